This is an optimization exercise on Yosys and OpenROAD, whose aim is small area and a short achievable clock period, not a production implementation. RTL that was checked went through simulation tests only; none was proved equivalent to the original. The runs stand in the order in which they began. Some may have run side by side, so a run need not build on the results above it, and the first need not be the original design. The series may have gaps, and a smaller design here may also do less where the tests do not look. For runs 2 to 9, 13 to 15 and 17 to 19, only the layout was checked, not whether the RTL still works.

`design/flow/design.v`:
```
package rv_pkg;
  localparam int REG_ADDR_W  = 5;
  localparam int COMMIT_XLEN = 32;
  typedef struct packed {
    logic [COMMIT_XLEN-1:0] pc;
    logic [REG_ADDR_W-1:0]  rd;
    logic                   we;
    logic [COMMIT_XLEN-1:0] data;
  } commit_entry_t;
  function automatic commit_entry_t force_fields(input commit_entry_t e, input logic valid);
    force_fields = e;
    if (!valid) force_fields = '0;
    else if (e.rd == '0) force_fields = {e.pc, e.rd, 1'b0, e.data};
  endfunction
endpackage
module commit_fifo_2w
#(
  parameter int DEPTH = 8
) (
  input  logic                     clk,
  input  logic                     rst_i,
  input  logic [1:0]               push_cnt,
  input  rv_pkg::commit_entry_t                 push0,
  input  rv_pkg::commit_entry_t                 push1,
  input  logic [1:0]               pop_cnt,
  output rv_pkg::commit_entry_t                 head0,
  output rv_pkg::commit_entry_t                 head1,
  output logic [$clog2(DEPTH):0]   count
);
  localparam int PW = $clog2(DEPTH);
  localparam int CW = PW + 1;
  logic [69:0]     mem [0:DEPTH-1];   
  logic [PW-1:0]   wr_ptr;
  logic [PW-1:0]   rd_ptr;
  logic [PW-1:0]   wr_ptr_p1;
  logic [PW-1:0]   rd_ptr_p1;
  assign wr_ptr_p1 = wr_ptr + PW'(1);
  assign rd_ptr_p1 = rd_ptr + PW'(1);
  always_ff @(posedge clk or posedge rst_i) begin
    if (rst_i) begin
      wr_ptr <= '0;
      rd_ptr <= '0;
      count  <= '0;
    end else begin
      wr_ptr <= wr_ptr + PW'(push_cnt);
      rd_ptr <= rd_ptr + PW'(pop_cnt);
      count  <= count + CW'(push_cnt) - CW'(pop_cnt);
    end
  end
  always_ff @(posedge clk) begin
    if (push_cnt != 2'd0) mem[wr_ptr]    <= push0;
    if (push_cnt == 2'd2) mem[wr_ptr_p1] <= push1;
  end
  assign head0 = mem[rd_ptr];
  assign head1 = mem[rd_ptr_p1];
endmodule
module wb_order_restorer
#(
  parameter int DEPTH = 8,
  parameter int XLEN  = 32
) (
  input  logic                    clk,
  input  logic                    rst_i,
  input  logic                    in_valid_i,
  output logic                    in_ready_o,
  input  logic                    order_change_i,
  input  logic                    l1_valid_i,
  input  logic [XLEN-1:0]         l1_pc_i,
  input  logic [rv_pkg::REG_ADDR_W-1:0]   l1_rd_i,
  input  logic                    l1_we_i,
  input  logic [XLEN-1:0]         l1_data_i,
  input  logic                    l2_valid_i,
  input  logic [XLEN-1:0]         l2_pc_i,
  input  logic [rv_pkg::REG_ADDR_W-1:0]   l2_rd_i,
  input  logic                    l2_we_i,
  input  logic [XLEN-1:0]         l2_data_i,
  output logic                    c0_valid_o,
  output logic [XLEN-1:0]         c0_pc_o,
  output logic [rv_pkg::REG_ADDR_W-1:0]   c0_rd_o,
  output logic                    c0_we_o,
  output logic [XLEN-1:0]         c0_data_o,
  output logic                    c1_valid_o,
  output logic [XLEN-1:0]         c1_pc_o,
  output logic [rv_pkg::REG_ADDR_W-1:0]   c1_rd_o,
  output logic                    c1_we_o,
  output logic [XLEN-1:0]         c1_data_o,
  input  logic                    commit_ready_i,
  output logic [$clog2(DEPTH):0]  occupancy_o
);
  localparam int CW = $clog2(DEPTH) + 1;
  if (XLEN != rv_pkg::COMMIT_XLEN) begin : g_xlen_check
    $error("wb_order_restorer: XLEN must equal rv_pkg::COMMIT_XLEN");
  end
  logic [CW-1:0]  count;
  logic [1:0]     push_cnt;
  logic [1:0]     pop_cnt;
  logic           accept;
  logic           first_v;
  logic           second_v;
  logic           c0_valid;
  logic           c1_valid;
  rv_pkg::commit_entry_t  lane1, lane2, first, second;
  rv_pkg::commit_entry_t  push0, push1, head0, head1, c0, c1;
  assign in_ready_o = (count <= CW'(DEPTH - 2));
  assign accept     = in_valid_i & in_ready_o;
  assign lane1 = {l1_pc_i, l1_rd_i, l1_we_i, l1_data_i};
  assign lane2 = {l2_pc_i, l2_rd_i, l2_we_i, l2_data_i};
  always_comb begin
    first    = lane1;
    first_v  = l1_valid_i;
    second   = lane2;
    second_v = l2_valid_i;
    if (order_change_i) begin
      first    = lane2;
      first_v  = l2_valid_i;
      second   = lane1;
      second_v = l1_valid_i;
    end
  end
  always_comb begin
    push0    = first;
    push1    = second;
    push_cnt = 2'd0;
    if (accept) begin
      if (first_v && second_v) begin
        push_cnt = 2'd2;
      end else if (first_v) begin
        push_cnt = 2'd1;
      end else if (second_v) begin
        push0    = second;
        push_cnt = 2'd1;
      end
    end
  end
  assign c0_valid = (count != '0);
  assign c1_valid = (count >= CW'(2));
  assign pop_cnt  = commit_ready_i ? ({1'b0, c0_valid} + {1'b0, c1_valid}) : 2'd0;
  commit_fifo_2w #(.DEPTH(DEPTH)) u_fifo (
    .clk      (clk),
    .rst_i    (rst_i),
    .push_cnt (push_cnt),
    .push0    (push0),
    .push1    (push1),
    .pop_cnt  (pop_cnt),
    .head0    (head0),
    .head1    (head1),
    .count    (count)
  );
  assign c0 = rv_pkg::force_fields(head0, c0_valid);
  assign c1 = rv_pkg::force_fields(head1, c1_valid);
  assign c0_valid_o  = c0_valid;
  assign c0_pc_o     = c0.pc;
  assign c0_rd_o     = c0.rd;
  assign c0_we_o     = c0.we;
  assign c0_data_o   = c0.data;
  assign c1_valid_o  = c1_valid;
  assign c1_pc_o     = c1.pc;
  assign c1_rd_o     = c1.rd;
  assign c1_we_o     = c1.we;
  assign c1_data_o   = c1.data;
  assign occupancy_o = count;
endmodule
```
`design/flow/constraint.sdc`:
```
create_clock -name core_clock -period 4.6 [get_ports {clk}]
set_input_delay 0.9200 -clock core_clock [delete_from_list [all_inputs] [get_ports {clk}]]
set_output_delay 0.9200 -clock core_clock [all_outputs]
set_load 0.01 [all_outputs]
```
`design/flow/config.mk`:
```
export PLATFORM = sky130hd
export DESIGN_NAME = wb_order_restorer
export DESIGN_NICKNAME = wb_order_restorer
export VERILOG_FILES = /design/flow/design.v
export SDC_FILE = /design/flow/constraint.sdc
export NUM_CORES = 4
export LEC_CHECK = 0
export CAP_MARGIN = 20
export CORE_MARGIN = 2
export CORE_UTILIZATION = 40
export SLEW_MARGIN = 20
```
`design/flow/run.sh`:
```
#!/bin/bash
# synth_recipe.tcl (not shown) runs the flow's synth.tcl, then flattens the netlist and writes it again
# the make line also repeats each setting of config.mk as NAME=value (left out here)
make -C /OpenROAD-flow-scripts/flow DESIGN_CONFIG=/design/flow/config.mk WORK_HOME=/design/flow/orfs CLKGATE_MAP_FILE= SYNTH_SCRIPT=/design/flow/synth_recipe.tcl finish
```
==> reports/results.txt, run 1 <==
core footprint - 0.08369 mm^2
Detail Placement HPWL - 58540 um
Setup Viol. Count Final - 0
hold path endpoint - u_fifo.count[3]$_DFF_PP0_
die height - 295.0 um
crit path cell chain - buf_12 -> buf_12 -> mux4_2 -> mux2i_1 -> nor2_1 -> clkdlybuf4s50_1
gpl congestion - 0.7734
cts hold-fix bufs - 0
post-route DRC violation count - 0
WP data required - 3680 ps
GRT Overall Usage - 23.43%
grt ovf - 0
global-route wire length before repair - 146900 um
Rel. slew slack - 36.70%
Clock Skew - 21.87 ps
Tcrit/Tclk final - 95.84%
routed len/inst - 29.46 um
RSZ-0062 raised after global routing - no
YS warnings - 2
Syn Nets - 2186
Worst setup SP type - flip-flop
final wirelength - 102600 um
critical path's slowest cell - mux4_2
CP Capture Type - output pin
Sink Count - 570
Worst R2R Setup Slack - 900 ps
Seq/Total Area, Yosys - 50.39%
# port buffers - 293
Tmin final - 4408 ps
Most common cell on crit path - buf_12
WP data arrival - 3490 ps
vias in the first global route - 21924
Netlist Area Pre-Place - 0.03387 mm^2
outcome - complete, no violations
worst slew pin tran - 949.5 ps
Layout area overhead - 19.85%
maximum fanout count along the critical path - 95
Register Area - 0.01708 mm^2
Initial Util - 40.47%
Row Count - 106
I/O Pins - 294
htree depth - 3
most frequent cells in the layout - 560 x edfxtp_1, 388 x mux2_2, 291 x clkdlybuf4s50_1
die area - 0.08701 mm^2
chip width - 295.0 um
DR vias - 20439
final hold vios - 0
Final Max Tran Viols - 0
Final ANT Viol Nets - 0
maxcap violations - 0
CTS tree - done
reg2reg end - u_fifo.count[3]$_DFF_PP0_
worst skew pair latency - 600 ps
R2R cell count - 14
RR Startpoint - u_fifo.count[2]$_DFF_PP0_
largest net degree at the start of global routing - 142
multi-input logic area - 0.01610 mm^2
Top delay family on crit path - buffers and inverters
WP buf/inv - 3
commonest non-fill, non-tap cell in the layout - edfxtp_1
placed inst area - 0.03837 mm^2
clock-pin transition on the worst setup and hold timing paths - 50 ps
drt initial violations - 1585
f_max - 226.8 MHz
1st-pass router iterations - 5
hold_ws - 703.2 ps
Min-Delay Path Depth - 3
via-per-instance ratio - 5.868
Mapped Cells - 2023
fillers - 7085
design area - 0.04059 mm^2
syn avg cell area - 16.74 um^2
initial antenna violation count - 17
root buf cell - clkbuf_16
Worst Setup Path Type - flip-flop to output pin
hold wc startpoint - u_fifo.count[3]$_DFF_PP0_
Hold Crit Class - flip-flop to flip-flop
share of layout cells above drive strength 1 - 42.44%
Clock Path Buffers - 3
library cells used by synthesis - 41
FF+latch count, synth - 570
largest stage delay on the critical path - 610 ps
Num CTS Buffers - 67
# nets final - 2458
synthesized netlist by cell type:
master / n / area, um^2
edfxtp_1: 560 / 16820
mux2_2: 388 / 4369
mux4_2: 280 / 6306
nand2_1: 137 / 514.2
mux2_4: 134 / 2012
mux2i_1: 76 / 760.7
nor2_1: 76 / 285.3
buf_2: 71 / 355.3
a21oi_1: 66 / 330.3
mux2_1: 40 / 450.4
clkbuf_1: 34 / 127.6
buf_6: 28 / 315.3
buf_1: 16 / 60.06
inv_1: 16 / 60.06
ha_1: 12 / 150.1
buf_4: 10 / 75.07
dfrtp_1: 10 / 250.2
xor2_1: 7 / 61.31
o22ai_1: 6 / 37.54
nand3_1: 5 / 25.02
xnor2_2: 5 / 81.33
a21oi_4: 4 / 65.06
fa_1: 4 / 80.08
nand2b_1: 4 / 25.02
nor3_1: 4 / 20.02
o21ai_1: 4 / 20.02
and2_1: 3 / 18.77
nor2b_1: 3 / 18.77
xnor2_1: 3 / 26.28
a211oi_1: 2 / 15.01
and4_1: 2 / 17.52
nand4_1: 2 / 12.51
o211ai_1: 2 / 15.01
o32ai_1: 2 / 17.52
a21bo_2: 1 / 10.01
a21o_1: 1 / 7.510
a21o_4: 1 / 15.01
and3_1: 1 / 6.260
nand3b_1: 1 / 7.510
or3b_1: 1 / 8.760
xor2_2: 1 / 16.27
registers in the layout (all words and copies together), names as in the netlist:
name and cells:
u_fifo.count 4, u_fifo.mem 560, u_fifo.rd_ptr 3, u_fifo.wr_ptr 3
through the flow:
stage	setup WS (ps)	instances	setup TNS, ps	util (%)
floorplan	-1529	2023	-486720	-
global placement	479.3	3351	0	45.85
detailed placement	484.9	3351	0	45.85
CTS	19.32	3470	0	48.34
global route	3.294	3483	0	48.50
finish	191.5	3483	0	48.50
cell type report:
class	count	share of cell area [%]
repair buffers	362	9.547
flip-flops and latches	570	42.07
diodes	7	0.04316
clock buffers	80	4.356
well taps	1134	3.496
inverters	16	0.1480
multi-input cells	1278	39.67
clock inverters	36	0.6720
routing by layer:
metal | wire length, um | share of wire [%] | global-route usage (%)
met2 | 52620 | 51 | 40.91
met1 | 40720 | 40 | 29.13
met4 | 2463 | 2.4 | 7.902
met5 | 121 | 0.12 | 0
met3 | 6679 | 6.5 | 4.563
kinds of logic (layout without fill, tap and decap cells):
| kind of cell | after synthesis | in the layout | share of synthesized area (%) |
|---|---|---|---|
| AND/OR/NAND/NOR | 239 | 239 | 2.834 |
| buffers and inverters | 175 | 494 | 2.933 |
| flip-flops | 570 | 570 | 50.39 |
| multiplexers | 918 | 918 | 41.04 |
| XOR/XNOR | 16 | 16 | 0.5468 |
| other | 0 | 7 | 0 |
| adder cells (fa/ha/maj) | 16 | 16 | 0.6798 |
| AO/OA/AOI/OAI | 89 | 89 | 1.574 |
worst reg2reg max path, stage by stage (launching register included):
cell and delay [ps]:
dfrtp_1 400, inv_1 100, ha_1 150, nor2b_4 170, inv_1 150, nor2_4 320, buf_4 450, inv_1 130
ha_1 200, nand2_1 230, fa_1 500, ha_1 290, a21o_1 180, a21oi_1 180, xor2_1 160
what timing repair did:
item,4_1_cts,5_1_grt
pin swaps,0,1
gates resized for setup,2,5
setup endpoints to repair,11,2
gates cloned,0,1
setup buffers,3,4
endpoints found under the hold margin,0,0
how the worst max path moves through the flow:
stage | from | end | cells after the start
2_1_floorplan | order_change_i | u_fifo.mem[1][0]$_DFFE_PP_ | 5
3_3_place_gp | l1_valid_i | u_fifo.mem[3][24]$_DFFE_PP_ | 9
3_5_place_dp | l1_valid_i | u_fifo.mem[3][22]$_DFFE_PP_ | 9
4_1_cts | u_fifo.rd_ptr[1]$_DFF_PP0_ | c0_we_o | 6
5_1_grt | u_fifo.rd_ptr[0]$_DFF_PP0_ | c0_pc_o[3] | 6
6_report | u_fifo.rd_ptr[0]$_DFF_PP0_ | c0_pc_o[1] | 6
Power of run 1 is not shown: the default activity estimate is doubtful for this run.
==> inputs of run 2 (changes only) <==
==> design/flow/design.v (replaced) <==
package rv_pkg;
  localparam int REG_ADDR_W  = 5;
  localparam int COMMIT_XLEN = 32;
  typedef struct packed {
    logic [COMMIT_XLEN-1:0] pc;
    logic [REG_ADDR_W-1:0]  rd;
    logic                   we;
    logic [COMMIT_XLEN-1:0] data;
  } commit_entry_t;
  function automatic commit_entry_t force_fields(input commit_entry_t e, input logic valid);
    force_fields = e;
    if (!valid) force_fields = '0;
    else if (e.rd == '0) force_fields = {e.pc, e.rd, 1'b0, e.data};
  endfunction
endpackage
module commit_fifo_2w
#(
  parameter int DEPTH = 6
) (
  input  logic                  clk,
  input  logic                  rst_i,
  input  logic [1:0]            wr_cnt,    
  input  logic                  w0_l2,     
  input  logic                  w1_l2,     
  input  rv_pkg::commit_entry_t lane1,
  input  rv_pkg::commit_entry_t lane2,
  input  logic [1:0]            rd_cnt,    
  output rv_pkg::commit_entry_t rd_e,      
  output rv_pkg::commit_entry_t rd_o,      
  output logic                  rd_swap    
);
  localparam int HD = DEPTH / 2;
  localparam int PW = $clog2(DEPTH);
  localparam int IW = $clog2(HD);
  logic [69:0]   mem_e [0:HD-1];   
  logic [69:0]   mem_o [0:HD-1];
  logic [PW-1:0] wr_ptr, rd_ptr;
  logic [IW-1:0] wi_e, wi_o, ri_e, ri_o;
  logic          we_e, we_o, sel_e_l2, sel_o_l2;
  logic [69:0]   din_e, din_o;
  function automatic logic [PW-1:0] ptr_add(input logic [PW-1:0] p, input logic [1:0] n);
    ptr_add = (int'(p) + int'(n) >= DEPTH) ? PW'(int'(p) + int'(n) - DEPTH) : PW'(int'(p) + int'(n));
  endfunction
  function automatic logic [IW-1:0] idx_e(input logic [PW-1:0] p);
    idx_e = (int'(p) == DEPTH - 1) ? IW'(0) : IW'((int'(p) + 1) / 2);
  endfunction
  function automatic logic [IW-1:0] idx_o(input logic [PW-1:0] p);
    idx_o = IW'(int'(p) / 2);
  endfunction
  always_ff @(posedge clk or posedge rst_i) begin
    if (rst_i) begin
      wr_ptr <= '0;
      rd_ptr <= '0;
    end else begin
      wr_ptr <= ptr_add(wr_ptr, wr_cnt);
      rd_ptr <= ptr_add(rd_ptr, rd_cnt);
    end
  end
  assign wi_e = idx_e(wr_ptr);
  assign wi_o = idx_o(wr_ptr);
  assign ri_e = idx_e(rd_ptr);
  assign ri_o = idx_o(rd_ptr);
  assign we_e     = wr_ptr[0] ? (wr_cnt == 2'd2) : (wr_cnt != 2'd0);
  assign we_o     = wr_ptr[0] ? (wr_cnt != 2'd0) : (wr_cnt == 2'd2);
  assign sel_e_l2 = wr_ptr[0] ? w1_l2 : w0_l2;
  assign sel_o_l2 = wr_ptr[0] ? w0_l2 : w1_l2;
  assign din_e    = sel_e_l2 ? lane2 : lane1;
  assign din_o    = sel_o_l2 ? lane2 : lane1;
  always_ff @(posedge clk) begin
    for (int j = 0; j < HD; j++) begin
      if (we_e && wi_e == IW'(j)) mem_e[j] <= din_e;
      if (we_o && wi_o == IW'(j)) mem_o[j] <= din_o;
    end
  end
  assign rd_e    = mem_e[ri_e];
  assign rd_o    = mem_o[ri_o];
  assign rd_swap = rd_ptr[0];
endmodule
module wb_order_restorer
#(
  parameter int DEPTH = 8,
  parameter int XLEN  = 32
) (
  input  logic                    clk,
  input  logic                    rst_i,
  input  logic                    in_valid_i,
  output logic                    in_ready_o,
  input  logic                    order_change_i,
  input  logic                    l1_valid_i,
  input  logic [XLEN-1:0]         l1_pc_i,
  input  logic [rv_pkg::REG_ADDR_W-1:0]   l1_rd_i,
  input  logic                    l1_we_i,
  input  logic [XLEN-1:0]         l1_data_i,
  input  logic                    l2_valid_i,
  input  logic [XLEN-1:0]         l2_pc_i,
  input  logic [rv_pkg::REG_ADDR_W-1:0]   l2_rd_i,
  input  logic                    l2_we_i,
  input  logic [XLEN-1:0]         l2_data_i,
  output logic                    c0_valid_o,
  output logic [XLEN-1:0]         c0_pc_o,
  output logic [rv_pkg::REG_ADDR_W-1:0]   c0_rd_o,
  output logic                    c0_we_o,
  output logic [XLEN-1:0]         c0_data_o,
  output logic                    c1_valid_o,
  output logic [XLEN-1:0]         c1_pc_o,
  output logic [rv_pkg::REG_ADDR_W-1:0]   c1_rd_o,
  output logic                    c1_we_o,
  output logic [XLEN-1:0]         c1_data_o,
  input  logic                    commit_ready_i,
  output logic [$clog2(DEPTH):0]  occupancy_o
);
  localparam int CW = $clog2(DEPTH) + 1;
  logic [CW-1:0]  count, rem;
  logic [1:0]     push_cnt, pop_cnt, t_wr_cnt, t_rd_cnt;
  logic           accept, c0_valid, c1_valid;
  logic           n0_l2, n1_l2;
  rv_pkg::commit_entry_t lane1, lane2, h0, h1, t0, t1, rd_e, rd_o;
  logic           rd_swap;
  assign in_ready_o = (count <= CW'(DEPTH - 2));
  assign accept     = in_valid_i & in_ready_o;
  assign c0_valid   = (count != '0);
  assign c1_valid   = (count >= CW'(2));
  assign pop_cnt    = commit_ready_i ? ({1'b0, c0_valid} + {1'b0, c1_valid}) : 2'd0;
  assign push_cnt   = accept ? ({1'b0, l1_valid_i} + {1'b0, l2_valid_i}) : 2'd0;
  assign rem        = count - CW'(pop_cnt);    
  assign lane1 = {l1_pc_i, l1_rd_i, l1_we_i & (l1_rd_i != '0), l1_data_i};
  assign lane2 = {l2_pc_i, l2_rd_i, l2_we_i & (l2_rd_i != '0), l2_data_i};
  assign n0_l2 = order_change_i ? l2_valid_i : ~l1_valid_i;
  assign n1_l2 = ~order_change_i;
  always_comb begin
    t_rd_cnt = 2'd0;
    if (count >= CW'(3)) t_rd_cnt = (count >= CW'(4)) ? pop_cnt : {1'b0, pop_cnt != 2'd0};
    t_wr_cnt = 2'd0;
    if (rem >= CW'(2))      t_wr_cnt = push_cnt;
    else if (rem == CW'(1)) t_wr_cnt = {1'b0, push_cnt == 2'd2};
  end
  commit_fifo_2w #(.DEPTH(DEPTH - 2)) u_fifo (
    .clk     (clk),
    .rst_i   (rst_i),
    .wr_cnt  (t_wr_cnt),
    .w0_l2   ((rem >= CW'(2)) ? n0_l2 : n1_l2),
    .w1_l2   (n1_l2),
    .lane1   (lane1),
    .lane2   (lane2),
    .rd_cnt  (t_rd_cnt),
    .rd_e    (rd_e),
    .rd_o    (rd_o),
    .rd_swap (rd_swap)
  );
  assign t0 = rd_swap ? rd_o : rd_e;
  assign t1 = rd_swap ? rd_e : rd_o;
  always_ff @(posedge clk or posedge rst_i) begin
    if (rst_i) count <= '0;
    else       count <= rem + CW'(push_cnt);
  end
  always_ff @(posedge clk) begin
    if (rem != '0) begin
      if (pop_cnt == 2'd1)      h0 <= h1;
      else if (pop_cnt == 2'd2) h0 <= t0;
    end else if (push_cnt != 2'd0) begin
      h0 <= n0_l2 ? lane2 : lane1;
    end
    if (rem >= CW'(2)) begin
      if (pop_cnt == 2'd1)      h1 <= t0;
      else if (pop_cnt == 2'd2) h1 <= t1;
    end else if (rem == CW'(1)) begin
      if (push_cnt != 2'd0) h1 <= n0_l2 ? lane2 : lane1;
    end else if (push_cnt == 2'd2) begin
      h1 <= n1_l2 ? lane2 : lane1;
    end
  end
  assign c0_valid_o  = c0_valid;
  assign c0_pc_o     = h0.pc;
  assign c0_rd_o     = h0.rd;
  assign c0_we_o     = h0.we;
  assign c0_data_o   = h0.data;
  assign c1_valid_o  = c1_valid;
  assign c1_pc_o     = h1.pc;
  assign c1_rd_o     = h1.rd;
  assign c1_we_o     = h1.we;
  assign c1_data_o   = h1.data;
  assign occupancy_o = count;
endmodule
--- a/design/flow/config.mk
+++ b/design/flow/config.mk
@@ -10,2 +10,3 @@
 export CORE_UTILIZATION = 40
+export SETUP_SLACK_MARGIN = 2.2
 export SLEW_MARGIN = 20
==> run 2 against run 1 <==
Net effect: still clean on timing, DRC and antenna; flip-flop and latch count is the same; final cell count grew 2.7%; setup slack gained 420 ps; register-to-register slack lost 290 ps; fmax grew 10%; via count grew 17%; routed wire length grew 16%; critical path depth grew 14; die area shrank 20%; largest cell class unchanged; highest routed layer unchanged.
==> reports/results.txt, run 2 <==
asr flop ratio synth - 1.754% (unchanged)
Register Area - 0.01707 mm^2 (about the same)
RR Startpoint - count[3]$_DFF_PP0_
post-route DRC violation count - 0 (unchanged)
routed len/inst - 33.39 um (+13%)
worst skew pair latency - 650 ps (+50 ps)
multi-input logic area - 0.01049 mm^2 (-35%)
clock-pin transition on the worst setup and hold timing paths - 60 ps (about the same)
Setup Viol. Count Final - 0 (unchanged)
most frequent cells in the layout - 560 x edfxtp_1, 296 x nand2_1, 208 x a221oi_1
Netlist Area Pre-Place - 0.02701 mm^2 (-20%)
reg2reg end - u_fifo.mem_e[0][36]$_DFFE_PP_
Row Count - 95 (-10%)
Main synth FF type - edfxtp_1
R2R cell count - 20 (+6)
share of the synthesized area in the top cell type - 62.25% (+13 points)
gpl congestion - 0.8257 (+6.8%)
Final ANT Viol Nets - 0 (unchanged)
maxcap violations - 0 (unchanged)
Worst R2R Setup Slack - 610 ps (-290 ps)
WP data required - 4940 ps (+1260 ps)
YS warnings - 4 (+2)
Rel. slew slack - 24.66% (-12 points)
Synth top cells by count - 560 x edfxtp_1, 298 x nand2_1, 209 x a221oi_1, 165 x clkbuf_1, 144 x a21oi_1
initial antenna violation count - 4 (-13)
Detail Placement HPWL - 52820 um (-9.8%)
Syn Nets - 2333 (+6.7%)
Final Max Tran Viols - 0 (unchanged)
area leader, netlist - edfxtp_1
Tmin final - 3991 ps (-417.5 ps)
Clock Path Buffers - 3 (unchanged)
CTS tree - done
global-route wire length before repair - 157900 um (+7.5%)
vias in the first global route - 22272 (+1.6%)
largest net degree at the start of global routing - 107 (-25%)
Hold Crit Class - input pin to asynchronous set/reset pin
setup_tns - 0 ps (unchanged)
Num CTS Buffers - 60 (-10%)
# nets final - 2823 (+15%)
syn avg cell area - 12.46 um^2 (-26%)
GRT Overall Usage - 30.94% (+7.5 points)
drt initial violations - 3428 (+120%)
CP Capture Type - flip-flop
die height - 263.9 um (-11%)
Initial Util - 40.30% (-0.17 points)
WP data arrival - 4340 ps (+850 ps)
most frequent cell after synthesis - edfxtp_1
Mapped Cells - 2168 (+7.2%)
Seq/Total Area, Yosys - 63.17% (+13 points)
f_max - 250.6 MHz (+10%)
Area contributors post-synth - edfxtp_1 62%, a221oi_1 6.8%, nand2_1 4.1%
top flop regs - u_fifo.mem_e (210), u_fifo.mem_o (210)
Worst setup SP type - flip-flop
die area - 0.06963 mm^2 (-20%)
final wirelength - 119500 um (+16%)
chip width - 263.9 um (-11%)
share of layout cells above drive strength 1 - 26.76% (-16 points)
commonest non-fill, non-tap cell in the layout - edfxtp_1
worst slew pin tran - 1130 ps (+180.5 ps)
I/O Pins - 294 (unchanged)
RSZ-0062 raised after global routing - yes
final hold vios - 0 (unchanged)
1st-pass router iterations - 8 (+3)
FF+latch count, synth - 570 (unchanged)
maximum fanout count along the critical path - 7 (-93%)
Clock Skew - 20.03 ps (-1.838 ps)
htree depth - 2 (-1)
Sink Count - 570 (unchanged)
outcome - complete, no violations
root buf cell - clkbuf_16
Tcrit/Tclk final - 86.76% (-9.1 points)
DR vias - 23858 (+17%)
EDFF count, synth - 560 (unchanged)
grt ovf - 0 (unchanged)
library cells used by synthesis - 58 (+41%)
Layout area overhead - 46.80%
via-per-instance ratio - 6.668 (+14%)
fillers - 5084 (-28%)
Worst Setup Path Type - flip-flop to flip-flop
# port buffers - 293 (unchanged)
core footprint - 0.06704 mm^2 (-20%)
==> run 2: cell count changes in the layout (fill, tap and decap cells not counted), sizes merged, moves of 71 or more <==
cell	previous run	this run
nor3	4	76
nand2	137	298
mux2i	76	5
mux4	280	0
dlygate4sd2	0	138
clkdlybuf4s50	291	146
a221oi	0	209
mux2	562	140
buf	69	292
a21oi	70	144
==> run 2: worst max path at each step <==
stage / start / end / slack [ps] / depth (start not counted)
floorplan: count[2]$_DFF_PP0_ / u_fifo.mem_e[1][0]$_DFFE_PP_ / -690 / 14
global placement: commit_ready_i / h1[18]$_DFFE_PP_ / 70 / 9
detailed placement: commit_ready_i / u_fifo.mem_e[1][65]$_DFFE_PP_ / 220 / 11
CTS: count[3]$_DFF_PP0_ / u_fifo.mem_o[2][36]$_DFFE_PP_ / 750 / 15
global route: count[3]$_DFF_PP0_ / u_fifo.wr_ptr[1]$_DFF_PP0_ / 540 / 18
finish: count[3]$_DFF_PP0_ / u_fifo.mem_e[0][36]$_DFFE_PP_ / 610 / 20
==> run 2: critical path, stage by stage (launching register included) <==
cell      delay [ps]
dfrtp_1          380
or3_4            390
nand2b_4         160
ha_4             260
and2_4           150
ha_4             150
inv_4             30
fa_2             400
xor2_4           200
buf_6            140
nand2_4           60
nor3_4           210
buf_6            160
buf_12           100
buf_6             90
buf_6             90
a21boi_4          60
nor2_4           200
buf_12           180
buf_12           140
buf_16           130
==> run 2: area by class of cell <==
class | count | area share (%)
antenna | 3 | 0.01893
clock buffer | 71 | 3.890
clock inverter | 35 | 0.7414
inverter | 86 | 0.8392
multi-input combinational | 1324 | 26.45
sequential | 570 | 43.04
tap | 873 | 2.754
timing repair buffer | 616 | 22.26
==> run 2: timing repair <==
action                                   CTS  global route
hold buffers                               0             0
setup buffers                            101            44
pin swaps                                 15            32
endpoints found under the setup margin  1275          1135
resized for setup                        486           276
gates cloned                              76            33
==> run 2: metal layers <==
layer	vias up	track usage, %	wire, um
met5	-	0	13
met4	2	15.11	7473
met3	454	6.721	14760
met2	2042	49.41	55210
met1	11855	40.04	42010
li1	9505	-	-
==> run 2: through the flow <==
step | setup WS (ps) | cell area [um^2] | hold slack [ps] | util (%) | instances
finish | 609.0 | 39660 | 676.9 | 59.15 | 3578
global route | 537.5 | 39650 | 694.2 | 59.15 | 3576
global placement | 70.57 | 31380 | 666.3 | 46.81 | 3212
CTS | 751.2 | 37290 | 662.8 | 55.62 | 3498
floorplan | -686.3 | 27210 | 476.5 | - | 2168
detailed placement | 219.5 | 31450 | 677.7 | 46.91 | 3215
==> run 2: cell families (layout without fill, tap and decap cells) <==
kind of cell / Yosys count / in the layout / share of synthesized area [%]
other cells: 0 / 3 / 0
fa+ha+maj: 18 / 18 / 0.9449
buf+inv: 274 / 808 / 4.210
compound gates: 521 / 521 / 13.87
simple gates: 633 / 633 / 11.44
xor+xnor: 7 / 7 / 0.2548
flops: 570 / 570 / 63.17
mux: 145 / 145 / 6.114
Power of run 2 is not shown: the default activity estimate is doubtful for this run.
==> inputs of run 3 (changes only) <==
==> design/flow/design.v (replaced) <==
package rv_pkg;
  localparam int REG_ADDR_W  = 5;
  localparam int COMMIT_XLEN = 32;
  typedef struct packed {
    logic [COMMIT_XLEN-1:0] pc;
    logic [REG_ADDR_W-1:0]  rd;
    logic                   we;
    logic [COMMIT_XLEN-1:0] data;
  } commit_entry_t;
  function automatic commit_entry_t force_fields(input commit_entry_t e, input logic valid);
    force_fields = e;
    if (!valid) force_fields = '0;
    else if (e.rd == '0) force_fields = {e.pc, e.rd, 1'b0, e.data};
  endfunction
endpackage
module commit_fifo_2w
#(
  parameter int DEPTH = 6
) (
  input  logic                  clk,
  input  logic                  rst_i,
  input  logic                  wr_open,   
  input  logic [1:0]            wr_cnt,    
  input  rv_pkg::commit_entry_t wr0,       
  input  rv_pkg::commit_entry_t wr1,       
  input  logic [1:0]            rd_cnt,    
  output rv_pkg::commit_entry_t rd_e,      
  output rv_pkg::commit_entry_t rd_o,      
  output logic                  rd_swap    
);
  localparam int HD = DEPTH / 2;
  logic [69:0]      mem_e [0:HD-1];   
  logic [69:0]      mem_o [0:HD-1];
  logic [DEPTH-1:0] wr_ptr, rd_ptr;   
  logic             wr_odd, rd_odd;
  logic [HD-1:0]    wi_e, wi_o, ri_e, ri_o;
  logic [69:0]      din_e, din_o;
  function automatic logic [DEPTH-1:0] rot(input logic [DEPTH-1:0] p, input logic [1:0] n);
    case (n)
      2'd1:    rot = {p[DEPTH-2:0], p[DEPTH-1]};
      2'd2:    rot = {p[DEPTH-3:0], p[DEPTH-1:DEPTH-2]};
      default: rot = p;
    endcase
  endfunction
  always_ff @(posedge clk or posedge rst_i) begin
    if (rst_i) begin
      wr_ptr <= DEPTH'(1);
      rd_ptr <= DEPTH'(1);
      wr_odd <= 1'b0;
      rd_odd <= 1'b0;
    end else begin
      wr_ptr <= rot(wr_ptr, wr_cnt);
      rd_ptr <= rot(rd_ptr, rd_cnt);
      wr_odd <= wr_odd ^ wr_cnt[0];
      rd_odd <= rd_odd ^ rd_cnt[0];
    end
  end
  always_comb begin
    for (int j = 0; j < HD; j++) begin
      wi_e[j] = wr_ptr[2 * j] | wr_ptr[(2 * j + DEPTH - 1) % DEPTH];
      wi_o[j] = wr_ptr[2 * j] | wr_ptr[2 * j + 1];
      ri_e[j] = rd_ptr[2 * j] | rd_ptr[(2 * j + DEPTH - 1) % DEPTH];
      ri_o[j] = rd_ptr[2 * j] | rd_ptr[2 * j + 1];
    end
  end
  assign din_e = wr_odd ? wr1 : wr0;
  assign din_o = wr_odd ? wr0 : wr1;
  always_ff @(posedge clk) begin
    for (int j = 0; j < HD; j++) begin
      if (wr_open && wi_e[j]) mem_e[j] <= din_e;
      if (wr_open && wi_o[j]) mem_o[j] <= din_o;
    end
  end
  always_comb begin
    rd_e = '0;
    rd_o = '0;
    for (int j = 0; j < HD; j++) begin
      rd_e = rd_e | ({70{ri_e[j]}} & mem_e[j]);
      rd_o = rd_o | ({70{ri_o[j]}} & mem_o[j]);
    end
  end
  assign rd_swap = rd_odd;
endmodule
module wb_order_restorer
#(
  parameter int DEPTH = 8,
  parameter int XLEN  = 32
) (
  input  logic                    clk,
  input  logic                    rst_i,
  input  logic                    in_valid_i,
  output logic                    in_ready_o,
  input  logic                    order_change_i,
  input  logic                    l1_valid_i,
  input  logic [XLEN-1:0]         l1_pc_i,
  input  logic [rv_pkg::REG_ADDR_W-1:0]   l1_rd_i,
  input  logic                    l1_we_i,
  input  logic [XLEN-1:0]         l1_data_i,
  input  logic                    l2_valid_i,
  input  logic [XLEN-1:0]         l2_pc_i,
  input  logic [rv_pkg::REG_ADDR_W-1:0]   l2_rd_i,
  input  logic                    l2_we_i,
  input  logic [XLEN-1:0]         l2_data_i,
  output logic                    c0_valid_o,
  output logic [XLEN-1:0]         c0_pc_o,
  output logic [rv_pkg::REG_ADDR_W-1:0]   c0_rd_o,
  output logic                    c0_we_o,
  output logic [XLEN-1:0]         c0_data_o,
  output logic                    c1_valid_o,
  output logic [XLEN-1:0]         c1_pc_o,
  output logic [rv_pkg::REG_ADDR_W-1:0]   c1_rd_o,
  output logic                    c1_we_o,
  output logic [XLEN-1:0]         c1_data_o,
  input  logic                    commit_ready_i,
  output logic [$clog2(DEPTH):0]  occupancy_o
);
  localparam int CW = $clog2(DEPTH) + 1;
  logic [DEPTH:0]  occ, occ_pop, occ_nx;    
  logic [CW-1:0]   count, count_nx;
  logic            ready, c0_valid, c1_valid;
  logic            cr, accept, both;
  logic            z, one, three, ge2, ge3, ge4;
  logic            rem_ge2, rem_one;
  logic [1:0]      push_cnt, t_wr_cnt, t_rd_cnt;
  logic            n0_l2, n1_l2;
  logic            rd_swap;
  rv_pkg::commit_entry_t lane1, lane2, n0, n1, t0, t1, rd_e, rd_o, h0, h1;
  assign cr     = commit_ready_i;
  assign accept = in_valid_i & ready;
  assign both   = l1_valid_i & l2_valid_i;
  assign push_cnt = accept ? {both, l1_valid_i ^ l2_valid_i} : 2'd0;
  assign z     = occ[0];
  assign one   = occ[1];
  assign three = occ[3];
  assign ge2   = ~(occ[0] | occ[1]);
  assign ge3   = ~(occ[0] | occ[1] | occ[2]);
  assign ge4   = ~(occ[0] | occ[1] | occ[2] | occ[3]);
  assign rem_ge2 = cr ? ge4 : ge2;
  assign rem_one = cr ? three : one;
  always_comb begin
    occ_pop = occ;
    if (cr) occ_pop = {2'b00, occ[DEPTH:3], occ[2] | occ[1] | occ[0]};
    case (push_cnt)
      2'd1:    occ_nx = {occ_pop[DEPTH-1:0], 1'b0};
      2'd2:    occ_nx = {occ_pop[DEPTH-2:0], 2'b00};
      default: occ_nx = occ_pop;
    endcase
    count_nx = '0;
    for (int k = 0; k <= DEPTH; k++)
      if (occ_nx[k]) count_nx = count_nx | CW'(k);
  end
  always_ff @(posedge clk or posedge rst_i) begin
    if (rst_i) begin
      occ      <= (DEPTH+1)'(1);
      count    <= '0;
      ready    <= 1'b1;
      c0_valid <= 1'b0;
      c1_valid <= 1'b0;
    end else begin
      occ      <= occ_nx;
      count    <= count_nx;
      ready    <= ~(occ_nx[DEPTH] | occ_nx[DEPTH-1]);
      c0_valid <= ~occ_nx[0];
      c1_valid <= ~(occ_nx[0] | occ_nx[1]);
    end
  end
  assign lane1 = {l1_pc_i, l1_rd_i, l1_we_i & (l1_rd_i != '0), l1_data_i};
  assign lane2 = {l2_pc_i, l2_rd_i, l2_we_i & (l2_rd_i != '0), l2_data_i};
  assign n0_l2 = order_change_i ? l2_valid_i : ~l1_valid_i;
  assign n1_l2 = ~order_change_i;
  assign n0    = n0_l2 ? lane2 : lane1;
  assign n1    = n1_l2 ? lane2 : lane1;
  assign t_rd_cnt = (cr & ge3) ? {ge4, ~ge4} : 2'd0;
  assign t_wr_cnt = rem_ge2 ? push_cnt : {1'b0, rem_one & push_cnt[1]};
  commit_fifo_2w #(.DEPTH(DEPTH - 2)) u_fifo (
    .clk     (clk),
    .rst_i   (rst_i),
    .wr_open (ready),
    .wr_cnt  (t_wr_cnt),
    .wr0     (rem_ge2 ? n0 : n1),
    .wr1     (n1),
    .rd_cnt  (t_rd_cnt),
    .rd_e    (rd_e),
    .rd_o    (rd_o),
    .rd_swap (rd_swap)
  );
  assign t0 = rd_swap ? rd_o : rd_e;
  assign t1 = rd_swap ? rd_e : rd_o;
  always_ff @(posedge clk) begin
    if (cr | z)       h0 <= ge3 ? t0 : n0;
    if (cr | z | one) h1 <= ge4 ? t1 : (rem_one ? n0 : n1);
  end
  assign in_ready_o  = ready;
  assign c0_valid_o  = c0_valid;
  assign c0_pc_o     = h0.pc;
  assign c0_rd_o     = h0.rd;
  assign c0_we_o     = h0.we;
  assign c0_data_o   = h0.data;
  assign c1_valid_o  = c1_valid;
  assign c1_pc_o     = h1.pc;
  assign c1_rd_o     = h1.rd;
  assign c1_we_o     = h1.we;
  assign c1_data_o   = h1.data;
  assign occupancy_o = count;
endmodule
--- a/design/flow/config.mk
+++ b/design/flow/config.mk
@@ -10,3 +10,3 @@
 export CORE_UTILIZATION = 40
-export SETUP_SLACK_MARGIN = 2.2
+export SETUP_SLACK_MARGIN = 1.5
 export SLEW_MARGIN = 20
==> run 3 against run 2 <==
Net effect: still clean on timing, DRC and antenna; routed wire length is 26% lower; non-clock buffer count is 285 lower; clock skew is 0.79 ps lower.
==> reports/results.txt, run 3 <==
EDFF count, synth - 560 (unchanged)
maxcap violations - 0 (unchanged)
grt ovf - 0 (unchanged)
Register Area - 0.01757 mm^2 (+2.9%)
clock-pin transition on the worst setup and hold timing paths - 60 ps (about the same)
Netlist Area Pre-Place - 0.02750 mm^2 (+1.8%)
Initial Util - 40.24% (-0.062 points)
Worst setup SP type - input pin
die area - 0.07086 mm^2 (+1.8%)
most frequent cell after synthesis - edfxtp_1
adder-cell share of the synthesized area - 0.2275% (-0.72 points)
Row Count - 96 (+1.1%)
number of buffers added for setup after CTS - 0 (-100%)
initial antenna violation count - 2 (-2)
compound-cell area share of the yosys netlist - 15.61% (+1.7 points)
die height - 266.2 um (+0.88%)
Num CTS Buffers - 60 (unchanged)
Clock Skew - 19.24 ps (-0.7861 ps)
root buf cell - clkbuf_16
Final Max Tran Viols - 0 (unchanged)
fillers - 5840 (+15%)
Seq/Total Area, Yosys - 63.81% (+0.63 points)
Worst Setup Path Type - input pin to flip-flop
syn avg cell area - 12.55 um^2 (+0.72%)
XOR/XNOR Fraction of Synth Area - 0.06370% (-0.19 points)
CP Capture Type - flip-flop
post-route DRC violation count - 0 (unchanged)
Clock Path Buffers - 3 (unchanged)
# port buffers - 293 (unchanged)
Rel. slew slack - 23.58% (-1.1 points)
vias in the first global route - 21172 (-4.9%)
DR vias - 20828 (-13%)
final hold vios - 0 (unchanged)
share of the synthesized area in the top cell type - 61.15% (-1.1 points)
chip width - 266.2 um (+0.88%)
Tcrit/Tclk final - 64.56% (-22 points)
global-route wire length before repair - 129500 um (-18%)
hold_ws - 448.8 ps (-228.0 ps)
Detail Placement HPWL - 47810 um (-9.5%)
final wirelength - 87920 um (-26%)
RSZ-0062 raised after global routing - no
Mapped Cells - 2191 (+1.1%)
FF+latch count, synth - 589 (+3.3%)
I/O Pins - 294 (unchanged)
mux cell area share after synthesis - 9.123% (+3.0 points)
setup_tns - 0 ps (unchanged)
Sink Count - 589 (+3.3%)
library cells used by synthesis - 42 (-28%)
maximum fanout count along the critical path - 10 (+3)
via-per-instance ratio - 6.315 (-5.3%)
drt initial violations - 2047 (-40%)
htree depth - 2 (unchanged)
CTS tree - done
fin util - 48.54% (-11 points)
routed len/inst - 26.66 um (-20%)
Final ANT Viol Nets - 0 (unchanged)
worst slew pin tran - 1146 ps (+16.22 ps)
area leader, netlist - edfxtp_1
post-synthesis simple-gate area fraction - 7.858% (-3.6 points)
Main synth FF type - edfxtp_1
YS warnings - 4 (unchanged)
Syn Nets - 2343 (+0.43%)
cts hold-fix bufs - 0 (unchanged)
Hold Crit Class - input pin to asynchronous set/reset pin
Area contributors post-synth - edfxtp_1 61%, o21ai_0 8.5%, o211ai_1 5.7%
f_max - 336.7 MHz (+34%)
GRT Overall Usage - 24.12% (-6.8 points)
largest family of logic cells by synthesized area - compound AO/OA/AOI/OAI gates
Synth top cells by count - 560 x edfxtp_1, 466 x o21ai_0, 209 x nand4_1, 209 x o211ai_1, 172 x clkbuf_1
top flop regs - u_fifo.mem_e (210), u_fifo.mem_o (210)
WP data arrival - 3480 ps (-860 ps)
gpl congestion - 0.7828 (-5.2%)
Tmin final - 2970 ps (-1021 ps)
share of layout cells above drive strength 1 - 11.88% (-15 points)
# resized after CTS - 0 (-100%)
asr flop ratio synth - 4.924% (+3.2 points)
core footprint - 0.06835 mm^2 (+1.9%)
# nets final - 2518 (-11%)
1st-pass router iterations - 5 (-3)
commonest non-fill, non-tap cell in the layout - edfxtp_1
largest net degree at the start of global routing - 141 (+32%)
most frequent cells in the layout - 560 x edfxtp_1, 466 x o21ai_0, 292 x clkdlybuf4s50_1
WP data required - 5110 ps (+170 ps)
Setup Viol. Count Final - 0 (unchanged)
Layout area overhead - 20.64%
outcome - complete, no violations
multi-input logic area - 0.009174 mm^2 (-13%)
worst skew pair latency - 640 ps (about the same)
## run 3: cell count changes after synthesis, sizes merged, moves of 70 or more
cell    delta
a221oi   -203
nand4    +208
inv       -78
a31oi     -70
nand2    -218
nor3      -75
mux2i     +81
o21ai    +492
and3      -70
a21oi    -133
o211ai   +209
## run 3: final cells by class
cell class,instances,area share (%)
sequential,589,52.97
clock inverter,31,1.101
tap,882,3.326
clock buffer,80,4.752
multi-input combinational,1376,27.65
antenna,1,0.007543
inverter,8,0.1056
timing repair buffer,331,10.08
## run 3: per-layer routing
metal	track usage [%]	share of wire [%]	vias up	routed length, um
met5	0	0.015	-	13
met4	8.943	2.9	2	2557
met3	3.826	7.9	197	6948
met2	41.24	49	1082	43140
met1	30.89	40	10456	35260
li1	-	-	9091	-
## run 3: through the flow
stage | setup WS [ps] | cell area (um^2) | cells
floorplan | 1565 | 27500 | 2191
global placement | 846.0 | 31210 | 3185
detailed placement | 831.7 | 31230 | 3186
CTS | 1506 | 33170 | 3297
global route | 1534 | 33180 | 3298
finish | 1630 | 33180 | 3298
## run 3: worst paths after layout
kind	startpoint	endpoint	slack, ps	cells after the start
worst max-delay path	l2_valid_i	count[0]$_DFF_PP0_	1630	9
worst min-delay path	rst_i	occ[8]$_DFF_PP0_	450	2
worst max register to register	u_fifo.rd_odd$_DFF_PP0_	h0[28]$_DFFE_PP_	1700	5
worst min register to register	u_fifo.wr_odd$_DFF_PP0_	u_fifo.wr_odd$_DFF_PP0_	500	1
max in group asynchronous	rst_i	u_fifo.wr_ptr[0]$_DFFE_PP1P_	3540	3
min in group core_clock	u_fifo.wr_odd$_DFF_PP0_	u_fifo.wr_odd$_DFF_PP0_	500	1
## run 3: kinds of logic (layout without fill, tap and decap cells)
group	count (synthesis)	count (layout)
XOR/XNOR	2	2
multiplexers	231	231
buffers and inverters	226	450
AND/OR/NAND/NOR	398	398
other	0	1
flip-flops	589	589
AO/OA/AOI/OAI	740	740
adder cells (fa/ha/maj)	5	5
## run 3: worst max-delay path, stage by stage
cell and delay [ps]:
clkdlybuf4s50_1 600, ha_1 280, nand3_1 120, inv_1 60
ha_1 460, inv_1 210, a21oi_1 200, nor2_1 100
or4_1 530
Power of run 3 is not shown: the default activity estimate is doubtful for this run.
==> inputs of run 4 (changes only) <==
--- a/design/flow/config.mk
+++ b/design/flow/config.mk
@@ -10,3 +10,3 @@
 export CORE_UTILIZATION = 40
-export SETUP_SLACK_MARGIN = 1.5
+export SETUP_SLACK_MARGIN = 2.3
 export SLEW_MARGIN = 20
==> run 4 against run 3 <==
Net effect: still clean on timing, DRC and antenna; first-iteration DRC count is 28% higher; routed wire length is 15% higher; synthesized cell count stayed put; via count is 5.8% higher; core utilization is 2.1 points higher; final cell count is 1.6% higher; count of clock-buffer cells in the layout is 2 higher; setup slack better by 650 ps; critical path type unchanged.
==> reports/results.txt, run 4 <==
non-filler cells, final - 3351 (+1.6%)
drt initial violations - 2621 (+28%)
asr flop ratio synth - 4.924% (unchanged)
share of layout cells above drive strength 1 - 15.33% (+3.5 points)
library cells used by synthesis - 42 (unchanged)
Tmin final - 2322 ps (-647.5 ps)
XOR/XNOR Fraction of Synth Area - 0.06370% (unchanged)
routed len/inst - 30.06 um (+13%)
WP data arrival - 2660 ps (-820 ps)
Netlist Area Pre-Place - 0.02750 mm^2 (unchanged)
die area - 0.07086 mm^2 (unchanged)
worst skew pair latency - 600 ps (-40 ps)
Rel. slew slack - 33.19% (+9.6 points)
FF+latch count, synth - 589 (unchanged)
Mapped Cells - 2191 (unchanged)
gpl congestion - 0.7800 (-0.36%)
Clock Skew - 19.06 ps (-0.1855 ps)
DR vias - 22034 (+5.8%)
Syn Nets - 2343 (unchanged)
die height - 266.2 um (unchanged)
RSZ-0062 raised after global routing - yes
setup_tns - 0 ps (unchanged)
Initial Util - 40.24% (unchanged)
Worst setup SP type - input pin
Worst R2R Setup Slack - 2320 ps (+620 ps)
most frequent cells in the layout - 560 x edfxtp_1, 462 x o21ai_0, 209 x nand4_1, 209 x o211ai_1, 141 x mux2_4
final hold vios - 0 (unchanged)
placed inst area - 0.03181 mm^2 (+1.9%)
RR Startpoint - u_fifo.rd_ptr[4]$_DFFE_PP0P_
Tcrit/Tclk final - 50.49% (-14 points)
placed cells - 3190 (+0.13%)
critical path endpoint - h0[28]$_DFFE_PP_
cts hold-fix bufs - 0 (unchanged)
Register Area - 0.01758 mm^2 (about the same)
compound-cell area share of the yosys netlist - 15.61% (unchanged)
WL met1 - 39770 um (+13%)
Clock Path Buffers - 3 (unchanged)
worst slew pin tran - 1002 ps (-144.1 ps)
post-route DRC violation count - 0 (unchanged)
met2 WL - 47310 um (+9.7%)
I/O Pins - 294 (unchanged)
R2R cell count - 5 (unchanged)
multi-input logic area - 0.009876 mm^2 (+7.7%)
core footprint - 0.06835 mm^2 (unchanged)
share of the synthesized area in the top cell type - 61.15% (unchanged)
crit path cell chain - clkdlybuf4s15_2 -> nor2_2 -> a21oi_4 -> buf_12 -> clkbuf_16 -> mux2i_1 -> o21ai_0
Layout area overhead - 25.81%
WP data required - 4940 ps (-170 ps)
1st-pass router iterations - 8 (+3)
Worst Setup Path Type - input pin to flip-flop
Sink Count - 589 (unchanged)
# nets final - 2571 (+2.1%)
Hold Crit Class - flip-flop to flip-flop
Synth top cells by count - 560 x edfxtp_1, 466 x o21ai_0, 209 x nand4_1, 209 x o211ai_1, 172 x clkbuf_1
vias in the first global route - 21739 (+2.7%)
DR WL met3 - 9932 um (+43%)
post-synthesis simple-gate area fraction - 7.858% (unchanged)
largest family of logic cells by synthesized area - compound AO/OA/AOI/OAI gates
Area contributors post-synth - edfxtp_1 61%, o21ai_0 8.5%, o211ai_1 5.7%
YS warnings - 4 (unchanged)
Row Count - 96 (unchanged)
Main synth FF type - edfxtp_1
syn avg cell area - 12.55 um^2 (unchanged)
design area - 0.03460 mm^2 (+4.3%)
f_max - 430.6 MHz (+28%)
Final ANT Viol Nets - 0 (unchanged)
critical path's slowest cell - o21ai_0
maxcap violations - 0 (unchanged)
top flop regs - u_fifo.mem_e (210), u_fifo.mem_o (210)
most frequent cell after synthesis - edfxtp_1
# port buffers - 293 (unchanged)
CTS tree - done
maximum fanout count along the critical path - 25 (+15)
fillers - 5702 (-2.4%)
initial antenna violation count - 5 (+3)
largest stage delay on the critical path - 410 ps (-190 ps)
reg2reg end - h0[28]$_DFFE_PP_
area leader, netlist - edfxtp_1
adder-cell share of the synthesized area - 0.2275% (unchanged)
root buf cell - clkbuf_16
via-per-instance ratio - 6.575 (+4.1%)
htree depth - 3 (+1)
commonest non-fill, non-tap cell in the layout - edfxtp_1
Detail Placement HPWL - 48940 um (+2.3%)
CP Capture Type - flip-flop
Num CTS Buffers - 66 (+10%)
clock-pin transition on the worst setup and hold timing paths - 60 ps (about the same)
GRT Overall Usage - 27.28% (+3.2 points)
Seq/Total Area, Yosys - 63.81% (unchanged)
final wirelength - 100700 um (+15%)
largest net degree at the start of global routing - 87 (-38%)
chip width - 266.2 um (unchanged)
Setup Viol. Count Final - 0 (unchanged)
mux cell area share after synthesis - 9.123% (unchanged)
crit path launch - order_change_i
global-route wire length before repair - 143200 um (+11%)
highest routed layer - met5
grt ovf - 0 (unchanged)
Final Max Tran Viols - 0 (unchanged)
outcome - complete, no violations
EDFF count, synth - 560 (unchanged)
==> run 4: cells by family (layout without fill, tap and decap cells) <==
| kind of cell | count (synthesis) | count (layout) |
|---|---|---|
| AO/OA/AOI/OAI | 740 | 743 |
| AND/OR/NAND/NOR | 398 | 402 |
| other | 0 | 4 |
| adder cells (fa/ha/maj) | 5 | 5 |
| buffers and inverters | 226 | 493 |
| multiplexers | 231 | 231 |
| XOR/XNOR | 2 | 2 |
| flip-flops | 589 | 589 |
==> run 4: what timing repair did <==
| item | CTS | global route |
|---|---|---|
| setup buffers | 23 | 7 |
| resized for setup | 214 | 24 |
| gates cloned | 12 | 1 |
| setup endpoints to repair | 885 | 333 |
| pin swaps | 6 | 2 |
==> run 4: worst min path at each step <==
stage / start / to / depth (start not counted)
4_1_cts: u_fifo.wr_odd$_DFF_PP0_ / u_fifo.wr_odd$_DFF_PP0_ / 1
3_3_place_gp: u_fifo.wr_odd$_DFF_PP0_ / u_fifo.wr_odd$_DFF_PP0_ / 1
2_1_floorplan: u_fifo.wr_odd$_DFF_PP0_ / u_fifo.wr_odd$_DFF_PP0_ / 1
6_report: u_fifo.wr_odd$_DFF_PP0_ / u_fifo.wr_odd$_DFF_PP0_ / 1
3_5_place_dp: u_fifo.wr_odd$_DFF_PP0_ / u_fifo.wr_odd$_DFF_PP0_ / 1
5_1_grt: u_fifo.wr_odd$_DFF_PP0_ / u_fifo.wr_odd$_DFF_PP0_ / 1
==> run 4: final cells by class <==
cell class                      instances  area share [%]
Antenna cell                            4         0.02893
Clock inverter                         32          0.8101
Sequential cell                       589           50.81
Tap cell                              882           3.190
Multi-Input combinational cell       1383           28.55
Inverter                                8          0.1410
Timing Repair Buffer                  370           11.11
Clock buffer                           82           5.345
Timing Repair inverter                  1         0.02532
==> run 4: through the flow <==
step / hold WS [ps] / setup WS, ps / util, %
2_1_floorplan: 458.7 / 1739 / -
3_3_place_gp: 497.7 / 707.7 / 46.46
3_5_place_dp: 484.8 / 645.1 / 46.54
4_1_cts: 495.7 / 2300 / 50.34
5_1_grt: 517.2 / 2262 / 50.62
6_report: 505.4 / 2278 / 50.62
==> run 4: worst max-delay path: cells and delay by family <==
family                 cells  cell delay, ps
buffers and inverters      3             800
muxes                      1             110
AOI/OAI and AO/OA          2             670
and+or+nand+nor            1              90
==> run 4: layer usage <==
| metal | track usage, % | up-vias |
|---|---|---|
| met4 | 12.45 | 2 |
| li1 | - | 9209 |
| met1 | 36.19 | 11066 |
| met5 | 0 | - |
| met2 | 43.51 | 1500 |
| met3 | 5.083 | 257 |
Power of run 4 is not shown: the default activity estimate is doubtful for this run.
==> inputs of run 5 (changes only) <==
--- a/design/flow/design.v
+++ b/design/flow/design.v
@@ -23,4 +23,6 @@
   input  logic [1:0]            wr_cnt,    
-  input  rv_pkg::commit_entry_t wr0,       
-  input  rv_pkg::commit_entry_t wr1,       
+  input  logic                  wr0_l2,    
+  input  logic                  wr1_l2,    
+  input  rv_pkg::commit_entry_t lane1,
+  input  rv_pkg::commit_entry_t lane2,
   input  logic [1:0]            rd_cnt,    
@@ -65,4 +67,4 @@
   end
-  assign din_e = wr_odd ? wr1 : wr0;
-  assign din_o = wr_odd ? wr0 : wr1;
+  assign din_e = (wr_odd ? wr1_l2 : wr0_l2) ? lane2 : lane1;
+  assign din_o = (wr_odd ? wr0_l2 : wr1_l2) ? lane2 : lane1;
   always_ff @(posedge clk) begin
@@ -126,3 +128,5 @@
   logic            rd_swap;
-  rv_pkg::commit_entry_t lane1, lane2, n0, n1, t0, t1, rd_e, rd_o, h0, h1;
+  rv_pkg::commit_entry_t lane1, lane2, rd_e, rd_o, h0, h1, h0_nx, h1_nx;
+  logic            h0_en, h0_hi, h1_en, h1_hi;
+  logic [4:0]      h0_s, h1_s;
   assign cr     = commit_ready_i;
@@ -170,4 +174,2 @@
   assign n1_l2 = ~order_change_i;
-  assign n0    = n0_l2 ? lane2 : lane1;
-  assign n1    = n1_l2 ? lane2 : lane1;
   assign t_rd_cnt = (cr & ge3) ? {ge4, ~ge4} : 2'd0;
@@ -179,4 +181,6 @@
     .wr_cnt  (t_wr_cnt),
-    .wr0     (rem_ge2 ? n0 : n1),
-    .wr1     (n1),
+    .wr0_l2  (rem_ge2 ? n0_l2 : n1_l2),
+    .wr1_l2  (n1_l2),
+    .lane1   (lane1),
+    .lane2   (lane2),
     .rd_cnt  (t_rd_cnt),
@@ -186,7 +190,17 @@
   );
-  assign t0 = rd_swap ? rd_o : rd_e;
-  assign t1 = rd_swap ? rd_e : rd_o;
+  assign h0_en = cr | z;
+  assign h1_en = cr | z | one;
+  assign h0_hi = ge3 ? rd_swap : n0_l2;
+  assign h1_hi = ge4 ? ~rd_swap : (rem_one ? n0_l2 : n1_l2);
+  assign h0_s  = {h0_en & ge3 & h0_hi, h0_en & ge3 & ~h0_hi,
+                  h0_en & ~ge3 & h0_hi, h0_en & ~ge3 & ~h0_hi, ~h0_en};
+  assign h1_s  = {h1_en & ge4 & h1_hi, h1_en & ge4 & ~h1_hi,
+                  h1_en & ~ge4 & h1_hi, h1_en & ~ge4 & ~h1_hi, ~h1_en};
+  assign h0_nx = ({70{h0_s[4]}} & rd_o) | ({70{h0_s[3]}} & rd_e) | ({70{h0_s[2]}} & lane2)
+               | ({70{h0_s[1]}} & lane1) | ({70{h0_s[0]}} & h0);
+  assign h1_nx = ({70{h1_s[4]}} & rd_o) | ({70{h1_s[3]}} & rd_e) | ({70{h1_s[2]}} & lane2)
+               | ({70{h1_s[1]}} & lane1) | ({70{h1_s[0]}} & h1);
   always_ff @(posedge clk) begin
-    if (cr | z)       h0 <= ge3 ? t0 : n0;
-    if (cr | z | one) h1 <= ge4 ? t1 : (rem_one ? n0 : n1);
+    h0 <= h0_nx;
+    h1 <= h1_nx;
   end
==> run 5 against run 4 <==
Net effect: die area decreased by 11%; via count fell by 20%; flip-flop and latch count unchanged; setup slack got worse by 52 ps.
==> reports/results.txt, run 5 <==
most frequent cell after synthesis - edfxtp_1
Layout area overhead - 30.01%
post-route DRC violation count - 0 (unchanged)
area leader, netlist - edfxtp_1
Row Count - 90 (-6.3%)
commonest non-fill, non-tap cell in the layout - edfxtp_1
Final ANT Viol Nets - 0 (unchanged)
RR Startpoint - ready$_DFF_PP1_
library cells used by synthesis - 37 (-12%)
die height - 251.7 um (-5.4%)
f_max - 421.2 MHz (-2.2%)
Initial Util - 40.59% (+0.35 points)
Worst Setup Path Type - flip-flop to flip-flop
Mapped Cells - 1641 (-25%)
YS warnings - 4 (unchanged)
WP data arrival - 2690 ps (+30 ps)
maximum fanout count along the critical path - 56 (+120%)
chip width - 251.7 um (-5.4%)
Rel. slew slack - 25.22% (-8.0 points)
outcome - complete, no violations
diodes inserted - 0 (-4)
clock-pin transition on the worst setup and hold timing paths - 60 ps (about the same)
htree depth - 2 (-1)
Worst R2R Setup Slack - 2230 ps (-90 ps)
fin worst setup slack - 2226 ps (-51.55 ps)
R2R cell count - 3 (-2)
vias in the first global route - 17653 (-19%)
crit path launch - ready$_DFF_PP1_
I/O Pins - 294 (unchanged)
Synth top cells by count - 420 x edfxtp_1, 213 x mux2_2, 141 x o22ai_1, 140 x a222oi_1, 140 x dfxtp_1
# port buffers - 293 (unchanged)
Worst setup SP type - flip-flop
RSZ-0062 raised after global routing - yes
cts hold-fix bufs - 0 (unchanged)
Num CTS Buffers - 60 (-9.1%)
CTS tree - done
asr flop ratio synth - 4.924% (unchanged)
worst skew pair latency - 640 ps (+40 ps)
setup_tns - 0 ps (unchanged)
fillers - 4908 (-14%)
die area - 0.06335 mm^2 (-11%)
routed len/inst - 30.15 um (+0.30%)
CP Capture Type - flip-flop
Main synth FF type - edfxtp_1
worst slew pin tran - 1122 ps (+119.5 ps)
Setup Viol. Count Final - 0 (unchanged)
WP data required - 4910 ps (-30 ps)
global-route wire length before repair - 116100 um (-19%)
maxcap violations - 0 (unchanged)
grt ovf - 0 (unchanged)
Final Max Tran Viols - 0 (unchanged)
syn avg cell area - 14.96 um^2 (+19%)
1st-pass router iterations - 8 (unchanged)
final wirelength - 83550 um (-17%)
# nets final - 2089 (-19%)
critical path endpoint - u_fifo.mem_e[0][29]$_DFFE_PP_
EDFF count, synth - 420 (-25%)
DR vias - 17639 (-20%)
via-per-instance ratio - 6.366 (-3.2%)
hold_ws - 463.5 ps (-41.85 ps)
FF+latch count, synth - 589 (unchanged)
share of layout cells above drive strength 1 - 23.48% (+8.1 points)
reg2reg end - u_fifo.mem_e[0][29]$_DFFE_PP_
drt initial violations - 2330 (-11%)
core footprint - 0.06047 mm^2 (-12%)
Seq/Total Area, Yosys - 65.79% (+2.0 points)
Netlist Area Pre-Place - 0.02454 mm^2 (-11%)
most frequent cells in the layout - 420 x edfxtp_1, 208 x mux2_4, 144 x dlygate4sd2_1
initial antenna violation count - 2 (-3)
Tmin final - 2374 ps (+51.55 ps)
GRT Overall Usage - 24.68% (-2.6 points)
largest net degree at the start of global routing - 72 (-17%)
Syn Nets - 1792 (-24%)
Area contributors post-synth - edfxtp_1 51%, dfxtp_1 11%, mux2_2 9.8%
share of the synthesized area in the top cell type - 51.39% (-9.8 points)
Place WS - 926.9 ps (+281.7 ps)
Detail Placement HPWL - 42630 um (-13%)
Sink Count - 589 (unchanged)
top flop regs - u_fifo.mem_e (210), u_fifo.mem_o (210)
Clock Skew - 18.04 ps (-1.024 ps)
Hold Crit Class - flip-flop to flip-flop
gpl congestion - 0.7621 (-2.3%)
Tcrit/Tclk final - 51.61% (+1.1 points)
final hold vios - 0 (unchanged)
root buf cell - clkbuf_16
Clock Path Buffers - 3 (unchanged)
run 5: changes by cell type after synthesis, moves of 55 or more:
cell | previous run | this run
a222oi_1 | 0 | 140
a221o_1 | 0 | 77
o21ai_0 | 466 | 15
mux2_2 | 133 | 213
a211o_1 | 0 | 69
nor2_1 | 22 | 82
nand3_1 | 73 | 4
o211ai_1 | 209 | 0
dfxtp_1 | 0 | 140
nand4_1 | 209 | 0
edfxtp_1 | 560 | 420
clkbuf_1 | 172 | 117
o22ai_1 | 2 | 141
run 5: repair_timing:
| action | 4_1_cts | 5_1_grt |
|---|---|---|
| pin swaps | 14 | 11 |
| setup buffers | 23 | 16 |
| gates cloned | 12 | 10 |
| setup endpoints to repair | 821 | 379 |
| resized for setup | 221 | 29 |
run 5: final cells by class:
cell class / count / area (um^2) / share of cell area [%]
Timing Repair Buffer: 376 / 3875 / 12.14
Multi-Input combinational cell: 905 / 8889 / 27.86
Sequential cell: 589 / 16160 / 50.65
Inverter: 6 / 22.52 / 0.07058
Clock buffer: 79 / 1643 / 5.149
Clock inverter: 34 / 337.8 / 1.059
Tap cell: 782 / 978.4 / 3.066
run 5: how the worst min path moves through the flow:
| stage | start | to | slack [ps] | cells past startpoint |
|---|---|---|---|---|
| 2_1_floorplan | u_fifo.wr_ptr[0]$_DFFE_PP1P_ | u_fifo.wr_ptr[0]$_DFFE_PP1P_ | 480 | 2 |
| 3_3_place_gp | h0[50]$_DFF_P_ | h0[50]$_DFF_P_ | 450 | 1 |
| 3_5_place_dp | h0[66]$_DFF_P_ | h0[66]$_DFF_P_ | 450 | 1 |
| 4_1_cts | h0[66]$_DFF_P_ | h0[66]$_DFF_P_ | 460 | 1 |
| 5_1_grt | h0[51]$_DFF_P_ | h0[51]$_DFF_P_ | 490 | 1 |
| 6_report | h0[66]$_DFF_P_ | h0[66]$_DFF_P_ | 460 | 1 |
run 5: worst max-delay path, stage by stage (launching register included):
cell	delay, ps
dfstp_2	530
buf_4	190
o21a_4	880
buf_4	420
run 5: cells by family after synthesis:
logic type,Yosys count,synth area share [%]
buf+inv,156,2.605
compound gates,462,15.90
xor+xnor,2,0.07139
mux,296,13.16
flops,589,65.79
simple gates,132,2.274
fa+ha+maj,4,0.2039
run 5: per-stage QoR:
stage	util, %	cell area (um^2)	std cells
after floorplan	-	25610	1641
after global routing	52.77	31910	2771
after CTS	52.09	31500	2745
final	52.77	31910	2771
after global placement	48.20	29150	2596
after detailed placement	48.22	29160	2597
run 5: layer usage:
metal	GRT usage, %	part of all wire, %	vias to the layer above
met2	42.97	49	982
li1	-	-	7498
met5	0	0	-
met3	3.601	8.2	148
met1	31.79	40	9011
met4	7.687	2.7	0
Power of run 5 is not shown: the default activity estimate is doubtful for this run.
==> inputs of run 6 (changes only) <==
--- a/design/flow/config.mk
+++ b/design/flow/config.mk
@@ -10,3 +10,3 @@
 export CORE_UTILIZATION = 40
-export SETUP_SLACK_MARGIN = 2.3
+export SETUP_SLACK_MARGIN = 3.1
 export SLEW_MARGIN = 20
==> run 6 against run 5 <==
Net effect: synthesized cell count did not move; clock skew rose by 11 ps; global-route usage rose by 11 points; count of clock-buffer cells in the layout fell by 3; setup slack got worse by 14 ps; cell area rose by 21%; routed wire length rose by 44%; synthesized area did not move; critical endpoint is now h1[22]$_DFF_P_.
==> reports/results.txt, run 6 <==
initial antenna violation count - 15 (+13)
Register Area - 0.01639 mm^2 (+1.4%)
via-per-instance ratio - 6.909 (+8.5%)
Final Max Tran Viols - 0 (unchanged)
Row Count - 90 (unchanged)
busiest grt layer - met2
Area contributors post-synth - edfxtp_1 51%, dfxtp_1 11%, mux2_2 9.8%
vias in the first global route - 21236 (+20%)
met3 Use GR - 12.50% (+8.9 points)
share of layout cells above drive strength 1 - 50.75% (+27 points)
core footprint - 0.06047 mm^2 (unchanged)
post-synthesis simple-gate area fraction - 2.274% (unchanged)
GRT Overall Usage - 35.45% (+11 points)
most frequent cells in the layout - 420 x edfxtp_1, 227 x buf_6, 204 x mux2_4
htree depth - 2 (unchanged)
maximum fanout count along the critical path - 22 (-61%)
Tmin final - 2388 ps (+14.03 ps)
compound-cell area share of the yosys netlist - 15.90% (unchanged)
WP data required - 5200 ps (+290 ps)
syn avg cell area - 14.96 um^2 (unchanged)
die height - 251.7 um (unchanged)
largest stage delay on the critical path - 460 ps (-420 ps)
Main synth FF type - edfxtp_1
fin util - 63.81% (+11 points)
most frequent cell after synthesis - edfxtp_1
Sink Count - 589 (unchanged)
chip width - 251.7 um (unchanged)
Worst R2R Setup Slack - 2210 ps (about the same)
clock-pin transition on the worst setup and hold timing paths - 60 ps (about the same)
Hold Crit Class - flip-flop to flip-flop
Clock Path Buffers - 3 (unchanged)
Num CTS Buffers - 61 (+1.7%)
multi-input logic area - 0.01009 mm^2 (+13%)
Netlist Area Pre-Place - 0.02454 mm^2 (unchanged)
drt initial violations - 3939 (+69%)
Clock Skew - 28.62 ps (+10.59 ps)
WP data arrival - 2980 ps (+290 ps)
mux cell area share after synthesis - 13.16% (unchanged)
outcome - complete, no violations
XOR/XNOR Fraction of Synth Area - 0.07137% (unchanged)
largest net degree at the start of global routing - 60 (-17%)
maxcap violations - 0 (unchanged)
commonest non-fill, non-tap cell in the layout - edfxtp_1
Worst setup SP type - flip-flop
Syn Nets - 1792 (unchanged)
Tcrit/Tclk final - 51.91% (+0.30 points)
worst skew pair latency - 670 ps (+30 ps)
adder-cell share of the synthesized area - 0.2039% (unchanged)
Place WS - 802.4 ps (-124.4 ps)
crit path cell chain - buf_4 -> nor4_4 -> and2_4 -> nand2_8 -> buf_8 -> o22ai_1 -> a221o_1
root buf cell - clkbuf_16
final wirelength - 120000 um (+44%)
library cells used by synthesis - 37 (unchanged)
gpl congestion - 0.7578 (-0.56%)
routed len/inst - 37.78 um (+25%)
largest family of logic cells by synthesized area - compound AO/OA/AOI/OAI gates
asr flop ratio synth - 4.924% (unchanged)
die area - 0.06335 mm^2 (unchanged)
1st-pass router iterations - 8 (unchanged)
# nets final - 2485 (+19%)
final hold vios - 0 (unchanged)
Mapped Cells - 1641 (unchanged)
RSZ-0062 raised after global routing - yes
EDFF count, synth - 420 (unchanged)
cts hold-fix bufs - 0 (unchanged)
Layout area overhead - 57.23%
fillers - 4133 (-16%)
worst slew pin tran - 1046 ps (-75.83 ps)
Rel. slew slack - 30.28% (+5.1 points)
Seq/Total Area, Yosys - 65.79% (unchanged)
fin worst setup slack - 2212 ps (-14.03 ps)
grt ovf - 0 (unchanged)
share of the synthesized area in the top cell type - 51.39% (unchanged)
post-route DRC violation count - 0 (unchanged)
CP Capture Type - flip-flop
Final ANT Viol Nets - 0 (unchanged)
top flop regs - u_fifo.mem_e (210), u_fifo.mem_o (210)
f_max - 418.8 MHz (-0.59%)
Worst Setup Path Type - flip-flop to flip-flop
area leader, netlist - edfxtp_1
WP buf/inv - 2 (unchanged)
CTS tree - done
Synth top cells by count - 420 x edfxtp_1, 213 x mux2_2, 141 x o22ai_1, 140 x a222oi_1, 140 x dfxtp_1
grt met1 use - 43.71% (+12 points)
Detail Placement HPWL - 43830 um (+2.8%)
Initial Util - 40.59% (unchanged)
Setup Viol. Count Final - 0 (unchanged)
I/O Pins - 294 (unchanged)
# port buffers - 293 (unchanged)
FF+latch count, synth - 589 (unchanged)
DR vias - 21943 (+24%)
YS warnings - 4 (unchanged)
critical path's slowest cell - dfrtp_2
Top delay family on crit path - simple AND/OR/NAND/NOR gates
setup_tns - 0 ps (unchanged)
met2 Usage GRT - 53.09% (+10 points)
global-route wire length before repair - 158800 um (+37%)
## run 6: metal layers
layer / routed length (um) / up-vias
met1: 41140 / 10983
li1: - / 8427
met2: 52000 / 2016
met3: 17790 / 505
met5: 102 / -
met4: 8946 / 12
## run 6: worst paths after layout
kind                             startpoint                      endpoint  cells after the start
hold / removal               h0[21]$_DFF_P_                h0[21]$_DFF_P_                      1
min in group asynchronous             rst_i            count[2]$_DFF_PP0_                      2
setup reg to reg           occ[3]$_DFF_PP0_                h1[22]$_DFF_P_                      7
max in group asynchronous             rst_i  u_fifo.rd_ptr[2]$_DFFE_PP0P_                      2
hold reg to reg              h0[21]$_DFF_P_                h0[21]$_DFF_P_                      1
setup / recovery           occ[3]$_DFF_PP0_                h1[22]$_DFF_P_                      7
## run 6: timing repair
item / in CTS / in global routing
resized for setup: 1260 / 125
hold endpoints to repair: 0 / 0
cloned: 121 / 14
pin swaps: 222 / 119
setup endpoints to repair: 1156 / 1155
setup buffers: 252 / 68
## run 6: kinds of logic after synthesis
group	Yosys count
AOI/OAI and AO/OA	462
xor gates and xnor gates	2
adders and majority gates	4
buffers and inverters	156
DFF	589
muxes	296
and+or+nand+nor	132
## run 6: area by class of cell
cell class              count  area share [%]
diodes                      8         0.05188
clock inverters            39           1.145
multi-input cells         972           26.14
clock buffers              76           4.261
inverters                   6         0.08755
flip-flops and latches    589           42.47
well taps                 782           2.536
repair buffers            704           23.31
## run 6: per-stage QoR
| step | area [um^2] | hold WS [ps] | std cells |
|---|---|---|---|
| 6_report | 38590 | 466.2 | 3176 |
| 5_1_grt | 38570 | 480.6 | 3171 |
| 4_1_cts | 37130 | 469.1 | 3086 |
| 3_5_place_dp | 29010 | 451.8 | 2598 |
| 3_3_place_gp | 29010 | 452.8 | 2598 |
| 2_1_floorplan | 25650 | 491.4 | 1641 |
Power of run 6 is not shown: the default activity estimate is doubtful for this run.
==> inputs of run 7 (changes only) <==
--- a/design/flow/config.mk
+++ b/design/flow/config.mk
@@ -10,3 +10,3 @@
 export CORE_UTILIZATION = 40
-export SETUP_SLACK_MARGIN = 3.1
+export SETUP_SLACK_MARGIN = 2.7
 export SLEW_MARGIN = 20
==> run 7 against run 6 <==
Net effect: register-to-register slack lost 40 ps; synthesized cell count is the same; first-iteration DRC count shrank 9.5%; flip-flop and latch count is the same; die area is the same; sequential share of layout area grew 1.2 points; count of clock-buffer cells in the layout grew 7; synthesized area is the same; fmax shrank 1.7%; cell area shrank 2.8%; global-route usage shrank 3.7 points; critical endpoint is now h1[65]$_DFF_P_.
==> reports/results.txt, run 7 <==
hold wc startpoint - h0[14]$_DFF_P_
DR vias - 20147 (-8.2%)
Main synth FF type - edfxtp_1
library cells used by synthesis - 37 (unchanged)
clock-pin transition on the worst setup and hold timing paths - 70 ps (about the same)
Hold Crit Class - flip-flop to flip-flop
top flop regs - u_fifo.mem_e (210), u_fifo.mem_o (210)
# port buffers - 293 (unchanged)
Final ANT Viol Nets - 0 (unchanged)
Tcrit/Tclk final - 52.84% (+0.92 points)
grt ovf - 0 (unchanged)
RR Startpoint - occ[2]$_DFF_PP0_
htree depth - 2 (unchanged)
diodes inserted - 0 (-8)
1st-pass router iterations - 9 (+1)
fillers - 4316 (+4.4%)
share of layout cells above drive strength 1 - 50.09% (-0.67 points)
worst slew pin tran - 724.3 ps (-321.5 ps)
syn avg cell area - 14.96 um^2 (unchanged)
largest net degree at the start of global routing - 58 (-3.3%)
WP data arrival - 3030 ps (+50 ps)
RSZ-0062 raised after global routing - yes
most frequent cell after synthesis - edfxtp_1
Tmin final - 2431 ps (+42.49 ps)
Seq/Total Area, Yosys - 65.79% (unchanged)
CTS tree - done
Row Count - 90 (unchanged)
asr flop ratio synth - 4.924% (unchanged)
Clock Skew - 42.33 ps (+13.71 ps)
f_max - 411.4 MHz (-1.7%)
chip width - 251.7 um (unchanged)
Sink Count - 589 (unchanged)
I/O Pins - 294 (unchanged)
CP Capture Type - flip-flop
YS warnings - 4 (unchanged)
routed len/inst - 34.01 um (-10%)
Netlist Area Pre-Place - 0.02454 mm^2 (unchanged)
maximum fanout count along the critical path - 41 (+86%)
multi-input logic area - 0.009814 mm^2 (-2.7%)
vias in the first global route - 19778 (-6.9%)
Worst setup SP type - flip-flop
core footprint - 0.06047 mm^2 (unchanged)
final hold vios - 0 (unchanged)
initial antenna violation count - 5 (-10)
Worst R2R Setup Slack - 2170 ps (-40 ps)
via-per-instance ratio - 6.550 (-5.2%)
Final Max Tran Viols - 0 (unchanged)
Register Area - 0.01639 mm^2 (about the same)
Setup Viol. Count Final - 0 (unchanged)
Clock Path Buffers - 3 (unchanged)
Initial Util - 40.59% (unchanged)
worst skew pair latency - 670 ps (about the same)
area leader, netlist - edfxtp_1
Num CTS Buffers - 60 (-1.6%)
Min-Delay Path Depth - 1 (unchanged)
GRT Overall Usage - 31.74% (-3.7 points)
Area contributors post-synth - edfxtp_1 51%, dfxtp_1 11%, mux2_2 9.8%
Synth top cells by count - 420 x edfxtp_1, 213 x mux2_2, 141 x o22ai_1, 140 x a222oi_1, 140 x dfxtp_1
EDFF count, synth - 420 (unchanged)
global-route wire length before repair - 143700 um (-9.5%)
FF+latch count, synth - 589 (unchanged)
drt initial violations - 3566 (-9.5%)
Layout area overhead - 52.87%
reg2reg end - h1[65]$_DFF_P_
# nets final - 2393 (-3.7%)
post-route DRC violation count - 0 (unchanged)
final wirelength - 104600 um (-13%)
maxcap violations - 0 (unchanged)
gpl congestion - 0.7674 (+1.3%)
root buf cell - clkbuf_16
most frequent cells in the layout - 420 x edfxtp_1, 205 x mux2_4, 185 x buf_6
commonest non-fill, non-tap cell in the layout - edfxtp_1
Rel. slew slack - 51.71% (+21 points)
outcome - complete, no violations
share of the synthesized area in the top cell type - 51.39% (unchanged)
WP data required - 5200 ps (about the same)
hold path endpoint - h0[14]$_DFF_P_
setup_tns - 0 ps (unchanged)
Mapped Cells - 1641 (unchanged)
Detail Placement HPWL - 42850 um (-2.2%)
R2R cell count - 7 (unchanged)
Syn Nets - 1792 (unchanged)
die area - 0.06335 mm^2 (unchanged)
Worst Setup Path Type - flip-flop to flip-flop
cts hold-fix bufs - 0 (unchanged)
die height - 251.7 um (unchanged)
==> run 7: worst max path at each step <==
stage / startpoint / endpoint / slack (ps) / depth (start not counted)
CTS: commit_ready_i / h1[11]$_DFF_P_ / 2210 / 9
detailed placement: order_change_i / u_fifo.mem_o[0][42]$_DFFE_PP_ / 650 / 6
global route: occ[2]$_DFF_PP0_ / h1[21]$_DFF_P_ / 2180 / 7
global placement: commit_ready_i / h1[55]$_DFF_P_ / 720 / 7
floorplan: commit_ready_i / h1[10]$_DFF_P_ / 1970 / 5
finish: occ[2]$_DFF_PP0_ / h1[65]$_DFF_P_ / 2170 / 7
==> run 7: through the flow <==
| stage | setup slack (ps) | cells | cell area [um^2] | util, % | hold WS [ps] |
|---|---|---|---|---|---|
| floorplan | 1974 | 1641 | 25620 | - | 479.6 |
| global placement | 716.9 | 2602 | 29030 | 48.01 | 451.9 |
| detailed placement | 654.3 | 2602 | 29030 | 48.01 | 453.5 |
| CTS | 2208 | 3026 | 36580 | 60.50 | 469.3 |
| global route | 2180 | 3076 | 37520 | 62.04 | 477.1 |
| finish | 2169 | 3076 | 37520 | 62.04 | 467.5 |
==> run 7: worst max-delay path, stage by stage, from the launching register on <==
cell,delay [ps]
dfrtp_2,430
buf_4,170
nor4_4,410
and2_4,280
nand2b_4,230
buf_12,280
o22ai_1,390
a221o_1,180
==> run 7: routing by layer <==
layer	vias to the layer above	global-route usage, %	wire [um]
met3	323	8.026	12540
met2	1476	49.75	47930
met5	-	0	66
met4	8	15.85	5692
met1	10155	40.98	38390
li1	8185	-	-
==> run 7: logic make-up (layout without fill, tap and decap cells) <==
family,Yosys count,after routing,synth area share [%]
DFF,589,589,65.79
muxes,296,296,13.16
AOI/OAI and AO/OA,462,477,15.90
buffers and inverters,156,780,2.605
xor gates and xnor gates,2,2,0.07139
and+or+nand+nor,132,146,2.274
adders and majority gates,4,4,0.2039
==> run 7: area by class of cell <==
cell class	instances	share of cell area (%)
Sequential cell	589	43.69
Multi-Input combinational cell	925	26.16
Timing Repair Buffer	660	22.13
Clock buffer	83	4.499
Tap cell	782	2.608
Clock inverter	31	0.8404
Inverter	6	0.06670
==> run 7: what timing repair did <==
action,CTS,global route
setup endpoints to repair,1033,837
gates cloned,88,5
pin swaps,157,83
gates resized for setup,1248,109
setup buffers,222,45
Power of run 7 is not shown: the default activity estimate is doubtful for this run.
==> inputs of run 8 (changes only) <==
==> design/flow/flow/run.sh (new file) <==
#!/bin/bash
# Standard synthesis and layout (standard.sh), except that the delay
# cells (clkdlybuf4s*, dlygate*, dlymetal*) are kept out of placement, port
# buffering and repair, so ports get plain buffers. Synthesis runs first,
# unchanged. Each tool's output goes to a log file in this folder.
set -euo pipefail
bash standard.sh synth > synth.log 2>&1
dly=""
for c in clkdlybuf4s15_1 clkdlybuf4s15_2 clkdlybuf4s18_1 clkdlybuf4s18_2 \
         clkdlybuf4s25_1 clkdlybuf4s25_2 clkdlybuf4s50_1 clkdlybuf4s50_2 \
         dlygate4sd1_1 dlygate4sd2_1 dlygate4sd3_1 \
         dlymetal6s2s_1 dlymetal6s4s_1 dlymetal6s6s_1; do
  dly="$dly sky130_fd_sc_hd__$c"
done
# the platform's config.mk appends its own list with +=
export DONT_USE_CELLS="$dly"
bash standard.sh > layout.log 2>&1
==> design/flow/standard.sh (new file) <==
#!/bin/bash
# synth_recipe.tcl (not shown) runs the flow's synth.tcl, then flattens the netlist and writes it again
# the make line also repeats each setting of config.mk as NAME=value (left out here)
make -C /OpenROAD-flow-scripts/flow DESIGN_CONFIG=/design/flow/config.mk WORK_HOME=/design/flow/orfs CLKGATE_MAP_FILE= SYNTH_SCRIPT=/design/flow/synth_recipe.tcl "${@:-finish}"
--- a/design/flow/config.mk
+++ b/design/flow/config.mk
@@ -10,3 +10,3 @@
 export CORE_UTILIZATION = 40
-export SETUP_SLACK_MARGIN = 2.7
+export SETUP_SLACK_MARGIN = 2.3
 export SLEW_MARGIN = 20
removed: design/flow/run.sh
==> run 8 against run 7 <==
Net effect: global-route usage shrank 7.1 points; first-iteration DRC count shrank 35%; count of clock-buffer cells in the layout shrank 4; critical path depth shrank 4; setup slack gained 57 ps; die area is the same; largest cell class unchanged.
==> reports/results.txt, run 8 <==
routed len/inst - 30.15 um (-11%)
final hold vios - 0 (unchanged)
setup_tns - 0 ps (unchanged)
Sink Count - 589 (unchanged)
Seq/Total Area, Yosys - 65.79% (unchanged)
compound-cell area share of the yosys netlist - 15.90% (unchanged)
EDFF count, synth - 420 (unchanged)
f_max - 421.2 MHz (+2.4%)
Worst Setup Path Type - flip-flop to flip-flop
DR vias - 17639 (-12%)
reg2reg end - u_fifo.mem_e[0][29]$_DFFE_PP_
Area contributors post-synth - edfxtp_1 51%, dfxtp_1 11%, mux2_2 9.8%
worst slew pin tran - 1122 ps (+397.3 ps)
root buf cell - clkbuf_16
CTS tree - done
Tcrit/Tclk final - 51.61% (-1.2 points)
initial antenna violation count - 2 (-3)
WL met1 - 33450 um (-13%)
die height - 251.7 um (unchanged)
hold wc startpoint - h0[66]$_DFF_P_
maxcap violations - 0 (unchanged)
area leader, netlist - edfxtp_1
DR WL met3 - 6888 um (-45%)
mux cell area share after synthesis - 13.16% (unchanged)
die area - 0.06335 mm^2 (unchanged)
RSZ-0062 raised after global routing - yes
YS warnings - 4 (unchanged)
Rel. slew slack - 25.22% (-26 points)
worst skew pair latency - 640 ps (-30 ps)
Mapped Cells - 1641 (unchanged)
Final Max Tran Viols - 0 (unchanged)
Setup Viol. Count Final - 0 (unchanged)
core footprint - 0.06047 mm^2 (unchanged)
adder-cell share of the synthesized area - 0.2039% (unchanged)
Hold Crit Class - flip-flop to flip-flop
top flop regs - u_fifo.mem_e (210), u_fifo.mem_o (210)
share of layout cells above drive strength 1 - 23.48% (-27 points)
asr flop ratio synth - 4.924% (unchanged)
fillers - 4908 (+14%)
chip width - 251.7 um (unchanged)
Worst setup SP type - flip-flop
maximum fanout count along the critical path - 56 (+37%)
Tmin final - 2374 ps (-56.52 ps)
GRT Overall Usage - 24.68% (-7.1 points)
most frequent cells in the layout - 420 x edfxtp_1, 208 x mux2_4, 144 x dlygate4sd2_1
Layout area overhead - 30.01%
1st-pass router iterations - 8 (-1)
grt ovf - 0 (unchanged)
# nets final - 2089 (-13%)
WP data required - 4910 ps (-290 ps)
Initial Util - 40.59% (unchanged)
syn avg cell area - 14.96 um^2 (unchanged)
cts hold-fix bufs - 0 (unchanged)
Clock Skew - 18.04 ps (-24.30 ps)
critical path endpoint - u_fifo.mem_e[0][29]$_DFFE_PP_
Final ANT Viol Nets - 0 (unchanged)
htree depth - 2 (unchanged)
Netlist Area Pre-Place - 0.02454 mm^2 (unchanged)
global-route wire length before repair - 116100 um (-19%)
Num CTS Buffers - 60 (unchanged)
library cells used by synthesis - 37 (unchanged)
gpl congestion - 0.7621 (-0.69%)
share of the synthesized area in the top cell type - 51.39% (unchanged)
CP Capture Type - flip-flop
Clock Path Buffers - 3 (unchanged)
WP data arrival - 2690 ps (-340 ps)
highest routed layer - met4
clock-pin transition on the worst setup and hold timing paths - 60 ps (about the same)
post-synthesis simple-gate area fraction - 2.274% (unchanged)
I/O Pins - 294 (unchanged)
RR Startpoint - ready$_DFF_PP1_
via-per-instance ratio - 6.366 (-2.8%)
largest net degree at the start of global routing - 72 (+24%)
XOR/XNOR Fraction of Synth Area - 0.07137% (unchanged)
outcome - complete, no violations
most frequent cell after synthesis - edfxtp_1
FF+latch count, synth - 589 (unchanged)
Synth top cells by count - 420 x edfxtp_1, 213 x mux2_2, 141 x o22ai_1, 140 x a222oi_1, 140 x dfxtp_1
R2R cell count - 3 (-4)
Worst R2R Setup Slack - 2230 ps (+60 ps)
post-route DRC violation count - 0 (unchanged)
Main synth FF type - edfxtp_1
Row Count - 90 (unchanged)
vias in the first global route - 17653 (-11%)
largest family of logic cells by synthesized area - compound AO/OA/AOI/OAI gates
diodes inserted - 0 (unchanged)
crit path launch - ready$_DFF_PP1_
Detail Placement HPWL - 42630 um (-0.50%)
commonest non-fill, non-tap cell in the layout - edfxtp_1
# port buffers - 293 (unchanged)
drt initial violations - 2330 (-35%)
final wirelength - 83550 um (-20%)
Syn Nets - 1792 (unchanged)
met2 WL - 41000 um (-14%)
[run 8: cell counts after synthesis]
Identical to the previous run, type by type.
[run 8: what timing repair did]
action,in CTS,in global routing
resized for setup,221,29
setup endpoints to repair,821,379
gates cloned,12,10
pin swaps,14,11
setup buffers,23,16
[run 8: logic make-up after synthesis]
logic type	after synthesis
simple gates	132
flops	589
compound gates	462
fa+ha+maj	4
mux	296
buf+inv	156
xor+xnor	2
[run 8: worst min path at each step]
stage,end,cells past startpoint,slack (ps)
5_1_grt,h0[51]$_DFF_P_,1,490
2_1_floorplan,u_fifo.wr_ptr[0]$_DFFE_PP1P_,2,480
3_5_place_dp,h0[66]$_DFF_P_,1,450
6_report,h0[66]$_DFF_P_,1,460
4_1_cts,h0[66]$_DFF_P_,1,460
3_3_place_gp,h0[50]$_DFF_P_,1,450
[run 8: layout make-up]
type	instances	area, um^2	share of cell area [%]
clock buffers	79	1643	5.149
clock inverters	34	337.8	1.059
inverters	6	22.52	0.07058
multi-input cells	905	8889	27.86
flip-flops and latches	589	16160	50.65
well taps	782	978.4	3.066
repair buffers	376	3875	12.14
[run 8: metrics by stage]
step                      hold WS (ps)  instance area [um^2]  setup slack [ps]  instances  util, %
after floorplan                  479.8                 25610              1738       1641        -
after global placement           454.8                 29150             961.0       2596    48.20
after detailed placement         453.4                 29160             926.9       2597    48.22
after CTS                        462.7                 31500              2200       2745    52.09
after global routing             489.0                 31910              2136       2771    52.77
final                            463.5                 31910              2226       2771    52.77
[run 8: per-layer routing]
metal,GRT usage [%],up-vias
met4,7.687,0
met5,0,-
met1,31.79,9011
met3,3.601,148
met2,42.97,982
li1,-,7498
[run 8: worst max-delay path: stages (launching register included)]
cell and delay (ps):
dfstp_2 530, buf_4 190, o21a_4 880, buf_4 420
Power of run 8 is not shown: the default activity estimate is doubtful for this run.
==> inputs of run 9 (changes only) <==
==> design/flow/run.sh (new file) <==
#!/bin/bash
# synth_recipe.tcl (not shown) runs the flow's synth.tcl, then flattens the netlist and writes it again
# the make line also repeats each setting of config.mk as NAME=value (left out here)
make -C /OpenROAD-flow-scripts/flow DESIGN_CONFIG=/design/flow/config.mk WORK_HOME=/design/flow/orfs CLKGATE_MAP_FILE= SYNTH_SCRIPT=/design/flow/synth_recipe.tcl finish
--- a/design/flow/config.mk
+++ b/design/flow/config.mk
@@ -10,2 +10,3 @@
 export CORE_UTILIZATION = 40
+export CTS_BUF_LIST = sky130_fd_sc_hd__clkbuf_4 sky130_fd_sc_hd__clkbuf_8
 export SETUP_SLACK_MARGIN = 2.3
removed: design/flow/flow/run.sh
removed: design/flow/standard.sh
==> run 9 against run 8 <==
Net effect: final cell count rose by 3.0%; setup slack got worse by 42 ps; first-iteration DRC count up 5.5%; non-clock buffer count is 11 higher; sequential share of layout area down 0.49 points; synthesized area is the same; clock skew up 6.5 ps; core utilization up 0.56 points; critical path depth is 6 higher; via count grew 2.3%; global-route usage is 0.30 points higher; die area stayed put.
==> reports/results.txt, run 9 <==
Worst setup SP type - input pin
hold path endpoint - h0[51]$_DFF_P_
outcome - complete, no violations
multi-input logic area - 0.008882 mm^2 (about the same)
asr flop ratio synth - 4.924% (unchanged)
fin worst setup slack - 2184 ps (-41.68 ps)
DR vias - 18036 (+2.3%)
share of the synthesized area in the top cell type - 51.39% (unchanged)
CP Capture Type - flip-flop
RSZ-0062 raised after global routing - yes
gpl congestion - 0.7621 (unchanged)
library cells used by synthesis - 37 (unchanged)
Min-Delay Path Depth - 1 (unchanged)
# nets final - 2138 (+2.3%)
chip width - 251.7 um (unchanged)
Rel. slew slack - 24.42% (-0.81 points)
syn avg cell area - 14.96 um^2 (unchanged)
Clock Skew - 24.51 ps (+6.475 ps)
commonest non-fill, non-tap cell in the layout - edfxtp_1
f_max - 414.0 MHz (-1.7%)
Worst Setup Path Type - input pin to flip-flop
die area - 0.06335 mm^2 (unchanged)
clock-pin transition on the worst setup and hold timing paths - 60 ps (about the same)
Mapped Cells - 1641 (unchanged)
Final ANT Viol Nets - 0 (unchanged)
Place WS - 926.9 ps (unchanged)
Num CTS Buffers - 98 (+63%)
htree depth - 3 (+1)
maximum fanout count along the critical path - 9 (-84%)
Register Area - 0.01618 mm^2 (about the same)
EDFF count, synth - 420 (unchanged)
most frequent cell after synthesis - edfxtp_1
worst slew pin tran - 1134 ps (+12.15 ps)
Final Max Tran Viols - 0 (unchanged)
fillers - 4924 (+0.33%)
Row Count - 90 (unchanged)
Worst R2R Setup Slack - 2180 ps (-40 ps)
Area contributors post-synth - edfxtp_1 51%, dfxtp_1 11%, mux2_2 9.8%
largest net degree at the start of global routing - 72 (unchanged)
drt initial violations - 2458 (+5.5%)
Seq/Total Area, Yosys - 65.79% (unchanged)
maxcap violations - 0 (unchanged)
I/O Pins - 294 (unchanged)
Tmin final - 2416 ps (+41.68 ps)
Layout area overhead - 31.39%
final hold vios - 0 (unchanged)
grt ovf - 0 (unchanged)
core footprint - 0.06047 mm^2 (unchanged)
diodes inserted - 0 (unchanged)
final wirelength - 84270 um (+0.86%)
root buf cell - clkbuf_8
1st-pass router iterations - 9 (+1)
most frequent cells in the layout - 420 x edfxtp_1, 208 x mux2_4, 142 x clkdlybuf4s50_1
YS warnings - 4 (unchanged)
WP data required - 5180 ps (+270 ps)
share of layout cells above drive strength 1 - 27.70% (+4.2 points)
Setup Viol. Count Final - 0 (unchanged)
vias in the first global route - 17973 (+1.8%)
initial antenna violation count - 0 (-2)
Sink Count - 589 (unchanged)
Detail Placement HPWL - 42630 um (unchanged)
Clock Path Buffers - 3 (unchanged)
GRT Overall Usage - 24.98% (+0.30 points)
worst skew pair latency - 700 ps (+60 ps)
area leader, netlist - edfxtp_1
hold wc startpoint - h0[51]$_DFF_P_
die height - 251.7 um (unchanged)
Netlist Area Pre-Place - 0.02454 mm^2 (unchanged)
Syn Nets - 1792 (unchanged)
routed len/inst - 29.53 um (-2.1%)
RR Startpoint - occ[3]$_DFF_PP0_
reg2reg end - h1[56]$_DFF_P_
setup_tns - 0 ps (unchanged)
# port buffers - 293 (unchanged)
post-route DRC violation count - 0 (unchanged)
CTS tree - done
Main synth FF type - edfxtp_1
Tcrit/Tclk final - 52.51% (+0.91 points)
WP data arrival - 2990 ps (+300 ps)
global-route wire length before repair - 117300 um (+1.0%)
R2R cell count - 8 (+5)
FF+latch count, synth - 589 (unchanged)
via-per-instance ratio - 6.320 (-0.72%)
Hold Crit Class - flip-flop to flip-flop
Synth top cells by count - 420 x edfxtp_1, 213 x mux2_2, 141 x o22ai_1, 140 x a222oi_1, 140 x dfxtp_1
top flop regs - u_fifo.mem_e (210), u_fifo.mem_o (210)
Initial Util - 40.59% (unchanged)
fin util - 53.33% (+0.56 points)
==> run 9: final cells by class <==
cell class	instances	area share, %
flip-flops and latches	589	50.17
multi-input cells	905	27.54
repair buffers	387	12.72
clock buffers	147	5.576
well taps	782	3.034
clock inverters	38	0.8846
inverters	6	0.06984
==> run 9: what timing repair did <==
| action | in CTS | in global routing |
|---|---|---|
| endpoints found under the setup margin | 817 | 423 |
| hold endpoints to repair | 0 | 0 |
| hold buffers | 0 | 0 |
| pin swaps | 17 | 11 |
| cloned | 14 | 10 |
| setup buffers | 27 | 21 |
| gates resized for setup | 275 | 43 |
==> run 9: critical path, stage by stage <==
cell      delay, ps
buf_6           170
mux2_4          370
a311oi_4        340
buf_12          170
buf_12          140
buf_12          120
buf_16          150
mux2_4          300
a221o_1         290
==> run 9: metrics by stage <==
stage / hold WS [ps] / instance area [um^2] / std cells
floorplan: 479.8 / 25610 / 1641
global placement: 454.8 / 29150 / 2596
detailed placement: 453.4 / 29160 / 2597
CTS: 462.2 / 31780 / 2823
global route: 488.8 / 32250 / 2854
finish: 463.7 / 32250 / 2854
==> run 9: cell families (layout without fill, tap and decap cells) <==
kind of cell | count (synthesis) | after routing | synth area share, %
AOI/OAI and AO/OA | 462 | 462 | 15.90
muxes | 296 | 296 | 13.16
adders and majority gates | 4 | 4 | 0.2039
DFF | 589 | 589 | 65.79
xor gates and xnor gates | 2 | 2 | 0.07139
buffers and inverters | 156 | 578 | 2.605
and+or+nand+nor | 132 | 141 | 2.274
==> run 9: worst max-delay path by stage <==
stage | from | endpoint
after detailed placement | commit_ready_i | u_fifo.wr_ptr[1]$_DFFE_PP0P_
after floorplan | ready$_DFF_PP1_ | u_fifo.mem_e[1][0]$_DFFE_PP_
after CTS | ready$_DFF_PP1_ | u_fifo.mem_e[0][39]$_DFFE_PP_
after global placement | commit_ready_i | u_fifo.wr_ptr[5]$_DFFE_PP0P_
final | commit_ready_i | h1[56]$_DFF_P_
after global routing | ready$_DFF_PP1_ | u_fifo.mem_o[0][23]$_DFFE_PP_
==> run 9: metal layers <==
layer  up-vias  track usage, %  wire length [um]
met5         -               0                 0
met4         0           7.772              1840
met3       152           4.560              6902
met2      1010           42.97             41460
met1      9249           32.03             34060
li1       7625               -                 -
Power of run 9 is not shown: the default activity estimate is doubtful for this run.
==> inputs of run 10 (changes only) <==
--- a/design/flow/design.v
+++ b/design/flow/design.v
@@ -21,3 +21,3 @@
   input  logic                  rst_i,
-  input  logic                  wr_open,   
+  input  logic                  wr_open_nx,  
   input  logic [1:0]            wr_cnt,    
@@ -36,2 +36,4 @@
   logic [DEPTH-1:0] wr_ptr, rd_ptr;   
+  logic [DEPTH-1:0] wr_ptr_nx, rd_ptr_nx;
+  logic [HD-1:0]    wi_e_nx, wi_o_nx, ri_e_nx, ri_o_nx;
   logic             wr_odd, rd_odd;
@@ -46,2 +48,12 @@
   endfunction
+  assign wr_ptr_nx = rot(wr_ptr, wr_cnt);
+  assign rd_ptr_nx = rot(rd_ptr, rd_cnt);
+  always_comb begin
+    for (int j = 0; j < HD; j++) begin
+      wi_e_nx[j] = wr_open_nx & (wr_ptr_nx[2 * j] | wr_ptr_nx[(2 * j + DEPTH - 1) % DEPTH]);
+      wi_o_nx[j] = wr_open_nx & (wr_ptr_nx[2 * j] | wr_ptr_nx[2 * j + 1]);
+      ri_e_nx[j] = rd_ptr_nx[2 * j] | rd_ptr_nx[(2 * j + DEPTH - 1) % DEPTH];
+      ri_o_nx[j] = rd_ptr_nx[2 * j] | rd_ptr_nx[2 * j + 1];
+    end
+  end
   always_ff @(posedge clk or posedge rst_i) begin
@@ -52,15 +64,15 @@
       rd_odd <= 1'b0;
+      wi_e   <= HD'(1);
+      wi_o   <= HD'(1);
+      ri_e   <= HD'(1);
+      ri_o   <= HD'(1);
     end else begin
-      wr_ptr <= rot(wr_ptr, wr_cnt);
-      rd_ptr <= rot(rd_ptr, rd_cnt);
+      wr_ptr <= wr_ptr_nx;
+      rd_ptr <= rd_ptr_nx;
       wr_odd <= wr_odd ^ wr_cnt[0];
       rd_odd <= rd_odd ^ rd_cnt[0];
-    end
-  end
-  always_comb begin
-    for (int j = 0; j < HD; j++) begin
-      wi_e[j] = wr_ptr[2 * j] | wr_ptr[(2 * j + DEPTH - 1) % DEPTH];
-      wi_o[j] = wr_ptr[2 * j] | wr_ptr[2 * j + 1];
-      ri_e[j] = rd_ptr[2 * j] | rd_ptr[(2 * j + DEPTH - 1) % DEPTH];
-      ri_o[j] = rd_ptr[2 * j] | rd_ptr[2 * j + 1];
+      wi_e   <= wi_e_nx;
+      wi_o   <= wi_o_nx;
+      ri_e   <= ri_e_nx;
+      ri_o   <= ri_o_nx;
     end
@@ -71,4 +83,4 @@
     for (int j = 0; j < HD; j++) begin
-      if (wr_open && wi_e[j]) mem_e[j] <= din_e;
-      if (wr_open && wi_o[j]) mem_o[j] <= din_o;
+      if (wi_e[j]) mem_e[j] <= din_e;
+      if (wi_o[j]) mem_o[j] <= din_o;
     end
@@ -138,5 +150,2 @@
   assign three = occ[3];
-  assign ge2   = ~(occ[0] | occ[1]);
-  assign ge3   = ~(occ[0] | occ[1] | occ[2]);
-  assign ge4   = ~(occ[0] | occ[1] | occ[2] | occ[3]);
   assign rem_ge2 = cr ? ge4 : ge2;
@@ -162,2 +171,5 @@
       c1_valid <= 1'b0;
+      ge2      <= 1'b0;
+      ge3      <= 1'b0;
+      ge4      <= 1'b0;
     end else begin
@@ -168,2 +180,5 @@
       c1_valid <= ~(occ_nx[0] | occ_nx[1]);
+      ge2      <= ~(occ_nx[0] | occ_nx[1]);
+      ge3      <= ~(occ_nx[0] | occ_nx[1] | occ_nx[2]);
+      ge4      <= ~(occ_nx[0] | occ_nx[1] | occ_nx[2] | occ_nx[3]);
     end
@@ -179,3 +194,3 @@
     .rst_i   (rst_i),
-    .wr_open (ready),
+    .wr_open_nx (~(occ_nx[DEPTH] | occ_nx[DEPTH-1])),
     .wr_cnt  (t_wr_cnt),
==> design/flow/flow/run.sh (new file) <==
#!/bin/bash
# The standard synthesis and layout (standard.sh), except that from
# floorplan on the delay cells (clkdlybuf4s*, dlygate4sd*, dlymetal6s*) are
# added to the platform's don't-use list, so port buffering and repair use
# plain buffers. Synthesis runs first, unchanged. Each tool's output goes to a
# log file in this folder.
set -euo pipefail
bash standard.sh synth > synth.log 2>&1
# The platform's own don't-use list, as ORFS computes it for this config.
plat=$(make -C "$FLOW_HOME" DESIGN_CONFIG="$FLOW_CONFIG" WORK_HOME="$PWD/orfs" \
         print-DONT_USE_CELLS 2> print_dont_use.log | sed -n 's/^DONT_USE_CELLS: //p')
if [[ -z "$plat" ]]; then
  echo "could not read the platform's DONT_USE_CELLS" >&2
  exit 1
fi
dly=""
for c in clkdlybuf4s15_1 clkdlybuf4s15_2 clkdlybuf4s18_1 clkdlybuf4s18_2 \
         clkdlybuf4s25_1 clkdlybuf4s25_2 clkdlybuf4s50_1 clkdlybuf4s50_2 \
         dlygate4sd1_1 dlygate4sd2_1 dlygate4sd3_1 \
         dlymetal6s2s_1 dlymetal6s4s_1 dlymetal6s6s_1; do
  dly="$dly sky130_fd_sc_hd__$c"
done
echo "DONT_USE_CELLS=$plat$dly" > dont_use.txt
bash standard.sh "DONT_USE_CELLS=$plat$dly" finish > layout.log 2>&1
==> design/flow/standard.sh (new file) <==
#!/bin/bash
# synth_recipe.tcl (not shown) runs the flow's synth.tcl, then flattens the netlist and writes it again
# the make line also repeats each setting of config.mk as NAME=value (left out here)
make -C /OpenROAD-flow-scripts/flow DESIGN_CONFIG=/design/flow/config.mk WORK_HOME=/design/flow/orfs CLKGATE_MAP_FILE= SYNTH_SCRIPT=/design/flow/synth_recipe.tcl "${@:-finish}"
--- a/design/flow/config.mk
+++ b/design/flow/config.mk
@@ -10,3 +10,2 @@
 export CORE_UTILIZATION = 40
-export CTS_BUF_LIST = sky130_fd_sc_hd__clkbuf_4 sky130_fd_sc_hd__clkbuf_8
 export SETUP_SLACK_MARGIN = 2.3
removed: design/flow/run.sh
==> run 10 against run 9 <==
Net effect: synthesized area rose by 3.0%; register-to-register slack improved by 160 ps; critical endpoint is now u_fifo.mem_e[1][4]$_DFFE_PP_; routed wire length barely moved; clock skew rose by 5.3 ps; synthesized cell count rose by 13%; non-clock buffer count fell by 20; core utilization fell by 5.0 points; cell area fell by 6.1%.
==> reports/results.txt, run 10 <==
Worst setup SP type - input pin
share of the synthesized area in the top cell type - 49.88% (-1.5 points)
root buf cell - clkbuf_16
Layout area overhead - 19.81%
Setup Viol. Count Final - 0 (unchanged)
placed cells - 2862 (+10%)
Final ANT Viol Nets - 0 (unchanged)
Initial Util - 40.30% (-0.28 points)
f_max - 435.5 MHz (+5.2%)
Clock Path Buffers - 3 (unchanged)
asr flop ratio synth - 7.131% (+2.2 points)
Area contributors post-synth - edfxtp_1 50%, dfxtp_1 11%, a222oi_1 5.6%
cts hold-fix bufs - 0 (unchanged)
commonest non-fill, non-tap cell in the layout - edfxtp_1
clock-pin transition on the worst setup and hold timing paths - 60 ps (about the same)
initial antenna violation count - 8 (+8)
share of layout cells above drive strength 1 - 16.43% (-11 points)
Tmin final - 2296 ps (-119.5 ps)
setup_tns - 0 ps (unchanged)
core footprint - 0.06274 mm^2 (+3.7%)
global-route wire length before repair - 120700 um (+2.9%)
Row Count - 92 (+2.2%)
largest net degree at the start of global routing - 71 (-1.4%)
WP data required - 4940 ps (-240 ps)
CP Capture Type - flip-flop
Rel. slew slack - 22.90% (-1.5 points)
chip width - 255.4 um (+1.5%)
EDFF count, synth - 420 (unchanged)
maxcap violations - 0 (unchanged)
Seq/Total Area, Yosys - 65.26% (-0.52 points)
final wirelength - 84280 um (about the same)
Clock Skew - 29.83 ps (+5.320 ps)
Synth top cells by count - 420 x edfxtp_1, 141 x a222oi_1, 140 x dfxtp_1, 130 x clkbuf_1, 117 x mux2_2
# nets final - 2270 (+6.2%)
critical path's slowest cell - bufbuf_16
gpl congestion - 0.7918 (+3.9%)
post-route DRC violation count - 0 (unchanged)
grt ovf - 0 (unchanged)
Hold Crit Class - flip-flop to flip-flop
Tcrit/Tclk final - 49.92% (-2.6 points)
die height - 255.4 um (+1.5%)
non-filler cells, final - 3026 (+6.0%)
GRT Overall Usage - 24.43% (-0.56 points)
area leader, netlist - edfxtp_1
Netlist Area Pre-Place - 0.02528 mm^2 (+3.0%)
most frequent cell after synthesis - edfxtp_1
WP data arrival - 2640 ps (-350 ps)
library cells used by synthesis - 56 (+51%)
routed len/inst - 27.85 um (-5.7%)
outcome - complete, no violations
Syn Nets - 2002 (+12%)
hold wc startpoint - h0[49]$_DFF_P_
R2R cell count - 5 (-3)
vias in the first global route - 18786 (+4.5%)
DR vias - 19102 (+5.9%)
die area - 0.06523 mm^2 (+3.0%)
# port buffers - 293 (unchanged)
Main synth FF type - edfxtp_1
CTS tree - done
I/O Pins - 294 (unchanged)
Sink Count - 603 (+2.4%)
drt initial violations - 2384 (-3.0%)
hold path endpoint - h0[49]$_DFF_P_
Min-Delay Path Depth - 2 (+1)
RR Startpoint - u_fifo.ri_o[2]$_DFF_PP0_
most frequent cells in the layout - 420 x edfxtp_1, 301 x buf_1, 141 x a222oi_1
Final Max Tran Viols - 0 (unchanged)
htree depth - 3 (unchanged)
worst slew pin tran - 1156 ps (+22.66 ps)
Num CTS Buffers - 67 (-32%)
1st-pass router iterations - 10 (+1)
worst skew pair latency - 610 ps (-90 ps)
Detail Placement HPWL - 46640 um (+9.4%)
crit path cell chain - clkbuf_4 -> mux2_4 -> a31oi_4 -> a41oi_4 -> bufbuf_16 -> mux2_4
fillers - 5491 (+12%)
Most common cell on crit path - mux2_4
via-per-instance ratio - 6.313 (-0.11%)
syn avg cell area - 13.67 um^2 (-8.6%)
Worst Setup Path Type - input pin to flip-flop
top flop regs - u_fifo.mem_e (210), u_fifo.mem_o (210)
final hold vios - 0 (unchanged)
YS warnings - 4 (unchanged)
RSZ-0062 raised after global routing - yes
maximum fanout count along the critical path - 18 (+9)
Mapped Cells - 1850 (+13%)
FF+latch count, synth - 603 (+2.4%)
largest stage delay on the critical path - 430 ps (+60 ps)
Worst R2R Setup Slack - 2340 ps (+160 ps)
reg2reg end - h0[7]$_DFF_P_
[run 10: cell count changes after synthesis, sizes merged, moves of 24 or more]
cell | previous run | this run
nand3 | 4 | 74
a22oi | 7 | 55
o211ai | 0 | 70
a221o | 77 | 0
a211o | 69 | 0
o21ai | 15 | 82
mux2 | 213 | 147
a221oi | 0 | 24
o22ai | 141 | 69
a21oi | 2 | 68
a31oi | 1 | 71
[run 10: worst max-delay path by stage]
stage | from | end | slack [ps] | cells past startpoint
finish | commit_ready_i | u_fifo.mem_e[1][4]$_DFFE_PP_ | 2300 | 6
global route | l1_valid_i | count[0]$_DFF_PP0_ | 2280 | 9
CTS | ge4$_DFF_PP0_ | u_fifo.mem_o[0][20]$_DFFE_PP_ | 2270 | 5
detailed placement | order_change_i | h1[8]$_DFF_P_ | 990 | 5
global placement | order_change_i | h1[21]$_DFF_P_ | 1120 | 5
floorplan | l2_valid_i | count[0]$_DFF_PP0_ | 2060 | 9
[run 10: layer usage]
layer | routed length [um] | global-route usage [%]
met5 | 0 | 0
met1 | 33630 | 32.26
met3 | 7971 | 4.534
met4 | 1947 | 8.268
met2 | 40730 | 40.49
[run 10: logic make-up (layout without fill, tap and decap cells)]
group           Yosys count  after routing  share of synthesized area (%)
compound gates          595            595                          17.28
fa+ha+maj                 5              5                         0.2474
mux                     226            226                          9.690
other cells               0              7                              0
simple gates            225            228                          4.009
flops                   603            603                          65.26
buf+inv                 194            514                          3.444
xor+xnor                  2              2                        0.06930
[run 10: worst max-delay path, delay by kind of cell]
| kind | cells | cell delay, ps |
|---|---|---|
| buffers and inverters | 2 | 620 |
| AOI/OAI and AO/OA | 2 | 440 |
| muxes | 2 | 640 |
[run 10: cell type report]
class / count / area [um^2] / area share, %
Antenna cell: 7 / 17.52 / 0.05783
Sequential cell: 603 / 16550 / 54.65
Timing Repair Buffer: 367 / 1793 / 5.919
Tap cell: 846 / 1059 / 3.495
Inverter: 23 / 86.33 / 0.2850
Clock buffer: 105 / 1942 / 6.411
Multi-Input combinational cell: 1056 / 8646 / 28.54
Clock inverter: 19 / 193.9 / 0.6403
[run 10: per-stage QoR]
| step | hold WS (ps) | setup WS, ps | utilization, % | cell area [um^2] |
|---|---|---|---|---|
| global route | 506.0 | 2278 | 48.28 | 30290 |
| floorplan | 493.9 | 2057 | - | 25950 |
| CTS | 476.4 | 2267 | 47.89 | 30040 |
| finish | 478.4 | 2304 | 48.28 | 30290 |
| detailed placement | 463.1 | 993.8 | 44.16 | 27710 |
| global placement | 459.6 | 1120 | 44.13 | 27690 |
[run 10: timing repair]
item	CTS	global route
resized for setup	36	21
setup endpoints to repair	576	288
setup buffers	7	21
gates cloned	3	1
pin swaps	4	7
Power of run 10 is not shown: the default activity estimate is doubtful for this run.
==> inputs of run 11 (changes only) <==
==> design/flow/run.sh (new file) <==
#!/bin/bash
# synth_recipe.tcl (not shown) runs the flow's synth.tcl, then flattens the netlist and writes it again
# the make line also repeats each setting of config.mk as NAME=value (left out here)
make -C /OpenROAD-flow-scripts/flow DESIGN_CONFIG=/design/flow/config.mk WORK_HOME=/design/flow/orfs CLKGATE_MAP_FILE= SYNTH_SCRIPT=/design/flow/synth_recipe.tcl finish
removed: design/flow/flow/run.sh
removed: design/flow/standard.sh
==> run 11 against run 10 <==
Net effect: count of clock-buffer cells in the layout shrank 19; worst hold slack improved by 9.8 ps; highest routed layer is now met5; core utilization up 2.4 points; routed wire length increased by 1.5%; sequential share of layout area is 2.6 points lower; cell area rose by 5.0%; clock skew hardly changed.
==> reports/results.txt, run 11 <==
outcome - complete, no violations
root buf cell - clkbuf_16
1st-pass router iterations - 9 (-1)
Detail Placement HPWL - 48110 um (+3.1%)
CP Depth - 1 (-5)
Worst Setup Path Type - flip-flop to output pin
R2R cell count - 5 (unchanged)
fillers - 5323 (-3.1%)
clock-pin transition on the worst setup and hold timing paths - 60 ps (about the same)
syn avg cell area - 13.67 um^2 (unchanged)
Final Max Tran Viols - 0 (unchanged)
f_max - 440.2 MHz (+1.1%)
fin util - 50.70% (+2.4 points)
final wirelength - 85580 um (+1.5%)
Clock Path Buffers - 3 (unchanged)
Row Count - 92 (unchanged)
maxcap violations - 0 (unchanged)
drt initial violations - 3002 (+26%)
Syn Nets - 2002 (unchanged)
Mapped Cells - 1850 (unchanged)
Netlist Area Pre-Place - 0.02528 mm^2 (unchanged)
grt ovf - 0 (unchanged)
I/O Pins - 294 (unchanged)
share of layout cells above drive strength 1 - 17.10% (+0.67 points)
vias in the first global route - 19173 (+2.1%)
GRT Overall Usage - 25.39% (+0.96 points)
# port buffers - 293 (unchanged)
YS warnings - 4 (unchanged)
final hold vios - 0 (unchanged)
crit path cell chain - dlygate4sd2_1
Min-Delay Path Depth - 2 (unchanged)
design area - 0.03181 mm^2 (+5.0%)
Sink Count - 603 (unchanged)
worst skew pair latency - 640 ps (+30 ps)
Worst setup SP type - flip-flop
multi-input logic area - 0.008648 mm^2 (about the same)
asr flop ratio synth - 7.131% (unchanged)
gpl congestion - 0.7937 (+0.24%)
largest net degree at the start of global routing - 71 (unchanged)
share of the synthesized area in the top cell type - 49.88% (unchanged)
cts hold-fix bufs - 0 (unchanged)
Tcrit/Tclk final - 49.38% (-0.53 points)
setup_tns - 0 ps (unchanged)
WP data required - 3680 ps (-1260 ps)
chip width - 255.4 um (unchanged)
hold_ws - 488.2 ps (+9.779 ps)
CP Capture Type - output pin
Synth top cells by count - 420 x edfxtp_1, 141 x a222oi_1, 140 x dfxtp_1, 130 x clkbuf_1, 117 x mux2_2
htree depth - 2 (-1)
post-route DRC violation count - 0 (unchanged)
area leader, netlist - edfxtp_1
FF+latch count, synth - 603 (unchanged)
Area contributors post-synth - edfxtp_1 50%, dfxtp_1 11%, a222oi_1 5.6%
Layout area overhead - 25.80%
Seq/Total Area, Yosys - 65.26% (unchanged)
most frequent cell after synthesis - edfxtp_1
critical path's slowest cell - dfxtp_1
# nets final - 2252 (-0.79%)
die height - 255.4 um (unchanged)
die area - 0.06523 mm^2 (unchanged)
top flop regs - u_fifo.mem_e (210), u_fifo.mem_o (210)
Setup Viol. Count Final - 0 (unchanged)
Register Area - 0.01656 mm^2 (about the same)
RSZ-0062 raised after global routing - no
core footprint - 0.06274 mm^2 (unchanged)
commonest non-fill, non-tap cell in the layout - edfxtp_1
DR vias - 18847 (-1.3%)
Top delay family on crit path - flip-flops
maximum fanout count along the critical path - 2 (-16)
largest stage delay on the critical path - 410 ps (-20 ps)
worst slew pin tran - 1099 ps (-57.28 ps)
most frequent cells in the layout - 420 x edfxtp_1, 143 x dlygate4sd2_1, 141 x a222oi_1, 141 x clkdlybuf4s50_1, 140 x mux2_4
via-per-instance ratio - 6.282 (-0.48%)
Final ANT Viol Nets - 0 (unchanged)
global-route wire length before repair - 125300 um (+3.8%)
library cells used by synthesis - 56 (unchanged)
Tmin final - 2272 ps (-24.51 ps)
routed len/inst - 28.53 um (+2.4%)
CTS tree - done
Clock Skew - 29.35 ps (-0.4778 ps)
Main synth FF type - edfxtp_1
WP data arrival - 1350 ps (-1290 ps)
Num CTS Buffers - 61 (-9.0%)
EDFF count, synth - 420 (unchanged)
initial antenna violation count - 2 (-6)
placed inst area - 0.02967 mm^2 (+7.1%)
Hold Crit Class - flip-flop to flip-flop
Rel. slew slack - 26.72% (+3.8 points)
WP buf/inv - 1 (-1)
Initial Util - 40.30% (unchanged)
## run 11: cell counts after synthesis
No cell type changed its count.
## run 11: what timing repair did
| action | in CTS | in global routing |
|---|---|---|
| pin swaps | 4 | 6 |
| endpoints found under the setup margin | 731 | 305 |
| setup buffers | 9 | 10 |
| resized for setup | 199 | 17 |
| gates cloned | 5 | 0 |
## run 11: layer usage
metal  vias up  GRT usage (%)  part of all wire [%]
li1       8075              -                     -
met1      9524          33.45                    40
met2      1083          42.13                    48
met3       163          4.653                   9.3
met4         2          8.742                   2.8
met5         -              0                 0.015
## run 11: cells by family (layout without fill, tap and decap cells)
family          count (synthesis)  after routing  synth area share, %
mux                           226            226                9.690
other cells                     0              2                    0
xor+xnor                        2              2              0.06930
compound gates                595            595                17.28
simple gates                  225            229                4.009
fa+ha+maj                       5              5               0.2474
flops                         603            603                65.26
buf+inv                       194            492                3.444
## run 11: area by class of cell
class	count	area share, %
Sequential cell	603	52.05
Multi-Input combinational cell	1057	27.19
Timing Repair Buffer	354	11.00
Clock buffer	86	5.476
Tap cell	846	3.328
Clock inverter	29	0.6687
Inverter	23	0.2714
Antenna cell	2	0.01574
## run 11: metrics by stage
stage	setup slack (ps)	std cells
2_1_floorplan	2060	1850
3_3_place_gp	926.5	2858
3_5_place_dp	833.6	2859
4_1_cts	2240	2988
5_1_grt	2305	2999
6_report	2328	3000
## run 11: worst paths after layout
kind | startpoint | end | slack, ps
worst max-delay path | h0[58]$_DFF_P_ | c0_pc_o[20] | 2330
worst min-delay path | h0[23]$_DFF_P_ | h0[23]$_DFF_P_ | 490
worst max register to register | u_fifo.ri_e[0]$_DFF_PP1_ | h1[34]$_DFF_P_ | 2370
worst min register to register | h0[23]$_DFF_P_ | h0[23]$_DFF_P_ | 490
max in group asynchronous | rst_i | occ[0]$_DFF_PP1_ | 3200
min in group asynchronous | rst_i | u_fifo.ri_o[1]$_DFF_PP0_ | 690
Power of run 11 is not shown: the default activity estimate is doubtful for this run.
==> inputs of run 12 (changes only) <==
==> design/flow/flow/run.sh (new file) <==
#!/bin/bash
# The standard synthesis and layout (standard.sh), except that from
# floorplan on the delay cells (clkdlybuf4s*, dlygate4sd*, dlymetal6s*) are
# added to the platform's don't-use list, so port buffering and repair use
# plain buffers. Synthesis runs first, unchanged. Each tool's output goes to a
# log file in this folder.
set -euo pipefail
bash standard.sh synth > synth.log 2>&1
# The platform's own don't-use list, as ORFS computes it for this config.
plat=$(make -C "$FLOW_HOME" DESIGN_CONFIG="$FLOW_CONFIG" WORK_HOME="$PWD/orfs" \
         print-DONT_USE_CELLS 2> print_dont_use.log | sed -n 's/^DONT_USE_CELLS: //p')
if [[ -z "$plat" ]]; then
  echo "could not read the platform's DONT_USE_CELLS" >&2
  exit 1
fi
dly=""
for c in clkdlybuf4s15_1 clkdlybuf4s15_2 clkdlybuf4s18_1 clkdlybuf4s18_2 \
         clkdlybuf4s25_1 clkdlybuf4s25_2 clkdlybuf4s50_1 clkdlybuf4s50_2 \
         dlygate4sd1_1 dlygate4sd2_1 dlygate4sd3_1 \
         dlymetal6s2s_1 dlymetal6s4s_1 dlymetal6s6s_1; do
  dly="$dly sky130_fd_sc_hd__$c"
done
echo "DONT_USE_CELLS=$plat$dly" > dont_use.txt
bash standard.sh "DONT_USE_CELLS=$plat$dly" finish > layout.log 2>&1
==> design/flow/standard.sh (new file) <==
#!/bin/bash
# synth_recipe.tcl (not shown) runs the flow's synth.tcl, then flattens the netlist and writes it again
# the make line also repeats each setting of config.mk as NAME=value (left out here)
make -C /OpenROAD-flow-scripts/flow DESIGN_CONFIG=/design/flow/config.mk WORK_HOME=/design/flow/orfs CLKGATE_MAP_FILE= SYNTH_SCRIPT=/design/flow/synth_recipe.tcl "${@:-finish}"
--- a/design/flow/config.mk
+++ b/design/flow/config.mk
@@ -10,3 +10,3 @@
 export CORE_UTILIZATION = 40
-export SETUP_SLACK_MARGIN = 2.3
+export SETUP_SLACK_MARGIN = 2.0
 export SLEW_MARGIN = 20
removed: design/flow/run.sh
==> run 12 against run 11 <==
Net effect: final cell count decreased by 0.27%; first-iteration DRC count decreased by 10%; sequential share of layout area increased by 4.2 points; flip-flop and latch count unchanged; synthesized cell count unchanged; synthesized area unchanged; die area unchanged; non-clock buffer count decreased by 13; largest cell class unchanged.
==> reports/results.txt, run 12 <==
Worst R2R Setup Slack - 2120 ps (-250 ps)
Seq/Total Area, Yosys - 65.26% (unchanged)
Clock Skew - 19.50 ps (-9.849 ps)
top flop regs - u_fifo.mem_e (210), u_fifo.mem_o (210)
asr flop ratio synth - 7.131% (unchanged)
vias in the first global route - 18996 (-0.92%)
final hold vios - 0 (unchanged)
YS warnings - 4 (unchanged)
die height - 255.4 um (unchanged)
Area contributors post-synth - edfxtp_1 50%, dfxtp_1 11%, a222oi_1 5.6%
worst slew pin tran - 1140 ps (+40.41 ps)
global-route wire length before repair - 121100 um (-3.3%)
I/O Pins - 294 (unchanged)
adder-cell share of the synthesized area - 0.2474% (unchanged)
CTS tree - done
hold wc startpoint - h0[7]$_DFF_P_
chip width - 255.4 um (unchanged)
worst skew pair latency - 610 ps (-30 ps)
cts hold-fix bufs - 0 (unchanged)
drt initial violations - 2696 (-10%)
Mapped Cells - 1850 (unchanged)
Rel. slew slack - 24.03% (-2.7 points)
library cells used by synthesis - 56 (unchanged)
Worst Setup Path Type - input pin to flip-flop
routed len/inst - 28.04 um (-1.7%)
WP data required - 5060 ps (+1380 ps)
CP Capture Type - flip-flop
DR vias - 18892 (+0.24%)
largest net degree at the start of global routing - 71 (unchanged)
htree depth - 3 (+1)
Clock Path Buffers - 3 (unchanged)
Num CTS Buffers - 66 (+8.2%)
Setup Viol. Count Final - 0 (unchanged)
Tmin final - 2573 ps (+301.8 ps)
RSZ-0062 raised after global routing - yes
R2R cell count - 5 (unchanged)
maximum fanout count along the critical path - 22 (+20)
Syn Nets - 2002 (unchanged)
clock-pin transition on the worst setup and hold timing paths - 60 ps (about the same)
XOR/XNOR Fraction of Synth Area - 0.06928% (unchanged)
most frequent cell after synthesis - edfxtp_1
Main synth FF type - edfxtp_1
multi-input logic area - 0.008049 mm^2 (-6.9%)
Sink Count - 603 (unchanged)
final wirelength - 83880 um (-2.0%)
outcome - complete, no violations
Final Max Tran Viols - 0 (unchanged)
grt ovf - 0 (unchanged)
# nets final - 2242 (-0.44%)
hold path endpoint - h0[7]$_DFF_P_
initial antenna violation count - 4 (+2)
mux cell area share after synthesis - 9.690% (unchanged)
Register Area - 0.01655 mm^2 (about the same)
maxcap violations - 0 (unchanged)
Initial Util - 40.30% (unchanged)
GRT Overall Usage - 24.50% (-0.89 points)
Hold Crit Class - flip-flop to flip-flop
gpl congestion - 0.7840 (-1.2%)
reg2reg end - u_fifo.mem_e[2][25]$_DFFE_PP_
root buf cell - clkbuf_16
post-route DRC violation count - 0 (unchanged)
f_max - 388.6 MHz (-12%)
FF+latch count, synth - 603 (unchanged)
area leader, netlist - edfxtp_1
RR Startpoint - ge4$_DFF_PP0_
Worst setup SP type - input pin
largest family of logic cells by synthesized area - compound AO/OA/AOI/OAI gates
compound-cell area share of the yosys netlist - 17.28% (unchanged)
commonest non-fill, non-tap cell in the layout - edfxtp_1
via-per-instance ratio - 6.314 (+0.51%)
Final ANT Viol Nets - 0 (unchanged)
setup_tns - 0 ps (unchanged)
share of layout cells above drive strength 1 - 14.65% (-2.5 points)
WP data arrival - 3030 ps (+1680 ps)
Row Count - 92 (unchanged)
Tcrit/Tclk final - 55.94% (+6.6 points)
Synth top cells by count - 420 x edfxtp_1, 141 x a222oi_1, 140 x dfxtp_1, 130 x clkbuf_1, 117 x mux2_2
syn avg cell area - 13.67 um^2 (unchanged)
most frequent cells in the layout - 420 x edfxtp_1, 291 x buf_1, 141 x a222oi_1
Layout area overhead - 16.38%
# port buffers - 293 (unchanged)
share of the synthesized area in the top cell type - 49.88% (unchanged)
Min-Delay Path Depth - 2 (unchanged)
1st-pass router iterations - 9 (unchanged)
core footprint - 0.06274 mm^2 (unchanged)
Netlist Area Pre-Place - 0.02528 mm^2 (unchanged)
Detail Placement HPWL - 46790 um (-2.7%)
fillers - 5569 (+4.6%)
EDFF count, synth - 420 (unchanged)
die area - 0.06523 mm^2 (unchanged)
post-synthesis simple-gate area fraction - 4.009% (unchanged)
## run 12: layer usage
| metal | share of wire (%) | track usage (%) |
|---|---|---|
| met2 | 49 | 41.28 |
| met4 | 2.4 | 8.889 |
| met1 | 39 | 31.64 |
| met3 | 10 | 4.395 |
| met5 | 0.031 | 0 |
## run 12: repair_timing
| item | in CTS | in global routing |
|---|---|---|
| gates cloned | 0 | 2 |
| gates resized for setup | 6 | 14 |
| pin swaps | 1 | 1 |
| endpoints found under the setup margin | 535 | 273 |
| setup buffers | 2 | 2 |
## run 12: layout make-up
cell class | instances | share of cell area, %
inverters | 23 | 0.2934
clock inverters | 20 | 0.6719
repair buffers | 341 | 5.018
clock buffers | 102 | 6.808
multi-input cells | 1055 | 27.36
diodes | 2 | 0.01701
well taps | 846 | 3.598
flip-flops and latches | 603 | 56.24
## run 12: kinds of logic (layout without fill, tap and decap cells)
logic type / Yosys count / count (layout)
compound gates: 595 / 596
xor+xnor: 2 / 2
fa+ha+maj: 5 / 5
buf+inv: 194 / 486
flops: 603 / 603
mux: 226 / 226
other cells: 0 / 2
simple gates: 225 / 226
## run 12: how the worst max path moves through the flow
stage | startpoint | endpoint | slack (ps) | cells past startpoint
after floorplan | commit_ready_i | u_fifo.wi_e[2]$_DFF_PP0_ | 2000 | 8
after global placement | commit_ready_i | u_fifo.mem_e[0][24]$_DFFE_PP_ | 990 | 6
after detailed placement | commit_ready_i | u_fifo.mem_e[0][25]$_DFFE_PP_ | 950 | 6
after CTS | commit_ready_i | h1[22]$_DFF_P_ | 2010 | 6
after global routing | l2_valid_i | u_fifo.wi_o[1]$_DFF_PP0_ | 1930 | 10
final | l2_valid_i | count[0]$_DFF_PP0_ | 2030 | 9
## run 12: critical path, cell delays in order
cell and delay, ps:
buf_2 300, ha_1 310, nand3_2 100, inv_2 50, ha_4 370, and3b_1 210, o21ai_2 160, o311ai_1 160
or4_1 430
## run 12: through the flow
stage | cells | worst slack [ps] | hold slack, ps | cell area (um^2) | util [%]
floorplan | 1850 | 2000 | 497.1 | 25340 | -
global placement | 2862 | 986.7 | 468.1 | 27120 | 43.23
detailed placement | 2862 | 948.2 | 465.9 | 27120 | 43.23
CTS | 2986 | 2012 | 480.0 | 29340 | 46.77
global route | 2992 | 1926 | 501.7 | 29420 | 46.90
finish | 2992 | 2027 | 481.3 | 29420 | 46.90
Power of run 12 is not shown: the default activity estimate is doubtful for this run.
==> inputs of run 13 (changes only) <==
--- a/design/flow/design.v
+++ b/design/flow/design.v
@@ -23,4 +23,4 @@
   input  logic [1:0]            wr_cnt,    
-  input  logic                  wr0_l2,    
-  input  logic                  wr1_l2,    
+  input  logic                  din_e_l2,  
+  input  logic                  din_o_l2,  
   input  rv_pkg::commit_entry_t lane1,
@@ -30,3 +30,5 @@
   output rv_pkg::commit_entry_t rd_o,      
-  output logic                  rd_swap    
+  output logic                  wr_odd,    
+  output logic                  wr_odd_nx,
+  output logic                  rd_odd_nx  
 );
@@ -37,5 +39,5 @@
   logic [DEPTH-1:0] wr_ptr_nx, rd_ptr_nx;
+  logic             rd_odd;
+  logic [HD-1:0]    wi_e, wi_o, ri_e, ri_o;
   logic [HD-1:0]    wi_e_nx, wi_o_nx, ri_e_nx, ri_o_nx;
-  logic             wr_odd, rd_odd;
-  logic [HD-1:0]    wi_e, wi_o, ri_e, ri_o;
   logic [69:0]      din_e, din_o;
@@ -50,2 +52,4 @@
   assign rd_ptr_nx = rot(rd_ptr, rd_cnt);
+  assign wr_odd_nx = wr_odd ^ wr_cnt[0];
+  assign rd_odd_nx = rd_odd ^ rd_cnt[0];
   always_comb begin
@@ -71,4 +75,4 @@
       rd_ptr <= rd_ptr_nx;
-      wr_odd <= wr_odd ^ wr_cnt[0];
-      rd_odd <= rd_odd ^ rd_cnt[0];
+      wr_odd <= wr_odd_nx;
+      rd_odd <= rd_odd_nx;
       wi_e   <= wi_e_nx;
@@ -79,4 +83,4 @@
   end
-  assign din_e = (wr_odd ? wr1_l2 : wr0_l2) ? lane2 : lane1;
-  assign din_o = (wr_odd ? wr0_l2 : wr1_l2) ? lane2 : lane1;
+  assign din_e = din_e_l2 ? lane2 : lane1;
+  assign din_o = din_o_l2 ? lane2 : lane1;
   always_ff @(posedge clk) begin
@@ -95,3 +99,2 @@
   end
-  assign rd_swap = rd_odd;
 endmodule
@@ -136,2 +139,3 @@
   logic            z, one, three, ge2, ge3, ge4;
+  logic            ge2_nx, ge3_nx, ge4_nx;
   logic            rem_ge2, rem_one;
@@ -139,5 +143,7 @@
   logic            n0_l2, n1_l2;
-  logic            rd_swap;
+  logic            wr_odd, wr_odd_nx, rd_odd_nx;
+  logic            h0_o, h0_e, h1_o, h1_e;    
+  logic            e_n0_cr, e_n0_nc, o_n0_cr, o_n0_nc;   
+  logic            h0_ln, h1_ln, h1_l2;
   rv_pkg::commit_entry_t lane1, lane2, rd_e, rd_o, h0, h1, h0_nx, h1_nx;
-  logic            h0_en, h0_hi, h1_en, h1_hi;
   logic [4:0]      h0_s, h1_s;
@@ -164,2 +170,5 @@
   end
+  assign ge2_nx = ~(occ_nx[0] | occ_nx[1]);
+  assign ge3_nx = ~(occ_nx[0] | occ_nx[1] | occ_nx[2]);
+  assign ge4_nx = ~(occ_nx[0] | occ_nx[1] | occ_nx[2] | occ_nx[3]);
   always_ff @(posedge clk or posedge rst_i) begin
@@ -174,2 +183,10 @@
       ge4      <= 1'b0;
+      h0_o     <= 1'b0;
+      h0_e     <= 1'b0;
+      h1_o     <= 1'b0;
+      h1_e     <= 1'b0;
+      e_n0_cr  <= 1'b0;
+      e_n0_nc  <= 1'b0;
+      o_n0_cr  <= 1'b0;
+      o_n0_nc  <= 1'b0;
     end else begin
@@ -179,6 +196,14 @@
       c0_valid <= ~occ_nx[0];
-      c1_valid <= ~(occ_nx[0] | occ_nx[1]);
-      ge2      <= ~(occ_nx[0] | occ_nx[1]);
-      ge3      <= ~(occ_nx[0] | occ_nx[1] | occ_nx[2]);
-      ge4      <= ~(occ_nx[0] | occ_nx[1] | occ_nx[2] | occ_nx[3]);
+      c1_valid <= ge2_nx;
+      ge2      <= ge2_nx;
+      ge3      <= ge3_nx;
+      ge4      <= ge4_nx;
+      h0_o     <= ge3_nx &  rd_odd_nx;
+      h0_e     <= ge3_nx & ~rd_odd_nx;
+      h1_o     <= ge4_nx & ~rd_odd_nx;
+      h1_e     <= ge4_nx &  rd_odd_nx;
+      e_n0_cr  <= ~wr_odd_nx & ge4_nx;
+      e_n0_nc  <= ~wr_odd_nx & ge2_nx;
+      o_n0_cr  <=  wr_odd_nx & ge4_nx;
+      o_n0_nc  <=  wr_odd_nx & ge2_nx;
     end
@@ -192,23 +217,22 @@
   commit_fifo_2w #(.DEPTH(DEPTH - 2)) u_fifo (
-    .clk     (clk),
-    .rst_i   (rst_i),
+    .clk        (clk),
+    .rst_i      (rst_i),
     .wr_open_nx (~(occ_nx[DEPTH] | occ_nx[DEPTH-1])),
-    .wr_cnt  (t_wr_cnt),
-    .wr0_l2  (rem_ge2 ? n0_l2 : n1_l2),
-    .wr1_l2  (n1_l2),
-    .lane1   (lane1),
-    .lane2   (lane2),
-    .rd_cnt  (t_rd_cnt),
-    .rd_e    (rd_e),
-    .rd_o    (rd_o),
-    .rd_swap (rd_swap)
+    .wr_cnt     (t_wr_cnt),
+    .din_e_l2   ((cr ? e_n0_cr : e_n0_nc) ? n0_l2 : n1_l2),
+    .din_o_l2   ((cr ? o_n0_cr : o_n0_nc) ? n0_l2 : n1_l2),
+    .lane1      (lane1),
+    .lane2      (lane2),
+    .rd_cnt     (t_rd_cnt),
+    .rd_e       (rd_e),
+    .rd_o       (rd_o),
+    .wr_odd     (wr_odd),
+    .wr_odd_nx  (wr_odd_nx),
+    .rd_odd_nx  (rd_odd_nx)
   );
-  assign h0_en = cr | z;
-  assign h1_en = cr | z | one;
-  assign h0_hi = ge3 ? rd_swap : n0_l2;
-  assign h1_hi = ge4 ? ~rd_swap : (rem_one ? n0_l2 : n1_l2);
-  assign h0_s  = {h0_en & ge3 & h0_hi, h0_en & ge3 & ~h0_hi,
-                  h0_en & ~ge3 & h0_hi, h0_en & ~ge3 & ~h0_hi, ~h0_en};
-  assign h1_s  = {h1_en & ge4 & h1_hi, h1_en & ge4 & ~h1_hi,
-                  h1_en & ~ge4 & h1_hi, h1_en & ~ge4 & ~h1_hi, ~h1_en};
+  assign h0_ln = cr ? ~ge3 : z;                          
+  assign h1_ln = cr ? ~ge4 : (z | one);                  
+  assign h1_l2 = (cr ? three : one) ? n0_l2 : n1_l2;     
+  assign h0_s  = {cr & h0_o, cr & h0_e, h0_ln & n0_l2, h0_ln & ~n0_l2, ~(cr | z)};
+  assign h1_s  = {cr & h1_o, cr & h1_e, h1_ln & h1_l2, h1_ln & ~h1_l2, ~(cr | z | one)};
   assign h0_nx = ({70{h0_s[4]}} & rd_o) | ({70{h0_s[3]}} & rd_e) | ({70{h0_s[2]}} & lane2)
--- a/design/flow/config.mk
+++ b/design/flow/config.mk
@@ -10,3 +10,3 @@
 export CORE_UTILIZATION = 40
-export SETUP_SLACK_MARGIN = 2.0
+export SETUP_SLACK_MARGIN = 2.3
 export SLEW_MARGIN = 20
==> run 13 against run 12 <==
Net effect: still clean; synthesized area fell by 2.1%; core utilization up 2.3 points; critical path depth is 1 higher; routed wire length shrank 3.5%; clock skew increased by 6.9 ps; fmax increased by 12%; first-iteration DRC count down 21%; register-to-register slack improved by 180 ps; count of clock-buffer cells in the layout fell by 3; synthesized cell count fell by 7.6%; cell area up 2.7%; critical path type unchanged; largest cell class unchanged.
==> reports/results.txt, run 13 <==
Worst setup SP type - input pin
top flop regs - u_fifo.mem_e (210), u_fifo.mem_o (210)
initial antenna violation count - 4 (unchanged)
cts hold-fix bufs - 0 (unchanged)
Num CTS Buffers - 66 (unchanged)
htree depth - 3 (unchanged)
library cells used by synthesis - 46 (-18%)
syn avg cell area - 14.49 um^2 (+6.0%)
# port buffers - 293 (unchanged)
placed cells - 2679 (-6.4%)
Layout area overhead - 22.10%
commonest non-fill, non-tap cell in the layout - edfxtp_1
RSZ-0062 raised after global routing - yes
f_max - 435.3 MHz (+12%)
FF+latch count, synth - 611 (+1.3%)
Seq/Total Area, Yosys - 67.47% (+2.2 points)
die height - 252.8 um (-1.0%)
Final Max Tran Viols - 0 (unchanged)
most frequent cell after synthesis - edfxtp_1
crit path cell chain - buf_12 -> ha_4 -> nand3_4 -> inv_2 -> ha_4 -> buf_8 -> nand2b_4 -> o211ai_1 -> a21o_1 -> or4_4
WP buf/inv - 3 (+1)
WP data arrival - 2760 ps (-270 ps)
Detail Placement HPWL - 43600 um (-6.8%)
Final ANT Viol Nets - 0 (unchanged)
# nets final - 2142 (-4.5%)
non-filler cells, final - 2833 (-5.3%)
share of the synthesized area in the top cell type - 50.95% (+1.1 points)
Hold Crit Class - flip-flop to flip-flop
Top delay family on crit path - simple AND/OR/NAND/NOR gates
Rel. slew slack - 18.47% (-5.6 points)
asr flop ratio synth - 8.347% (+1.2 points)
outcome - complete, no violations
gpl congestion - 0.7673 (-2.1%)
Tcrit/Tclk final - 49.94% (-6.0 points)
Most common cell on crit path - ha_4
vias in the first global route - 18173 (-4.3%)
routed len/inst - 28.57 um (+1.9%)
final wirelength - 80930 um (-3.5%)
fillers - 5346 (-4.0%)
Area contributors post-synth - edfxtp_1 51%, dfxtp_1 11%, mux2_2 6.5%
drt initial violations - 2123 (-21%)
via-per-instance ratio - 6.340 (+0.40%)
maxcap violations - 0 (unchanged)
1st-pass router iterations - 8 (-1)
CP Capture Type - flip-flop
core footprint - 0.06148 mm^2 (-2.0%)
largest stage delay on the critical path - 510 ps (+80 ps)
chip width - 252.8 um (-1.0%)
worst slew pin tran - 1223 ps (+83.39 ps)
Sink Count - 611 (+1.3%)
I/O Pins - 294 (unchanged)
critical path's slowest cell - or4_4
post-route DRC violation count - 0 (unchanged)
largest net degree at the start of global routing - 71 (unchanged)
most frequent cells in the layout - 420 x edfxtp_1, 304 x buf_1, 142 x mux2_4
YS warnings - 4 (unchanged)
die area - 0.06389 mm^2 (-2.1%)
DR vias - 17960 (-4.9%)
setup_tns - 0 ps (unchanged)
GRT Overall Usage - 24.65% (+0.15 points)
Mapped Cells - 1709 (-7.6%)
Setup Viol. Count Final - 0 (unchanged)
Clock Skew - 26.36 ps (+6.860 ps)
final hold vios - 0 (unchanged)
global-route wire length before repair - 116500 um (-3.8%)
Syn Nets - 1861 (-7.0%)
share of layout cells above drive strength 1 - 21.47% (+6.8 points)
Row Count - 91 (-1.1%)
WP data required - 5060 ps (about the same)
Main synth FF type - edfxtp_1
worst skew pair latency - 610 ps (about the same)
Tmin final - 2297 ps (-276.1 ps)
maximum fanout count along the critical path - 5 (-77%)
Initial Util - 40.26% (about the same)
clock-pin transition on the worst setup and hold timing paths - 60 ps (about the same)
Worst Setup Path Type - input pin to flip-flop
grt ovf - 0 (unchanged)
Clock Path Buffers - 3 (unchanged)
EDFF count, synth - 420 (unchanged)
Netlist Area Pre-Place - 0.02475 mm^2 (-2.1%)
root buf cell - clkbuf_16
Synth top cells by count - 420 x edfxtp_1, 143 x mux2_2, 140 x a222oi_1, 140 x dfxtp_1, 98 x nor2_1
CTS tree - done
area leader, netlist - edfxtp_1
[run 13: through the flow]
step	setup slack, ps	instance area, um^2	hold slack [ps]	util (%)
3_5_place_dp	1168	27690	458.4	45.04
6_report	2303	30230	469.0	49.16
2_1_floorplan	1946	26150	495.9	-
4_1_cts	2286	29980	473.7	48.76
5_1_grt	2240	30220	489.8	49.16
3_3_place_gp	1250	27690	453.8	45.04
[run 13: kinds of logic after synthesis]
logic type | count (synthesis) | share of synthesized area [%]
AOI/OAI and AO/OA | 553 | 18.63
xor gates and xnor gates | 1 | 0.03539
adders and majority gates | 5 | 0.2527
DFF | 611 | 67.47
buffers and inverters | 176 | 3.139
muxes | 155 | 7.031
and+or+nand+nor | 208 | 3.452
[run 13: metal layers]
metal / share of wire, % / global-route usage, % / up-vias
met5: 0.014 / 0 / -
met4: 2.5 / 8.571 / 2
met3: 8.7 / 3.917 / 142
met2: 49 / 41.57 / 1001
met1: 40 / 32.32 / 9146
li1: - / - / 7669
[run 13: repair_timing]
action                     in CTS  in global routing
setup buffers                  15                 15
setup endpoints to repair     585                197
pin swaps                       5                 14
gates cloned                    1                  0
resized for setup              35                 30
[run 13: worst paths after layout]
| kind | startpoint | endpoint | slack [ps] | cells past startpoint |
|---|---|---|---|---|
| setup reg to reg | u_fifo.ri_o[1]$_DFF_PP0_ | h1[15]$_DFF_P_ | 2300 | 3 |
| min in group asynchronous | rst_i | occ[7]$_DFF_PP0_ | 550 | 2 |
| setup / recovery | l2_valid_i | count[0]$_DFF_PP0_ | 2300 | 10 |
| hold / removal | h0[57]$_DFF_P_ | h0[57]$_DFF_P_ | 470 | 2 |
| max in group asynchronous | rst_i | h1_e$_DFF_PP0_ | 3210 | 3 |
| hold reg to reg | h0[57]$_DFF_P_ | h0[57]$_DFF_P_ | 470 | 2 |
[run 13: cell type report]
cell class                      instances  area [um^2]  area share (%)
Timing Repair Buffer                  360         1694           5.605
Antenna cell                            3        7.507         0.02484
Tap cell                              790        988.4           3.270
Clock inverter                         19        156.4          0.5174
Sequential cell                       611        16750           55.40
Multi-Input combinational cell        923         8593           28.43
Inverter                               28        108.9          0.3601
Clock buffer                           99         1931           6.387
[run 13: worst reg2reg max path: cells and delay by family (launching register included)]
family,cells,cell delay (ps)
AOI/OAI and AO/OA,3,1300
DFF,1,900
Power of run 13 is not shown: the default activity estimate is doubtful for this run.
==> inputs of run 14 (changes only) <==
--- a/design/flow/config.mk
+++ b/design/flow/config.mk
@@ -9,4 +9,4 @@
 export CORE_MARGIN = 2
-export CORE_UTILIZATION = 40
-export SETUP_SLACK_MARGIN = 2.3
+export CORE_UTILIZATION = 60
+export SETUP_SLACK_MARGIN = 2.5
 export SLEW_MARGIN = 20
==> run 14 against run 13 <==
Net effect: still clean on timing, DRC and antenna; flip-flop and latch count did not move; count of clock-buffer cells in the layout fell by 2; routed wire length is 3.7% lower; sequential share of layout area decreased by 0.38 points; final cell count down 7.1%; synthesized cell count did not move; global-route usage is 10 points higher; critical path depth unchanged; synthesized area unchanged; cell area increased by 0.76%.
==> reports/results.txt, run 14 <==
outcome - complete, no violations
EDFF count, synth - 420 (unchanged)
grt ovf - 0 (unchanged)
maxcap violations - 0 (unchanged)
most frequent cell after synthesis - edfxtp_1
Area contributors post-synth - edfxtp_1 51%, dfxtp_1 11%, mux2_2 6.5%
I/O Pins - 294 (unchanged)
largest stage delay on the critical path - 400 ps (-110 ps)
core footprint - 0.04074 mm^2 (-34%)
Tcrit/Tclk final - 49.96% (about the same)
final wirelength - 77970 um (-3.7%)
syn avg cell area - 14.49 um^2 (unchanged)
Seq/Total Area, Yosys - 67.47% (unchanged)
Setup Viol. Count Final - 0 (unchanged)
fillers - 2654 (-50%)
Final ANT Viol Nets - 0 (unchanged)
post-route DRC violation count - 0 (unchanged)
Place WS - 1098 ps (-70.56 ps)
Tmin final - 2298 ps (+0.9200 ps)
library cells used by synthesis - 46 (unchanged)
Top delay family on crit path - simple AND/OR/NAND/NOR gates
R2R cell count - 7 (+4)
top flop regs - u_fifo.mem_e (210), u_fifo.mem_o (210)
CP Capture Type - flip-flop
initial antenna violation count - 8 (+4)
Main synth FF type - edfxtp_1
Netlist Area Pre-Place - 0.02475 mm^2 (unchanged)
area leader, netlist - edfxtp_1
Clock Path Buffers - 3 (unchanged)
share of the synthesized area in the top cell type - 50.95% (unchanged)
1st-pass router iterations - 8 (unchanged)
Clock Skew - 19.96 ps (-6.400 ps)
Worst Setup Path Type - input pin to flip-flop
# nets final - 2193 (+2.4%)
met2 Usage GRT - 56.24% (+15 points)
largest net degree at the start of global routing - 71 (unchanged)
Mapped Cells - 1709 (unchanged)
Detail Placement HPWL - 40570 um (-6.9%)
CTS tree - done
f_max - 435.1 MHz (about the same)
crit path cell chain - buf_12 -> ha_4 -> nand3_4 -> inv_2 -> ha_4 -> nand2b_4 -> o211ai_1 -> buf_2 -> a31o_2 -> or4_1
fin util - 74.76% (+26 points)
via-per-instance ratio - 7.035 (+11%)
Sink Count - 611 (unchanged)
WP data arrival - 2780 ps (+20 ps)
busiest grt layer - met2
clock-pin transition on the worst setup and hold timing paths - 70 ps (about the same)
met3 Use GR - 7.277% (+3.4 points)
FF+latch count, synth - 611 (unchanged)
most frequent cells in the layout - 420 x edfxtp_1, 283 x buf_1, 142 x mux2_4
maximum fanout count along the critical path - 6 (+1)
routed len/inst - 29.64 um (+3.7%)
setup_tns - 0 ps (unchanged)
grt met1 use - 46.53% (+14 points)
Hold Crit Class - input pin to asynchronous set/reset pin
Most common cell on crit path - ha_4
worst slew pin tran - 1179 ps (-43.65 ps)
die area - 0.04290 mm^2 (-33%)
commonest non-fill, non-tap cell in the layout - edfxtp_1
Final Max Tran Viols - 0 (unchanged)
final hold vios - 0 (unchanged)
# port buffers - 293 (unchanged)
Syn Nets - 1861 (unchanged)
htree depth - 2 (-1)
global-route wire length before repair - 112700 um (-3.3%)
GRT Overall Usage - 34.65% (+10 points)
vias in the first global route - 18304 (+0.72%)
worst skew pair latency - 620 ps (about the same)
WP buf/inv - 3 (unchanged)
RSZ-0062 raised after global routing - yes
CP Depth - 10 (unchanged)
chip width - 207.1 um (-18%)
share of layout cells above drive strength 1 - 25.54% (+4.1 points)
Layout area overhead - 23.03%
Initial Util - 60.76% (+21 points)
root buf cell - clkbuf_16
Synth top cells by count - 420 x edfxtp_1, 143 x mux2_2, 140 x a222oi_1, 140 x dfxtp_1, 98 x nor2_1
asr flop ratio synth - 8.347% (unchanged)
critical path's slowest cell - or4_1
Row Count - 74 (-19%)
Rel. slew slack - 21.38% (+2.9 points)
gpl congestion - 0.8063 (+5.1%)
DR vias - 18508 (+3.1%)
drt initial violations - 2964 (+40%)
die height - 207.1 um (-18%)
WP data required - 5080 ps (+20 ps)
YS warnings - 4 (unchanged)
fin worst setup slack - 2302 ps (-0.9200 ps)
Worst setup SP type - input pin
Num CTS Buffers - 60 (-9.1%)
run 14: cell counts after synthesis:
Identical to the previous run, type by type.
run 14: area by class of cell:
cell class                      instances  area [um^2]  area share (%)
Multi-Input combinational cell        923         8690           28.53
Clock buffer                           97         1822           5.982
Tap cell                              532        665.6           2.186
Inverter                               28        112.6          0.3697
Clock inverter                         15        183.9          0.6039
Antenna cell                            8        20.02         0.06573
Timing Repair Buffer                  417         2205           7.239
Sequential cell                       611        16760           55.02
run 14: logic make-up (layout without fill, tap and decap cells):
group / count (synthesis) / after routing / share of synthesized area [%]
flops: 611 / 611 / 67.47
compound gates: 553 / 554 / 18.63
simple gates: 208 / 208 / 3.452
buf+inv: 176 / 557 / 3.139
mux: 155 / 155 / 7.031
fa+ha+maj: 5 / 5 / 0.2527
xor+xnor: 1 / 1 / 0.03539
other cells: 0 / 8 / 0
run 14: timing repair:
action	CTS	global route
pin swaps	33	32
endpoints found under the setup margin	618	406
resized for setup	92	64
setup buffers	58	24
hold buffers	0	0
cloned	4	1
run 14: layer usage:
metal  wire [um]  part of all wire, %
met1       29390                   38
met2       36910                   47
met3        9232                   12
met4        2420                  3.1
met5          13                0.017
run 14: final timing paths:
check,startpoint,endpoint,slack [ps]
min in group core_clock,h0[68]$_DFF_P_,h0[68]$_DFF_P_,480
max in group asynchronous,rst_i,u_fifo.ri_o[0]$_DFF_PP1_,3760
max reg2reg,ready$_DFF_PP1_,count[2]$_DFF_PP0_,2310
min reg2reg,h0[68]$_DFF_P_,h0[68]$_DFF_P_,480
max,l2_valid_i,count[2]$_DFF_PP0_,2300
min,rst_i,u_fifo.wr_ptr[2]$_DFF_PP0_,280
run 14: stage by stage:
stage	cell area [um^2]	instances	hold WS [ps]
after floorplan	26300	1709	495.9
after global placement	27400	2423	460.1
after detailed placement	27400	2423	467.8
after CTS	30080	2597	481.4
after global routing	30440	2626	306.1
final	30460	2631	282.6
run 14: worst register-to-register path, stage by stage (launching register included):
cell and delay [ps]:
dfstp_2 540, nand3_1 160, ha_4 380, nand2b_4 150
o211ai_1 160, buf_2 160, a31o_2 210, or4_1 410
Power of run 14 is not shown: the default activity estimate is doubtful for this run.
==> inputs of run 15 (changes only) <==
--- a/design/flow/config.mk
+++ b/design/flow/config.mk
@@ -10,3 +10,3 @@
 export CORE_UTILIZATION = 60
-export SETUP_SLACK_MARGIN = 2.5
+export SETUP_SLACK_MARGIN = 2.7
 export SLEW_MARGIN = 20
==> run 15 against run 14 <==
Net effect: fmax fell by 2.1%; routed wire length is 36% higher; setup slack worse by 49 ps; still clean; worst hold slack got worse by 13 ps; count of clock-buffer cells in the layout is 15 lower; cell area is 17% higher; critical path depth stayed put; core utilization rose by 13 points; non-clock buffer count is 304 higher; highest routed layer is now met4; register-to-register slack lost 40 ps; sequential share of layout area shrank 7.4 points.
==> reports/results.txt, run 15 <==
largest stage delay on the critical path - 520 ps (+120 ps)
WP buf/inv - 4 (+1)
core footprint - 0.04074 mm^2 (unchanged)
Mapped Cells - 1709 (unchanged)
Initial Util - 60.76% (unchanged)
maximum fanout count along the critical path - 8 (+2)
area leader, netlist - edfxtp_1
most frequent cells in the layout - 420 x edfxtp_1, 307 x buf_1, 206 x buf_6
CP Depth - 10 (unchanged)
Tmin final - 2348 ps (+49.40 ps)
global-route wire length before repair - 137400 um (+22%)
crit path launch - l2_valid_i
Sink Count - 611 (unchanged)
Worst R2R Setup Slack - 2270 ps (-40 ps)
I/O Pins - 294 (unchanged)
Most common cell on crit path - ha_4
die height - 207.1 um (unchanged)
R2R cell count - 8 (+1)
FF+latch count, synth - 611 (unchanged)
outcome - complete, no violations
DR vias - 22212 (+20%)
EDFF count, synth - 420 (unchanged)
Main synth FF type - edfxtp_1
top flop regs - u_fifo.mem_e (210), u_fifo.mem_o (210)
share of layout cells above drive strength 1 - 41.19% (+16 points)
worst slew pin tran - 753.0 ps (-426.3 ps)
GRT Overall Usage - 43.60% (+8.9 points)
RR Startpoint - ready$_DFF_PP1_
Synth top cells by count - 420 x edfxtp_1, 143 x mux2_2, 140 x a222oi_1, 140 x dfxtp_1, 98 x nor2_1
via-per-instance ratio - 7.555 (+7.4%)
Final Max Tran Viols - 0 (unchanged)
share of the synthesized area in the top cell type - 50.95% (unchanged)
commonest non-fill, non-tap cell in the layout - edfxtp_1
syn avg cell area - 14.49 um^2 (unchanged)
Area contributors post-synth - edfxtp_1 51%, dfxtp_1 11%, mux2_2 6.5%
hold_ws - 269.2 ps (-13.36 ps)
multi-input logic area - 0.009289 mm^2 (+6.9%)
grt ovf - 0 (unchanged)
YS warnings - 4 (unchanged)
cts hold-fix bufs - 0 (unchanged)
Clock Skew - 31.63 ps (+11.66 ps)
# nets final - 2503 (+14%)
Netlist Area Pre-Place - 0.02475 mm^2 (unchanged)
Seq/Total Area, Yosys - 67.47% (unchanged)
worst skew pair latency - 640 ps (+20 ps)
f_max - 426.0 MHz (-2.1%)
largest net degree at the start of global routing - 71 (unchanged)
chip width - 207.1 um (unchanged)
Detail Placement HPWL - 40140 um (-1.1%)
routed len/inst - 36.10 um (+22%)
die area - 0.04290 mm^2 (unchanged)
root buf cell - clkbuf_16
RSZ-0062 raised after global routing - yes
post-route DRC violation count - 0 (unchanged)
Worst Setup Path Type - input pin to flip-flop
final wirelength - 106100 um (+36%)
Hold Crit Class - input pin to asynchronous set/reset pin
gpl congestion - 0.7966 (-1.2%)
Row Count - 74 (unchanged)
Layout area overhead - 43.93%
asr flop ratio synth - 8.347% (unchanged)
WP data required - 5090 ps (about the same)
initial antenna violation count - 5 (-3)
clock-pin transition on the worst setup and hold timing paths - 60 ps (about the same)
Top delay family on crit path - simple AND/OR/NAND/NOR gates
reg2reg end - count[2]$_DFF_PP0_
WP data arrival - 2840 ps (+60 ps)
Num CTS Buffers - 60 (unchanged)
Tcrit/Tclk final - 51.04% (+1.1 points)
setup_tns - 0 ps (unchanged)
Syn Nets - 1861 (unchanged)
Worst setup SP type - input pin
Final ANT Viol Nets - 0 (unchanged)
critical path's slowest cell - or4_1
htree depth - 2 (unchanged)
# port buffers - 293 (unchanged)
vias in the first global route - 20593 (+13%)
drt initial violations - 4926 (+66%)
final hold vios - 0 (unchanged)
critical path endpoint - count[2]$_DFF_PP0_
1st-pass router iterations - 8 (unchanged)
most frequent cell after synthesis - edfxtp_1
fillers - 1736 (-35%)
Setup Viol. Count Final - 0 (unchanged)
Register Area - 0.01697 mm^2 (+1.2%)
crit path cell chain - buf_12 -> ha_4 -> nand3_4 -> inv_2 -> ha_4 -> clkinvlp_4 -> buf_1 -> a21oi_1 -> a211oi_1 -> or4_1
CP Capture Type - flip-flop
library cells used by synthesis - 46 (unchanged)
maxcap violations - 0 (unchanged)
Rel. slew slack - 49.80% (+28 points)
CTS tree - done
Clock Path Buffers - 3 (unchanged)
run 15: cell type report:
| class | instances | area share (%) |
|---|---|---|
| multi-input combinational | 929 | 26.07 |
| tap | 532 | 1.868 |
| clock buffer | 82 | 4.786 |
| clock inverter | 30 | 0.6848 |
| sequential | 611 | 47.61 |
| antenna | 7 | 0.04916 |
| timing repair buffer | 721 | 18.59 |
| inverter | 28 | 0.3371 |
run 15: timing repair:
action / CTS / global route
cloned: 44 / 19
setup buffers: 235 / 104
pin swaps: 73 / 101
resized for setup: 749 / 166
setup endpoints to repair: 808 / 859
hold endpoints to repair: 0 / 0
run 15: worst min path at each step:
stage | cells after the start | from | slack, ps | endpoint
after detailed placement | 2 | h0[68]$_DFF_P_ | 470 | h0[68]$_DFF_P_
after global routing | 2 | rst_i | 300 | u_fifo.wr_ptr[1]$_DFF_PP0_
after CTS | 2 | h0[65]$_DFF_P_ | 490 | h0[65]$_DFF_P_
after floorplan | 2 | u_fifo.wr_ptr[5]$_DFF_PP0_ | 500 | u_fifo.wr_ptr[5]$_DFF_PP0_
final | 2 | rst_i | 270 | u_fifo.wr_ptr[5]$_DFF_PP0_
after global placement | 2 | h0[69]$_DFF_P_ | 460 | h0[69]$_DFF_P_
run 15: metrics by stage:
stage / area, um^2 / instances / utilization (%) / setup WS (ps)
finish: 35630 / 2940 / 87.46 / 2252
global route: 35620 / 2935 / 87.43 / 2196
CTS: 34000 / 2809 / 83.45 / 2412
detailed placement: 27360 / 2418 / 67.15 / 1154
global placement: 27360 / 2418 / 67.15 / 1195
floorplan: 26310 / 1709 / - / 1946
run 15: logic make-up (layout without fill, tap and decap cells):
| group | count (synthesis) | after routing | synth area share [%] |
|---|---|---|---|
| compound gates | 553 | 556 | 18.63 |
| flops | 611 | 611 | 67.47 |
| xor+xnor | 1 | 1 | 0.03539 |
| mux | 155 | 155 | 7.031 |
| buf+inv | 176 | 861 | 3.139 |
| fa+ha+maj | 5 | 5 | 0.2527 |
| simple gates | 208 | 212 | 3.452 |
| other cells | 0 | 7 | 0 |
run 15: layer usage:
layer  vias up  track usage [%]  part of all wire [%]
met3       615            12.37                    16
met4         0            23.13                   8.0
li1       8448                -                     -
met5         -                0                     0
met2      2492            68.26                    44
met1     10657            55.53                    32
Power of run 15 is not shown: the default activity estimate is doubtful for this run.
==> inputs of run 16 (changes only) <==
==> design/flow/design.v: back to that of run 10 <==
--- a/design/flow/config.mk
+++ b/design/flow/config.mk
@@ -10,3 +10,3 @@
 export CORE_UTILIZATION = 60
-export SETUP_SLACK_MARGIN = 2.7
+export SETUP_SLACK_MARGIN = 2.3
 export SLEW_MARGIN = 20
==> run 16 against run 15 <==
Net effect: via count shrank 14%; routed wire length shrank 24%; clock skew shrank 18 ps; global-route usage shrank 8.0 points; synthesized cell count grew 8.3%.
==> reports/results.txt, run 16 <==
GRT Overall Usage - 35.64% (-8.0 points)
Hold Crit Class - input pin to asynchronous set/reset pin
clock-pin transition on the worst setup and hold timing paths - 60 ps (about the same)
Main synth FF type - edfxtp_1
Sink Count - 603 (-1.3%)
Worst setup SP type - input pin
library cells used by synthesis - 56 (+22%)
Rel. slew slack - 19.27% (-31 points)
gpl congestion - 0.7930 (-0.45%)
RSZ-0062 raised after global routing - yes
worst slew pin tran - 1211 ps (+457.8 ps)
Initial Util - 60.55% (-0.22 points)
EDFF count, synth - 420 (unchanged)
crit path cell chain - buf_6 -> mux2_4 -> a41oi_4 -> buf_6 -> bufbuf_16 -> mux2_4
post-synthesis simple-gate area fraction - 4.009% (+0.56 points)
most frequent cell after synthesis - edfxtp_1
XOR/XNOR Fraction of Synth Area - 0.06928% (+0.034 points)
Mapped Cells - 1850 (+8.3%)
final hold vios - 0 (unchanged)
Register Area - 0.01655 mm^2 (-2.4%)
drt initial violations - 2829 (-43%)
Synth top cells by count - 420 x edfxtp_1, 141 x a222oi_1, 140 x dfxtp_1, 130 x clkbuf_1, 117 x mux2_2
CTS tree - done
post-route DRC violation count - 0 (unchanged)
setup_tns - 0 ps (unchanged)
Final ANT Viol Nets - 0 (unchanged)
final wirelength - 80490 um (-24%)
FF+latch count, synth - 603 (-1.3%)
Setup Viol. Count Final - 0 (unchanged)
design area - 0.02955 mm^2 (-17%)
mux cell area share after synthesis - 9.690% (+2.7 points)
commonest non-fill, non-tap cell in the layout - edfxtp_1
non-filler cells, final - 2677 (-8.9%)
# port buffers - 293 (unchanged)
largest net degree at the start of global routing - 71 (unchanged)
die area - 0.04380 mm^2 (+2.1%)
YS warnings - 4 (unchanged)
Area contributors post-synth - edfxtp_1 50%, dfxtp_1 11%, a222oi_1 5.6%
global-route wire length before repair - 116500 um (-15%)
area leader, netlist - edfxtp_1
Tcrit/Tclk final - 49.77% (-1.3 points)
Num CTS Buffers - 60 (unchanged)
worst skew pair latency - 630 ps (about the same)
Worst Setup Path Type - input pin to flip-flop
Row Count - 75 (+1.4%)
Seq/Total Area, Yosys - 65.26% (-2.2 points)
core footprint - 0.04176 mm^2 (+2.5%)
largest stage delay on the critical path - 420 ps (-100 ps)
WP data required - 4960 ps (-130 ps)
Detail Placement HPWL - 42250 um (+5.3%)
initial antenna violation count - 8 (+3)
syn avg cell area - 13.67 um^2 (-5.7%)
placed inst area - 0.02728 mm^2 (-0.27%)
WP data arrival - 2650 ps (-190 ps)
maxcap violations - 0 (unchanged)
compound-cell area share of the yosys netlist - 17.28% (-1.3 points)
fillers - 2982 (+72%)
Tmin final - 2289 ps (-58.14 ps)
Top delay family on crit path - buffers and inverters
placed cells - 2547 (+5.3%)
Layout area overhead - 16.88%
1st-pass router iterations - 8 (unchanged)
htree depth - 2 (unchanged)
maximum fanout count along the critical path - 28 (+20)
adder-cell share of the synthesized area - 0.2474% (-0.0053 points)
Clock Skew - 13.19 ps (-18.44 ps)
routed len/inst - 30.07 um (-17%)
grt ovf - 0 (unchanged)
Final Max Tran Viols - 0 (unchanged)
share of layout cells above drive strength 1 - 15.90% (-25 points)
largest family of logic cells by synthesized area - compound AO/OA/AOI/OAI gates
vias in the first global route - 18925 (-8.1%)
Syn Nets - 2002 (+7.6%)
share of the synthesized area in the top cell type - 49.88% (-1.1 points)
chip width - 209.3 um (+1.0%)
top flop regs - u_fifo.mem_e (210), u_fifo.mem_o (210)
Clock Path Buffers - 3 (unchanged)
DR vias - 19155 (-14%)
WP buf/inv - 3 (-1)
CP Capture Type - flip-flop
outcome - complete, no violations
die height - 209.3 um (+1.0%)
f_max - 436.8 MHz (+2.5%)
I/O Pins - 294 (unchanged)
via-per-instance ratio - 7.155 (-5.3%)
Netlist Area Pre-Place - 0.02528 mm^2 (+2.1%)
# nets final - 2235 (-11%)
root buf cell - clkbuf_16
asr flop ratio synth - 7.131% (-1.2 points)
critical path's slowest cell - bufbuf_16
multi-input logic area - 0.008648 mm^2 (-6.9%)
most frequent cells in the layout - 420 x edfxtp_1, 292 x buf_1, 141 x a222oi_1
[run 16: final timing paths]
path / slack (ps) / endpoint / start / cells past startpoint
setup / recovery: 2310 / u_fifo.mem_e[1][9]$_DFFE_PP_ / commit_ready_i / 6
setup reg to reg: 2310 / h1[68]$_DFF_P_ / u_fifo.ri_o[0]$_DFF_PP1_ / 4
hold / removal: 240 / count[2]$_DFF_PP0_ / rst_i / 2
min in group core_clock: 480 / h0[40]$_DFF_P_ / h0[40]$_DFF_P_ / 2
max in group asynchronous: 3540 / u_fifo.rd_ptr[0]$_DFF_PP1_ / rst_i / 4
hold reg to reg: 480 / h0[40]$_DFF_P_ / h0[40]$_DFF_P_ / 2
[run 16: metal layers]
layer	up-vias	routed length, um	global-route usage (%)
met4	6	2306	11.60
met1	9644	30880	48.59
met2	1296	37710	57.90
met3	158	9557	7.317
met5	-	32	0
li1	8051	-	-
[run 16: worst reg2reg max path: stages, from the launching register on]
cell      delay (ps)
dfstp_4         1250
a222oi_1         360
mux2i_1          300
o22ai_1          130
a31oi_1          170
[run 16: timing repair]
action	4_1_cts	5_1_grt
gates resized for setup	25	20
hold buffers	0	0
pin swaps	1	3
cloned	2	2
endpoints found under the hold margin	0	0
endpoints found under the setup margin	577	387
setup buffers	4	4
[run 16: through the flow]
stage | hold WS, ps | worst slack (ps) | utilization (%)
after global routing | 261.8 | 2254 | 70.73
after global placement | 453.2 | 1043 | 65.34
after floorplan | 493.9 | 2057 | -
after CTS | 476.3 | 2300 | 70.45
final | 237.1 | 2311 | 70.76
after detailed placement | 462.4 | 957.7 | 65.34
[run 16: layout make-up]
class,count,area share (%)
sequential,603,56.01
multi-input combinational,1054,29.27
clock buffer,82,5.602
timing repair buffer,341,5.433
tap,539,2.282
clock inverter,29,1.063
inverter,23,0.2922
antenna,6,0.05081
[run 16: logic make-up after synthesis]
logic type,Yosys count
adder cells (fa/ha/maj),5
AND/OR/NAND/NOR,225
flip-flops,603
multiplexers,226
buffers and inverters,194
XOR/XNOR,2
AO/OA/AOI/OAI,595
Power of run 16 is not shown: the default activity estimate is doubtful for this run.
==> inputs of run 17 (changes only) <==
--- a/design/flow/design.v
+++ b/design/flow/design.v
@@ -22,11 +22,12 @@
   input  logic                  wr_open_nx,  
-  input  logic [1:0]            wr_cnt,    
-  input  logic                  wr0_l2,    
-  input  logic                  wr1_l2,    
+  input  logic [2:0]            wr_sel,    
+  input  logic                  din_e_l2,  
+  input  logic                  din_o_l2,  
   input  rv_pkg::commit_entry_t lane1,
   input  rv_pkg::commit_entry_t lane2,
-  input  logic [1:0]            rd_cnt,    
+  input  logic [2:0]            rd_sel,    
   output rv_pkg::commit_entry_t rd_e,      
   output rv_pkg::commit_entry_t rd_o,      
-  output logic                  rd_swap    
+  output logic                  wr_odd_nx,
+  output logic                  rd_odd_nx  
 );
@@ -37,15 +38,14 @@
   logic [DEPTH-1:0] wr_ptr_nx, rd_ptr_nx;
+  logic             wr_odd, rd_odd;   
+  logic [HD-1:0]    wi_e, wi_o, ri_e, ri_o;
   logic [HD-1:0]    wi_e_nx, wi_o_nx, ri_e_nx, ri_o_nx;
-  logic             wr_odd, rd_odd;
-  logic [HD-1:0]    wi_e, wi_o, ri_e, ri_o;
   logic [69:0]      din_e, din_o;
-  function automatic logic [DEPTH-1:0] rot(input logic [DEPTH-1:0] p, input logic [1:0] n);
-    case (n)
-      2'd1:    rot = {p[DEPTH-2:0], p[DEPTH-1]};
-      2'd2:    rot = {p[DEPTH-3:0], p[DEPTH-1:DEPTH-2]};
-      default: rot = p;
-    endcase
+  function automatic logic [DEPTH-1:0] rot(input logic [DEPTH-1:0] p, input logic [2:0] n);
+    rot = ({DEPTH{n[0]}} & p) | ({DEPTH{n[1]}} & {p[DEPTH-2:0], p[DEPTH-1]})
+        | ({DEPTH{n[2]}} & {p[DEPTH-3:0], p[DEPTH-1:DEPTH-2]});
   endfunction
-  assign wr_ptr_nx = rot(wr_ptr, wr_cnt);
-  assign rd_ptr_nx = rot(rd_ptr, rd_cnt);
+  assign wr_ptr_nx = rot(wr_ptr, wr_sel);
+  assign rd_ptr_nx = rot(rd_ptr, rd_sel);
+  assign wr_odd_nx = wr_odd ^ wr_sel[1];
+  assign rd_odd_nx = rd_odd ^ rd_sel[1];
   always_comb begin
@@ -71,4 +71,4 @@
       rd_ptr <= rd_ptr_nx;
-      wr_odd <= wr_odd ^ wr_cnt[0];
-      rd_odd <= rd_odd ^ rd_cnt[0];
+      wr_odd <= wr_odd_nx;
+      rd_odd <= rd_odd_nx;
       wi_e   <= wi_e_nx;
@@ -79,4 +79,4 @@
   end
-  assign din_e = (wr_odd ? wr1_l2 : wr0_l2) ? lane2 : lane1;
-  assign din_o = (wr_odd ? wr0_l2 : wr1_l2) ? lane2 : lane1;
+  assign din_e = din_e_l2 ? lane2 : lane1;
+  assign din_o = din_o_l2 ? lane2 : lane1;
   always_ff @(posedge clk) begin
@@ -95,3 +95,2 @@
   end
-  assign rd_swap = rd_odd;
 endmodule
@@ -134,10 +133,15 @@
   logic            ready, c0_valid, c1_valid;
-  logic            cr, accept, both;
+  logic            cr, accept, a0, a1, a2;
+  logic [CW-1:0]   cnt_pop;
+  logic [DEPTH:0]  ge_nx;
   logic            z, one, three, ge2, ge3, ge4;
+  logic            ge2_nx, ge3_nx, ge4_nx;
   logic            rem_ge2, rem_one;
-  logic [1:0]      push_cnt, t_wr_cnt, t_rd_cnt;
+  logic [2:0]      t_wr_sel, t_rd_sel;
   logic            n0_l2, n1_l2;
-  logic            rd_swap;
+  logic            wr_odd_nx, rd_odd_nx;
+  logic            h0_o, h0_e, h1_o, h1_e;    
+  logic            e_n0_cr, e_n0_nc, o_n0_cr, o_n0_nc;   
+  logic            h0_ln, h1_ln, h1_l2;
   rv_pkg::commit_entry_t lane1, lane2, rd_e, rd_o, h0, h1, h0_nx, h1_nx;
-  logic            h0_en, h0_hi, h1_en, h1_hi;
   logic [4:0]      h0_s, h1_s;
@@ -145,4 +149,5 @@
   assign accept = in_valid_i & ready;
-  assign both   = l1_valid_i & l2_valid_i;
-  assign push_cnt = accept ? {both, l1_valid_i ^ l2_valid_i} : 2'd0;
+  assign a2 = accept & l1_valid_i & l2_valid_i;
+  assign a1 = (accept & l1_valid_i & ~l2_valid_i) | (accept & ~l1_valid_i & l2_valid_i);
+  assign a0 = ~(a1 | a2);
   assign z     = occ[0];
@@ -152,14 +157,28 @@
   assign rem_one = cr ? three : one;
+  function automatic logic ge_at(input logic [DEPTH:0] o, input int j);
+    ge_at = 1'b1;
+    for (int k = 0; k <= DEPTH; k++)
+      if (k < j) ge_at = ge_at & ~o[k];
+  endfunction
   always_comb begin
-    occ_pop = occ;
-    if (cr) occ_pop = {2'b00, occ[DEPTH:3], occ[2] | occ[1] | occ[0]};
-    case (push_cnt)
-      2'd1:    occ_nx = {occ_pop[DEPTH-1:0], 1'b0};
-      2'd2:    occ_nx = {occ_pop[DEPTH-2:0], 2'b00};
-      default: occ_nx = occ_pop;
-    endcase
-    count_nx = '0;
+    occ_pop = {2'b00, occ[DEPTH:3], occ[2] | occ[1] | occ[0]};
+    for (int k = 0; k <= DEPTH; k++) begin
+      occ_nx[k] = cr ? ((a0 & occ_pop[k]) | (a1 & (k >= 1 ? occ_pop[(k+DEPTH)%(DEPTH+1)] : 1'b0))
+                                          | (a2 & (k >= 2 ? occ_pop[(k+DEPTH-1)%(DEPTH+1)] : 1'b0)))
+                     : ((a0 & occ[k])     | (a1 & (k >= 1 ? occ[(k+DEPTH)%(DEPTH+1)] : 1'b0))
+                                          | (a2 & (k >= 2 ? occ[(k+DEPTH-1)%(DEPTH+1)] : 1'b0)));
+    end
+    cnt_pop = '0;
     for (int k = 0; k <= DEPTH; k++)
-      if (occ_nx[k]) count_nx = count_nx | CW'(k);
-  end
+      if (occ_pop[k]) cnt_pop = cnt_pop | CW'(k);
+    for (int j = 0; j <= DEPTH; j++) begin
+      ge_nx[j] = cr ? ((a0 & ge_at(occ_pop, j)) | (a1 & ge_at(occ_pop, j - 1)) | (a2 & ge_at(occ_pop, j - 2)))
+                    : ((a0 & ge_at(occ, j))     | (a1 & ge_at(occ, j - 1))     | (a2 & ge_at(occ, j - 2)));
+    end
+    count_nx = cr ? (a2 ? cnt_pop + CW'(2) : a1 ? cnt_pop + CW'(1) : cnt_pop)
+                  : (a2 ? count + CW'(2) : a1 ? count + CW'(1) : count);
+  end
+  assign ge2_nx = ge_nx[2];
+  assign ge3_nx = ge_nx[3];
+  assign ge4_nx = ge_nx[4];
   always_ff @(posedge clk or posedge rst_i) begin
@@ -174,2 +193,10 @@
       ge4      <= 1'b0;
+      h0_o     <= 1'b0;
+      h0_e     <= 1'b0;
+      h1_o     <= 1'b0;
+      h1_e     <= 1'b0;
+      e_n0_cr  <= 1'b0;
+      e_n0_nc  <= 1'b0;
+      o_n0_cr  <= 1'b0;
+      o_n0_nc  <= 1'b0;
     end else begin
@@ -177,8 +204,16 @@
       count    <= count_nx;
-      ready    <= ~(occ_nx[DEPTH] | occ_nx[DEPTH-1]);
-      c0_valid <= ~occ_nx[0];
-      c1_valid <= ~(occ_nx[0] | occ_nx[1]);
-      ge2      <= ~(occ_nx[0] | occ_nx[1]);
-      ge3      <= ~(occ_nx[0] | occ_nx[1] | occ_nx[2]);
-      ge4      <= ~(occ_nx[0] | occ_nx[1] | occ_nx[2] | occ_nx[3]);
+      ready    <= ~ge_nx[DEPTH-1];
+      c0_valid <= ge_nx[1];
+      c1_valid <= ge2_nx;
+      ge2      <= ge2_nx;
+      ge3      <= ge3_nx;
+      ge4      <= ge4_nx;
+      h0_o     <= ge3_nx &  rd_odd_nx;
+      h0_e     <= ge3_nx & ~rd_odd_nx;
+      h1_o     <= ge4_nx & ~rd_odd_nx;
+      h1_e     <= ge4_nx &  rd_odd_nx;
+      e_n0_cr  <= ~wr_odd_nx & ge4_nx;
+      e_n0_nc  <= ~wr_odd_nx & ge2_nx;
+      o_n0_cr  <=  wr_odd_nx & ge4_nx;
+      o_n0_nc  <=  wr_odd_nx & ge2_nx;
     end
@@ -189,26 +224,26 @@
   assign n1_l2 = ~order_change_i;
-  assign t_rd_cnt = (cr & ge3) ? {ge4, ~ge4} : 2'd0;
-  assign t_wr_cnt = rem_ge2 ? push_cnt : {1'b0, rem_one & push_cnt[1]};
+  assign t_rd_sel = {cr & ge4, cr & three, ~(cr & ge3)};
+  assign t_wr_sel[2] = a2 & rem_ge2;
+  assign t_wr_sel[1] = (a1 & rem_ge2) | (a2 & rem_one);
+  assign t_wr_sel[0] = ~(t_wr_sel[2] | t_wr_sel[1]);
   commit_fifo_2w #(.DEPTH(DEPTH - 2)) u_fifo (
-    .clk     (clk),
-    .rst_i   (rst_i),
-    .wr_open_nx (~(occ_nx[DEPTH] | occ_nx[DEPTH-1])),
-    .wr_cnt  (t_wr_cnt),
-    .wr0_l2  (rem_ge2 ? n0_l2 : n1_l2),
-    .wr1_l2  (n1_l2),
-    .lane1   (lane1),
-    .lane2   (lane2),
-    .rd_cnt  (t_rd_cnt),
-    .rd_e    (rd_e),
-    .rd_o    (rd_o),
-    .rd_swap (rd_swap)
+    .clk        (clk),
+    .rst_i      (rst_i),
+    .wr_open_nx (~ge_nx[DEPTH-1]),
+    .wr_sel     (t_wr_sel),
+    .din_e_l2   ((cr ? e_n0_cr : e_n0_nc) ? n0_l2 : n1_l2),
+    .din_o_l2   ((cr ? o_n0_cr : o_n0_nc) ? n0_l2 : n1_l2),
+    .lane1      (lane1),
+    .lane2      (lane2),
+    .rd_sel     (t_rd_sel),
+    .rd_e       (rd_e),
+    .rd_o       (rd_o),
+    .wr_odd_nx  (wr_odd_nx),
+    .rd_odd_nx  (rd_odd_nx)
   );
-  assign h0_en = cr | z;
-  assign h1_en = cr | z | one;
-  assign h0_hi = ge3 ? rd_swap : n0_l2;
-  assign h1_hi = ge4 ? ~rd_swap : (rem_one ? n0_l2 : n1_l2);
-  assign h0_s  = {h0_en & ge3 & h0_hi, h0_en & ge3 & ~h0_hi,
-                  h0_en & ~ge3 & h0_hi, h0_en & ~ge3 & ~h0_hi, ~h0_en};
-  assign h1_s  = {h1_en & ge4 & h1_hi, h1_en & ge4 & ~h1_hi,
-                  h1_en & ~ge4 & h1_hi, h1_en & ~ge4 & ~h1_hi, ~h1_en};
+  assign h0_ln = cr ? ~ge3 : z;                          
+  assign h1_ln = cr ? ~ge4 : (z | one);                  
+  assign h1_l2 = (cr ? three : one) ? n0_l2 : n1_l2;     
+  assign h0_s  = {cr & h0_o, cr & h0_e, h0_ln & n0_l2, h0_ln & ~n0_l2, ~(cr | z)};
+  assign h1_s  = {cr & h1_o, cr & h1_e, h1_ln & h1_l2, h1_ln & ~h1_l2, ~(cr | z | one)};
   assign h0_nx = ({70{h0_s[4]}} & rd_o) | ({70{h0_s[3]}} & rd_e) | ({70{h0_s[2]}} & lane2)
==> run 17 against run 16 <==
Net effect: highest routed layer unchanged; cell area is 0.55% lower; critical endpoint is now u_fifo.mem_o[1][7]$_DFFE_PP_; final cell count is 1.5% higher; critical path depth is 1 lower; still clean on timing, DRC and antenna; fmax is 1.0% lower; die area hardly changed; non-clock buffer count is 25 higher; register-to-register slack better by 30 ps; critical path type unchanged; count of clock-buffer cells in the layout is 3 lower; core utilization is 0.39 points lower.
==> reports/results.txt, run 17 <==
outcome - complete, no violations
worst slew pin tran - 1137 ps (-73.38 ps)
Rel. slew slack - 24.17% (+4.9 points)
worst skew pair latency - 630 ps (about the same)
Row Count - 75 (unchanged)
vias in the first global route - 18397 (-2.8%)
Worst setup SP type - input pin
Most common cell on crit path - mux2_2
clock-pin transition on the worst setup and hold timing paths - 60 ps (about the same)
Detail Placement HPWL - 41330 um (-2.2%)
DR WL met3 - 8887 um (-7.0%)
Main synth FF type - edfxtp_1
Synth top cells by count - 420 x edfxtp_1, 174 x nor2_1, 153 x a222oi_1, 140 x dfxtp_1, 130 x mux2_2
Hold Crit Class - input pin to asynchronous set/reset pin
maxcap violations - 0 (unchanged)
most frequent cells in the layout - 420 x edfxtp_1, 300 x buf_1, 170 x nor2_1
Clock Skew - 16.28 ps (+3.093 ps)
RSZ-0062 raised after global routing - yes
Setup Viol. Count Final - 0 (unchanged)
1st-pass router iterations - 9 (+1)
syn avg cell area - 13.69 um^2 (+0.20%)
I/O Pins - 294 (unchanged)
DR vias - 18999 (-0.81%)
# nets final - 2273 (+1.7%)
commonest non-fill, non-tap cell in the layout - edfxtp_1
setup_tns - 0 ps (unchanged)
top flop regs - u_fifo.mem_e (210), u_fifo.mem_o (210)
most frequent cell after synthesis - edfxtp_1
chip width - 209.4 um (about the same)
fin util - 70.37% (-0.39 points)
crit path cell chain - buf_4 -> mux2_2 -> a31oi_4 -> buf_8 -> mux2_2
htree depth - 2 (unchanged)
via-per-instance ratio - 6.993 (-2.3%)
root buf cell - clkbuf_16
YS warnings - 4 (unchanged)
met2 WL - 36350 um (-3.6%)
Worst Setup Path Type - input pin to flip-flop
gpl congestion - 0.8313 (+4.8%)
Sink Count - 612 (+1.5%)
highest routed layer - met5
Seq/Total Area, Yosys - 66.09% (+0.83 points)
Initial Util - 60.60% (about the same)
share of layout cells above drive strength 1 - 15.96% (+0.061 points)
global-route wire length before repair - 111900 um (-3.9%)
asr flop ratio synth - 8.497% (+1.4 points)
WP data arrival - 2690 ps (+40 ps)
FF+latch count, synth - 612 (+1.5%)
WP data required - 4970 ps (about the same)
WL met1 - 29160 um (-5.6%)
share of the synthesized area in the top cell type - 49.84% (about the same)
critical path's slowest cell - mux2_2
EDFF count, synth - 420 (unchanged)
Tmin final - 2313 ps (+23.66 ps)
largest net degree at the start of global routing - 72 (+1.4%)
Netlist Area Pre-Place - 0.02531 mm^2 (about the same)
Num CTS Buffers - 61 (+1.7%)
routed len/inst - 28.36 um (-5.7%)
die area - 0.04384 mm^2 (about the same)
Final ANT Viol Nets - 0 (unchanged)
Final Max Tran Viols - 0 (unchanged)
largest stage delay on the critical path - 420 ps (about the same)
drt initial violations - 2894 (+2.3%)
initial antenna violation count - 6 (-2)
CP Capture Type - flip-flop
maximum fanout count along the critical path - 39 (+39%)
final hold vios - 0 (unchanged)
Layout area overhead - 16.12%
final wirelength - 77060 um (-4.3%)
library cells used by synthesis - 61 (+8.9%)
grt ovf - 0 (unchanged)
Clock Path Buffers - 3 (unchanged)
die height - 209.4 um (about the same)
Area contributors post-synth - edfxtp_1 50%, dfxtp_1 11%, a222oi_1 6.1%
f_max - 432.3 MHz (-1.0%)
Tcrit/Tclk final - 50.29% (+0.51 points)
area leader, netlist - edfxtp_1
post-route DRC violation count - 0 (unchanged)
CTS tree - done
GRT Overall Usage - 34.14% (-1.5 points)
Syn Nets - 1999 (-0.15%)
Mapped Cells - 1848 (-0.11%)
# port buffers - 293 (unchanged)
core footprint - 0.04176 mm^2 (unchanged)
## run 17: changes by cell type after synthesis, sizes merged, moves of 8 or more
cell | previous run | this run
buf | 41 | 49
nand2 | 40 | 95
dfrtp | 35 | 44
o22ai | 69 | 9
a22oi | 55 | 5
a21oi | 68 | 89
nand3 | 74 | 3
a31oi | 71 | 3
clkbuf | 130 | 108
mux2i | 79 | 9
a221o | 0 | 71
a221oi | 24 | 76
a222oi | 141 | 153
nor2 | 87 | 175
## run 17: final timing paths
check | end | cells after the start | slack (ps) | from
min in group core_clock | h0[66]$_DFF_P_ | 2 | 470 | h0[66]$_DFF_P_
hold reg to reg | h0[66]$_DFF_P_ | 2 | 470 | h0[66]$_DFF_P_
max in group asynchronous | u_fifo.ri_e[0]$_DFF_PP1_ | 3 | 3480 | rst_i
setup / recovery | u_fifo.mem_o[1][7]$_DFFE_PP_ | 5 | 2290 | commit_ready_i
setup reg to reg | h0[33]$_DFF_P_ | 6 | 2340 | occ[0]$_DFF_PP1_
hold / removal | count[3]$_DFFE_PP0P_ | 2 | 300 | rst_i
## run 17: cell families after synthesis
family / after synthesis / synth area share [%]
buf+inv: 183 / 3.402
xor+xnor: 6 / 0.2077
flops: 612 / 66.09
mux: 149 / 6.650
compound gates: 578 / 18.13
simple gates: 312 / 5.162
fa+ha+maj: 8 / 0.3560
## run 17: critical path: cells and delay by family
kind,cells,cell delay (ps)
compound gates,1,220
buf+inv,2,670
mux,2,830
## run 17: stage by stage
stage / cell area [um^2] / instances / hold WS (ps) / worst slack, ps
floorplan: 25650 / 1848 / 460.7 / 2135
global placement: 26960 / 2559 / 452.2 / 1226
detailed placement: 26980 / 2560 / 461.3 / 1181
CTS: 29210 / 2693 / 287.6 / 2292
global route: 29380 / 2715 / 326.4 / 2246
finish: 29390 / 2717 / 303.1 / 2287
## run 17: timing repair
action | CTS | global route
cloned | 3 | 0
endpoints found under the setup margin | 577 | 420
resized for setup | 26 | 10
hold buffers | 0 | 0
pin swaps | 10 | 7
setup buffers | 15 | 18
hold endpoints to repair | 0 | 0
## run 17: cell type report
type	instances	area, um^2
Clock inverter	36	336.6
Fill cell	2955	12370
Multi-Input combinational cell	1055	8082
Sequential cell	612	16770
Antenna cell	4	10.01
Tap cell	539	674.4
Timing Repair Buffer	366	1749
Inverter	26	97.59
Clock buffer	79	1667
## run 17: metal layers
metal	up-vias	track usage [%]
met2	1279	54.79
met5	-	0
met4	4	13.55
met3	158	6.898
met1	9456	46.23
li1	8102	-
Power of run 17 is not shown: the default activity estimate is doubtful for this run.
==> inputs of run 18 (changes only) <==
--- a/design/flow/config.mk
+++ b/design/flow/config.mk
@@ -9,3 +9,3 @@
 export CORE_MARGIN = 2
-export CORE_UTILIZATION = 60
+export CORE_UTILIZATION = 70
 export SETUP_SLACK_MARGIN = 2.3
==> run 18 against run 17 <==
Net effect: clock skew grew 12 ps; cell area shrank 0.96%; critical path depth is the same; count of clock-buffer cells in the layout is the same; via count grew 1.8%; setup slack gained 3.6 ps; worst hold slack gained 150 ps.
==> reports/results.txt, run 18 <==
die height - 194.1 um (-7.3%)
CTS tree - done
Syn Nets - 1999 (unchanged)
GRT Overall Usage - 38.52% (+4.4 points)
outcome - complete, no violations
routed len/inst - 28.89 um (+1.9%)
Worst Setup Path Type - input pin to flip-flop
I/O Pins - 294 (unchanged)
core footprint - 0.03557 mm^2 (-15%)
htree depth - 2 (unchanged)
share of layout cells above drive strength 1 - 15.46% (-0.51 points)
asr flop ratio synth - 8.497% (unchanged)
f_max - 433.0 MHz (+0.15%)
setup_tns - 0 ps (unchanged)
grt ovf - 0 (unchanged)
post-route DRC violation count - 0 (unchanged)
Initial Util - 71.15% (+11 points)
Netlist Area Pre-Place - 0.02531 mm^2 (unchanged)
Row Count - 69 (-8.0%)
Final ANT Viol Nets - 0 (unchanged)
root buf cell - clkbuf_16
hold_ws - 456.7 ps (+153.6 ps)
Tmin final - 2310 ps (-3.570 ps)
via-per-instance ratio - 7.374 (+5.5%)
syn avg cell area - 13.69 um^2 (unchanged)
Worst setup SP type - input pin
Clock Skew - 27.81 ps (+11.53 ps)
R2R cell count - 5 (-1)
vias in the first global route - 18985 (+3.2%)
drt initial violations - 3301 (+14%)
area leader, netlist - edfxtp_1
Tcrit/Tclk final - 50.21% (-0.078 points)
worst slew pin tran - 1145 ps (+7.994 ps)
Main synth FF type - edfxtp_1
Place WS - 887.2 ps (-293.3 ps)
fin worst setup slack - 2290 ps (+3.570 ps)
top flop regs - u_fifo.mem_e (210), u_fifo.mem_o (210)
EDFF count, synth - 420 (unchanged)
WP data arrival - 2670 ps (-20 ps)
library cells used by synthesis - 61 (unchanged)
final hold vios - 0 (unchanged)
1st-pass router iterations - 13 (+4)
maximum fanout count along the critical path - 24 (-38%)
FF+latch count, synth - 612 (unchanged)
fin util - 81.83% (+11 points)
gpl congestion - 0.8686 (+4.5%)
Setup Viol. Count Final - 0 (unchanged)
worst skew pair latency - 620 ps (about the same)
die area - 0.03769 mm^2 (-14%)
share of the synthesized area in the top cell type - 49.84% (unchanged)
Sink Count - 612 (unchanged)
global-route wire length before repair - 110800 um (-1.0%)
Num CTS Buffers - 59 (-3.3%)
YS warnings - 4 (unchanged)
chip width - 194.1 um (-7.3%)
most frequent cell after synthesis - edfxtp_1
CP Capture Type - flip-flop
# nets final - 2261 (-0.53%)
Detail Placement HPWL - 38760 um (-6.2%)
RSZ-0062 raised after global routing - yes
commonest non-fill, non-tap cell in the layout - edfxtp_1
Clock Path Buffers - 3 (unchanged)
final wirelength - 75780 um (-1.7%)
Layout area overhead - 15.01%
WP data required - 4960 ps (about the same)
largest net degree at the start of global routing - 72 (unchanged)
DR vias - 19343 (+1.8%)
initial antenna violation count - 6 (unchanged)
clock-pin transition on the worst setup and hold timing paths - 60 ps (about the same)
Synth top cells by count - 420 x edfxtp_1, 174 x nor2_1, 153 x a222oi_1, 140 x dfxtp_1, 130 x mux2_2
maxcap violations - 0 (unchanged)
Final Max Tran Viols - 0 (unchanged)
most frequent cells in the layout - 420 x edfxtp_1, 301 x buf_1, 170 x nor2_1
# port buffers - 293 (unchanged)
Seq/Total Area, Yosys - 66.09% (unchanged)
Rel. slew slack - 23.63% (-0.53 points)
Hold Crit Class - input pin to asynchronous set/reset pin
Mapped Cells - 1848 (unchanged)
Area contributors post-synth - edfxtp_1 50%, dfxtp_1 11%, a222oi_1 6.1%
==> run 18: changes by cell type in the layout (fill, tap and decap cells not counted), moves of 3 or more <==
cell | before | now
buf_4 | 14 | 7
buf_8 | 6 | 2
buf_2 | 27 | 23
diode_2 | 4 | 1
buf_6 | 7 | 10
clkbuf_16 | 64 | 60
clkinv_4 | 3 | 0
==> run 18: worst paths after layout <==
check | startpoint | endpoint | slack (ps)
max | commit_ready_i | u_fifo.mem_e[0][53]$_DFFE_PP_ | 2290
max in group asynchronous | rst_i | u_fifo.ri_e[1]$_DFF_PP0_ | 3500
min reg2reg | h0[65]$_DFF_P_ | h0[65]$_DFF_P_ | 470
min | rst_i | count[1]$_DFFE_PP0P_ | 460
max reg2reg | occ[0]$_DFF_PP1_ | h0[1]$_DFF_P_ | 2330
min in group core_clock | h0[65]$_DFF_P_ | h0[65]$_DFF_P_ | 470
==> run 18: critical path: stages <==
cell and delay (ps):
clkbuf_8 230, mux2_4 360, a31oi_4 310, buf_6 390, mux2_2 410
==> run 18: logic make-up (layout without fill, tap and decap cells) <==
group                      after synthesis  in the layout  share of synthesized area [%]
DFF                                    612            612                          66.09
AOI/OAI and AO/OA                      578            580                          18.13
and+or+nand+nor                        312            315                          5.162
buffers and inverters                  183            491                          3.402
muxes                                  149            149                          6.650
adders and majority gates                8              8                         0.3560
xor gates and xnor gates                 6              6                         0.2077
other                                    0              1                              0
==> run 18: metal layers <==
layer | track usage (%) | vias up | wire length, um
li1 | - | 8058 | -
met1 | 50.27 | 9333 | 25950
met2 | 61.90 | 1704 | 35710
met3 | 8.819 | 238 | 10750
met4 | 18.27 | 10 | 3292
met5 | 0 | - | 71
==> run 18: timing repair <==
action                     4_1_cts  5_1_grt
pin swaps                        7       23
cloned                           4        1
hold buffers                     0        0
gates resized for setup         34       24
setup buffers                    9       19
setup endpoints to repair      589      281
==> run 18: cell type report <==
class	count	area (um^2)
Sequential cell	612	16770
Tap cell	461	576.8
Inverter	26	98.84
Clock buffer	79	1613
Multi-Input combinational cell	1058	8143
Clock inverter	33	301.5
Timing Repair Buffer	353	1599
Antenna cell	1	2.502
Fill cell	2008	6464
==> run 18: metrics by stage <==
stage / cells / instance area (um^2)
floorplan: 1848 / 25650
global placement: 2475 / 26770
detailed placement: 2475 / 26770
CTS: 2600 / 28870
global route: 2623 / 29110
finish: 2623 / 29110
Power of run 18 is not shown: the default activity estimate is doubtful for this run.
==> inputs of run 19 (changes only) <==
--- a/design/flow/config.mk
+++ b/design/flow/config.mk
@@ -9,4 +9,4 @@
 export CORE_MARGIN = 2
-export CORE_UTILIZATION = 70
-export SETUP_SLACK_MARGIN = 2.3
+export CORE_UTILIZATION = 60
+export SETUP_SLACK_MARGIN = 2.2
 export SLEW_MARGIN = 20
==> run 19 against run 18 <==
Net effect: flip-flop and latch count did not move; critical path depth increased by 1; count of clock-buffer cells in the layout grew 4; register-to-register slack worse by 20 ps; first-iteration DRC count fell by 14%; synthesized cell count unchanged; clock skew decreased by 13 ps; cell area grew 0.49%; non-clock buffer count decreased by 6; core utilization decreased by 12 points; sequential share of layout area fell by 0.28 points; global-route usage is 5.0 points lower.
==> reports/results.txt, run 19 <==
Worst setup SP type - input pin
GRT Overall Usage - 33.52% (-5.0 points)
final wirelength - 74930 um (-1.1%)
Seq/Total Area, Yosys - 66.09% (unchanged)
clock-pin transition on the worst setup and hold timing paths - 60 ps (about the same)
largest net degree at the start of global routing - 71 (-1.4%)
share of layout cells above drive strength 1 - 15.45% (about the same)
Tmin final - 2381 ps (+71.53 ps)
Main synth FF type - edfxtp_1
syn avg cell area - 13.69 um^2 (unchanged)
CTS tree - done
Initial Util - 60.60% (-11 points)
Layout area overhead - 15.58%
vias in the first global route - 18503 (-2.5%)
Netlist Area Pre-Place - 0.02531 mm^2 (unchanged)
asr flop ratio synth - 8.497% (unchanged)
Worst Setup Path Type - input pin to flip-flop
R2R cell count - 7 (+2)
worst slew pin tran - 1162 ps (+16.16 ps)
setup_tns - 0 ps (unchanged)
most frequent cell after synthesis - edfxtp_1
crit path launch - l1_rd_i[3]
1st-pass router iterations - 7 (-6)
Num CTS Buffers - 61 (+3.4%)
# port buffers - 293 (unchanged)
Clock Path Buffers - 3 (unchanged)
critical path endpoint - u_fifo.mem_e[2][32]$_DFFE_PP_
area leader, netlist - edfxtp_1
Hold Crit Class - flip-flop to flip-flop
gpl congestion - 0.8155 (-6.1%)
outcome - complete, no violations
drt initial violations - 2836 (-14%)
CP Capture Type - flip-flop
RSZ-0062 raised after global routing - no
Final ANT Viol Nets - 0 (unchanged)
fin util - 70.04% (-12 points)
core footprint - 0.04176 mm^2 (+17%)
FF+latch count, synth - 612 (unchanged)
f_max - 420.0 MHz (-3.0%)
Area contributors post-synth - edfxtp_1 50%, dfxtp_1 11%, a222oi_1 6.1%
Mapped Cells - 1848 (unchanged)
YS warnings - 4 (unchanged)
die area - 0.04384 mm^2 (+16%)
WP data required - 4900 ps (-60 ps)
global-route wire length before repair - 110800 um (about the same)
reg2reg end - h0[15]$_DFF_P_
EDFF count, synth - 420 (unchanged)
final hold vios - 0 (unchanged)
routed len/inst - 27.78 um (-3.8%)
maximum fanout count along the critical path - 5 (-79%)
Row Count - 75 (+8.7%)
Final Max Tran Viols - 0 (unchanged)
fillers - 2979 (+48%)
worst skew pair latency - 620 ps (about the same)
WP data arrival - 2690 ps (+20 ps)
Rel. slew slack - 22.56% (-1.1 points)
share of the synthesized area in the top cell type - 49.84% (unchanged)
grt ovf - 0 (unchanged)
most frequent cells in the layout - 420 x edfxtp_1, 300 x buf_1, 172 x nor2_1
die height - 209.4 um (+7.8%)
# nets final - 2253 (-0.35%)
DR vias - 18818 (-2.7%)
Clock Skew - 15.21 ps (-12.60 ps)
Setup Viol. Count Final - 0 (unchanged)
I/O Pins - 294 (unchanged)
Syn Nets - 1999 (unchanged)
htree depth - 2 (unchanged)
Worst R2R Setup Slack - 2310 ps (-20 ps)
post-route DRC violation count - 0 (unchanged)
library cells used by synthesis - 61 (unchanged)
Tcrit/Tclk final - 51.76% (+1.6 points)
commonest non-fill, non-tap cell in the layout - edfxtp_1
Detail Placement HPWL - 40520 um (+4.5%)
via-per-instance ratio - 6.977 (-5.4%)
root buf cell - clkbuf_16
top flop regs - u_fifo.mem_e (210), u_fifo.mem_o (210)
chip width - 209.4 um (+7.8%)
initial antenna violation count - 6 (unchanged)
maxcap violations - 0 (unchanged)
Sink Count - 612 (unchanged)
Synth top cells by count - 420 x edfxtp_1, 174 x nor2_1, 153 x a222oi_1, 140 x dfxtp_1, 130 x mux2_2
RR Startpoint - occ[0]$_DFF_PP1_
-- run 19: cell families after synthesis --
| logic type | synth area share [%] |
|---|---|
| AO/OA/AOI/OAI | 18.13 |
| XOR/XNOR | 0.2077 |
| AND/OR/NAND/NOR | 5.162 |
| multiplexers | 6.650 |
| buffers and inverters | 3.402 |
| flip-flops | 66.09 |
| adder cells (fa/ha/maj) | 0.3560 |
-- run 19: metal layers --
layer,global-route usage (%),part of all wire (%)
met1,44.32,38
met2,55.13,47
met3,6.778,11
met4,13.00,3.5
met5,0,0.059
-- run 19: layout make-up --
type	instances	area, um^2	share of cell area (%)
Antenna cell	3	7.507	0.02567
Clock buffer	83	1763	6.027
Clock inverter	33	316.6	1.082
Inverter	26	97.59	0.3337
Multi-Input combinational cell	1054	8044	27.50
Sequential cell	612	16770	57.34
Tap cell	539	674.4	2.306
Timing Repair Buffer	347	1575	5.386
-- run 19: metrics by stage --
stage / instances / area, um^2 / worst slack (ps) / hold WS, ps
after floorplan: 1848 / 25620 / 2135 / 460.7
after global placement: 2559 / 26910 / 991.0 / 443.2
after detailed placement: 2559 / 26910 / 937.8 / 458.5
final: 2697 / 29250 / 2219 / 467.7
after CTS: 2688 / 29160 / 2205 / 472.8
after global routing: 2696 / 29250 / 2198 / 490.6
-- run 19: critical path, cell delays in order --
cell and delay (ps):
buf_1 170, or4_1 540, o21ai_0 610, inv_1 200
nand2_1 110, o21ai_0 130
-- run 19: worst min-delay path by stage --
stage | startpoint | to | slack, ps | cells after the start
global route | h0[10]$_DFF_P_ | h0[10]$_DFF_P_ | 490 | 2
global placement | h0[32]$_DFF_P_ | h0[32]$_DFF_P_ | 440 | 2
floorplan | u_fifo.rd_odd$_DFF_PP0_ | u_fifo.rd_odd$_DFF_PP0_ | 460 | 1
finish | h0[10]$_DFF_P_ | h0[10]$_DFF_P_ | 470 | 2
detailed placement | h0[10]$_DFF_P_ | h0[10]$_DFF_P_ | 460 | 2
CTS | h0[10]$_DFF_P_ | h0[10]$_DFF_P_ | 470 | 2
-- run 19: timing repair --
action,in CTS,in global routing
resized for setup,21,12
endpoints found under the setup margin,575,120
gates cloned,2,0
setup buffers,11,6
hold buffers,0,0
pin swaps,4,3
Power of run 19 is not shown: the default activity estimate is doubtful for this run.
==> inputs of run 20 (changes only) <==
--- a/design/flow/design.v
+++ b/design/flow/design.v
@@ -30,3 +30,3 @@
   output rv_pkg::commit_entry_t rd_o,      
-  output logic                  wr_odd_nx,
+  output logic                  wr_odd,    
   output logic                  rd_odd_nx  
@@ -38,3 +38,4 @@
   logic [DEPTH-1:0] wr_ptr_nx, rd_ptr_nx;
-  logic             wr_odd, rd_odd;   
+  logic             rd_odd;           
+  logic             wr_odd_nx;
   logic [HD-1:0]    wi_e, wi_o, ri_e, ri_o;
@@ -136,10 +137,8 @@
   logic [DEPTH:0]  ge_nx;
-  logic            z, one, three, ge2, ge3, ge4;
+  logic            z, one, three, ge3, ge4;
   logic            ge2_nx, ge3_nx, ge4_nx;
-  logic            rem_ge2, rem_one;
   logic [2:0]      t_wr_sel, t_rd_sel;
   logic            n0_l2, n1_l2;
-  logic            wr_odd_nx, rd_odd_nx;
+  logic            wr_odd, rd_odd_nx;
   logic            h0_o, h0_e, h1_o, h1_e;    
-  logic            e_n0_cr, e_n0_nc, o_n0_cr, o_n0_nc;   
   logic            h0_ln, h1_ln, h1_l2;
@@ -155,4 +154,2 @@
   assign three = occ[3];
-  assign rem_ge2 = cr ? ge4 : ge2;
-  assign rem_one = cr ? three : one;
   function automatic logic ge_at(input logic [DEPTH:0] o, input int j);
@@ -190,3 +187,2 @@
       c1_valid <= 1'b0;
-      ge2      <= 1'b0;
       ge3      <= 1'b0;
@@ -197,6 +193,2 @@
       h1_e     <= 1'b0;
-      e_n0_cr  <= 1'b0;
-      e_n0_nc  <= 1'b0;
-      o_n0_cr  <= 1'b0;
-      o_n0_nc  <= 1'b0;
     end else begin
@@ -207,3 +199,2 @@
       c1_valid <= ge2_nx;
-      ge2      <= ge2_nx;
       ge3      <= ge3_nx;
@@ -214,6 +205,2 @@
       h1_e     <= ge4_nx &  rd_odd_nx;
-      e_n0_cr  <= ~wr_odd_nx & ge4_nx;
-      e_n0_nc  <= ~wr_odd_nx & ge2_nx;
-      o_n0_cr  <=  wr_odd_nx & ge4_nx;
-      o_n0_nc  <=  wr_odd_nx & ge2_nx;
     end
@@ -224,6 +211,6 @@
   assign n1_l2 = ~order_change_i;
-  assign t_rd_sel = {cr & ge4, cr & three, ~(cr & ge3)};
-  assign t_wr_sel[2] = a2 & rem_ge2;
-  assign t_wr_sel[1] = (a1 & rem_ge2) | (a2 & rem_one);
-  assign t_wr_sel[0] = ~(t_wr_sel[2] | t_wr_sel[1]);
+  assign t_wr_sel = {a2, a1, a0};
+  assign t_rd_sel[2] = cr ? (ge4 | (three & ~a0) | (~ge3 & a2)) : (z & a2);
+  assign t_rd_sel[1] = cr ? ((three & a0) | (~ge3 & a1)) : ((z & a1) | (one & ~a0));
+  assign t_rd_sel[0] = ~(t_rd_sel[2] | t_rd_sel[1]);
   commit_fifo_2w #(.DEPTH(DEPTH - 2)) u_fifo (
@@ -233,4 +220,4 @@
     .wr_sel     (t_wr_sel),
-    .din_e_l2   ((cr ? e_n0_cr : e_n0_nc) ? n0_l2 : n1_l2),
-    .din_o_l2   ((cr ? o_n0_cr : o_n0_nc) ? n0_l2 : n1_l2),
+    .din_e_l2   (wr_odd ? n1_l2 : n0_l2),
+    .din_o_l2   (wr_odd ? n0_l2 : n1_l2),
     .lane1      (lane1),
@@ -240,3 +227,3 @@
     .rd_o       (rd_o),
-    .wr_odd_nx  (wr_odd_nx),
+    .wr_odd     (wr_odd),
     .rd_odd_nx  (rd_odd_nx)
--- a/design/flow/config.mk
+++ b/design/flow/config.mk
@@ -10,3 +10,3 @@
 export CORE_UTILIZATION = 60
-export SETUP_SLACK_MARGIN = 2.2
+export SETUP_SLACK_MARGIN = 2.45
 export SLEW_MARGIN = 20
==> run 20 against run 19 <==
Net effect: fmax rose by 7.0%; first-iteration DRC count rose by 8.0%; routed wire length rose by 4.8%; count of clock-buffer cells in the layout did not move; setup slack improved by 160 ps; clock skew rose by 5.2 ps; final cell count rose by 0.56%; worst hold slack got worse by 49 ps; core utilization rose by 1.9 points; register-to-register slack improved by 60 ps; via count rose by 1.7%.
==> reports/results.txt, run 20 <==
fillers - 2935 (-1.5%)
f_max - 449.4 MHz (+7.0%)
CP Capture Type - flip-flop
final wirelength - 78490 um (+4.8%)
core footprint - 0.04185 mm^2 (+0.22%)
syn avg cell area - 13.65 um^2 (-0.33%)
Row Count - 75 (unchanged)
initial antenna violation count - 1 (-5)
Num CTS Buffers - 59 (-3.3%)
root buf cell - clkbuf_16
global-route wire length before repair - 114500 um (+3.4%)
I/O Pins - 294 (unchanged)
Clock Skew - 20.42 ps (+5.210 ps)
grt ovf - 0 (unchanged)
gpl congestion - 0.8246 (+1.1%)
htree depth - 2 (unchanged)
1st-pass router iterations - 8 (+1)
Initial Util - 60.63% (about the same)
Tmin final - 2225 ps (-155.9 ps)
Synth top cells by count - 420 x edfxtp_1, 221 x nand2_1, 142 x a222oi_1, 140 x dfxtp_1, 140 x mux2_2
EDFF count, synth - 420 (unchanged)
vias in the first global route - 18984 (+2.6%)
Tcrit/Tclk final - 48.37% (-3.4 points)
Worst Setup Path Type - flip-flop to flip-flop
maximum fanout count along the critical path - 70 (+65)
Register Area - 0.01668 mm^2 (-0.54%)
share of the synthesized area in the top cell type - 49.70% (-0.13 points)
maxcap violations - 0 (unchanged)
Seq/Total Area, Yosys - 65.52% (-0.57 points)
Final ANT Viol Nets - 0 (unchanged)
Worst setup SP type - flip-flop
cts hold-fix bufs - 0 (unchanged)
Sink Count - 608 (-0.65%)
Setup Viol. Count Final - 0 (unchanged)
via-per-instance ratio - 7.059 (+1.2%)
drt initial violations - 3063 (+8.0%)
Clock Path Buffers - 3 (unchanged)
worst skew pair latency - 630 ps (about the same)
RSZ-0062 raised after global routing - yes
most frequent cells in the layout - 420 x edfxtp_1, 285 x buf_1, 216 x nand2_1
GRT Overall Usage - 34.80% (+1.3 points)
chip width - 209.6 um (+0.13%)
Rel. slew slack - 23.82% (+1.3 points)
library cells used by synthesis - 69 (+13%)
clock-pin transition on the worst setup and hold timing paths - 60 ps (about the same)
WP data required - 5160 ps (+260 ps)
top flop regs - u_fifo.mem_e (210), u_fifo.mem_o (210)
Syn Nets - 2010 (+0.55%)
Area contributors post-synth - edfxtp_1 50%, dfxtp_1 11%, mux2_2 6.2%
Mapped Cells - 1859 (+0.60%)
YS warnings - 4 (unchanged)
routed len/inst - 28.94 um (+4.2%)
Final Max Tran Viols - 0 (unchanged)
most frequent cell after synthesis - edfxtp_1
asr flop ratio synth - 7.895% (-0.60 points)
die height - 209.6 um (+0.13%)
largest net degree at the start of global routing - 71 (unchanged)
CTS tree - done
final hold vios - 0 (unchanged)
WP data arrival - 2790 ps (+100 ps)
share of layout cells above drive strength 1 - 22.86% (+7.4 points)
outcome - complete, no violations
multi-input logic area - 0.008997 mm^2 (+12%)
die area - 0.04395 mm^2 (+0.26%)
commonest non-fill, non-tap cell in the layout - edfxtp_1
area leader, netlist - edfxtp_1
# nets final - 2270 (+0.75%)
Main synth FF type - edfxtp_1
Netlist Area Pre-Place - 0.02537 mm^2 (+0.27%)
worst slew pin tran - 1143 ps (-18.89 ps)
setup_tns - 0 ps (unchanged)
post-route DRC violation count - 0 (unchanged)
Detail Placement HPWL - 42520 um (+4.9%)
Hold Crit Class - input pin to asynchronous set/reset pin
DR vias - 19144 (+1.7%)
FF+latch count, synth - 608 (-0.65%)
# port buffers - 293 (unchanged)
Layout area overhead - 18.71%
==> run 20: cell count changes after synthesis, moves of 10 or more <==
cell,before,now
nand2_1,95,221
nor2_1,174,78
a221o_1,71,0
o21ai_0,81,11
o22ai_1,9,71
a221oi_1,76,132
a21oi_1,89,45
buf_2,22,41
a211oi_1,3,19
a222oi_1,153,142
mux2i_1,7,18
mux2_1,10,0
mux2_2,130,140
==> run 20: worst paths after layout <==
| path | from | to | slack [ps] | cells after the start |
|---|---|---|---|---|
| worst min register to register | h1[11]$_DFF_P_ | h1[11]$_DFF_P_ | 470 | 2 |
| max in group asynchronous | rst_i | u_fifo.ri_o[1]$_DFF_PP0_ | 3620 | 2 |
| worst min-delay path | rst_i | u_fifo.wi_o[1]$_DFF_PP0_ | 420 | 2 |
| min in group core_clock | h1[11]$_DFF_P_ | h1[11]$_DFF_P_ | 470 | 2 |
| worst max-delay path | u_fifo.ri_o[0]$_DFF_PP1_ | h1[0]$_DFF_P_ | 2370 | 4 |
| worst max register to register | u_fifo.ri_o[0]$_DFF_PP1_ | h1[0]$_DFF_P_ | 2370 | 4 |
==> run 20: area by class of cell <==
cell class,count,area share (%)
Clock buffer,83,5.437
Timing Repair Buffer,366,5.720
Clock inverter,29,1.047
Sequential cell,608,55.38
Antenna cell,3,0.02492
Multi-Input combinational cell,1062,29.87
Inverter,22,0.2866
Tap cell,539,2.239
==> run 20: logic make-up after synthesis <==
group	after synthesis	share of synthesized area, %
compound gates	538	17.51
xor+xnor	6	0.2367
fa+ha+maj	12	0.5128
buf+inv	191	3.545
flops	608	65.52
mux	159	6.982
simple gates	345	5.690
==> run 20: per-layer routing <==
layer	GRT usage (%)	vias up	routed length (um)
li1	-	8151	-
met1	47.71	9572	30870
met2	55.61	1224	36620
met3	7.227	197	8381
met4	12.50	0	2627
met5	0	-	0
==> run 20: worst max-delay path: stages, from the launching register on <==
cell      delay, ps
dfstp_4        1270
a222oi_1        320
o22ai_1         380
a221oi_2         50
nand2_1          70
==> run 20: repair_timing <==
action | in CTS | in global routing
gates resized for setup | 45 | 35
setup endpoints to repair | 606 | 413
hold endpoints to repair | 0 | 0
pin swaps | 5 | 9
setup buffers | 15 | 16
gates cloned | 2 | 0
==> run 20: metrics by stage <==
stage                     instances  setup slack, ps  utilization (%)  hold slack (ps)  cell area (um^2)
after floorplan                1859             2268                -            491.7             26650
after global placement         2564             1275            66.27            453.4             27730
after detailed placement       2564             1235            66.27            459.2             27740
after CTS                      2693             2335            71.55            473.9             29940
after global routing           2710             2344            71.96            475.3             30120
final                          2712             2375            71.97            418.8             30120
Power of run 20 is not shown: the default activity estimate is doubtful for this run.
==> inputs of run 21 (changes only) <==
--- a/design/flow/config.mk
+++ b/design/flow/config.mk
@@ -10,3 +10,3 @@
 export CORE_UTILIZATION = 60
-export SETUP_SLACK_MARGIN = 2.45
+export SETUP_SLACK_MARGIN = 2.6
 export SLEW_MARGIN = 20
==> run 21 against run 20 <==
Net effect: still clean; die area stayed put; sequential share of layout area is 4.0 points lower; routed wire length is 12% higher; via count is 7.9% higher; count of clock-buffer cells in the layout is 8 lower; non-clock buffer count is 215 higher; global-route usage is 1.5 points higher.
==> reports/results.txt, run 21 <==
Final Max Tran Viols - 0 (unchanged)
reg2reg end - h1[60]$_DFF_P_
Layout area overhead - 29.57%
RR Startpoint - u_fifo.ri_e[0]$_DFF_PP1_
Row Count - 75 (unchanged)
clock-pin transition on the worst setup and hold timing paths - 70 ps (about the same)
I/O Pins - 294 (unchanged)
chip width - 209.6 um (unchanged)
CP Capture Type - output pin
largest net degree at the start of global routing - 72 (+1.4%)
grt ovf - 0 (unchanged)
CTS tree - done
core footprint - 0.04185 mm^2 (unchanged)
crit path cell chain - buf_6
Tcrit/Tclk final - 47.67% (-0.70 points)
Hold Crit Class - input pin to asynchronous set/reset pin
syn avg cell area - 13.65 um^2 (unchanged)
Seq/Total Area, Yosys - 65.52% (unchanged)
1st-pass router iterations - 9 (+1)
worst skew pair latency - 630 ps (about the same)
final hold vios - 0 (unchanged)
Mapped Cells - 1859 (unchanged)
critical path's slowest cell - dfstp_2
commonest non-fill, non-tap cell in the layout - edfxtp_1
root buf cell - clkbuf_16
top flop regs - u_fifo.mem_e (210), u_fifo.mem_o (210)
die height - 209.6 um (unchanged)
FF+latch count, synth - 608 (unchanged)
Worst Setup Path Type - flip-flop to output pin
Worst R2R Setup Slack - 2480 ps (+110 ps)
DR vias - 20654 (+7.9%)
RSZ-0062 raised after global routing - yes
setup_tns - 0 ps (unchanged)
Tmin final - 2193 ps (-32.42 ps)
final wirelength - 87940 um (+12%)
most frequent cell after synthesis - edfxtp_1
share of the synthesized area in the top cell type - 49.70% (unchanged)
share of layout cells above drive strength 1 - 36.06% (+13 points)
initial antenna violation count - 3 (+2)
largest stage delay on the critical path - 540 ps (-730 ps)
gpl congestion - 0.8288 (+0.51%)
placed inst area - 0.02780 mm^2 (+0.22%)
post-route DRC violation count - 0 (unchanged)
Synth top cells by count - 420 x edfxtp_1, 221 x nand2_1, 142 x a222oi_1, 140 x dfxtp_1, 140 x mux2_2
Final ANT Viol Nets - 0 (unchanged)
die area - 0.04395 mm^2 (unchanged)
design area - 0.03288 mm^2 (+9.1%)
vias in the first global route - 19556 (+3.0%)
area leader, netlist - edfxtp_1
R2R cell count - 5 (+1)
Clock Path Buffers - 3 (unchanged)
Main synth FF type - edfxtp_1
WP data required - 3680 ps (-1480 ps)
f_max - 456.0 MHz (+1.5%)
Syn Nets - 2010 (unchanged)
GRT Overall Usage - 36.29% (+1.5 points)
asr flop ratio synth - 7.895% (unchanged)
worst slew pin tran - 1062 ps (-80.86 ps)
YS warnings - 4 (unchanged)
maxcap violations - 0 (unchanged)
# port buffers - 293 (unchanged)
Worst setup SP type - flip-flop
drt initial violations - 3397 (+11%)
routed len/inst - 30.04 um (+3.8%)
cts hold-fix bufs - 0 (unchanged)
Sink Count - 608 (unchanged)
WP data arrival - 1270 ps (-1520 ps)
outcome - complete, no violations
via-per-instance ratio - 7.056 (about the same)
EDFF count, synth - 420 (unchanged)
# nets final - 2486 (+9.5%)
Setup Viol. Count Final - 0 (unchanged)
library cells used by synthesis - 69 (unchanged)
WP buf/inv - 1 (+1)
Detail Placement HPWL - 42090 um (-1.0%)
global-route wire length before repair - 119000 um (+3.9%)
Top delay family on crit path - flip-flops
Rel. slew slack - 29.21% (+5.4 points)
Initial Util - 60.63% (unchanged)
Num CTS Buffers - 58 (-1.7%)
Netlist Area Pre-Place - 0.02537 mm^2 (unchanged)
most frequent cells in the layout - 420 x edfxtp_1, 300 x buf_1, 216 x nand2_1
Area contributors post-synth - edfxtp_1 50%, dfxtp_1 11%, mux2_2 6.2%
maximum fanout count along the critical path - 2 (-97%)
htree depth - 2 (unchanged)
Clock Skew - 11.72 ps (-8.700 ps)
[run 21: cell counts after synthesis]
No cell type changed its count.
[run 21: layout make-up]
cell class | count | area (um^2)
diodes | 3 | 7.507
inverters | 22 | 87.58
clock inverters | 35 | 309.0
clock buffers | 75 | 1617
well taps | 539 | 674.4
repair buffers | 581 | 4079
flip-flops and latches | 608 | 16880
multi-input cells | 1064 | 9220
fillers | 2424 | 8975
[run 21: cells by family (layout without fill, tap and decap cells)]
family	Yosys count	count (layout)	synth area share [%]
buffers and inverters	191	713	3.545
adders and majority gates	12	12	0.5128
other	0	3	0
muxes	159	159	6.982
xor gates and xnor gates	6	6	0.2367
DFF	608	608	65.52
AOI/OAI and AO/OA	538	541	17.51
and+or+nand+nor	345	346	5.690
[run 21: worst max-delay path by stage]
stage	from	end	cells past startpoint
after floorplan	commit_ready_i	h1[32]$_DFF_P_	7
final	ready$_DFF_PP1_	in_ready_o	1
after detailed placement	l2_valid_i	u_fifo.ri_e[0]$_DFF_PP1_	6
after global routing	ready$_DFF_PP1_	in_ready_o	1
after CTS	ready$_DFF_PP1_	in_ready_o	1
after global placement	l2_valid_i	u_fifo.ri_e[0]$_DFF_PP1_	6
[run 21: stage by stage]
step / hold WS, ps / setup slack [ps] / cells / utilization [%]
3_3_place_gp: 454.4 / 1341 / 2565 / 66.41
5_1_grt: 287.3 / 2376 / 2926 / 78.55
2_1_floorplan: 491.7 / 2268 / 1859 / -
3_5_place_dp: 459.6 / 1240 / 2565 / 66.41
6_report: 273.9 / 2407 / 2927 / 78.56
4_1_cts: 478.0 / 2386 / 2802 / 76.08
[run 21: routing by layer]
layer | wire (um) | GRT usage (%)
met1 | 32300 | 49.68
met2 | 41460 | 58.12
met3 | 11120 | 7.467
met4 | 3055 | 13.16
met5 | 0 | 0
[run 21: timing repair]
item | in CTS | in global routing
setup buffers | 120 | 113
gates resized for setup | 523 | 91
setup endpoints to repair | 765 | 583
gates cloned | 7 | 8
pin swaps | 16 | 37
Power of run 21 is not shown: the default activity estimate is doubtful for this run.
==> inputs of run 22 (changes only) <==
--- a/design/flow/config.mk
+++ b/design/flow/config.mk
@@ -10,3 +10,3 @@
 export CORE_UTILIZATION = 60
-export SETUP_SLACK_MARGIN = 2.6
+export SETUP_SLACK_MARGIN = 2.3
 export SLEW_MARGIN = 20
==> run 22 against run 21 <==
Net effect: setup slack worse by 81 ps; critical endpoint is now h1[4]$_DFF_P_; final cell count decreased by 7.8%; sequential share of layout area rose by 5.4 points; highest routed layer is now met5; non-clock buffer count decreased by 229; flip-flop and latch count unchanged; critical path depth grew 5; cell area is 11% lower; count of clock-buffer cells in the layout increased by 13.
==> reports/results.txt, run 22 <==
Clock Path Buffers - 3 (unchanged)
WP data required - 5100 ps (+1420 ps)
commonest non-fill, non-tap cell in the layout - edfxtp_1
largest net degree at the start of global routing - 72 (unchanged)
1st-pass router iterations - 8 (-1)
YS warnings - 4 (unchanged)
die area - 0.04395 mm^2 (unchanged)
worst skew pair latency - 620 ps (about the same)
final wirelength - 76540 um (-13%)
worst slew pin tran - 1210 ps (+148.4 ps)
CTS tree - done
RR Startpoint - u_fifo.ri_o[1]$_DFF_PP0_
grt ovf - 0 (unchanged)
crit path launch - commit_ready_i
DR vias - 18846 (-8.8%)
Final Max Tran Viols - 0 (unchanged)
compound-cell area share of the yosys netlist - 17.51% (unchanged)
critical path's slowest cell - buf_6
asr flop ratio synth - 7.895% (unchanged)
largest stage delay on the critical path - 500 ps (-40 ps)
most frequent cell after synthesis - edfxtp_1
Netlist Area Pre-Place - 0.02537 mm^2 (unchanged)
share of the synthesized area in the top cell type - 49.70% (unchanged)
Synth top cells by count - 420 x edfxtp_1, 221 x nand2_1, 142 x a222oi_1, 140 x dfxtp_1, 140 x mux2_2
FF+latch count, synth - 608 (unchanged)
die height - 209.6 um (unchanged)
maximum fanout count along the critical path - 38 (+36)
Sink Count - 608 (unchanged)
post-synthesis simple-gate area fraction - 5.690% (unchanged)
# port buffers - 293 (unchanged)
Main synth FF type - edfxtp_1
Rel. slew slack - 19.31% (-9.9 points)
post-route DRC violation count - 0 (unchanged)
placed inst area - 0.02721 mm^2 (-2.1%)
Worst Setup Path Type - input pin to flip-flop
chip width - 209.6 um (unchanged)
crit path cell chain - clkbuf_4 -> nand2_2 -> buf_6 -> o22ai_1 -> a221oi_1 -> nand2_1
Tcrit/Tclk final - 49.44% (+1.8 points)
mux cell area share after synthesis - 6.982% (unchanged)
initial antenna violation count - 4 (+1)
RSZ-0062 raised after global routing - yes
reg2reg end - h0[69]$_DFF_P_
global-route wire length before repair - 113500 um (-4.6%)
syn avg cell area - 13.65 um^2 (unchanged)
f_max - 439.7 MHz (-3.6%)
Hold Crit Class - input pin to asynchronous set/reset pin
I/O Pins - 294 (unchanged)
Worst R2R Setup Slack - 2350 ps (-130 ps)
cts hold-fix bufs - 0 (unchanged)
Layout area overhead - 15.70%
share of layout cells above drive strength 1 - 18.88% (-17 points)
gpl congestion - 0.8318 (+0.36%)
Seq/Total Area, Yosys - 65.52% (unchanged)
drt initial violations - 3091 (-9.0%)
final hold vios - 0 (unchanged)
Tmin final - 2274 ps (+81.48 ps)
XOR/XNOR Fraction of Synth Area - 0.2367% (unchanged)
root buf cell - clkbuf_16
Final ANT Viol Nets - 0 (unchanged)
library cells used by synthesis - 69 (unchanged)
Num CTS Buffers - 60 (+3.4%)
via-per-instance ratio - 6.985 (-1.0%)
Setup Viol. Count Final - 0 (unchanged)
WP data arrival - 2770 ps (+1500 ps)
routed len/inst - 28.37 um (-5.6%)
vias in the first global route - 18611 (-4.8%)
top flop regs - u_fifo.mem_e (210), u_fifo.mem_o (210)
htree depth - 2 (unchanged)
setup_tns - 0 ps (unchanged)
hold_ws - 370.8 ps (+96.94 ps)
largest family of logic cells by synthesized area - compound AO/OA/AOI/OAI gates
area leader, netlist - edfxtp_1
Row Count - 75 (unchanged)
EDFF count, synth - 420 (unchanged)
maxcap violations - 0 (unchanged)
Initial Util - 60.63% (unchanged)
Clock Skew - 21.59 ps (+9.866 ps)
outcome - complete, no violations
Mapped Cells - 1859 (unchanged)
Area contributors post-synth - edfxtp_1 50%, dfxtp_1 11%, mux2_2 6.2%
CP Capture Type - flip-flop
design area - 0.02936 mm^2 (-11%)
# nets final - 2257 (-9.2%)
most frequent cells in the layout - 420 x edfxtp_1, 300 x buf_1, 216 x nand2_1
GRT Overall Usage - 34.47% (-1.8 points)
Detail Placement HPWL - 41670 um (-0.99%)
Syn Nets - 2010 (unchanged)
core footprint - 0.04185 mm^2 (unchanged)
Worst setup SP type - input pin
clock-pin transition on the worst setup and hold timing paths - 60 ps (about the same)
adder-cell share of the synthesized area - 0.5128% (unchanged)
R2R cell count - 5 (unchanged)
-- run 22: worst max-delay path by stage --
stage	end	slack, ps	depth (start not counted)
CTS	u_fifo.ri_o[1]$_DFF_PP0_	2290	6
floorplan	h1[32]$_DFF_P_	2260	7
finish	h1[4]$_DFF_P_	2330	6
global route	u_fifo.ri_o[1]$_DFF_PP0_	2190	6
global placement	h0[49]$_DFF_P_	1270	6
detailed placement	h0[53]$_DFF_P_	1240	7
-- run 22: metal layers --
metal	GRT usage (%)	vias to the layer above	wire length (um)
li1	-	8132	-
met2	55.73	1167	36530
met1	47.01	9394	29590
met4	11.59	4	1946
met3	7.167	149	8442
met5	0	-	27
-- run 22: timing repair --
item,CTS,global route
endpoints found under the hold margin,0,0
setup buffers,5,9
pin swaps,5,9
resized for setup,20,19
cloned,2,0
setup endpoints to repair,185,307
-- run 22: final cells by class --
cell class | instances | area (um^2)
flip-flops and latches | 608 | 16670
fillers | 3011 | 12490
multi-input cells | 1062 | 8453
clock buffers | 88 | 1658
repair buffers | 352 | 1577
well taps | 539 | 674.4
clock inverters | 24 | 234.0
inverters | 22 | 83.83
diodes | 3 | 7.507
-- run 22: critical path, delay by kind of cell --
family / cells / cell delay [ps]
buf+inv: 2 / 760
simple gates: 2 / 570
compound gates: 2 / 490
-- run 22: cells by family (layout without fill, tap and decap cells) --
group | after synthesis | after routing
other | 0 | 3
flip-flops | 608 | 608
AO/OA/AOI/OAI | 538 | 539
XOR/XNOR | 6 | 6
AND/OR/NAND/NOR | 345 | 346
buffers and inverters | 191 | 486
adder cells (fa/ha/maj) | 12 | 12
multiplexers | 159 | 159
-- run 22: metrics by stage --
step	utilization (%)	setup slack, ps	instances
2_1_floorplan	-	2264	1859
3_5_place_dp	65.03	1241	2566
6_report	70.15	2326	2698
4_1_cts	69.79	2290	2685
5_1_grt	70.14	2185	2697
3_3_place_gp	65.03	1268	2566
Power of run 22 is not shown: the default activity estimate is doubtful for this run.
==> inputs of run 23 (changes only) <==
--- a/design/flow/config.mk
+++ b/design/flow/config.mk
@@ -9,3 +9,3 @@
 export CORE_MARGIN = 2
-export CORE_UTILIZATION = 60
+export CORE_UTILIZATION = 70
 export SETUP_SLACK_MARGIN = 2.3
==> run 23 against run 22 <==
Net effect: critical path type is now flip-flop to flip-flop; largest cell class unchanged; synthesized cell count unchanged; setup slack got worse by 82 ps; still clean on timing, DRC and antenna; final cell count down 3.4%; die area fell by 14%.
==> reports/results.txt, run 23 <==
Mapped Cells - 1859 (unchanged)
DR vias - 19411 (+3.0%)
1st-pass router iterations - 26 (+18)
share of the synthesized area in the top cell type - 49.70% (unchanged)
Initial Util - 71.17% (+11 points)
global-route wire length before repair - 111900 um (-1.4%)
design area - 0.02925 mm^2 (-0.36%)
GRT Overall Usage - 38.80% (+4.3 points)
WP buf/inv - 0 (-2)
I/O Pins - 294 (unchanged)
most frequent cells in the layout - 420 x edfxtp_1, 295 x buf_1, 216 x nand2_1
commonest non-fill, non-tap cell in the layout - edfxtp_1
initial antenna violation count - 1 (-3)
CTS tree - done
Top delay family on crit path - flip-flops
outcome - complete, no violations
Detail Placement HPWL - 40210 um (-3.5%)
Tcrit/Tclk final - 51.21% (+1.8 points)
Tmin final - 2356 ps (+81.53 ps)
YS warnings - 4 (unchanged)
EDFF count, synth - 420 (unchanged)
WP data arrival - 2900 ps (+130 ps)
Sink Count - 608 (unchanged)
Num CTS Buffers - 58 (-3.3%)
R2R cell count - 4 (-1)
Place WS - 1064 ps (-177.3 ps)
diodes inserted - 0 (-3)
placed inst area - 0.02707 mm^2 (-0.52%)
worst skew pair latency - 620 ps (about the same)
Syn Nets - 2010 (unchanged)
final hold vios - 0 (unchanged)
maxcap violations - 0 (unchanged)
setup_tns - 0 ps (unchanged)
# nets final - 2247 (-0.44%)
CP Depth - 4 (-2)
FF+latch count, synth - 608 (unchanged)
chip width - 194.4 um (-7.3%)
Netlist Area Pre-Place - 0.02537 mm^2 (unchanged)
reg2reg end - h1[69]$_DFF_P_
htree depth - 2 (unchanged)
most frequent cell after synthesis - edfxtp_1
top flop regs - u_fifo.mem_e (210), u_fifo.mem_o (210)
drt initial violations - 3227 (+4.4%)
Clock Path Buffers - 3 (unchanged)
Hold Crit Class - input pin to asynchronous set/reset pin
vias in the first global route - 19460 (+4.6%)
CP Capture Type - flip-flop
WP data required - 5150 ps (+50 ps)
Layout area overhead - 15.29%
gpl congestion - 0.8424 (+1.3%)
Worst Setup Path Type - flip-flop to flip-flop
largest stage delay on the critical path - 1310 ps (+810 ps)
fin worst setup slack - 2244 ps (-81.53 ps)
maximum fanout count along the critical path - 70 (+84%)
via-per-instance ratio - 7.451 (+6.7%)
Area contributors post-synth - edfxtp_1 50%, dfxtp_1 11%, mux2_2 6.2%
Setup Viol. Count Final - 0 (unchanged)
critical path's slowest cell - dfstp_4
library cells used by synthesis - 69 (unchanged)
Row Count - 69 (-8.0%)
Worst R2R Setup Slack - 2240 ps (-110 ps)
Worst setup SP type - flip-flop
final wirelength - 75240 um (-1.7%)
RSZ-0062 raised after global routing - yes
crit path cell chain - a222oi_1 -> o22ai_1 -> a221oi_1 -> nand2_1
clock-pin transition on the worst setup and hold timing paths - 60 ps (about the same)
Seq/Total Area, Yosys - 65.52% (unchanged)
core footprint - 0.03566 mm^2 (-15%)
root buf cell - clkbuf_16
crit path launch - u_fifo.ri_o[0]$_DFF_PP1_
Final ANT Viol Nets - 0 (unchanged)
worst slew pin tran - 1142 ps (-68.71 ps)
Main synth FF type - edfxtp_1
# port buffers - 293 (unchanged)
die height - 194.4 um (-7.3%)
share of layout cells above drive strength 1 - 19.22% (+0.34 points)
f_max - 424.5 MHz (-3.5%)
RR Startpoint - u_fifo.ri_o[0]$_DFF_PP1_
Rel. slew slack - 23.90% (+4.6 points)
post-route DRC violation count - 0 (unchanged)
Synth top cells by count - 420 x edfxtp_1, 221 x nand2_1, 142 x a222oi_1, 140 x dfxtp_1, 140 x mux2_2
syn avg cell area - 13.65 um^2 (unchanged)
critical path endpoint - h1[69]$_DFF_P_
grt ovf - 0 (unchanged)
Clock Skew - 22.70 ps (+1.113 ps)
largest net degree at the start of global routing - 72 (unchanged)
die area - 0.03779 mm^2 (-14%)
routed len/inst - 28.88 um (+1.8%)
Final Max Tran Viols - 0 (unchanged)
area leader, netlist - edfxtp_1
Register Area - 0.01667 mm^2 (about the same)
multi-input logic area - 0.008473 mm^2 (+0.24%)
fillers - 1981 (-34%)
asr flop ratio synth - 7.895% (unchanged)
-- run 23: worst reg2reg max path: stages (launching register included) --
cell	delay (ps)
dfstp_4	1310
a222oi_1	300
o22ai_1	470
a221oi_1	100
nand2_1	120
-- run 23: how the worst min path moves through the flow --
stage                       startpoint                       to  cells past startpoint
4_1_cts                          rst_i       c0_valid$_DFF_PP0_                      2
3_3_place_gp            h1[31]$_DFF_P_           h1[31]$_DFF_P_                      2
3_5_place_dp             h0[8]$_DFF_P_            h0[8]$_DFF_P_                      2
5_1_grt                          rst_i       c0_valid$_DFF_PP0_                      2
2_1_floorplan  u_fifo.rd_odd$_DFF_PP0_  u_fifo.rd_odd$_DFF_PP0_                      1
6_report                         rst_i       c0_valid$_DFF_PP0_                      2
-- run 23: repair_timing --
action,4_1_cts,5_1_grt
gates cloned,3,1
setup buffers,3,10
hold buffers,0,0
endpoints found under the setup margin,526,93
gates resized for setup,24,13
pin swaps,4,3
-- run 23: through the flow --
| stage | cells | utilization, % | hold WS (ps) |
|---|---|---|---|
| finish | 2605 | 82.04 | 251.1 |
| global route | 2605 | 82.04 | 254.2 |
| CTS | 2594 | 81.75 | 243.4 |
| detailed placement | 2480 | 75.93 | 467.6 |
| global placement | 2480 | 75.93 | 460.9 |
| floorplan | 1859 | - | 491.7 |
-- run 23: logic make-up (layout without fill, tap and decap cells) --
| logic type | Yosys count | count (layout) | synth area share [%] |
|---|---|---|---|
| xor gates and xnor gates | 6 | 6 | 0.2367 |
| muxes | 159 | 159 | 6.982 |
| DFF | 608 | 608 | 65.52 |
| and+or+nand+nor | 345 | 346 | 5.690 |
| adders and majority gates | 12 | 12 | 0.5128 |
| buffers and inverters | 191 | 472 | 3.545 |
| AOI/OAI and AO/OA | 538 | 541 | 17.51 |
-- run 23: area by class of cell --
class	count	share of cell area, %
Sequential cell	608	56.97
Multi-Input combinational cell	1064	28.96
Clock buffer	86	5.838
Timing Repair Buffer	342	5.128
Tap cell	461	1.972
Clock inverter	22	0.8298
Inverter	22	0.2951
-- run 23: metal layers --
layer | global-route usage (%) | up-vias | routed length, um
li1 | - | 8094 | -
met5 | 0 | - | 13
met1 | 50.62 | 9416 | 25910
met2 | 62.34 | 1649 | 35360
met3 | 9.249 | 250 | 10730
met4 | 18.12 | 2 | 3224
Power of run 23 is not shown: the default activity estimate is doubtful for this run.

-- port drivers added, routing unchanged --
The flow's constraints put no driver on any port. The routed layouts listed below were extracted and timed again, unchanged, in two steps. Step 1, drivers: a clkbuf_16 drives clk and a buf_2 each remaining input, both assumed. Step 2, shift: input delay + t, output delay - t, t = (earliest + latest rising clock arrival at the registers) / 2. This alone moves slack from input paths to output paths. a / b / c = ideal ports / drivers / drivers and shift; a / b = the first two.
run | t (ns) | setup slack, ns | hold slack, ns | pins driven straight from the clock port
run 1 | 0.656 | 0.192 / 0.126 / 0.433 | 0.703 / 0.703 / 0.703 | 1
run 2 | 0.698 | 0.609 / 0.609 / 0.108 | 0.677 / 0.642 / 0.688 | 1
run 3 | 0.693 | 1.630 / 1.666 / 0.973 | 0.449 / 0.417 / 0.499 | 1
run 4 | 0.654 | 2.278 / 2.257 / 1.654 | 0.505 / 0.505 / 0.505 | 1
run 5 | 0.689 | 2.226 / 2.226 / 1.611 | 0.464 / 0.464 / 0.464 | 1
run 6 | 0.719 | 2.212 / 2.212 / 1.596 | 0.466 / 0.466 / 0.466 | 1
run 7 | 0.712 | 2.169 / 2.169 / 1.513 | 0.468 / 0.468 / 0.468 | 1
run 8 | 0.689 | 2.226 / 2.226 / 1.611 | 0.464 / 0.464 / 0.464 | 1
run 9 | 0.746 | 2.184 / 2.185 / 1.453 | 0.464 / 0.464 / 0.464 | 1
run 10 | 0.659 | 2.304 / 2.292 / 1.633 | 0.478 / 0.463 / 0.478 | 1
run 11 | 0.686 | 2.328 / 2.270 / 1.685 | 0.488 / 0.488 / 0.488 | 1
run 12 | 0.659 | 2.027 / 2.062 / 1.404 | 0.481 / 0.481 / 0.481 | 1
run 13 | 0.651 | 2.303 / 2.289 / 1.665 | 0.469 / 0.469 / 0.469 | 1
run 14 | 0.665 | 2.302 / 2.311 / 1.646 | 0.283 / 0.244 / 0.476 | 1
run 15 | 0.683 | 2.252 / 2.267 / 1.584 | 0.269 / 0.225 / 0.479 | 1
run 16 | 0.677 | 2.311 / 2.280 / 1.654 | 0.237 / 0.197 / 0.476 | 1
run 17 | 0.677 | 2.287 / 2.289 / 1.638 | 0.303 / 0.270 / 0.471 | 1
run 18 | 0.665 | 2.290 / 2.288 / 1.643 | 0.457 / 0.423 / 0.466 | 1
run 19 | 0.669 | 2.219 / 2.255 / 1.586 | 0.468 / 0.461 / 0.468 | 1
run 20 | 0.678 | 2.375 / 2.358 / 1.893 | 0.419 / 0.377 / 0.473 | 1
run 21 | 0.690 | 2.407 / 2.345 / 1.834 | 0.274 / 0.232 / 0.474 | 1
run 22 | 0.673 | 2.326 / 2.306 / 1.682 | 0.371 / 0.330 / 0.481 | 1
run 23 | 0.661 | 2.244 / 2.244 / 1.664 | 0.251 / 0.215 / 0.477 | 1
After both steps setup and hold are still met in every run listed. The setup slack of run 9, which loses most, moves by +0.001 ns with the drivers and by -0.731 ns with both steps.
